This design comes from an exercise in tuning for small area on the open sky130 flow, not from production work. Where RTL was checked, it was by simulation tests only, not by an equivalence proof against the original. Runs are listed by start time; runs that overlapped did not see each other's results, and the first one shown may already differ from the original design. Not every run is shown, and edits may drop behaviour that the tests do not exercise. Function not checked in runs 2 and 14: the RTL went through the layout flow alone. Power figures rest on the tool's default switching activity, not on a simulated workload.

==> flow/design.v <==
package dataMemPkg;
    localparam int ByteWidth = 8;
    localparam int WordBytes = 4;
    typedef logic [ByteWidth-1:0] byteT;
    typedef logic [ByteWidth*WordBytes-1:0] wordT;
    typedef enum logic
    {
        IDLE,
        ACK
    } wbStateT;
endpackage
`timescale 1ns/1ps
module wbSlaveCtrl
(
    input  logic clk,
    input  logic rst,
    input  logic cyc,
    input  logic stb,
    input  logic we,
    output logic ack,
    output logic commitWrite,
    output logic commitRead
);
    dataMemPkg::wbStateT state;
    dataMemPkg::wbStateT nextState;
    logic request;
    always_ff @(posedge clk)
    begin
        if (rst)
        begin
            state <= dataMemPkg::IDLE;
        end
        else
        begin
            state <= nextState;
        end
    end
    always_comb
    begin
        nextState = state;
        case (state)
            dataMemPkg::IDLE:
            begin
                if (cyc && stb)
                begin
                    nextState = dataMemPkg::ACK;
                end
            end
            dataMemPkg::ACK:
            begin
                nextState = dataMemPkg::IDLE;
            end
            default:
            begin
                nextState = dataMemPkg::IDLE;
            end
        endcase
    end
    assign request = (state == dataMemPkg::IDLE) && cyc && stb;
    assign commitWrite = request && we;
    assign commitRead  = request && !we;
    assign ack = (state == dataMemPkg::ACK);
endmodule
`timescale 1ns/1ps
module byteStore
#(
    parameter int AddrWidth = 5
)
(
    input  logic                 clk,
    input  logic                 rst,
    input  logic                 commitWrite,
    input  logic [AddrWidth-1:0] adr,
    input  logic                 byteAccess,
    input  dataMemPkg::wordT     datIn,
    output dataMemPkg::byteT     cellsAtAdr0,
    output dataMemPkg::byteT     cellsAtAdr1,
    output dataMemPkg::byteT     cellsAtAdr2,
    output dataMemPkg::byteT     cellsAtAdr3
);
    localparam int Depth = 2 ** AddrWidth;
    typedef logic [AddrWidth-1:0] adrT;
    dataMemPkg::byteT mem [Depth];
    adrT laneAdr [dataMemPkg::WordBytes];
    dataMemPkg::byteT laneData [dataMemPkg::WordBytes];
    for (genvar g = 0; g < dataMemPkg::WordBytes; g++)
    begin : gLane
        assign laneAdr[g]  = adr + adrT'(g);
        assign laneData[g] = datIn[g*dataMemPkg::ByteWidth +: dataMemPkg::ByteWidth];
    end
    always_ff @(posedge clk)
    begin
        if (rst)
        begin
            for (int i = 0; i < Depth; i++)
            begin
                mem[i] <= '0;
            end
        end
        else if (commitWrite)
        begin
            if (byteAccess)
            begin
                mem[adr] <= laneData[0];
            end
            else
            begin
                for (int b = 0; b < dataMemPkg::WordBytes; b++)
                begin
                    mem[laneAdr[b]] <= laneData[b];
                end
            end
        end
    end
    assign cellsAtAdr0 = mem[laneAdr[0]];
    assign cellsAtAdr1 = mem[laneAdr[1]];
    assign cellsAtAdr2 = mem[laneAdr[2]];
    assign cellsAtAdr3 = mem[laneAdr[3]];
endmodule
`timescale 1ns/1ps
module readAligner
(
    input  logic             clk,
    input  logic             rst,
    input  logic             commitRead,
    input  logic             byteAccess,
    input  dataMemPkg::byteT cellsAtAdr0,
    input  dataMemPkg::byteT cellsAtAdr1,
    input  dataMemPkg::byteT cellsAtAdr2,
    input  dataMemPkg::byteT cellsAtAdr3,
    output dataMemPkg::wordT datOut
);
    localparam int PadWidth = dataMemPkg::ByteWidth * (dataMemPkg::WordBytes - 1);
    dataMemPkg::wordT byteWord;
    dataMemPkg::wordT fullWord;
    dataMemPkg::wordT readWord;
    assign byteWord = {{PadWidth{1'b0}}, cellsAtAdr0};
    assign fullWord = {cellsAtAdr3, cellsAtAdr2, cellsAtAdr1, cellsAtAdr0};
    assign readWord = byteAccess ? byteWord : fullWord;
    always_ff @(posedge clk)
    begin
        if (rst)
        begin
            datOut <= '0;
        end
        else if (commitRead)
        begin
            datOut <= readWord;
        end
    end
endmodule
`timescale 1ns/1ps
module dataMemory
#(
    parameter int AddrWidth = 5
)
(
    input  logic                 clk,
    input  logic                 rst,
    input  logic                 cyc,
    input  logic                 stb,
    input  logic                 we,
    input  logic [AddrWidth-1:0] adr,
    input  logic                 byteAccess,
    input  dataMemPkg::wordT     datIn,
    output dataMemPkg::wordT     datOut,
    output logic                 ack
);
    logic commitWrite;
    logic commitRead;
    dataMemPkg::byteT cellsAtAdr0;
    dataMemPkg::byteT cellsAtAdr1;
    dataMemPkg::byteT cellsAtAdr2;
    dataMemPkg::byteT cellsAtAdr3;
    wbSlaveCtrl busCtrl
    (
        .clk         (clk),
        .rst         (rst),
        .cyc         (cyc),
        .stb         (stb),
        .we          (we),
        .ack         (ack),
        .commitWrite (commitWrite),
        .commitRead  (commitRead)
    );
    byteStore
    #(
        .AddrWidth (AddrWidth)
    )
    store
    (
        .clk         (clk),
        .rst         (rst),
        .commitWrite (commitWrite),
        .adr         (adr),
        .byteAccess  (byteAccess),
        .datIn       (datIn),
        .cellsAtAdr0 (cellsAtAdr0),
        .cellsAtAdr1 (cellsAtAdr1),
        .cellsAtAdr2 (cellsAtAdr2),
        .cellsAtAdr3 (cellsAtAdr3)
    );
    readAligner aligner
    (
        .clk         (clk),
        .rst         (rst),
        .commitRead  (commitRead),
        .byteAccess  (byteAccess),
        .cellsAtAdr0 (cellsAtAdr0),
        .cellsAtAdr1 (cellsAtAdr1),
        .cellsAtAdr2 (cellsAtAdr2),
        .cellsAtAdr3 (cellsAtAdr3),
        .datOut      (datOut)
    );
endmodule
==> flow/run.sh <==
#!/bin/bash
# synth_recipe.tcl (not shown) runs the flow's synth.tcl, then flattens the netlist and writes it again
# the make line also repeats each setting of config.mk as NAME=value (left out here)
make -C /OpenROAD-flow-scripts/flow DESIGN_CONFIG=/design/flow/config.mk WORK_HOME=/design/flow/orfs CLKGATE_MAP_FILE= SYNTH_SCRIPT=/design/flow/synth_recipe.tcl finish
==> flow/config.mk <==
export PLATFORM = sky130hd
export DESIGN_NAME = dataMemory
export DESIGN_NICKNAME = dataMemory
export VERILOG_FILES = /design/flow/design.v
export SDC_FILE = /design/flow/constraint.sdc
export NUM_CORES = 4
export LEC_CHECK = 0
export CAP_MARGIN = 20
export CORE_MARGIN = 2
export CORE_UTILIZATION = 35
export PLACE_DENSITY = 0.55
export SLEW_MARGIN = 20
==> flow/constraint.sdc <==
create_clock -name core_clock -period 8.0 [get_ports {clk}]
set_input_delay 1.6000 -clock core_clock [delete_from_list [all_inputs] [get_ports {clk}]]
set_output_delay 1.6000 -clock core_clock [all_outputs]
set_load 0.01 [all_outputs]
==> impl_results.md, run 1 <==
- Share of final-layout standard cells stronger than drive strength 1: between 10% and 20%
- Starting density of the core: between 30% and 40%
- Switch share: between 30% and 40%
- Count of nets after finishing: approximately 2900
- Hold Path Cell Cnt: 2
- Placeable core region: about 76000 um^2
- Number of enable-type register cells in the synthesized netlist: between 200 and 300
- Leading post-synthesis cells by cell area: sky130_fd_sc_hd__edfxtp_1, sky130_fd_sc_hd__mux4_2, sky130_fd_sc_hd__o21ai_0
- Average wire per cell in the routed design: a little over 40 um
- Buffers and inverters on the worst path: 4
- Proportion of power drawn by the clock network: a little under two fifths
- Placed Cells: ~3800
- Maximum number of pins on one net before global-route repair: 54
- Worst Reg2Reg Path Length in Cells: 8
- Sequential cell area: ~8300 um^2
- Proportion of power drawn by combinational gates: between 20% and 30%
- Number of buffers added to fix hold violations after cts: 0
- Number of buffers added by the clock tree synthesis step: 37
- Standard-cell rows: between 100 and 150
- Required time of the critical path: between 8 and 9 ns
- CP Depth: 10
- Final setup violation count: 0
- Antenna-violating nets left: 0
- Syn_area_per_cell: slightly above 9 um^2
- Initial antenna violation count: 10
- Count of warnings emitted by yosys: 5
- Fillcell total: between 7000 and 8000
- P_leak: approximately 10 nW
- I/O pin count: 76
- Met2 usage in global routing: 54.6%
- Maximum clock path buffer count: 3
- Area grow syn2layout: 10.2%
- Cell type contributing the most total cell area after synthesis: sky130_fd_sc_hd__edfxtp_1
- Vias in the first global route: 27122
- Delay of the slowest cell on the worst path: about 0.76 ns
- Sequential share of the synthesized area: 31.0%
- Grt met1 use: 52.1%
- Fin. max-slew vios: 0
- Worst slew margin: 24.7%
- Final core utilization: roughly 40%
- CP max-delay cell: sky130_fd_sc_hd__inv_1
- Routed vias: about 30000
- Most frequent cell after synthesis: sky130_fd_sc_hd__o21ai_0
- Width of the die: approximately 280 um
- List of most frequent post-synthesis cells: sky130_fd_sc_hd__o21ai_0, sky130_fd_sc_hd__nand2_1, sky130_fd_sc_hd__edfxtp_1, sky130_fd_sc_hd__mux4_2, sky130_fd_sc_hd__clkbuf_1
- Number of distinct standard cells referenced by the synthesized netlist: 88
- Register bit count reported by yosys: just under 300
- Area of combinational cells with multiple inputs: around 17000 um^2
- Sequential cell fraction of total power: between 30% and 40%
- Post-Place Cell Area: between 20000 and 30000 um^2
- Final Instance Area: between 20000 and 30000 um^2
- Time the final worst path needs with I/O delays and setup: approximately 5.4 ns
- Number of gates resized after cts: 0
- Asr flop ratio synth: 0%
- Area share of the largest cell type after synthesis: roughly 29%
- Ordered list of cells on the worst path: buf_4 > inv_1 > buf_4 > ha_4 > buf_4 > mux4_2 > a22o_1 > a221oi_1 > a21oi_1 > a221o_1
- FMAX: around 190 MHz
- NetSw: 1.61 mW
- HPWL after detailed placement: 107 mm
- Accumulated negative setup slack: 0 ns
- Mapped Cells: about 3000
- Worst path top cell family by delay: buffers and inverters
- Number of H-tree levels: 2
- Period Utilization, post-route: a little under 70%
- Post-route DRC: 0
- Count of routing violations after the opening detailed-route iteration: 6182
- Most common cell type on the critical path: sky130_fd_sc_hd__buf_4
- Die height: ~280 um
- Transition time at the pin with the least slew margin: approximately 1.1 ns
- Combined area of all synthesized cells: ~27000 um^2
- Nature of the critical path endpoint: flop
- Data arrival time of the critical path: 5.85 ns
- Max_cap viols: 0
- Detailed-routing iteration count for the pre-antenna-repair pass: 7
- Highest-utilization routing layer at the global route stage: met2
- Total internal power: 3.11 mW
- Routing usage on met3: between 10 and 15%
- Global-route total usage across every layer: approximately 39%
- Non-filler instance count after layout: roughly 3900
- Layout Skew: ~0.035 ns
- Number of buffers inserted to repair setup after CTS: 0
- Detail-routed via count per cell: roughly 7.6
- Global placer's final weighted congestion: about 1.1
- Clock slew at the register clock pins of the worst setup and hold paths: around 0.06 ns
- Power per cell area: roughly 160 nW/um^2
- CTS tree: done
- Global route overflow: 0
- Clock sink count: a little under 300
- Number of input and output port buffers inserted: 75
- Clk Latency, worst-skew pair: 0.59 ns
- Status: finished clean
- Main synth FF type: sky130_fd_sc_hd__edfxtp_1
- Wire length of the first global-routing pass: around 220 mm
- Setup repair after global routing missed its margin: false
- Startpoint type of the worst setup path: input pin
- Worst hold path class: flop to flop
- Area of the die: about 79000 um^2
- Detailed-route wire length: between 150 and 200 mm
- Master cell of the clock root buffer: sky130_fd_sc_hd__clkbuf_16
- Number of endpoints with negative hold slack in the final report: 0
- Path type of the worst setup path: input pin to flop
- Synthesized netlist net count: around 3000
- Peak VDD IR: 0.0932 mV
- Critical-path maximum fanout: 47
==> final cells by class <==
type	instances	share of cell area, %
Multi-Input combinational cell	2305	58.3
Sequential cell	289	28.1
Clock buffer	49	3.48
Tap cell	1030	4.34
Timing Repair Buffer	174	4.75
Clock inverter	19	0.721
Inverter	18	0.228
Antenna cell	7	0.0590
==> registers in the layout (all words and copies together), names as in the netlist <==
signal / flops
aligner.datOut: 32
store.mem: 256
busCtrl.state: 1
==> worst register-to-register path: stages (launching register included) <==
cell and delay [ns]:
sky130_fd_sc_hd__dfxtp_1 0.35, sky130_fd_sc_hd__nand4bb_1 0.18, sky130_fd_sc_hd__buf_4 0.22, sky130_fd_sc_hd__inv_2 0.30
sky130_fd_sc_hd__and3_2 1.01, sky130_fd_sc_hd__o21ai_0 0.69, sky130_fd_sc_hd__mux2i_1 0.34, sky130_fd_sc_hd__a211oi_1 0.10
sky130_fd_sc_hd__a21o_1 0.19
==> per-stage QoR <==
stage | hold WS (ns) | total power [mW] | worst slack [ns]
2_1_floorplan | 0.467 | 2.39 | 2.96
3_3_place_gp | 0.439 | 2.90 | 2.07
3_5_place_dp | 0.438 | 2.90 | 2.12
4_1_cts | 0.448 | 4.64 | 2.72
5_1_grt | 0.474 | 4.75 | 2.54
6_report | 0.445 | 4.72 | 2.62
==> power by group through the flow <==
stage	combinational (mW)	sequential (mW)	clock, mW
floorplan	0.615	1.77	0
finish	1.12	1.82	1.77
global route	1.11	1.82	1.82
detailed placement	1.06	1.84	0
global placement	1.06	1.84	0
CTS	1.06	1.81	1.77
==> cell families after synthesis <==
logic type / share of synthesized area (%)
buf+inv: 5.18
mux: 23.0
flops: 31.0
xor+xnor: 0.441
fa+ha+maj: 0.372
compound gates: 25.2
simple gates: 14.7
==> worst paths after layout <==
path                                          from                  to  slack (ns)
worst min-delay path            aligner.datOut[18]  aligner.datOut[18]        0.44
worst max register to register       busCtrl.state    store.mem[10][2]        4.39
worst max-delay path                        adr[1]  aligner.datOut[11]        2.62
worst min register to register  aligner.datOut[18]  aligner.datOut[18]        0.44
==> cell usage in the layout (no fill, tap or decap), drive strengths merged, types with 29 or more instances in the layout <==
cell,Yosys,routed
dfxtp,33,33
nor2,187,187
a31oi,72,72
a221oi,107,107
and3,29,29
o21ai,467,467
nand3,81,81
edfxtp,256,256
nand2,401,401
nor3,53,53
clkdlybuf4s50,0,55
buf,113,118
mux4,219,219
a21oi,106,106
mux2i,117,117
clkbuf,189,49
o21a,59,59
o22ai,70,70
==> per-layer routing <==
| metal | vias to the layer above | part of all wire [%] | wire [um] |
|---|---|---|---|
| li1 | 11318 | - | - |
| met1 | 14416 | 36 | 58000 |
| met2 | 3152 | 40 | 63200 |
| met3 | 740 | 17 | 26500 |
| met4 | 4 | 7.5 | 12000 |
| met5 | - | 0.025 | 40 |
==> inputs of run 2 (changes only) <==
==> flow/design.v (replaced) <==
package dataMemPkg;
    localparam int ByteWidth = 8;
    localparam int WordBytes = 4;
    typedef logic [ByteWidth-1:0] byteT;
    typedef logic [ByteWidth*WordBytes-1:0] wordT;
    typedef enum logic
    {
        IDLE,
        ACK
    } wbStateT;
endpackage
`timescale 1ns/1ps
module wbSlaveCtrl
(
    input  logic clk,
    input  logic rst,
    input  logic cyc,
    input  logic stb,
    input  logic we,
    output logic ack,
    output logic commitWrite,
    output logic commitRead
);
    logic request;
    assign request = !rst && !ack && cyc && stb;
    always_ff @(posedge clk)
    begin
        ack <= request;
    end
    assign commitWrite = request && we;
    assign commitRead  = request && !we;
endmodule
`timescale 1ns/1ps
module byteHold
(
    input  logic             keep,
    input  logic             load,
    input  dataMemPkg::byteT q,
    input  dataMemPkg::byteT d,
    output dataMemPkg::byteT nxt
);
    assign nxt = ({8{keep}} & q) | ({8{load}} & d);
endmodule
module byteSel4
(
    input  logic [3:0]       sel,
    input  dataMemPkg::byteT d0,
    input  dataMemPkg::byteT d1,
    input  dataMemPkg::byteT d2,
    input  dataMemPkg::byteT d3,
    output dataMemPkg::byteT y
);
    assign y = ({8{sel[0]}} & d0) | ({8{sel[1]}} & d1) |
               ({8{sel[2]}} & d2) | ({8{sel[3]}} & d3);
endmodule
module byteStore
(
    input  logic             clk,
    input  logic             rst,
    input  logic             commitWrite,
    input  logic [4:0]       adr,
    input  logic             byteAccess,
    input  dataMemPkg::wordT datIn,
    output dataMemPkg::wordT bankOut
);
    logic [1:0] a;
    logic [2:0] w;
    logic [2:0] wNext;
    assign a     = adr[1:0];
    assign w     = adr[4:2];
    assign wNext = w + 3'd1;
    logic [7:0] rowSel [4];
    logic [3:0] laneSel;
    dataMemPkg::byteT mem [4][8];
    for (genvar k = 0; k < 4; k++)
    begin : gLaneSel
        assign laneSel[k] = (a == 2'(k));
    end
    for (genvar j = 0; j < 4; j++)
    begin : gBank
        logic [2:0] row;
        assign row = (a > 2'(j)) ? wNext : w;
        for (genvar r = 0; r < 8; r++)
        begin : gRowSel
            assign rowSel[j][r] = (row == 3'(r));
        end
        dataMemPkg::byteT bankData;
        byteSel4 wrRot
        (
            .sel ({laneSel[(j + 1) & 3], laneSel[(j + 2) & 3], laneSel[(j + 3) & 3], laneSel[j]}),
            .d0  (datIn[7:0]),
            .d1  (datIn[15:8]),
            .d2  (datIn[23:16]),
            .d3  (datIn[31:24]),
            .y   (bankData)
        );
        logic bankWrite;
        assign bankWrite = commitWrite && (!byteAccess || laneSel[j]);
        for (genvar r = 0; r < 8; r++)
        begin : gCell
            logic keep;
            logic load;
            dataMemPkg::byteT nxt;
            assign load = bankWrite && rowSel[j][r];
            assign keep = !(rst || load);
            byteHold hold
            (
                .keep (keep),
                .load (load),
                .q    (mem[j][r]),
                .d    (bankData),
                .nxt  (nxt)
            );
            always_ff @(posedge clk)
            begin
                mem[j][r] <= nxt;
            end
        end
        dataMemPkg::byteT lo;
        dataMemPkg::byteT hi;
        byteSel4 rdLo
        (
            .sel (rowSel[j][3:0]),
            .d0  (mem[j][0]),
            .d1  (mem[j][1]),
            .d2  (mem[j][2]),
            .d3  (mem[j][3]),
            .y   (lo)
        );
        byteSel4 rdHi
        (
            .sel (rowSel[j][7:4]),
            .d0  (mem[j][4]),
            .d1  (mem[j][5]),
            .d2  (mem[j][6]),
            .d3  (mem[j][7]),
            .y   (hi)
        );
        assign bankOut[j*8 +: 8] = lo | hi;
    end
endmodule
`timescale 1ns/1ps
module laneNext
(
    input  logic             keep,
    input  logic [3:0]       sel,
    input  dataMemPkg::byteT q,
    input  dataMemPkg::wordT banks,
    output dataMemPkg::byteT nxt
);
    assign nxt = ({8{keep}} & q) |
                 ({8{sel[0]}} & banks[7:0])   | ({8{sel[1]}} & banks[15:8]) |
                 ({8{sel[2]}} & banks[23:16]) | ({8{sel[3]}} & banks[31:24]);
endmodule
module readAligner
(
    input  logic             clk,
    input  logic             rst,
    input  logic             commitRead,
    input  logic             byteAccess,
    input  logic [1:0]       a,
    input  dataMemPkg::wordT bankOut,
    output dataMemPkg::wordT datOut
);
    logic keep;
    logic [3:0] bankSel;
    assign keep = !(rst || commitRead);
    for (genvar k = 0; k < 4; k++)
    begin : gBankSel
        assign bankSel[k] = (a == 2'(k));
    end
    for (genvar b = 0; b < 4; b++)
    begin : gLane
        logic laneOn;
        if (b == 0)
        begin : gLow
            assign laneOn = commitRead;
        end
        else
        begin : gHigh
            assign laneOn = commitRead && !byteAccess;
        end
        logic [3:0] sel;
        for (genvar j = 0; j < 4; j++)
        begin : gSel
            assign sel[j] = laneOn && bankSel[(j - b) & 3];
        end
        dataMemPkg::byteT nxt;
        laneNext next
        (
            .keep  (keep),
            .sel   (sel),
            .q     (datOut[b*8 +: 8]),
            .banks (bankOut),
            .nxt   (nxt)
        );
        always_ff @(posedge clk)
        begin
            datOut[b*8 +: 8] <= nxt;
        end
    end
endmodule
`timescale 1ns/1ps
module dataMemory
#(
    parameter int AddrWidth = 5
)
(
    input  logic                 clk,
    input  logic                 rst,
    input  logic                 cyc,
    input  logic                 stb,
    input  logic                 we,
    input  logic [AddrWidth-1:0] adr,
    input  logic                 byteAccess,
    input  dataMemPkg::wordT     datIn,
    output dataMemPkg::wordT     datOut,
    output logic                 ack
);
    logic commitWrite;
    logic commitRead;
    dataMemPkg::wordT bankOut;
    wbSlaveCtrl busCtrl
    (
        .clk         (clk),
        .rst         (rst),
        .cyc         (cyc),
        .stb         (stb),
        .we          (we),
        .ack         (ack),
        .commitWrite (commitWrite),
        .commitRead  (commitRead)
    );
    byteStore store
    (
        .clk         (clk),
        .rst         (rst),
        .commitWrite (commitWrite),
        .adr         (adr),
        .byteAccess  (byteAccess),
        .datIn       (datIn),
        .bankOut     (bankOut)
    );
    readAligner aligner
    (
        .clk         (clk),
        .rst         (rst),
        .commitRead  (commitRead),
        .byteAccess  (byteAccess),
        .a           (adr[1:0]),
        .bankOut     (bankOut),
        .datOut      (datOut)
    );
endmodule
--- a/flow/config.mk
+++ b/flow/config.mk
@@ -12 +12,2 @@
 export SLEW_MARGIN = 20
+export SYNTH_HIERARCHICAL = 1
==> run 2 against run 1 <==
Compared with the run above:
- wire length is 73% lower
- largest power group unchanged
- synthesized cell count down 55%
- first-iteration DRC count is 83% lower
- cell area is 50% lower
- setup slack gained 0.53 ns
- sequential share of layout area is 11 points higher
- global-route usage decreased by 19 points
- total power down 33%
- fmax rose by 11%
- highest routed layer is now met4
==> impl_results.md, run 2 <==
- Status: finished clean
- Initial antenna violation count: 0
- Clock slew at the register clock pins of the worst setup and hold paths: ~0.060 ns
- Routed vias: ~11000
- Antenna diode count: 0
- Number of buffers inserted to repair setup after CTS: 0
- P_leak: about 5.8 nW
- Area of combinational cells with multiple inputs: 6630 um^2
- HPWL after detailed placement: roughly 30 mm
- Asr flop ratio synth: 0%
- Delay of the slowest cell on the worst path: between 0.8 and 0.9 ns
- Ordered list of cells on the worst path: clkdlybuf4s50_1 > nor2_4 > buf_4 > mux2_2 > nor2_1 > a22oi_1 > nand2_1 > or2_2 > a22oi_1 > nand2_1
- Layout Skew: around 0.011 ns
- Number of endpoints with negative hold slack in the final report: 0
- Number of enable-type register cells in the synthesized netlist: 0
- Power consumption: approximately 3.2 mW
- Number of distinct standard cells referenced by the synthesized netlist: 49
- CP max-delay cell: sky130_fd_sc_hd__clkdlybuf4s50_1
- Detail-routed via count per cell: just under 6
- FMAX: about 210 MHz
- I/O pin count: 76
- Width of the die: ~200 um
- Grt met1 use: between 20% and 30%
- Maximum number of pins on one net before global-route repair: 43
- Placed Cells: between 1500 and 2000
- Highest-utilization routing layer at the global route stage: met2
- Cell type contributing the most total cell area after synthesis: sky130_fd_sc_hd__dfxtp_1
- Master cell of the clock root buffer: sky130_fd_sc_hd__clkbuf_16
- Number of gates resized after cts: 0
- Accumulated negative setup slack: 0 ns
- Antenna-violating nets left: 0
- Vias in the first global route: between 10000 and 15000
- Number of buffers added to fix hold violations after cts: 0
- Syn_area_per_cell: 10.5 um^2
- Die height: between 200 and 250 um
- Fillcell total: 3830
- Setup repair after global routing missed its margin: false
- Clk Latency, worst-skew pair: approximately 0.57 ns
- Detailed-route wire length: about 42 mm
- Post-route DRC: 0
- Area grow syn2layout: 9.14%
- Worst hold path class: flop to flop
- Count of nets after finishing: approximately 1300
- Maximum clock path buffer count: 3
- Reg with most FFs: store.mem
- Number of buffers added by the clock tree synthesis step: 31
- Time the final worst path needs with I/O delays and setup: 4.85 ns
- Number of flip-flops in the largest register: 256
- Number of H-tree levels: 1
- Final Instance Area: between 10000 and 15000 um^2
- Power per cell area: 212 nW/um^2
- Worst slew margin: between 20% and 30%
- Count of routing violations after the opening detailed-route iteration: between 1000 and 1500
- Leading post-synthesis cells by cell area: sky130_fd_sc_hd__dfxtp_1, sky130_fd_sc_hd__a22o_1, sky130_fd_sc_hd__a22oi_1
- Setup WS post-layout: 3.15 ns
- Met2 usage in global routing: 30.9%
- Share of final-layout standard cells stronger than drive strength 1: approximately 14%
- Synthesized netlist net count: roughly 1300
- Average wire per cell in the routed design: roughly 23 um
- Clock sink count: roughly 290
- Period Utilization, post-route: a little over 60%
- Final setup violation count: 0
- Nature of the critical path endpoint: flop
- Starting density of the core: 35.4%
- Most frequent cells in the layout: sky130_fd_sc_hd__dfxtp_1, sky130_fd_sc_hd__a22o_1, sky130_fd_sc_hd__a22oi_1
- Startpoint type of the worst setup path: input pin
- Commonest non-fill, non-tap cell in the layout: sky130_fd_sc_hd__dfxtp_1
- Worst-case setup slack after placement: about 2.6 ns
- Register bit count reported by yosys: around 290
- Critical-path maximum fanout: between 40 and 50
- Global placer's final weighted congestion: slightly above 0.9
- Area of the die: slightly above 40000 um^2
- Peak VDD IR: 0.156 mV
- Post-Place Cell Area: approximately 14000 um^2
- Main synth FF type: sky130_fd_sc_hd__dfxtp_1
- Non-filler instance count after layout: between 1500 and 2000
- Standard-cell rows: 72
- Mapped Cells: 1297
- Transition time at the pin with the least slew margin: about 1.2 ns
- Largest regs: store.mem x256, aligner.datOut x32, busCtrl.ack x1
- Most frequent cell after synthesis: sky130_fd_sc_hd__dfxtp_1
- Path type of the worst setup path: input pin to flop
- List of most frequent post-synthesis cells: sky130_fd_sc_hd__dfxtp_1, sky130_fd_sc_hd__a22o_1, sky130_fd_sc_hd__a22oi_1, sky130_fd_sc_hd__nand2_1, sky130_fd_sc_hd__buf_6
- Number of input and output port buffers inserted: between 70 and 80
- Global-route total usage across every layer: between 20% and 30%
- Sequential cell area: roughly 5800 um^2
- Max_cap viols: 0
- Routing usage on met3: 2.38%
- Fin. max-slew vios: 0
- Sequential share of the synthesized area: between 40% and 50%
- CTS tree: done
- Combined area of all synthesized cells: ~14000 um^2
- Required time of the critical path: approximately 8.5 ns
- Count of warnings emitted by yosys: 13
- Global route overflow: 0
- Detailed-routing iteration count for the pre-antenna-repair pass: 8
- Placeable core region: just under 40000 um^2
- Data arrival time of the critical path: approximately 5.4 ns
- Area share of the largest cell type after synthesis: 42.4%
- Wire length of the first global-routing pass: 63.9 mm
run 2: cell types whose count changed after synthesis, moves of 87 or more:
cell,previous run,this run
sky130_fd_sc_hd__mux4_2,219,0
sky130_fd_sc_hd__a221oi_1,107,0
sky130_fd_sc_hd__clkbuf_1,188,20
sky130_fd_sc_hd__dfxtp_1,33,289
sky130_fd_sc_hd__a22oi_1,24,153
sky130_fd_sc_hd__edfxtp_1,256,0
sky130_fd_sc_hd__mux2i_1,117,12
sky130_fd_sc_hd__a21oi_1,100,13
sky130_fd_sc_hd__nor2_1,182,37
sky130_fd_sc_hd__a22o_1,13,257
sky130_fd_sc_hd__o21ai_0,420,3
sky130_fd_sc_hd__nand2_1,401,134
run 2: area by class of cell:
type / count / area share, %
clock buffers: 50 / 6.09
clock inverters: 6 / 0.555
inverters: 5 / 0.126
multi-input cells: 859 / 44.5
flip-flops and latches: 289 / 38.9
well taps: 518 / 4.35
repair buffers: 84 / 5.49
run 2: per-module statistics from Yosys (local to each module, per instance), a selection:
module / cells / flops+latches
byteStore: 484 / 256
readAligner: 41 / 32
byteSel4: 28 / 0
laneNext: 28 / 0
byteHold: 10 / 0
wbSlaveCtrl: 4 / 1
run 2: power by group:
group	switching, mW	internal [mW]
clock	0.584	0.832
combinational	0.221	0.0754
sequential	0.00413	1.45
run 2: layer usage:
layer | wire (um) | share of wire [%] | vias up
met5 | 0 | 0 | -
met4 | 1090 | 2.6 | 0
met3 | 2390 | 5.6 | 52
met2 | 18500 | 44 | 383
met1 | 20500 | 48 | 5300
li1 | - | - | 4978
run 2: stage by stage:
step                      util, %  hold WS, ns
after floorplan                 -        0.456
after global placement       36.0        0.466
after detailed placement     36.0        0.471
after CTS                    38.6        0.487
after global routing         38.6        0.496
final                        38.6        0.484
run 2: cell families after synthesis:
group	Yosys count	synth area share, %
AO/OA/AOI/OAI	561	36.4
multiplexers	24	1.93
AND/OR/NAND/NOR	264	9.25
flip-flops	289	42.4
XOR/XNOR	4	0.257
buffers and inverters	149	9.24
adder cells (fa/ha/maj)	6	0.550
run 2: worst paths after layout:
check | from | endpoint | slack, ns | cells after the start
hold / removal | store.mem[29][0] | store.mem[29][0] | 0.48 | 1
setup reg to reg | busCtrl.ack | store.mem[28][6] | 4.96 | 7
setup / recovery | adr[0] | aligner.datOut[23] | 3.15 | 10
hold reg to reg | store.mem[29][0] | store.mem[29][0] | 0.48 | 1
run 2: critical path: cells and delay by family:
family / cells / cell delay [ns]
AOI/OAI and AO/OA: 2 / 0.36
muxes: 1 / 0.45
buffers and inverters: 2 / 1.41
and+or+nand+nor: 5 / 1.50
==> inputs of run 3 (changes only) <==
--- a/flow/design.v
+++ b/flow/design.v
@@ -55,2 +55,21 @@
 endmodule
+module byteSelN3
+(
+    input  logic [2:0]       sel,
+    input  dataMemPkg::byteT d0,
+    input  dataMemPkg::byteT d1,
+    input  dataMemPkg::byteT d2,
+    output dataMemPkg::byteT yn
+);
+    assign yn = ~(({8{sel[0]}} & d0) | ({8{sel[1]}} & d1) | ({8{sel[2]}} & d2));
+endmodule
+module byteSelN2
+(
+    input  logic [1:0]       sel,
+    input  dataMemPkg::byteT d0,
+    input  dataMemPkg::byteT d1,
+    output dataMemPkg::byteT yn
+);
+    assign yn = ~(({8{sel[0]}} & d0) | ({8{sel[1]}} & d1));
+endmodule
 module byteStore
@@ -67,6 +86,5 @@
     logic [2:0] w;
-    logic [2:0] wNext;
-    assign a     = adr[1:0];
-    assign w     = adr[4:2];
-    assign wNext = w + 3'd1;
+    assign a = adr[1:0];
+    assign w = adr[4:2];
+    logic [7:0] rowDec;
     logic [7:0] rowSel [4];
@@ -74,2 +92,6 @@
     dataMemPkg::byteT mem [4][8];
+    for (genvar r = 0; r < 8; r++)
+    begin : gRowDec
+        assign rowDec[r] = (w == 3'(r));
+    end
     for (genvar k = 0; k < 4; k++)
@@ -80,7 +102,7 @@
     begin : gBank
-        logic [2:0] row;
-        assign row = (a > 2'(j)) ? wNext : w;
+        logic wrap;
+        assign wrap = (a > 2'(j));
         for (genvar r = 0; r < 8; r++)
         begin : gRowSel
-            assign rowSel[j][r] = (row == 3'(r));
+            assign rowSel[j][r] = wrap ? rowDec[(r + 7) % 8] : rowDec[r];
         end
@@ -118,7 +140,8 @@
         end
-        dataMemPkg::byteT lo;
-        dataMemPkg::byteT hi;
-        byteSel4 rdLo
-        (
-            .sel (rowSel[j][3:0]),
+        dataMemPkg::byteT rdN0;
+        dataMemPkg::byteT rdN1;
+        dataMemPkg::byteT rdN2;
+        byteSelN3 rd0
+        (
+            .sel (rowSel[j][2:0]),
             .d0  (mem[j][0]),
@@ -126,15 +149,20 @@
             .d2  (mem[j][2]),
-            .d3  (mem[j][3]),
-            .y   (lo)
-        );
-        byteSel4 rdHi
-        (
-            .sel (rowSel[j][7:4]),
-            .d0  (mem[j][4]),
-            .d1  (mem[j][5]),
-            .d2  (mem[j][6]),
-            .d3  (mem[j][7]),
-            .y   (hi)
-        );
-        assign bankOut[j*8 +: 8] = lo | hi;
+            .yn  (rdN0)
+        );
+        byteSelN3 rd1
+        (
+            .sel (rowSel[j][5:3]),
+            .d0  (mem[j][3]),
+            .d1  (mem[j][4]),
+            .d2  (mem[j][5]),
+            .yn  (rdN1)
+        );
+        byteSelN2 rd2
+        (
+            .sel (rowSel[j][7:6]),
+            .d0  (mem[j][6]),
+            .d1  (mem[j][7]),
+            .yn  (rdN2)
+        );
+        assign bankOut[j*8 +: 8] = ~(rdN0 & rdN1 & rdN2);
     end
==> flow/flow/run.sh (new file) <==
#!/bin/bash
# Standard layout with smaller port buffers and area recovery on paths with slack.
set -euo pipefail
export BUFFER_PORTS_ARGS="-buffer_cell sky130_fd_sc_hd__buf_1"
export RECOVER_POWER=100
bash standard.sh > standard.log 2>&1
==> flow/standard.sh (new file) <==
#!/bin/bash
# synth_recipe.tcl (not shown) runs the flow's synth.tcl, then flattens the netlist and writes it again
# the make line also repeats each setting of config.mk as NAME=value (left out here)
make -C /OpenROAD-flow-scripts/flow DESIGN_CONFIG=/design/flow/config.mk WORK_HOME=/design/flow/orfs CLKGATE_MAP_FILE= SYNTH_SCRIPT=/design/flow/synth_recipe.tcl "${@:-finish}"
removed: flow/run.sh
==> run 3 against run 2 <==
Compared with the run above:
- the layout now fails its checks (capacitance limit, slew limit)
- cell area down 7.7%
- wire length decreased by 4.2%
- critical path depth fell by 3
- sequential cell count unchanged
- hold slack improved by 0.0012 ns
- via count shrank 2.5%
- non-clock buffer count is 1 higher
- clock power increased by 6%
- global-route usage rose by 0.46 points
- critical endpoint is now store.mem[8][6]
- largest cell class unchanged
==> impl_results.md, run 3 <==
- Status: finished with violations
- Checks failing in the layout checks: capacitance limit, slew limit
- Final worst hold slack: just under 0.5 ns
- Standard-cell rows: a little under 70
- CP Depth: 7
- Final core utilization: between 30% and 40%
- Area of the die: roughly 38000 um^2
- Time the final worst path needs with I/O delays and setup: 5.59 ns
- Detailed-routing iteration count for the pre-antenna-repair pass: 8
- Number of input and output port buffers inserted: 75
- Sequential share of the synthesized area: around 45%
- Final Instance Area: 13700 um^2
- Fin. max-slew vios: 70
- Critical-path maximum fanout: 34
- Asr flop ratio synth: 0%
- Wire length on met1: 18.7 mm
- Number of buffers inserted to repair setup after CTS: 0
- List of most frequent post-synthesis cells: sky130_fd_sc_hd__dfxtp_1, sky130_fd_sc_hd__a22o_1, sky130_fd_sc_hd__a222oi_1, sky130_fd_sc_hd__a22oi_1, sky130_fd_sc_hd__nand2_1
- Post-route DRC: 0
- Width of the die: ~200 um
- Clock sink count: 289
- Worst Reg2Reg Path Length in Cells: 6
- Main synth FF type: sky130_fd_sc_hd__dfxtp_1
- Leading post-synthesis cells by cell area: sky130_fd_sc_hd__dfxtp_1, sky130_fd_sc_hd__a22o_1, sky130_fd_sc_hd__a222oi_1
- Number of buffers added to fix hold violations after cts: 0
- Data arrival time of the critical path: ~6.0 ns
- Synthesized netlist net count: about 1200
- HPWL after detailed placement: roughly 28 mm
- Startpoint type of the worst setup path: input pin
- Delay of the slowest cell on the worst path: ~1.1 ns
- Clk Latency, worst-skew pair: between 0.5 and 0.6 ns
- Number of gates resized after cts: 0
- Number of endpoints with negative hold slack in the final report: 0
- FMAX: between 150 and 200 MHz
- Path type of the worst setup path: input pin to flop
- Worst hold path class: flop to flop
- P_leak: 5.18 nW
- Maximum clock path buffer count: 3
- Maximum number of pins on one net before global-route repair: 40
- Worst-case setup slack after placement: 2.82 ns
- Starting density of the core: between 30% and 40%
- Vias in the first global route: 9612
- Routed vias: between 10000 and 15000
- Area of combinational cells with multiple inputs: approximately 5900 um^2
- Setup WS post-layout: 2.41 ns
- Average wire per cell in the routed design: roughly 25 um
- Accumulated negative setup slack: 0 ns
- Nature of the critical path endpoint: flop
- Cell type contributing the most total cell area after synthesis: sky130_fd_sc_hd__dfxtp_1
- Area share of the largest cell type after synthesis: ~45%
- Routed met2 length: 18.3 mm
- Global-route total usage across every layer: between 20% and 30%
- Required time of the critical path: ~8.4 ns
- Global route overflow: 0
- Non-filler instance count after layout: 1639
- Number of distinct standard cells referenced by the synthesized netlist: just under 60
- Reg with most FFs: store.mem
- Sequential cell area: roughly 5800 um^2
- Syn_area_per_cell: 10.9 um^2
- Die height: 195 um
- Final setup violation count: 0
- Global placer's final weighted congestion: between 0.8 and 0.9
- CP max-delay cell: sky130_fd_sc_hd__a221oi_1
- I/O pin count: 76
- Area grow syn2layout: 7.78%
- Period Utilization, post-route: 69.8%
- Peak VDD IR: about 0.16 mV
- Buffers and inverters on the worst path: 2
- Count of nets after finishing: around 1200
- Master cell of the clock root buffer: sky130_fd_sc_hd__clkbuf_16
- Hold Path Cell Cnt: 1
- Max_cap viols: 2
- Most frequent cell after synthesis: sky130_fd_sc_hd__dfxtp_1
- Mapped Cells: 1174
- Count of warnings emitted by yosys: 13
- Largest regs: store.mem x256, aligner.datOut x32, busCtrl.ack x1
- Number of enable-type register cells in the synthesized netlist: 0
- Transition time at the pin with the least slew margin: between 1.5 and 2 ns
- Commonest non-fill, non-tap cell in the layout: sky130_fd_sc_hd__dfxtp_1
- Fillcell total: 3525
- Share of final-layout standard cells stronger than drive strength 1: between 10% and 20%
- Layout Skew: around 0.009 ns
- Number of H-tree levels: 1
- Placed Cells: about 1600
- Count of routing violations after the opening detailed-route iteration: roughly 1400
- Power consumption: about 3.2 mW
- Detail-routed via count per cell: about 6.4
- Setup repair after global routing missed its margin: false
- Most frequent cells in the layout: sky130_fd_sc_hd__dfxtp_1, sky130_fd_sc_hd__a22o_1, sky130_fd_sc_hd__a222oi_1
- Post-Place Cell Area: 12700 um^2
- Clock slew at the register clock pins of the worst setup and hold paths: 0.06 ns
- Ordered list of cells on the worst path: clkbuf_1 > and4bb_1 > and2_0 > inv_1 > a221oi_1 > nor2_1 > a22o_1
- Uppermost signal routing layer after detailed routing: met4
- Worst path top cell family by delay: simple AND/OR/NAND/NOR gates
- Initial antenna violation count: 1
- Detailed-route wire length: between 40 and 50 mm
- Number of flip-flops in the largest register: 256
- Length of routed met3 wiring: 2.83 mm
- Number of buffers added by the clock tree synthesis step: 31
- Register bit count reported by yosys: roughly 290
- Placeable core region: around 36000 um^2
- CTS tree: done
- Power per cell area: roughly 230 nW/um^2
- Antenna-violating nets left: 0
- Wire length of the first global-routing pass: between 60 and 70 mm
- Combined area of all synthesized cells: about 13000 um^2
- Worst slew margin: -33.1%
[run 3: changes by cell type after synthesis, sizes merged, moves of 10 or more]
cell    previous run  this run
and3               4        14
a22oi            225       128
mux2              12         2
mux2i             12         0
a222oi            32        96
clkbuf            20        37
nand3              1        33
nand2            135        71
or2               32         2
nor3              16         6
buf              124       102
[run 3: report_power, final]
group / internal, mW / switching (mW) / leakage, nW
clock network: 0.918 / 0.590 / 0.534
logic: 0.0488 / 0.192 / 2.31
registers: 1.45 / 0.00377 / 2.33
total: 2.41 / 0.786 / 5.18
[run 3: kinds of logic (layout without fill, tap and decap cells)]
| kind of cell | after synthesis | after routing | share of synthesized area [%] |
|---|---|---|---|
| AOI/OAI and AO/OA | 532 | 532 | 37.9 |
| xor gates and xnor gates | 3 | 3 | 0.206 |
| buffers and inverters | 147 | 149 | 8.42 |
| DFF | 289 | 289 | 45.4 |
| muxes | 2 | 2 | 0.177 |
| other | 0 | 2 | 0 |
| and+or+nand+nor | 201 | 201 | 7.86 |
[run 3: per-module statistics from Yosys, one instance, submodules excluded, excerpt]
module,cells inside,times used,flops+latches,area (um^2)
byteSelN2,10,4,0,128
byteSelN3,10,8,0,90.1
laneNext,28,4,0,193
readAligner,41,1,32,729
byteHold,10,32,0,86.3
byteSel4,28,4,0,225
byteStore,465,1,256,6300
wbSlaveCtrl,4,1,1,46.3
[run 3: area by class of cell]
| cell class | count | share of cell area (%) |
|---|---|---|
| diodes | 2 | 0.0364 |
| clock buffers | 42 | 6.60 |
| clock inverters | 14 | 1.32 |
| inverters | 8 | 0.219 |
| multi-input cells | 738 | 42.9 |
| flip-flops and latches | 289 | 42.1 |
| well taps | 461 | 4.20 |
| repair buffers | 85 | 2.57 |
[run 3: worst paths after layout]
check	endpoint	startpoint	slack (ns)
worst max-delay path	store.mem[8][6]	rst	2.41
worst max register to register	store.mem[8][6]	busCtrl.ack	4.07
worst min register to register	store.mem[2][4]	store.mem[2][4]	0.49
worst min-delay path	store.mem[2][4]	store.mem[2][4]	0.49
[run 3: routing by layer]
metal | vias to the layer above | track usage, %
met2 | 453 | 31.9
met3 | 55 | 2.85
met5 | - | 0
li1 | 4724 | -
met4 | 0 | 5.46
met1 | 5209 | 30.1
==> inputs of run 4 (changes only) <==
--- a/flow/config.mk
+++ b/flow/config.mk
@@ -10,2 +10,3 @@
 export CORE_UTILIZATION = 35
+export CTS_BUF_LIST = sky130_fd_sc_hd__clkbuf_4
 export PLACE_DENSITY = 0.55
==> run 4 against run 3 <==
Compared with the run above:
- still fails the layout checks on capacitance limit, slew limit
- utilization fell by 0.42 points
- cell area fell by 1.1%
- clock power fell by 15%
- via count is 2.1% higher
- clock-buffer cell count rose by 73
- critical path type unchanged
- largest power group is now registers
==> impl_results.md, run 4 <==
- Setup repair after global routing missed its margin: false
- Setup WS post-layout: 2.52 ns
- Antenna-violating nets left: 0
- Final worst hold slack: 0.483 ns
- Largest regs: store.mem x256, aligner.datOut x32, busCtrl.ack x1
- Critical-path maximum fanout: 34
- Max_cap viols: 2
- Mapped Cells: 1174
- Area of the die: roughly 38000 um^2
- Area share of the largest cell type after synthesis: a little under half
- Starting density of the core: a little over a third
- Number of buffers added by the clock tree synthesis step: 77
- Number of enable-type register cells in the synthesized netlist: 0
- Average wire per cell in the routed design: 24.0 um
- NetSw: 0.792 mW
- Global route overflow: 0
- Syn_area_per_cell: between 10 and 15 um^2
- Accumulated negative setup slack: 0 ns
- Count of routing violations after the opening detailed-route iteration: about 1400
- Routed vias: 10656
- Final core utilization: between 30% and 40%
- Post-Place Cell Area: approximately 13000 um^2
- Wire length of the first global-routing pass: just over 60 mm
- Main synth FF type: sky130_fd_sc_hd__dfxtp_1
- Worst hold path class: flop to flop
- Required time of the critical path: around 8.6 ns
- Final Instance Area: around 14000 um^2
- List of most frequent post-synthesis cells: sky130_fd_sc_hd__dfxtp_1, sky130_fd_sc_hd__a22o_1, sky130_fd_sc_hd__a222oi_1, sky130_fd_sc_hd__a22oi_1, sky130_fd_sc_hd__nand2_1
- Proportion of power drawn by combinational gates: under 10%
- Global placer's final weighted congestion: approximately 0.82
- Reg with most FFs: store.mem
- Path type of the worst setup path: input pin to flop
- Number of endpoints with negative hold slack in the final report: 0
- Fillcell total: roughly 3600
- Synthesized netlist net count: 1217
- Clk Latency, worst-skew pair: 0.70 ns
- Transition time at the pin with the least slew margin: 2.01 ns
- Vias in the first global route: approximately 9900
- Number of buffers added to fix hold violations after cts: 0
- Most frequent cells in the layout: sky130_fd_sc_hd__dfxtp_1, sky130_fd_sc_hd__a22o_1, sky130_fd_sc_hd__clkbuf_4
- Sequential cell area: around 5800 um^2
- P_leak: between 5 and 6 nW
- Data arrival time of the critical path: about 6 ns
- Maximum number of pins on one net before global-route repair: 40
- Post-route DRC: 0
- Checks failing in the layout checks: capacitance limit, slew limit
- Detail-routed via count per cell: ~6.2
- Final setup violation count: 0
- Asr flop ratio synth: 0%
- Peak VDD IR: a little under 0.06 mV
- CTS tree: done
- Worst slew margin: -33.7%
- Switch share: between 20% and 30%
- Share of final-layout standard cells stronger than drive strength 1: between 10% and 20%
- Detailed-routing iteration count for the pre-antenna-repair pass: 9
- Layout Skew: ~0.047 ns
- Width of the die: ~190 um
- Number of flip-flops in the largest register: 256
- Time the final worst path needs with I/O delays and setup: ~5.5 ns
- Nature of the critical path endpoint: flop
- Status: finished with violations
- Number of gates resized after cts: 0
- Number of input and output port buffers inserted: 75
- I/O pin count: 76
- Detailed-route wire length: approximately 40 mm
- Proportion of power drawn by the clock network: roughly 43%
- FMAX: ~180 MHz
- Number of distinct standard cells referenced by the synthesized netlist: between 50 and 60
- Period Utilization, post-route: roughly 69%
- Number of H-tree levels: 3
- HPWL after detailed placement: ~28 mm
- Standard-cell rows: between 60 and 70
- Placeable core region: 35700 um^2
- Cell type contributing the most total cell area after synthesis: sky130_fd_sc_hd__dfxtp_1
- Sequential cell fraction of total power: between 40% and 50%
- Die height: 195 um
- Register bit count reported by yosys: between 200 and 300
- Count of warnings emitted by yosys: 13
- Commonest non-fill, non-tap cell in the layout: sky130_fd_sc_hd__dfxtp_1
- Area grow syn2layout: 6.61%
- Worst-case setup slack after placement: roughly 2.8 ns
- Clock slew at the register clock pins of the worst setup and hold paths: about 0.06 ns
- Master cell of the clock root buffer: sky130_fd_sc_hd__clkbuf_4
- Power per cell area: 218 nW/um^2
- Area of combinational cells with multiple inputs: slightly below 6000 um^2
- Global-route total usage across every layer: 21.1%
- Fin. max-slew vios: 70
- Leading post-synthesis cells by cell area: sky130_fd_sc_hd__dfxtp_1, sky130_fd_sc_hd__a22o_1, sky130_fd_sc_hd__a222oi_1
- Clock sink count: a little under 300
- Initial antenna violation count: 2
- Startpoint type of the worst setup path: input pin
- Total internal power: 2.18 mW
- Most frequent cell after synthesis: sky130_fd_sc_hd__dfxtp_1
- Maximum clock path buffer count: 3
- Sequential share of the synthesized area: between 40 and 50%
- Number of buffers inserted to repair setup after CTS: 0
- Count of nets after finishing: 1242
- Combined area of all synthesized cells: ~13000 um^2
-- run 4: cell counts after synthesis --
Identical to the previous run, type by type.
-- run 4: cells by family after synthesis --
kind of cell,Yosys count,synth area share [%]
compound gates,532,37.9
flops,289,45.4
mux,2,0.177
buf+inv,147,8.42
simple gates,201,7.86
xor+xnor,3,0.206
-- run 4: cell type report --
cell class	count	share of cell area [%]
multi-input cells	738	43.4
flip-flops and latches	289	42.6
clock buffers	115	6.35
well taps	461	4.24
repair buffers	85	2.60
clock inverters	13	0.552
inverters	8	0.221
diodes	2	0.0368
-- run 4: path summary, 6_finish.rpt --
kind	from	to	slack, ns	cells after the start
setup reg to reg	busCtrl.ack	store.mem[8][6]	4.08	6
hold reg to reg	store.mem[13][2]	store.mem[13][2]	0.48	1
setup / recovery	rst	store.mem[8][6]	2.52	7
hold / removal	store.mem[13][2]	store.mem[13][2]	0.48	1
-- run 4: Yosys stat by module, one instance, submodules excluded, a selection --
module / flops+latches / cells
byteSelN2: 0 / 10
byteSel4: 0 / 28
byteSelN3: 0 / 10
wbSlaveCtrl: 1 / 4
readAligner: 32 / 41
laneNext: 0 / 28
byteStore: 256 / 465
byteHold: 0 / 10
-- run 4: layer usage --
layer	vias to the layer above	share of wire (%)	global-route usage, %
met5	-	0	0
met1	5231	45	29.8
met2	516	45	32.0
met4	0	2.2	7.24
li1	4849	-	-
met3	60	7.6	4.22
-- run 4: per-stage QoR --
stage                     instances  power [mW]
final                          1711        2.97
after detailed placement       1581        1.72
after CTS                      1709        3.00
after global routing           1710        3.09
after global placement         1581        1.72
after floorplan                1174        1.65
-- run 4: power by group through the flow --
stage	logic, mW	registers, mW	clock network, mW
after floorplan	0.171	1.48	0
after global placement	0.235	1.48	0
after detailed placement	0.237	1.48	0
after CTS	0.237	1.45	1.31
after global routing	0.256	1.45	1.39
final	0.241	1.45	1.28
-- run 4: critical path, cell delays in order --
cell and delay, ns:
sky130_fd_sc_hd__clkbuf_1 0.64, sky130_fd_sc_hd__and4bb_1 0.57, sky130_fd_sc_hd__and2_0 1.07, sky130_fd_sc_hd__inv_1 0.36
sky130_fd_sc_hd__a221oi_1 1.04, sky130_fd_sc_hd__nor2_1 0.36, sky130_fd_sc_hd__a22o_1 0.37
==> inputs of run 5 (changes only) <==
==> flow/flow/run.sh (replaced) <==
#!/bin/bash
# Standard layout with the smallest port buffers and a coarser clock tree without dummy loads.
set -euo pipefail
export BUFFER_PORTS_ARGS="-buffer_cell sky130_fd_sc_hd__buf_1"
export CTS_ARGS="-sink_clustering_enable -repair_clock_nets -dont_use_dummy_load -sink_clustering_size 25 -sink_clustering_max_diameter 300 -buf_list sky130_fd_sc_hd__clkbuf_16"
bash standard.sh > standard.log 2>&1
--- a/flow/config.mk
+++ b/flow/config.mk
@@ -10,3 +10,2 @@
 export CORE_UTILIZATION = 35
-export CTS_BUF_LIST = sky130_fd_sc_hd__clkbuf_4
 export PLACE_DENSITY = 0.55
==> run 5 against run 4 <==
Compared with the run above:
- now clean on timing, DRC and antenna
- register-to-register slack better by 0.68 ns
- via count is 3.9% lower
- fmax is 16% higher
- sequential power hardly changed
- critical path depth stayed put
- first-iteration DRC count is 2.6% lower
- final cell count is 6.7% lower
- combinational power hardly changed
- critical endpoint is now store.mem[27][6]
- largest cell class unchanged
- highest routed layer unchanged
==> impl_results.md, run 5 <==
- Antenna-violating nets left: 0
- Period Utilization, post-route: 58.9%
- Area grow syn2layout: 2.26%
- Register bit count reported by yosys: between 200 and 300
- Length of routed met3 wiring: approximately 3 mm
- I/O pin count: 76
- Master cell of the clock root buffer: sky130_fd_sc_hd__clkbuf_16
- Final setup violation count: 0
- CTS tree: done
- Max_cap viols: 0
- Path type of the worst setup path: input pin to flop
- Setup WS post-layout: 3.29 ns
- Fin. max-slew vios: 0
- Most frequent cells in the layout: sky130_fd_sc_hd__dfxtp_1, sky130_fd_sc_hd__a22o_1, sky130_fd_sc_hd__a222oi_1
- Number of endpoints with negative hold slack in the final report: 0
- Area share of the largest cell type after synthesis: between 40 and 50%
- Number of enable-type register cells in the synthesized netlist: 0
- Crit path from: rst
- Worst slew margin: a little over a quarter
- Mapped Cells: ~1200
- Layout Skew: about 0.04 ns
- Power per cell area: about 190 nW/um^2
- Wire length of the first global-routing pass: ~61 mm
- Peak VDD IR: 0.102 mV
- Combined area of all synthesized cells: 12700 um^2
- Detailed-routing iteration count for the pre-antenna-repair pass: 10
- Number of buffers added to fix hold violations after cts: 0
- Starting density of the core: a little over a third
- Number of distinct standard cells referenced by the synthesized netlist: a little under 60
- Detail-routed via count per cell: about 6.4
- Worst Min Path Start: store.mem[18][7]
- Post-route DRC: 0
- Required time of the critical path: about 8.4 ns
- Commonest non-fill, non-tap cell in the layout: sky130_fd_sc_hd__dfxtp_1
- Cell type contributing the most total cell area after synthesis: sky130_fd_sc_hd__dfxtp_1
- Number of buffers inserted to repair setup after CTS: 0
- Maximum number of pins on one net before global-route repair: 40
- Final core utilization: 36.5%
- Global route overflow: 0
- Number of gates resized after cts: 0
- Setup repair after global routing missed its margin: false
- Number of H-tree levels: 1
- Routed vias: approximately 10000
- FMAX: around 210 MHz
- Number of buffers added by the clock tree synthesis step: 15
- Largest regs: store.mem x256, aligner.datOut x32, busCtrl.ack x1
- Leading post-synthesis cells by cell area: sky130_fd_sc_hd__dfxtp_1, sky130_fd_sc_hd__a22o_1, sky130_fd_sc_hd__a222oi_1
- P_leak: 4.84 nW
- Launch point of the worst reg-to-reg path: busCtrl.ack
- Average wire per cell in the routed design: approximately 25 um
- Fillcell total: roughly 3600
- Startpoint type of the worst setup path: input pin
- Syn_area_per_cell: approximately 11 um^2
- Number of input and output port buffers inserted: 75
- Reg with most FFs: store.mem
- Asr flop ratio synth: 0%
- Initial antenna violation count: 1
- Global placer's final weighted congestion: slightly above 0.8
- Clock sink count: about 290
- Data arrival time of the critical path: roughly 5.1 ns
- Number of flip-flops in the largest register: between 200 and 300
- Worst-case setup slack after placement: 2.82 ns
- Accumulated negative setup slack: 0 ns
- Share of final-layout standard cells stronger than drive strength 1: 8.46%
- Width of the die: roughly 190 um
- Routed met2 length: approximately 18 mm
- Wire length on met1: between 15 and 20 mm
- Area of the die: between 30000 and 40000 um^2
- Count of routing violations after the opening detailed-route iteration: between 1000 and 1500
- Worst hold path class: flop to flop
- Time the final worst path needs with I/O delays and setup: approximately 4.7 ns
- Synthesized netlist net count: 1217
- Uppermost signal routing layer after detailed routing: met4
- Most frequent cell after synthesis: sky130_fd_sc_hd__dfxtp_1
- Standard-cell rows: 69
- Clock slew at the register clock pins of the worst setup and hold paths: around 0.090 ns
- Vias in the first global route: 9465
- Placed Cells: between 1500 and 2000
- Main synth FF type: sky130_fd_sc_hd__dfxtp_1
- Die height: between 150 and 200 um
- Non-filler instance count after layout: 1597
- Nature of the critical path endpoint: flop
- Power consumption: roughly 2.5 mW
- Final Instance Area: around 13000 um^2
- Detailed-route wire length: 40.3 mm
- Global-route total usage across every layer: about a fifth
- List of most frequent post-synthesis cells: sky130_fd_sc_hd__dfxtp_1, sky130_fd_sc_hd__a22o_1, sky130_fd_sc_hd__a222oi_1, sky130_fd_sc_hd__a22oi_1, sky130_fd_sc_hd__nand2_1
- HPWL after detailed placement: 28.2 mm
- Count of nets after finishing: 1180
- Transition time at the pin with the least slew margin: between 1 and 1.5 ns
- Clk Latency, worst-skew pair: 0.51 ns
- Count of warnings emitted by yosys: 13
- Critical-path maximum fanout: 34
- Maximum clock path buffer count: 3
- Final worst hold slack: approximately 0.49 ns
- Placeable core region: between 30000 and 40000 um^2
- Post-Place Cell Area: 12700 um^2
- Status: finished clean
- Sequential share of the synthesized area: roughly 45%
## run 5: layout make-up
class,instances,area [um^2],area share (%)
Clock buffer,15,375,2.88
Sequential cell,289,5790,44.4
Multi-Input combinational cell,738,5910,45.3
Timing Repair Buffer,85,358,2.75
Antenna cell,1,2.50,0.0192
Inverter,8,30.0,0.230
Tap cell,461,577,4.43
## run 5: cell families after synthesis
group / Yosys count / share of synthesized area, %
buffers and inverters: 147 / 8.42
AND/OR/NAND/NOR: 201 / 7.86
AO/OA/AOI/OAI: 532 / 37.9
flip-flops: 289 / 45.4
multiplexers: 2 / 0.177
XOR/XNOR: 3 / 0.206
## run 5: path summary, 6_finish.rpt
path	end	slack, ns	depth (start not counted)
hold reg to reg	store.mem[18][7]	0.49	1
hold / removal	store.mem[18][7]	0.49	1
setup reg to reg	store.mem[27][6]	4.76	6
setup / recovery	store.mem[27][6]	3.29	7
## run 5: where the power goes
| part | switching (mW) | total (mW) | internal (mW) |
|---|---|---|---|
| clock | 0.466 | 0.805 | 0.339 |
| sequential | 0.00375 | 1.45 | 1.44 |
| combinational | 0.193 | 0.242 | 0.0488 |
## run 5: Yosys stat by module (local to each module, per instance), excerpt
module	cell area, um^2	flip-flops and latches	cells	times used
wbSlaveCtrl	46.3	1	4	1
byteSel4	225	0	28	4
byteStore	6300	256	465	1
byteHold	86.3	0	10	32
readAligner	729	32	41	1
laneNext	193	0	28	4
## run 5: per-layer routing
layer	GRT usage, %	vias up
met3	2.81	52
li1	-	4658
met2	31.9	433
met4	4.30	0
met5	0	-
met1	30.1	5096
## run 5: critical path, cell delays in order
cell                       delay (ns)
sky130_fd_sc_hd__clkbuf_2        0.45
sky130_fd_sc_hd__and4bb_1        0.50
sky130_fd_sc_hd__and2_1          0.78
sky130_fd_sc_hd__inv_1           0.34
sky130_fd_sc_hd__a21oi_1         0.70
sky130_fd_sc_hd__a21oi_1         0.40
sky130_fd_sc_hd__a22o_1          0.33
==> inputs of run 6 (changes only) <==
--- a/flow/config.mk
+++ b/flow/config.mk
@@ -9,4 +9,4 @@
 export CORE_MARGIN = 2
-export CORE_UTILIZATION = 35
-export PLACE_DENSITY = 0.55
+export CORE_UTILIZATION = 60
+export PLACE_DENSITY = 0.75
 export SLEW_MARGIN = 20
==> run 6 against run 5 <==
Compared with the run above:
- total power shrank 1.2%
- cell area shrank 1.8%
- clock skew grew 0.031 ns
- wire length shrank 8.8%
- non-clock buffer count shrank 1
- via count grew 1.8%
- fmax grew 2.3%
- clock power shrank 2.9%
- synthesized area is the same
- combinational power shrank 3%
- critical path type unchanged
- largest cell class unchanged
- highest routed layer unchanged
==> impl_results.md, run 6 <==
- Global route overflow: 0
- Time the final worst path needs with I/O delays and setup: about 4.6 ns
- Final setup violation count: 0
- Number of flip-flops in the largest register: 256
- Power per cell area: 193 nW/um^2
- Clock slew at the register clock pins of the worst setup and hold paths: approximately 0.090 ns
- Total internal power: 1.83 mW
- Clock sink count: around 290
- Setup WS post-layout: 3.39 ns
- Worst-case setup slack after placement: roughly 3.0 ns
- Worst Reg2Reg Path Length in Cells: 6
- Average wire per cell in the routed design: between 20 and 30 um
- Fin. max-slew vios: 0
- Hold Path Cell Cnt: 1
- Wire length of the first global-routing pass: roughly 56 mm
- Period Utilization, post-route: 57.6%
- Number of H-tree levels: 1
- Post-route DRC: 0
- Sequential cell fraction of total power: 58.7%
- Reg with most FFs: store.mem
- Routed vias: around 10000
- Number of buffers added to fix hold violations after cts: 0
- Area of combinational cells with multiple inputs: a little under 6000 um^2
- Launch point of the worst reg-to-reg path: busCtrl.ack
- Maximum number of pins on one net before global-route repair: 40
- Commonest non-fill, non-tap cell in the layout: sky130_fd_sc_hd__dfxtp_1
- Worst Min Path Start: store.mem[12][6]
- Path type of the worst setup path: input pin to flop
- Peak VDD IR: about 0.13 mV
- Endpoint with the worst hold slack: store.mem[12][6]
- Combined area of all synthesized cells: 12700 um^2
- FMAX: between 200 and 250 MHz
- Area grow syn2layout: 0.412%
- Syn_area_per_cell: roughly 11 um^2
- Area share of the largest cell type after synthesis: between 40 and 50%
- Antenna-violating nets left: 0
- Vias in the first global route: 9589
- Width of the die: about 150 um
- List of most frequent post-synthesis cells: sky130_fd_sc_hd__dfxtp_1, sky130_fd_sc_hd__a22o_1, sky130_fd_sc_hd__a222oi_1, sky130_fd_sc_hd__a22oi_1, sky130_fd_sc_hd__nand2_1
- Reg2reg end: store.mem[27][6]
- Final worst hold slack: approximately 0.48 ns
- HPWL after detailed placement: around 26 mm
- I/O pin count: 76
- P_leak: between 4 and 5 nW
- Switch share: between 20% and 30%
- Largest regs: store.mem x256, aligner.datOut x32, busCtrl.ack x1
- Accumulated negative setup slack: 0 ns
- Max_cap viols: 0
- Synthesized netlist net count: 1217
- Standard-cell rows: 53
- Proportion of power drawn by the clock network: 31.7%
- Maximum clock path buffer count: 3
- Register bit count reported by yosys: roughly 290
- Startpoint type of the worst setup path: input pin
- Proportion of power drawn by combinational gates: 9.5%
- Clk Latency, worst-skew pair: 0.51 ns
- Fillcell total: between 1500 and 2000
- Count of routing violations after the opening detailed-route iteration: 1631
- Count of nets after finishing: between 1000 and 1500
- Setup repair after global routing missed its margin: false
- Die height: ~150 um
- NetSw: about 0.63 mW
- Worst hold path class: flop to flop
- CTS tree: done
- Main synth FF type: sky130_fd_sc_hd__dfxtp_1
- Global placer's final weighted congestion: 0.936
- Number of buffers inserted to repair setup after CTS: 0
- Detailed-route wire length: 36.8 mm
- Nature of the critical path endpoint: flop
- Area of the die: between 20000 and 25000 um^2
- Placeable core region: roughly 21000 um^2
- Global-route total usage across every layer: between 30% and 40%
- Transition time at the pin with the least slew margin: around 1.1 ns
- Master cell of the clock root buffer: sky130_fd_sc_hd__clkbuf_16
- Layout Skew: 0.0704 ns
- Critical-path maximum fanout: 34
- Detail-routed via count per cell: 7.39
- Starting density of the core: approximately three fifths
- Number of distinct standard cells referenced by the synthesized netlist: 58
- Most frequent cell after synthesis: sky130_fd_sc_hd__dfxtp_1
- Leading post-synthesis cells by cell area: sky130_fd_sc_hd__dfxtp_1, sky130_fd_sc_hd__a22o_1, sky130_fd_sc_hd__a222oi_1
- Sequential share of the synthesized area: 45.4%
- Status: finished clean
- Detailed-routing iteration count for the pre-antenna-repair pass: 8
- Share of final-layout standard cells stronger than drive strength 1: under 10%
- Count of warnings emitted by yosys: 13
- Most frequent cells in the layout: sky130_fd_sc_hd__dfxtp_1, sky130_fd_sc_hd__a22o_1, sky130_fd_sc_hd__a222oi_1
- Cell type contributing the most total cell area after synthesis: sky130_fd_sc_hd__dfxtp_1
- Number of enable-type register cells in the synthesized netlist: 0
- Sequential cell area: slightly below 6000 um^2
- Register-to-Register Setup Slack: 4.77 ns
- Data arrival time of the critical path: between 5 and 6 ns
- Number of gates resized after cts: 0
- Required time of the critical path: between 8 and 9 ns
- Number of input and output port buffers inserted: between 70 and 80
- Number of endpoints with negative hold slack in the final report: 0
- Asr flop ratio synth: 0%
- Worst slew margin: around a quarter
- Number of buffers added by the clock tree synthesis step: 15
- Mapped Cells: between 1000 and 1500
- Initial antenna violation count: 0
[run 6: cell types whose count changed in the layout (fill, tap and decap cells not counted)]
cell                      previous run  this run
sky130_fd_sc_hd__nor3b_2             1         0
sky130_fd_sc_hd__nor3b_1             2         3
sky130_fd_sc_hd__buf_4              10         8
sky130_fd_sc_hd__buf_8               0         1
sky130_fd_sc_hd__diode_2             1         2
[run 6: cells by family after synthesis]
family          count (synthesis)  synth area share (%)
compound gates                532                  37.9
xor+xnor                        3                 0.206
buf+inv                       147                  8.42
flops                         289                  45.4
mux                             2                 0.177
simple gates                  201                  7.86
[run 6: per-module statistics from Yosys (local to each module, per instance), a selection]
module / flip-flops and latches / cell area, um^2 / copies in the design
byteSelN2: 0 / 128 / 4
readAligner: 32 / 729 / 1
byteHold: 0 / 86.3 / 32
byteSelN3: 0 / 90.1 / 8
byteSel4: 0 / 225 / 4
laneNext: 0 / 193 / 4
wbSlaveCtrl: 1 / 46.3 / 1
byteStore: 256 / 6300 / 1
[run 6: per-layer routing]
| layer | vias to the layer above | GRT usage, % | routed length [um] |
|---|---|---|---|
| met5 | - | 0 | 0 |
| met4 | 0 | 10.8 | 1270 |
| met3 | 89 | 5.95 | 3850 |
| met2 | 599 | 48.2 | 16100 |
| met1 | 5079 | 45.3 | 15600 |
| li1 | 4658 | - | - |
[run 6: area by class of cell]
cell class / instances / area share (%)
antenna: 2 / 0.0391
timing repair buffer: 84 / 2.80
multi-input combinational: 738 / 46.1
tap: 275 / 2.69
sequential: 289 / 45.2
inverter: 8 / 0.235
clock buffer: 15 / 2.93
[run 6: worst max path at each step]
stage | to | slack (ns) | startpoint
final | store.mem[27][6] | 3.39 | rst
after detailed placement | store.mem[27][6] | 2.98 | rst
after CTS | store.mem[27][6] | 3.50 | rst
after floorplan | aligner.datOut[0] | 4.53 | adr[2]
after global placement | store.mem[27][6] | 3.05 | rst
after global routing | store.mem[30][6] | 3.22 | rst
[run 6: power groups by stage]
stage                     clock network [mW]  logic (mW)  registers, mW
final                                  0.782       0.235           1.45
after detailed placement                   0       0.225           1.48
after floorplan                            0       0.171           1.48
after global routing                   0.841       0.245           1.45
after global placement                     0       0.222           1.48
after CTS                              0.787       0.226           1.45
[run 6: through the flow]
stage	instances	area [um^2]	utilization, %	power [mW]
5_1_grt	1409	12800	61.1	2.53
4_1_cts	1409	12800	61.1	2.46
2_1_floorplan	1174	12700	-	1.65
3_5_place_dp	1394	12400	59.3	1.71
6_report	1411	12800	61.1	2.46
3_3_place_gp	1393	12400	59.2	1.70
[run 6: worst max-delay path, stage by stage]
cell,delay [ns]
sky130_fd_sc_hd__clkbuf_2,0.44
sky130_fd_sc_hd__and4bb_1,0.48
sky130_fd_sc_hd__and2_1,0.76
sky130_fd_sc_hd__inv_1,0.35
sky130_fd_sc_hd__a21oi_1,0.66
sky130_fd_sc_hd__a21oi_1,0.39
sky130_fd_sc_hd__a22o_1,0.32
==> inputs of run 7 (changes only) <==
--- a/flow/design.v
+++ b/flow/design.v
@@ -52,4 +52,27 @@
 );
-    assign y = ({8{sel[0]}} & d0) | ({8{sel[1]}} & d1) |
-               ({8{sel[2]}} & d2) | ({8{sel[3]}} & d3);
+    dataMemPkg::byteT yn012;
+    dataMemPkg::byteT yn3;
+    byteSelN3 sel012
+    (
+        .sel (sel[2:0]),
+        .d0  (d0),
+        .d1  (d1),
+        .d2  (d2),
+        .yn  (yn012)
+    );
+    byteNand sel3
+    (
+        .sel (sel[3]),
+        .d   (d3),
+        .yn  (yn3)
+    );
+    assign y = ~(yn012 & yn3);
+endmodule
+module byteNand
+(
+    input  logic             sel,
+    input  dataMemPkg::byteT d,
+    output dataMemPkg::byteT yn
+);
+    assign yn = ~({8{sel}} & d);
 endmodule
@@ -64,11 +87,2 @@
     assign yn = ~(({8{sel[0]}} & d0) | ({8{sel[1]}} & d1) | ({8{sel[2]}} & d2));
-endmodule
-module byteSelN2
-(
-    input  logic [1:0]       sel,
-    input  dataMemPkg::byteT d0,
-    input  dataMemPkg::byteT d1,
-    output dataMemPkg::byteT yn
-);
-    assign yn = ~(({8{sel[0]}} & d0) | ({8{sel[1]}} & d1));
 endmodule
@@ -108,2 +122,7 @@
         end
+        logic bankWrite;
+        assign bankWrite = commitWrite && (!byteAccess || laneSel[j]);
+        logic [3:0] rotSel;
+        assign rotSel = {4{bankWrite}} &
+            {laneSel[(j + 1) & 3], laneSel[(j + 2) & 3], laneSel[(j + 3) & 3], laneSel[j]};
         dataMemPkg::byteT bankData;
@@ -111,3 +130,3 @@
         (
-            .sel ({laneSel[(j + 1) & 3], laneSel[(j + 2) & 3], laneSel[(j + 3) & 3], laneSel[j]}),
+            .sel (rotSel),
             .d0  (datIn[7:0]),
@@ -118,4 +137,2 @@
         );
-        logic bankWrite;
-        assign bankWrite = commitWrite && (!byteAccess || laneSel[j]);
         for (genvar r = 0; r < 8; r++)
@@ -125,4 +142,4 @@
             dataMemPkg::byteT nxt;
-            assign load = bankWrite && rowSel[j][r];
-            assign keep = !(rst || load);
+            assign load = rowSel[j][r];
+            assign keep = !(rst || (bankWrite && rowSel[j][r]));
             byteHold hold
@@ -159,10 +176,16 @@
         );
-        byteSelN2 rd2
-        (
-            .sel (rowSel[j][7:6]),
-            .d0  (mem[j][6]),
-            .d1  (mem[j][7]),
+        dataMemPkg::byteT rdN3;
+        byteNand rd2
+        (
+            .sel (rowSel[j][6]),
+            .d   (mem[j][6]),
             .yn  (rdN2)
         );
-        assign bankOut[j*8 +: 8] = ~(rdN0 & rdN1 & rdN2);
+        byteNand rd3
+        (
+            .sel (rowSel[j][7]),
+            .d   (mem[j][7]),
+            .yn  (rdN3)
+        );
+        assign bankOut[j*8 +: 8] = ~(rdN0 & rdN1 & rdN2 & rdN3);
     end
==> run 7 against run 6 <==
Compared with the run above:
- setup slack better by 0.13 ns
- clock-buffer cell count is the same
- fmax rose by 2.9%
- final cell count increased by 1.1%
- die area is 4.3% lower
- largest power group unchanged
==> impl_results.md, run 7 <==
- Vias in the first global route: about 9300
- Leading post-synthesis cells by cell area: sky130_fd_sc_hd__dfxtp_1, sky130_fd_sc_hd__a22o_1, sky130_fd_sc_hd__a222oi_1
- Global placer's final weighted congestion: about 0.95
- Width of the die: 147 um
- Average wire per cell in the routed design: around 24 um
- Power per cell area: just under 200 nW/um^2
- Starting density of the core: a little over 60%
- Detailed-route wire length: between 30 and 40 mm
- Worst slew margin: 24.9%
- Time the final worst path needs with I/O delays and setup: 4.48 ns
- Clock slew at the register clock pins of the worst setup and hold paths: about 0.06 ns
- Die height: ~150 um
- Clk Latency, worst-skew pair: 0.50 ns
- Delay of the slowest cell on the worst path: around 0.83 ns
- Synthesized netlist net count: 1219
- List of most frequent post-synthesis cells: sky130_fd_sc_hd__dfxtp_1, sky130_fd_sc_hd__a22o_1, sky130_fd_sc_hd__nand2_1, sky130_fd_sc_hd__a222oi_1, sky130_fd_sc_hd__buf_2
- HPWL after detailed placement: 23.2 mm
- Number of input and output port buffers inserted: 75
- Maximum clock path buffer count: 3
- Count of routing violations after the opening detailed-route iteration: 1604
- Initial antenna violation count: 0
- Final setup violation count: 0
- Number of gates resized after cts: 0
- Number of buffers added to fix hold violations after cts: 0
- Maximum number of pins on one net before global-route repair: 35
- Detail-routed via count per cell: 7.18
- Post-route DRC: 0
- Number of buffers inserted to repair setup after CTS: 0
- Main synth FF type: sky130_fd_sc_hd__dfxtp_1
- Commonest non-fill, non-tap cell in the layout: sky130_fd_sc_hd__dfxtp_1
- Ordered list of cells on the worst path: buf_1 > buf_4 > and4bb_1 > and2_1 > nand2_1 > nor3_1 > a222oi_1 > nand2_1 > a22o_1
- Cell type contributing the most total cell area after synthesis: sky130_fd_sc_hd__dfxtp_1
- P_leak: about 4.7 nW
- Post-Place Cell Area: 12100 um^2
- FMAX: around 220 MHz
- Syn_area_per_cell: about 10 um^2
- Wire length of the first global-routing pass: ~53 mm
- Critical-path maximum fanout: 34
- Count of nets after finishing: between 1000 and 1500
- Area share of the largest cell type after synthesis: roughly 47%
- Register bit count reported by yosys: 289
- Worst hold path class: flop to flop
- Standard-cell rows: 52
- Fin. max-slew vios: 0
- Number of flip-flops in the largest register: between 200 and 300
- Peak VDD IR: roughly 0.16 mV
- Buffers and inverters on the worst path: 2
- Global-route total usage across every layer: 30.7%
- Reg with most FFs: store.mem
- Worst path top cell family by delay: simple AND/OR/NAND/NOR gates
- Sequential share of the synthesized area: ~47%
- Antenna diode count: 0
- Status: finished clean
- Transition time at the pin with the least slew margin: about 1.1 ns
- Accumulated negative setup slack: 0 ns
- Number of distinct standard cells referenced by the synthesized netlist: 50
- Number of enable-type register cells in the synthesized netlist: 0
- Layout Skew: between 0.03 and 0.04 ns
- Placeable core region: 20100 um^2
- Clock sink count: between 200 and 300
- Most frequent cell after synthesis: sky130_fd_sc_hd__dfxtp_1
- Most frequent cells in the layout: sky130_fd_sc_hd__dfxtp_1, sky130_fd_sc_hd__a22o_1, sky130_fd_sc_hd__nand2_1
- Final Instance Area: roughly 12000 um^2
- Max_cap viols: 0
- CP max-delay cell: sky130_fd_sc_hd__nor3_1
- Largest regs: store.mem x256, aligner.datOut x32, busCtrl.ack x1
- Data arrival time of the critical path: slightly below 5 ns
- Nature of the critical path endpoint: flop
- Share of final-layout standard cells stronger than drive strength 1: between 5 and 6%
- Area of the die: about 21000 um^2
- Number of H-tree levels: 1
- Setup repair after global routing missed its margin: false
- Mapped Cells: about 1200
- Detailed-routing iteration count for the pre-antenna-repair pass: 10
- Number of endpoints with negative hold slack in the final report: 0
- Antenna-violating nets left: 0
- Most common cell type on the critical path: sky130_fd_sc_hd__nand2_1
- Combined area of all synthesized cells: 12200 um^2
- Global route overflow: 0
- Required time of the critical path: roughly 8.4 ns
- Area grow syn2layout: 2.36%
- Asr flop ratio synth: 0%
- Master cell of the clock root buffer: sky130_fd_sc_hd__clkbuf_16
- Number of buffers added by the clock tree synthesis step: 15
- Startpoint type of the worst setup path: input pin
- Routed vias: a little over 10000
- Path type of the worst setup path: input pin to flop
- Count of warnings emitted by yosys: 13
- CTS tree: done
- Period Utilization, post-route: between 50% and 60%
- I/O pin count: 76
## run 7: cell types whose count changed after synthesis, sizes merged, moves of 5 or more
cell    before  now
a22oi      128   33
nor2        41   33
a222oi      96  128
o22ai        5    0
nand4        1   33
nand2       71  166
and3        14    1
a31oi       16   11
buf        102   92
nand3       33    1
## run 7: path summary, 6_finish.rpt
| check | slack [ns] | from | cells past startpoint | to |
|---|---|---|---|---|
| worst max-delay path | 3.52 | rst | 9 | store.mem[10][1] |
| worst min-delay path | 0.49 | store.mem[14][5] | 1 | store.mem[14][5] |
| worst max register to register | 4.70 | busCtrl.ack | 7 | store.mem[10][1] |
| worst min register to register | 0.49 | store.mem[14][5] | 1 | store.mem[14][5] |
## run 7: final cells by class
| type | count | area, um^2 |
|---|---|---|
| Sequential cell | 289 | 5790 |
| Inverter | 4 | 15.0 |
| Multi-Input combinational cell | 750 | 5510 |
| Timing Repair Buffer | 98 | 454 |
| Tap cell | 270 | 338 |
| Fill cell | 1675 | 7630 |
| Clock buffer | 15 | 375 |
## run 7: kinds of logic after synthesis
kind of cell	count (synthesis)	share of synthesized area, %
simple gates	275	10.5
buf+inv	137	7.58
compound gates	467	33.8
mux	5	0.452
flops	289	47.5
xor+xnor	3	0.216
## run 7: per-module statistics from Yosys, one instance, submodules excluded, a selection
| module | flops+latches | area (um^2) | cells | copies in the design |
|---|---|---|---|---|
| byteStore | 256 | 6260 | 439 | 1 |
| readAligner | 32 | 729 | 41 | 1 |
| laneNext | 0 | 193 | 28 | 4 |
| byteSelN3 | 0 | 90.1 | 10 | 12 |
| byteHold | 0 | 86.3 | 10 | 32 |
| wbSlaveCtrl | 1 | 46.3 | 4 | 1 |
| byteNand | 0 | 35.0 | 9 | 12 |
| byteSel4 | 0 | 30.0 | 8 | 4 |
## run 7: metrics by stage
step	cells	hold WS (ns)	total power, mW	util, %	worst slack, ns
after floorplan	1176	0.448	1.61	-	4.61
after global placement	1410	0.461	1.64	60.1	3.22
after detailed placement	1410	0.463	1.64	60.1	3.20
after CTS	1425	0.489	2.41	62.0	3.70
after global routing	1426	0.499	2.47	62.1	3.38
final	1426	0.486	2.40	62.1	3.52
## run 7: worst reg2reg max path, cell delays in order, from the launching register on
cell and delay, ns:
sky130_fd_sc_hd__dfxtp_1 0.32, sky130_fd_sc_hd__and4bb_1 0.33, sky130_fd_sc_hd__and2_1 0.61, sky130_fd_sc_hd__nand2_1 0.39
sky130_fd_sc_hd__nor3_1 0.83, sky130_fd_sc_hd__a222oi_1 0.23, sky130_fd_sc_hd__nand2_1 0.33, sky130_fd_sc_hd__a22o_1 0.19
## run 7: power breakdown
part	total, mW	internal, mW	switching, mW
Combinational	0.170	0.0376	0.132
Clock	0.784	0.338	0.446
Sequential	1.45	1.45	0.00412
## run 7: layer usage
layer	share of wire [%]	track usage, %	vias to the layer above
met2	44	47.0	577
met5	0	0	-
li1	-	-	4646
met1	45	45.4	4968
met3	9.2	4.38	49
met4	2.6	8.83	0
==> inputs of run 8 (changes only) <==
==> flow/flow/run.sh (replaced) <==
#!/bin/bash
# Standard layout with the smallest port buffers and a coarser clock tree without dummy loads.
set -euo pipefail
export BUFFER_PORTS_ARGS="-buffer_cell sky130_fd_sc_hd__buf_1"
export CTS_ARGS="-sink_clustering_enable -repair_clock_nets -dont_use_dummy_load -sink_clustering_size 16 -sink_clustering_max_diameter 300 -buf_list sky130_fd_sc_hd__clkbuf_8"
bash standard.sh > standard.log 2>&1
--- a/flow/config.mk
+++ b/flow/config.mk
@@ -7,7 +7,7 @@
 export LEC_CHECK = 0
-export CAP_MARGIN = 20
+export CAP_MARGIN = 0
 export CORE_MARGIN = 2
-export CORE_UTILIZATION = 60
-export PLACE_DENSITY = 0.75
-export SLEW_MARGIN = 20
+export CORE_UTILIZATION = 50
+export PLACE_DENSITY = 0.65
+export SLEW_MARGIN = 0
 export SYNTH_HIERARCHICAL = 1
==> run 8 against run 7 <==
Compared with the run above:
- wire length up 8.3%
- sequential share of layout area is essentially flat
- sequential cell count unchanged
- largest cell class unchanged
- critical path type unchanged
- still clean on timing, DRC and antenna
==> impl_results.md, run 8 <==
- Cell type contributing the most total cell area after synthesis: sky130_fd_sc_hd__dfxtp_1
- Routed vias: 10352
- Transition time at the pin with the least slew margin: between 1 and 1.5 ns
- Detail-routed via count per cell: just under 7
- Final setup violation count: 0
- Clock slew at the register clock pins of the worst setup and hold paths: roughly 0.10 ns
- Nature of the critical path endpoint: flop
- Accumulated negative setup slack: 0 ns
- Synthesized netlist net count: roughly 1200
- Largest regs: store.mem x256, aligner.datOut x32, busCtrl.ack x1
- P_leak: 4.69 nW
- Number of enable-type register cells in the synthesized netlist: 0
- Leading post-synthesis cells by cell area: sky130_fd_sc_hd__dfxtp_1, sky130_fd_sc_hd__a22o_1, sky130_fd_sc_hd__a222oi_1
- Data arrival time of the critical path: between 5 and 6 ns
- Setup repair after global routing missed its margin: false
- Fillcell total: 2262
- Number of buffers inserted to repair setup after CTS: 0
- Critical-path maximum fanout: 34
- Number of gates resized after cts: 0
- Wire length of the first global-routing pass: between 50 and 60 mm
- Count of warnings emitted by yosys: 13
- Starting density of the core: 50.6%
- Clock sink count: a little under 300
- Register bit count reported by yosys: just under 300
- Status: finished clean
- Number of buffers added to fix hold violations after cts: 0
- Most frequent cell after synthesis: sky130_fd_sc_hd__dfxtp_1
- Combined area of all synthesized cells: about 12000 um^2
- Number of input and output port buffers inserted: 75
- Power per cell area: between 150 and 200 nW/um^2
- Maximum number of pins on one net before global-route repair: 35
- Area share of the largest cell type after synthesis: between 40 and 50%
- Commonest non-fill, non-tap cell in the layout: sky130_fd_sc_hd__dfxtp_1
- Worst slew margin: 14.7%
- Global route overflow: 0
- Master cell of the clock root buffer: sky130_fd_sc_hd__clkbuf_8
- Worst hold path class: flop to flop
- Startpoint type of the worst setup path: input pin
- Share of final-layout standard cells stronger than drive strength 1: under 10%
- Antenna-violating nets left: 0
- Placeable core region: between 20000 and 25000 um^2
- Post-route DRC: 0
- Average wire per cell in the routed design: ~25 um
- Proportion of power drawn by the clock network: around 30%
- Clk Latency, worst-skew pair: around 0.57 ns
- Standard-cell rows: 57
- Global placer's final weighted congestion: between 0.9 and 1
- Sequential cell fraction of total power: between 60% and 70%
- List of most frequent post-synthesis cells: sky130_fd_sc_hd__dfxtp_1, sky130_fd_sc_hd__a22o_1, sky130_fd_sc_hd__nand2_1, sky130_fd_sc_hd__a222oi_1, sky130_fd_sc_hd__buf_2
- Required time of the critical path: about 8.5 ns
- Layout Skew: 0.0630 ns
- Number of flip-flops in the largest register: 256
- Number of distinct standard cells referenced by the synthesized netlist: 50
- Initial antenna violation count: 0
- Count of routing violations after the opening detailed-route iteration: about 1900
- Final Instance Area: about 12000 um^2
- Switch share: between 20% and 30%
- Max_cap viols: 0
- CTS tree: done
- Number of buffers added by the clock tree synthesis step: 22
- Period Utilization, post-route: 57.4%
- HPWL after detailed placement: approximately 25 mm
- Global-route total usage across every layer: 27.9%
- Area of the die: between 20000 and 30000 um^2
- Power consumption: around 2.3 mW
- NetSw: approximately 0.59 mW
- Syn_area_per_cell: around 10 um^2
- FMAX: ~220 MHz
- Number of H-tree levels: 1
- Detailed-route wire length: 37.4 mm
- Vias in the first global route: between 9000 and 10000
- Proportion of power drawn by combinational gates: between 7 and 8%
- Peak VDD IR: 0.128 mV
- Fin. max-slew vios: 0
- Reg with most FFs: store.mem
- Area grow syn2layout: 2.46%
- Most frequent cells in the layout: sky130_fd_sc_hd__dfxtp_1, sky130_fd_sc_hd__a22o_1, sky130_fd_sc_hd__nand2_1
- I/O pin count: 76
- Asr flop ratio synth: 0%
- Count of nets after finishing: about 1200
- Die height: 160 um
- Time the final worst path needs with I/O delays and setup: about 4.6 ns
- Mapped Cells: about 1200
- Path type of the worst setup path: input pin to flop
- Number of endpoints with negative hold slack in the final report: 0
- Sequential share of the synthesized area: between 40% and 50%
- Maximum clock path buffer count: 3
- Total internal power: between 1.5 and 2 mW
- Width of the die: approximately 160 um
- Detailed-routing iteration count for the pre-antenna-repair pass: 10
- Post-Place Cell Area: roughly 12000 um^2
- Main synth FF type: sky130_fd_sc_hd__dfxtp_1
run 8: cell families after synthesis:
kind of cell	count (synthesis)	share of synthesized area (%)
AO/OA/AOI/OAI	467	33.8
XOR/XNOR	3	0.216
buffers and inverters	137	7.58
multiplexers	5	0.452
AND/OR/NAND/NOR	275	10.5
flip-flops	289	47.5
run 8: critical path: stages:
cell and delay, ns:
sky130_fd_sc_hd__buf_1 0.07, sky130_fd_sc_hd__buf_4 0.24, sky130_fd_sc_hd__and4bb_1 0.44, sky130_fd_sc_hd__and2_1 0.61, sky130_fd_sc_hd__nand2_1 0.43, sky130_fd_sc_hd__nor3_1 0.92, sky130_fd_sc_hd__a222oi_1 0.23, sky130_fd_sc_hd__nand2_1 0.35
sky130_fd_sc_hd__a22o_1 0.19
run 8: metal layers:
metal  track usage, %  part of all wire (%)  vias to the layer above
li1                 -                     -                     4670
met1             41.1                    45                     5093
met2             41.5                    43                      513
met3             4.39                   8.0                       76
met4             9.66                   3.5                        0
met5                0                     0                        -
run 8: modules after synthesis (local to each module, per instance), a selection:
module,flops+latches,cells
byteNand,0,9
laneNext,0,28
byteSelN3,0,10
byteSel4,0,8
wbSlaveCtrl,1,4
byteHold,0,10
readAligner,32,41
byteStore,256,439
run 8: power by group through the flow:
stage	clock, mW	sequential, mW	combinational (mW)
CTS	0.711	1.45	0.170
global placement	0	1.48	0.171
global route	0.767	1.45	0.185
detailed placement	0	1.48	0.170
finish	0.698	1.45	0.176
floorplan	0	1.48	0.123
run 8: final cells by class:
cell class	count	area [um^2]	share of cell area, %
repair buffers	102	484	3.88
multi-input cells	750	5490	44.0
inverters	4	15.0	0.120
flip-flops and latches	289	5790	46.3
diodes	1	2.50	0.0200
clock buffers	22	303	2.42
well taps	324	405	3.25
run 8: through the flow:
| stage | setup WS (ns) | hold slack (ns) | instances | utilization [%] |
|---|---|---|---|---|
| after floorplan | 4.61 | 0.448 | 1176 | - |
| after global placement | 3.04 | 0.461 | 1469 | 50.5 |
| after detailed placement | 3.04 | 0.464 | 1469 | 50.5 |
| after CTS | 3.61 | 0.485 | 1491 | 51.8 |
| after global routing | 3.24 | 0.502 | 1491 | 51.8 |
| final | 3.40 | 0.484 | 1492 | 51.8 |
run 8: final timing paths:
kind                                  startpoint          endpoint  slack, ns  cells after the start
worst min register to register  store.mem[10][2]  store.mem[10][2]       0.48                      1
worst min-delay path            store.mem[10][2]  store.mem[10][2]       0.48                      1
worst max register to register       busCtrl.ack  store.mem[11][0]       4.51                      7
worst max-delay path                         rst  store.mem[11][0]       3.40                      9
==> inputs of run 9 (changes only) <==
--- a/flow/flow/run.sh
+++ b/flow/flow/run.sh
@@ -1,4 +1,8 @@
 #!/bin/bash
-# Standard layout with the smallest port buffers and a coarser clock tree without dummy loads.
+# Standard layout with: synthesis buffers removed and cells set to their smallest drive
+# after floorplan (repair_design re-buffers and resizes where needed), the smallest port
+# buffers, and a coarser clock tree without dummy loads.
 set -euo pipefail
+here=$(pwd)
+export POST_FLOORPLAN_TCL="$here/flow/post_floorplan.tcl"
 export BUFFER_PORTS_ARGS="-buffer_cell sky130_fd_sc_hd__buf_1"
==> flow/flow/post_floorplan.tcl (new file) <==
# Remove the buffers synthesis inserted and take every combinational cell down to its
# smallest drive strength; placement's repair_design adds back what slew and load need.
remove_buffers
set n 0
foreach inst [get_cells *] {
  set m [get_property $inst ref_name]
  if {[regexp {^(sky130_fd_sc_hd__[a-z0-9]+)_([0-9]+)$} $m -> base drive]} {
    if {$drive == 1 || [string match "*df*" $base] || [string match "*conb*" $base]} { continue }
    foreach d {1 0} {
      set cand [get_lib_cells -quiet */${base}_$d]
      if {[llength $cand] > 0} {
        replace_cell $inst [lindex $cand 0]
        incr n
        break
      }
    }
  }
}
puts "post_floorplan: resized $n cells to their smallest drive"
--- a/flow/config.mk
+++ b/flow/config.mk
@@ -7,7 +7,8 @@
 export LEC_CHECK = 0
-export CAP_MARGIN = 0
+export CAP_MARGIN = 20
 export CORE_MARGIN = 2
 export CORE_UTILIZATION = 50
+export GPL_TIMING_DRIVEN = 0
 export PLACE_DENSITY = 0.65
-export SLEW_MARGIN = 0
+export SLEW_MARGIN = 20
 export SYNTH_HIERARCHICAL = 1
==> run 9 against run 8 <==
Compared with the run above:
- still clean
- combinational power shrank 9%
- clock power decreased by 1%
- via count shrank 3.4%
- die area stayed put
- synthesized cell count is the same
- wire length shrank 6.7%
- largest power group unchanged
==> impl_results.md, run 9 <==
- Detail-routed via count per cell: just under 7
- Placed Cells: ~1500
- Number of gates resized after cts: 0
- Sequential share of the synthesized area: 47.5%
- Period Utilization, post-route: a little under three fifths
- Time the final worst path needs with I/O delays and setup: between 4 and 5 ns
- Number of distinct standard cells referenced by the synthesized netlist: 50
- Number of buffers inserted to repair setup after CTS: 0
- End of the critical path: store.mem[10][0]
- Post-Place Cell Area: around 12000 um^2
- Share of final-layout standard cells stronger than drive strength 1: roughly 4.6%
- Worst hold path class: flop to flop
- Number of endpoints with negative hold slack in the final report: 0
- Detailed-routing iteration count for the pre-antenna-repair pass: 9
- List of most frequent post-synthesis cells: sky130_fd_sc_hd__dfxtp_1, sky130_fd_sc_hd__a22o_1, sky130_fd_sc_hd__nand2_1, sky130_fd_sc_hd__a222oi_1, sky130_fd_sc_hd__buf_2
- Accumulated negative setup slack: 0 ns
- Most frequent cells in the layout: sky130_fd_sc_hd__dfxtp_1, sky130_fd_sc_hd__a22o_1, sky130_fd_sc_hd__nand2_1
- Fin. max-slew vios: 0
- Maximum number of pins on one net before global-route repair: 35
- Number of buffers added to fix hold violations after cts: 0
- CTS tree: done
- Main synth FF type: sky130_fd_sc_hd__dfxtp_1
- Master cell of the clock root buffer: sky130_fd_sc_hd__clkbuf_8
- Combined area of all synthesized cells: ~12000 um^2
- Number of enable-type register cells in the synthesized netlist: 0
- Non-filler instance count after layout: about 1500
- Starting density of the core: 50.6%
- Wire length of the first global-routing pass: about 53 mm
- Launch point of the worst reg-to-reg path: busCtrl.ack
- Transition time at the pin with the least slew margin: between 1 and 1.5 ns
- Setup WS post-layout: between 3 and 4 ns
- Layout Skew: approximately 0.072 ns
- Clock sink count: 289
- Commonest non-fill, non-tap cell in the layout: sky130_fd_sc_hd__dfxtp_1
- Mapped Cells: around 1200
- Global-route total usage across every layer: 26.0%
- Area of the die: ~26000 um^2
- Number of buffers added by the clock tree synthesis step: 22
- Required time of the critical path: between 8 and 9 ns
- Clk Latency, worst-skew pair: between 0.5 and 0.6 ns
- Fillcell total: approximately 2300
- Syn_area_per_cell: ~10 um^2
- Power per cell area: 186 nW/um^2
- Standard-cell rows: 57
- Data arrival time of the critical path: between 4 and 5 ns
- Post-route DRC: 0
- Worst Reg2Reg Path Length in Cells: 7
- Average wire per cell in the routed design: roughly 24 um
- Vias in the first global route: between 9000 and 10000
- Nature of the critical path endpoint: flop
- Reg2reg end: store.mem[10][0]
- Count of routing violations after the opening detailed-route iteration: 1586
- P_leak: about 4.6 nW
- Register-to-Register Setup Slack: between 4 and 5 ns
- Final Instance Area: between 10000 and 15000 um^2
- Number of flip-flops in the largest register: about 260
- Reg with most FFs: store.mem
- Synthesized netlist net count: roughly 1200
- Critical-path maximum fanout: 34
- I/O pin count: 76
- Clock slew at the register clock pins of the worst setup and hold paths: about 0.03 ns
- Crit path from: rst
- Antenna-violating nets left: 0
- Path type of the worst setup path: input pin to flop
- Placeable core region: between 20000 and 25000 um^2
- Setup repair after global routing missed its margin: false
- Cell type contributing the most total cell area after synthesis: sky130_fd_sc_hd__dfxtp_1
- Number of input and output port buffers inserted: 75
- Die height: about 160 um
- Detailed-route wire length: between 30 and 40 mm
- Area share of the largest cell type after synthesis: about 47%
- Most frequent cell after synthesis: sky130_fd_sc_hd__dfxtp_1
- Register bit count reported by yosys: roughly 290
- Startpoint type of the worst setup path: input pin
- Number of H-tree levels: 1
- Maximum clock path buffer count: 3
- Max_cap viols: 0
- Width of the die: 160 um
- Global route overflow: 0
- Area grow syn2layout: 1.43%
- Routed vias: about 10000
- Largest regs: store.mem x256, aligner.datOut x32, busCtrl.ack x1
- Initial antenna violation count: 1
- Count of nets after finishing: approximately 1200
- Worst-case setup slack after placement: roughly 2.9 ns
- Count of warnings emitted by yosys: 13
- Worst slew margin: 21.2%
- Status: finished clean
- Final setup violation count: 0
- FMAX: roughly 220 MHz
- HPWL after detailed placement: about 24 mm
- Peak VDD IR: roughly 0.15 mV
- Asr flop ratio synth: 0%
- Global placer's final weighted congestion: around 0.97
- Leading post-synthesis cells by cell area: sky130_fd_sc_hd__dfxtp_1, sky130_fd_sc_hd__a22o_1, sky130_fd_sc_hd__a222oi_1
## run 9: cell counts after synthesis
Identical to the previous run, type by type.
## run 9: worst min path at each step
stage,startpoint,end,depth (start not counted)
6_report,store.mem[10][0],store.mem[10][0],1
2_1_floorplan,store.mem[0][6],store.mem[0][6],1
5_1_grt,store.mem[10][0],store.mem[10][0],1
3_5_place_dp,store.mem[7][6],store.mem[7][6],1
4_1_cts,store.mem[10][0],store.mem[10][0],1
3_3_place_gp,store.mem[3][6],store.mem[3][6],1
## run 9: layer usage
metal,vias to the layer above,wire length [um],track usage (%)
met3,44,3040,5.19
met1,4874,15500,36.5
li1,4637,-,-
met4,0,930,7.41
met2,448,15400,40.6
met5,-,0,0
## run 9: final cells by class
cell class              instances  area, um^2  share of cell area, %
inverters                       4        15.0                  0.121
clock buffers                  22         303                   2.45
multi-input cells             750        5510                   44.5
well taps                     324         405                   3.28
diodes                          1        2.50                 0.0202
flip-flops and latches        289        5790                   46.8
repair buffers                 83         347                   2.80
## run 9: power breakdown
| group | internal, mW | switching (mW) | total [mW] |
|---|---|---|---|
| Sequential | 1.45 | 0.00420 | 1.45 |
| Clock | 0.247 | 0.442 | 0.689 |
| Combinational | 0.0326 | 0.127 | 0.160 |
| Total | 1.72 | 0.574 | 2.30 |
## run 9: worst max-delay path, stage by stage
cell and delay (ns):
sky130_fd_sc_hd__buf_2 0.31, sky130_fd_sc_hd__and4bb_1 0.40, sky130_fd_sc_hd__and2_1 0.55, sky130_fd_sc_hd__nand2_1 0.39, sky130_fd_sc_hd__nor3_1 0.93, sky130_fd_sc_hd__a222oi_1 0.25
sky130_fd_sc_hd__nand2_1 0.33, sky130_fd_sc_hd__a22o_1 0.17
## run 9: modules after synthesis, one instance, submodules excluded, excerpt
module / flops+latches / times used
byteSel4: 0 / 4
readAligner: 32 / 1
laneNext: 0 / 4
byteStore: 256 / 1
byteHold: 0 / 32
byteNand: 0 / 12
wbSlaveCtrl: 1 / 1
byteSelN3: 0 / 12
## run 9: cell families (layout without fill, tap and decap cells)
logic type	after synthesis	after routing	synth area share (%)
AOI/OAI and AO/OA	467	467	33.8
DFF	289	289	47.5
and+or+nand+nor	275	275	10.5
buffers and inverters	137	109	7.58
muxes	5	5	0.452
xor gates and xnor gates	3	3	0.216
other	0	1	0
## run 9: stage by stage
stage               total power, mW  util, %  hold WS, ns
floorplan                      1.61        -        0.448
finish                         2.30     51.3        0.483
global placement               1.63     49.4        0.461
detailed placement             1.64     49.9        0.464
global route                   2.38     51.3        0.493
CTS                            2.31     51.2        0.481
==> inputs of run 10 (changes only) <==
--- a/flow/design.v
+++ b/flow/design.v
@@ -35,3 +35,4 @@
 (
-    input  logic             keep,
+    input  logic             rst,
+    input  logic             bankWrite,
     input  logic             load,
@@ -41,3 +42,14 @@
 );
-    assign nxt = ({8{keep}} & q) | ({8{load}} & d);
+    logic keep;
+    assign keep = !(rst || (bankWrite && load));
+    assign nxt  = ({8{keep}} & q) | ({8{load}} & d);
+endmodule
+module rowPick
+(
+    input  logic       wrap,
+    input  logic       nowrap,
+    input  logic [7:0] rowDec,
+    output logic [7:0] rowSel
+);
+    assign rowSel = ({8{wrap}} & {rowDec[6:0], rowDec[7]}) | ({8{nowrap}} & rowDec);
 endmodule
@@ -116,7 +128,19 @@
     begin : gBank
-        logic wrap;
-        assign wrap = (a > 2'(j));
-        for (genvar r = 0; r < 8; r++)
-        begin : gRowSel
-            assign rowSel[j][r] = wrap ? rowDec[(r + 7) % 8] : rowDec[r];
+        if (j == 3)
+        begin : gNoWrap
+            assign rowSel[j] = rowDec;
+        end
+        else
+        begin : gWrap
+            logic wrap;
+            logic nowrap;
+            assign wrap   = (a > 2'(j));
+            assign nowrap = !wrap;
+            rowPick pick
+            (
+                .wrap   (wrap),
+                .nowrap (nowrap),
+                .rowDec (rowDec),
+                .rowSel (rowSel[j])
+            );
         end
@@ -139,14 +163,11 @@
         begin : gCell
-            logic keep;
-            logic load;
             dataMemPkg::byteT nxt;
-            assign load = rowSel[j][r];
-            assign keep = !(rst || (bankWrite && rowSel[j][r]));
             byteHold hold
             (
-                .keep (keep),
-                .load (load),
-                .q    (mem[j][r]),
-                .d    (bankData),
-                .nxt  (nxt)
+                .rst       (rst),
+                .bankWrite (bankWrite),
+                .load      (rowSel[j][r]),
+                .q         (mem[j][r]),
+                .d         (bankData),
+                .nxt       (nxt)
             );
==> run 10 against run 9 <==
Compared with the run above:
- clock-buffer cell count unchanged
- via count decreased by 1.5%
- fmax grew 6.0%
- sequential power barely moved
- global-route usage is 0.066 points lower
- synthesized cell count decreased by 6.8%
- total power down 0.14%
- first-iteration DRC count rose by 7.8%
- die area down 0.71%
- sequential share of layout area up 0.92 points
- hold slack worse by 0.0051 ns
- largest cell class unchanged
==> impl_results.md, run 10 <==
- Number of endpoints with negative hold slack in the final report: 0
- Power per cell area: roughly 190 nW/um^2
- Die height: 160 um
- Global route overflow: 0
- Placed Cells: about 1400
- Final worst hold slack: 0.478 ns
- Switch share: approximately a quarter
- Count of nets after finishing: between 1000 and 1500
- Routed met2 length: approximately 14 mm
- Most frequent cell after synthesis: sky130_fd_sc_hd__dfxtp_1
- Length of routed met3 wiring: 3.43 mm
- Sequential cell fraction of total power: between 60% and 70%
- Max_cap viols: 0
- Number of buffers added to fix hold violations after cts: 0
- NetSw: 0.574 mW
- Endpoint with the worst hold slack: store.mem[12][2]
- Power consumption: 2.30 mW
- Path type of the worst setup path: input pin to flop
- Leading post-synthesis cells by cell area: sky130_fd_sc_hd__dfxtp_1, sky130_fd_sc_hd__a22o_1, sky130_fd_sc_hd__a222oi_1
- Initial antenna violation count: 0
- Mapped Cells: roughly 1100
- Number of distinct standard cells referenced by the synthesized netlist: 28
- Period Utilization, post-route: between 50% and 60%
- List of most frequent post-synthesis cells: sky130_fd_sc_hd__dfxtp_1, sky130_fd_sc_hd__a22o_1, sky130_fd_sc_hd__nand2_1, sky130_fd_sc_hd__a222oi_1, sky130_fd_sc_hd__buf_6
- Total internal power: ~1.7 mW
- Number of flip-flops in the largest register: around 260
- Area of combinational cells with multiple inputs: ~5200 um^2
- Clock slew at the register clock pins of the worst setup and hold paths: roughly 0.10 ns
- Sequential share of the synthesized area: between 40% and 50%
- Main synth FF type: sky130_fd_sc_hd__dfxtp_1
- Starting density of the core: 51.2%
- Clk Latency, worst-skew pair: about 0.56 ns
- Register-to-Register Setup Slack: roughly 5.4 ns
- Proportion of power drawn by combinational gates: about 6.4%
- CTS tree: done
- Global placer's final weighted congestion: approximately 1.0
- Fillcell total: about 2200
- Antenna diode count: 0
- Placeable core region: between 20000 and 25000 um^2
- Wire length on met1: between 15 and 20 mm
- Data arrival time of the critical path: about 4.7 ns
- Post-route DRC: 0
- Setup WS post-layout: 3.71 ns
- Peak VDD IR: roughly 0.12 mV
- Most frequent cells in the layout: sky130_fd_sc_hd__dfxtp_1, sky130_fd_sc_hd__a22o_1, sky130_fd_sc_hd__nand2_1
- Uppermost signal routing layer after detailed routing: met4
- Detailed-routing iteration count for the pre-antenna-repair pass: 9
- Time the final worst path needs with I/O delays and setup: 4.29 ns
- Routed vias: slightly below 10000
- Final Instance Area: around 12000 um^2
- Cell type contributing the most total cell area after synthesis: sky130_fd_sc_hd__dfxtp_1
- Worst Min Path Start: store.mem[12][2]
- Setup repair after global routing missed its margin: false
- Area grow syn2layout: 0.207%
- Count of warnings emitted by yosys: 13
- Reg with most FFs: store.mem
- Fin. max-slew vios: 0
- Status: finished clean
- Nature of the critical path endpoint: flop
- Worst slew margin: approximately 28%
- Number of H-tree levels: 1
- Layout Skew: approximately 0.060 ns
- Number of enable-type register cells in the synthesized netlist: 0
- Worst-case setup slack after placement: 3.25 ns
- Standard-cell rows: 56
- Number of input and output port buffers inserted: 75
- Count of routing violations after the opening detailed-route iteration: roughly 1700
- Launch point of the worst reg-to-reg path: busCtrl.ack
- Global-route total usage across every layer: ~26%
- Post-Place Cell Area: 11800 um^2
- Startpoint type of the worst setup path: input pin
- Register bit count reported by yosys: 289
- I/O pin count: 76
- Critical-path maximum fanout: 21
- Average wire per cell in the routed design: 24.2 um
- Worst Reg2Reg Path Length in Cells: 7
- Maximum clock path buffer count: 3
- Number of gates resized after cts: 0
- Proportion of power drawn by the clock network: between 30% and 40%
- Final setup violation count: 0
- P_leak: 4.54 nW
- Non-filler instance count after layout: around 1400
- Required time of the critical path: about 8.4 ns
- Clock sink count: between 200 and 300
- Worst hold path class: flop to flop
- Syn_area_per_cell: 11.0 um^2
- Asr flop ratio synth: 0%
- FMAX: 233 MHz
- Area share of the largest cell type after synthesis: between 40% and 50%
- Maximum number of pins on one net before global-route repair: 35
- Width of the die: between 150 and 200 um
- Area of the die: approximately 25000 um^2
- HPWL after detailed placement: between 20 and 25 mm
- Final core utilization: 51.4%
- Wire length of the first global-routing pass: around 53 mm
- Vias in the first global route: between 8000 and 9000
- Sequential cell area: 5790 um^2
- Detail-routed via count per cell: roughly 6.9
- Largest regs: store.mem x256, aligner.datOut x32, busCtrl.ack x1
- Antenna-violating nets left: 0
- Master cell of the clock root buffer: sky130_fd_sc_hd__clkbuf_8
- Detailed-route wire length: 34.6 mm
- Crit path from: adr[1]
- Commonest non-fill, non-tap cell in the layout: sky130_fd_sc_hd__dfxtp_1
- Reg2reg end: store.mem[16][6]
- Number of buffers inserted to repair setup after CTS: 0
- Number of buffers added by the clock tree synthesis step: 22
- Accumulated negative setup slack: 0 ns
- Transition time at the pin with the least slew margin: between 1 and 1.5 ns
- Hold Path Cell Cnt: 1
- Share of final-layout standard cells stronger than drive strength 1: roughly 3.7%
- Synthesized netlist net count: approximately 1100
- Combined area of all synthesized cells: between 10000 and 15000 um^2
## run 10: metal layers
metal  up-vias  track usage (%)
met1      4800             39.4
met4         0             7.52
met2       489             37.2
met3        67             4.74
met5         -                0
li1       4500                -
## run 10: kinds of logic (layout without fill, tap and decap cells)
| family | count (synthesis) | in the layout | share of synthesized area (%) |
|---|---|---|---|
| flip-flops | 289 | 289 | 47.8 |
| AO/OA/AOI/OAI | 476 | 476 | 37.3 |
| buffers and inverters | 97 | 112 | 6.06 |
| AND/OR/NAND/NOR | 234 | 234 | 8.79 |
## run 10: cell type report
cell class / count / area share (%)
Sequential cell: 289 / 47.7
Clock buffer: 22 / 2.50
Inverter: 4 / 0.124
Multi-Input combinational cell: 710 / 43.2
Tap cell: 319 / 3.29
Timing Repair Buffer: 86 / 3.13
## run 10: how the worst max path moves through the flow
| stage | to | slack (ns) | cells after the start |
|---|---|---|---|
| after global placement | aligner.datOut[14] | 1.31 | 6 |
| after detailed placement | aligner.datOut[27] | 3.25 | 8 |
| final | aligner.datOut[14] | 3.71 | 8 |
| after global routing | aligner.datOut[11] | 3.55 | 8 |
| after CTS | aligner.datOut[27] | 3.84 | 8 |
| after floorplan | store.mem[10][0] | 4.31 | 6 |
## run 10: worst max-delay path: stages
cell	delay, ns
sky130_fd_sc_hd__buf_1	0.62
sky130_fd_sc_hd__or2_1	0.49
sky130_fd_sc_hd__inv_1	0.24
sky130_fd_sc_hd__a22o_1	0.46
sky130_fd_sc_hd__a222oi_1	0.59
sky130_fd_sc_hd__nand4_1	0.36
sky130_fd_sc_hd__a22oi_1	0.27
sky130_fd_sc_hd__nand2_1	0.08
## run 10: power by group through the flow
stage	clock network [mW]	logic [mW]	registers, mW
after floorplan	0	0.113	1.48
after global placement	0	0.136	1.48
after detailed placement	0	0.142	1.48
after CTS	0.712	0.142	1.45
after global routing	0.764	0.155	1.45
final	0.700	0.146	1.45
## run 10: Yosys stat by module, one instance, submodules excluded, excerpt
module       cells inside  flops+latches  copies in the design  area (um^2)
rowPick                10              0                     3         92.6
byteHold               10              0                    32         97.6
byteNand                9              0                    12         35.0
byteStore             329            256                     1         5530
wbSlaveCtrl             4              1                     1         46.3
laneNext               28              0                     4          193
byteSel4                8              0                     4         30.0
readAligner            41             32                     1          729
byteSelN3              10              0                    12         90.1
==> inputs of run 11 (changes only) <==
--- a/flow/design.v
+++ b/flow/design.v
@@ -82,2 +82,11 @@
 endmodule
+module byteSelN2
+(
+    input  logic [1:0]       sel,
+    input  dataMemPkg::byteT d0,
+    input  dataMemPkg::byteT d1,
+    output dataMemPkg::byteT yn
+);
+    assign yn = ~(({8{sel[0]}} & d0) | ({8{sel[1]}} & d1));
+endmodule
 module byteNand
@@ -197,16 +206,10 @@
         );
-        dataMemPkg::byteT rdN3;
-        byteNand rd2
+        byteSelN2 rd2
         (
-            .sel (rowSel[j][6]),
-            .d   (mem[j][6]),
+            .sel (rowSel[j][7:6]),
+            .d0  (mem[j][6]),
+            .d1  (mem[j][7]),
             .yn  (rdN2)
         );
-        byteNand rd3
-        (
-            .sel (rowSel[j][7]),
-            .d   (mem[j][7]),
-            .yn  (rdN3)
-        );
-        assign bankOut[j*8 +: 8] = ~(rdN0 & rdN1 & rdN2 & rdN3);
+        assign bankOut[j*8 +: 8] = ~(rdN0 & rdN1 & rdN2);
     end
==> run 11 against run 10 <==
Compared with the run above:
- wire length is 2.7% lower
- clock skew is 0.0016 ns higher
- critical path depth stayed put
- synthesized cell count is 2.9% lower
- fmax is 0.86% lower
- register-to-register slack better by 0.03 ns
- final cell count is 2.0% lower
- total power is 0.37% lower
==> impl_results.md, run 11 <==
- Largest regs: store.mem x256, aligner.datOut x32, busCtrl.ack x1
- Max_cap viols: 0
- Syn_area_per_cell: between 10 and 15 um^2
- P_leak: around 4.5 nW
- Commonest non-fill, non-tap cell in the layout: sky130_fd_sc_hd__dfxtp_1
- Critical-path maximum fanout: 21
- Clock slew at the register clock pins of the worst setup and hold paths: 0.10 ns
- Number of buffers inserted to repair setup after CTS: 0
- Number of distinct standard cells referenced by the synthesized netlist: 31
- Reg with most FFs: store.mem
- Path type of the worst setup path: input pin to flop
- Master cell of the clock root buffer: sky130_fd_sc_hd__clkbuf_8
- Antenna diode count: 0
- Placeable core region: ~24000 um^2
- Wire length of the first global-routing pass: between 50 and 60 mm
- Average wire per cell in the routed design: 24.0 um
- Clock sink count: 289
- Fillcell total: 2248
- Count of routing violations after the opening detailed-route iteration: roughly 1600
- Width of the die: roughly 160 um
- Number of endpoints with negative hold slack in the final report: 0
- Power per cell area: 190 nW/um^2
- Initial antenna violation count: 0
- Number of enable-type register cells in the synthesized netlist: 0
- CTS tree: done
- Area of combinational cells with multiple inputs: around 5200 um^2
- Setup repair after global routing missed its margin: false
- Period Utilization, post-route: ~54%
- Fin. max-slew vios: 0
- Crit path from: adr[1]
- Asr flop ratio synth: 0%
- Layout Skew: about 0.062 ns
- Worst slew margin: ~29%
- Vias in the first global route: slightly below 9000
- Maximum clock path buffer count: 3
- Transition time at the pin with the least slew margin: 1.07 ns
- Status: finished clean
- Most frequent cells in the layout: sky130_fd_sc_hd__dfxtp_1, sky130_fd_sc_hd__a22o_1, sky130_fd_sc_hd__a222oi_1
- Number of flip-flops in the largest register: between 200 and 300
- Number of gates resized after cts: 0
- Most frequent cell after synthesis: sky130_fd_sc_hd__dfxtp_1
- Synthesized netlist net count: between 1000 and 1500
- Global-route total usage across every layer: roughly a quarter
- Area of the die: between 20000 and 30000 um^2
- Leading post-synthesis cells by cell area: sky130_fd_sc_hd__dfxtp_1, sky130_fd_sc_hd__a22o_1, sky130_fd_sc_hd__a222oi_1
- Nature of the critical path endpoint: flop
- Startpoint type of the worst setup path: input pin
- Detailed-route wire length: between 30 and 40 mm
- Peak VDD IR: about 0.11 mV
- Number of input and output port buffers inserted: 75
- Required time of the critical path: 8.43 ns
- Mapped Cells: roughly 1100
- Count of nets after finishing: 1122
- Number of buffers added by the clock tree synthesis step: 22
- Share of final-layout standard cells stronger than drive strength 1: between 3 and 4%
- Time the final worst path needs with I/O delays and setup: between 4 and 5 ns
- Detailed-routing iteration count for the pre-antenna-repair pass: 10
- Final Instance Area: about 12000 um^2
- Number of H-tree levels: 1
- Global placer's final weighted congestion: 0.925
- I/O pin count: 76
- Area share of the largest cell type after synthesis: 47.1%
- Routed vias: ~9600
- Register-to-Register Setup Slack: 5.46 ns
- Maximum number of pins on one net before global-route repair: 35
- Die height: 161 um
- Post-Place Cell Area: ~12000 um^2
- Area grow syn2layout: -1.80%
- Cell type contributing the most total cell area after synthesis: sky130_fd_sc_hd__dfxtp_1
- Sequential cell area: roughly 5800 um^2
- Post-route DRC: 0
- Number of buffers added to fix hold violations after cts: 0
- Worst Min Path Start: store.mem[10][0]
- Global route overflow: 0
- Register bit count reported by yosys: 289
- Standard-cell rows: between 50 and 60
- Accumulated negative setup slack: 0 ns
- Detail-routed via count per cell: 6.88
- List of most frequent post-synthesis cells: sky130_fd_sc_hd__dfxtp_1, sky130_fd_sc_hd__a22o_1, sky130_fd_sc_hd__a222oi_1, sky130_fd_sc_hd__nand2_1, sky130_fd_sc_hd__buf_6
- Final setup violation count: 0
- Launch point of the worst reg-to-reg path: busCtrl.ack
- Combined area of all synthesized cells: about 12000 um^2
- Clk Latency, worst-skew pair: around 0.55 ns
- FMAX: 231 MHz
- Main synth FF type: sky130_fd_sc_hd__dfxtp_1
- Data arrival time of the critical path: approximately 4.8 ns
- Starting density of the core: 50.7%
- Antenna-violating nets left: 0
- Count of warnings emitted by yosys: 13
- Sequential share of the synthesized area: between 40% and 50%
- Worst hold path class: flop to flop
- HPWL after detailed placement: 23.1 mm
## run 11: cell count changes after synthesis
cell / change
sky130_fd_sc_hd__nand3_1: +32
sky130_fd_sc_hd__buf_2: -8
sky130_fd_sc_hd__a22oi_2: +28
sky130_fd_sc_hd__a22oi_4: +4
sky130_fd_sc_hd__buf_6: +4
sky130_fd_sc_hd__nand2_1: -64
sky130_fd_sc_hd__buf_4: +4
sky130_fd_sc_hd__nand4_1: -32
## run 11: power by group
group	internal (mW)	switching, mW	total [mW]
registers	1.45	0.00405	1.45
logic	0.0289	0.113	0.142
clock network	0.247	0.449	0.696
total	1.72	0.566	2.29
## run 11: area by class of cell
cell class	count	share of cell area (%)
well taps	324	3.36
multi-input cells	678	43.1
flip-flops and latches	289	47.9
repair buffers	84	2.95
clock buffers	22	2.51
inverters	4	0.124
## run 11: worst paths after layout
kind                                            to  cells past startpoint
worst max register to register     store.mem[4][7]                      6
worst min register to register    store.mem[10][0]                      1
worst min-delay path              store.mem[10][0]                      1
worst max-delay path            aligner.datOut[26]                      8
## run 11: cells by family (layout without fill, tap and decap cells)
| group | Yosys count | after routing | synth area share [%] |
|---|---|---|---|
| AOI/OAI and AO/OA | 508 | 508 | 40.3 |
| DFF | 289 | 289 | 47.1 |
| and+or+nand+nor | 170 | 170 | 6.37 |
| buffers and inverters | 97 | 110 | 6.25 |
## run 11: per-module statistics from Yosys (local to each module, per instance), a selection
module | cells inside | times used | flops+latches
byteNand | 9 | 4 | 0
byteSelN3 | 10 | 12 | 0
byteHold | 10 | 32 | 0
laneNext | 28 | 4 | 0
byteStore | 329 | 1 | 256
byteSel4 | 8 | 4 | 0
rowPick | 10 | 3 | 0
wbSlaveCtrl | 4 | 1 | 1
readAligner | 41 | 1 | 32
byteSelN2 | 10 | 4 | 0
## run 11: worst max-delay path: stages
cell                       delay [ns]
sky130_fd_sc_hd__buf_1           0.66
sky130_fd_sc_hd__or2_1           0.49
sky130_fd_sc_hd__inv_1           0.23
sky130_fd_sc_hd__a22o_1          0.48
sky130_fd_sc_hd__a222oi_1        0.57
sky130_fd_sc_hd__nand3_1         0.36
sky130_fd_sc_hd__a22oi_1         0.27
sky130_fd_sc_hd__nand2_1         0.08
## run 11: per-stage QoR
stage                     hold slack (ns)  util (%)  cells  total power [mW]  setup slack [ns]
after floorplan                     0.441         -   1064              1.60              4.31
after global placement              0.456      48.1   1370              1.62              1.27
after detailed placement            0.454      48.5   1379              1.62              3.24
after CTS                           0.479      49.8   1401              2.30              3.83
after global routing                0.493      49.8   1401              2.36              3.52
final                               0.474      49.8   1401              2.29              3.68
## run 11: per-layer routing
| metal | share of wire, % | track usage (%) | vias up |
|---|---|---|---|
| li1 | - | - | 4443 |
| met1 | 44 | 35.6 | 4713 |
| met2 | 47 | 41.3 | 422 |
| met3 | 6.5 | 3.13 | 60 |
| met4 | 2.6 | 6.37 | 0 |
| met5 | 0 | 0 | - |
==> inputs of run 12 (changes only) <==
--- a/flow/flow/run.sh
+++ b/flow/flow/run.sh
@@ -8,3 +8,3 @@
 export BUFFER_PORTS_ARGS="-buffer_cell sky130_fd_sc_hd__buf_1"
-export CTS_ARGS="-sink_clustering_enable -repair_clock_nets -dont_use_dummy_load -sink_clustering_size 16 -sink_clustering_max_diameter 300 -buf_list sky130_fd_sc_hd__clkbuf_8"
+export CTS_ARGS="-sink_clustering_enable -repair_clock_nets -dont_use_dummy_load -sink_clustering_size 18 -sink_clustering_max_diameter 300 -buf_list sky130_fd_sc_hd__clkbuf_8"
 bash standard.sh > standard.log 2>&1
--- a/flow/config.mk
+++ b/flow/config.mk
@@ -9,5 +9,5 @@
 export CORE_MARGIN = 2
-export CORE_UTILIZATION = 50
+export CORE_UTILIZATION = 60
 export GPL_TIMING_DRIVEN = 0
-export PLACE_DENSITY = 0.65
+export PLACE_DENSITY = 0.72
 export SLEW_MARGIN = 20
==> run 12 against run 11 <==
Compared with the run above:
- largest power group unchanged
- critical path depth is the same
- first-iteration DRC count grew 9.6%
- largest cell class unchanged
- combinational power grew 4%
==> impl_results.md, run 12 <==
- Detailed-route wire length: 34.0 mm
- Number of buffers added by the clock tree synthesis step: 20
- Setup repair after global routing missed its margin: false
- Sequential cell area: ~5800 um^2
- Number of buffers added to fix hold violations after cts: 0
- P_leak: roughly 4.5 nW
- Maximum number of pins on one net before global-route repair: 35
- Fillcell total: approximately 1700
- Largest regs: store.mem x256, aligner.datOut x32, busCtrl.ack x1
- Period Utilization, post-route: roughly 54%
- Average wire per cell in the routed design: roughly 25 um
- Standard-cell rows: between 50 and 60
- Time the final worst path needs with I/O delays and setup: roughly 4.3 ns
- CP max-delay cell: sky130_fd_sc_hd__a222oi_1
- Reg with most FFs: store.mem
- Sequential share of the synthesized area: a little under half
- Launch point of the worst reg-to-reg path: busCtrl.ack
- Placed Cells: 1327
- Layout Skew: about 0.070 ns
- FMAX: 233 MHz
- I/O pin count: between 70 and 80
- Ordered list of cells on the worst path: buf_1 > or2_1 > inv_1 > a22o_1 > a222oi_1 > nand3_1 > a22oi_1 > nand2_1
- Worst slew margin: about a fifth
- Area of the die: approximately 22000 um^2
- Number of enable-type register cells in the synthesized netlist: 0
- Accumulated negative setup slack: 0 ns
- Required time of the critical path: 8.46 ns
- Number of endpoints with negative hold slack in the final report: 0
- Detailed-routing iteration count for the pre-antenna-repair pass: 10
- Mapped Cells: 1064
- Most frequent cells in the layout: sky130_fd_sc_hd__dfxtp_1, sky130_fd_sc_hd__a22o_1, sky130_fd_sc_hd__a222oi_1
- Leading post-synthesis cells by cell area: sky130_fd_sc_hd__dfxtp_1, sky130_fd_sc_hd__a22o_1, sky130_fd_sc_hd__a222oi_1
- Cell type contributing the most total cell area after synthesis: sky130_fd_sc_hd__dfxtp_1
- List of most frequent post-synthesis cells: sky130_fd_sc_hd__dfxtp_1, sky130_fd_sc_hd__a22o_1, sky130_fd_sc_hd__a222oi_1, sky130_fd_sc_hd__nand2_1, sky130_fd_sc_hd__buf_6
- Peak VDD IR: roughly 0.14 mV
- Number of H-tree levels: 1
- Count of nets after finishing: between 1000 and 1500
- Asr flop ratio synth: 0%
- Routed vias: just under 10000
- Commonest non-fill, non-tap cell in the layout: sky130_fd_sc_hd__dfxtp_1
- Worst hold path class: flop to flop
- Area of combinational cells with multiple inputs: roughly 5200 um^2
- Global-route total usage across every layer: a little under a third
- Reg2reg end: store.mem[19][6]
- Path type of the worst setup path: input pin to flop
- Register-to-Register Setup Slack: roughly 5.4 ns
- Clock slew at the register clock pins of the worst setup and hold paths: 0.11 ns
- Final setup violation count: 0
- Number of buffers inserted to repair setup after CTS: 0
- Placeable core region: ~20000 um^2
- Wire length of the first global-routing pass: approximately 52 mm
- Number of flip-flops in the largest register: around 260
- Data arrival time of the critical path: 4.76 ns
- Area share of the largest cell type after synthesis: ~47%
- Vias in the first global route: approximately 9000
- Clock sink count: a little under 300
- Main synth FF type: sky130_fd_sc_hd__dfxtp_1
- Delay of the slowest cell on the worst path: between 0.6 and 0.7 ns
- Starting density of the core: ~61%
- End of the critical path: aligner.datOut[24]
- Initial antenna violation count: 4
- Number of gates resized after cts: 0
- Global route overflow: 0
- Area grow syn2layout: -2.41%
- Critical-path maximum fanout: 21
- HPWL after detailed placement: ~23 mm
- Nature of the critical path endpoint: flop
- Syn_area_per_cell: around 12 um^2
- Non-filler instance count after layout: approximately 1300
- Register bit count reported by yosys: about 290
- Maximum clock path buffer count: 3
- Clk Latency, worst-skew pair: roughly 0.57 ns
- Status: finished clean
- Count of warnings emitted by yosys: 13
- CTS tree: done
- Detail-routed via count per cell: 7.20
- Combined area of all synthesized cells: approximately 12000 um^2
- Fin. max-slew vios: 0
- Share of final-layout standard cells stronger than drive strength 1: ~3.6%
- Power per cell area: 189 nW/um^2
- Transition time at the pin with the least slew margin: between 1 and 1.5 ns
- Global placer's final weighted congestion: a little over 0.9
- Worst Reg2Reg Path Length in Cells: 7
- Die height: 147 um
- Count of routing violations after the opening detailed-route iteration: roughly 1700
- Max_cap viols: 0
- Width of the die: ~150 um
- Number of distinct standard cells referenced by the synthesized netlist: 31
- Startpoint type of the worst setup path: input pin
- Synthesized netlist net count: roughly 1100
- Crit path from: adr[1]
- Number of input and output port buffers inserted: 75
- Antenna-violating nets left: 0
- Post-route DRC: 0
- Master cell of the clock root buffer: sky130_fd_sc_hd__clkbuf_8
- Most frequent cell after synthesis: sky130_fd_sc_hd__dfxtp_1
-- run 12: cell counts after synthesis --
Identical to the previous run, type by type.
-- run 12: per-stage QoR --
step	util [%]	power, mW	setup WS, ns	hold WS (ns)	instance area, um^2
after floorplan	-	1.60	4.31	0.441	12300
final	59.5	2.27	3.70	0.483	12000
after CTS	59.4	2.27	3.82	0.474	12000
after global routing	59.5	2.34	3.56	0.484	12000
after detailed placement	58.1	1.62	3.19	0.454	11700
after global placement	57.5	1.62	1.31	0.455	11600
-- run 12: final cells by class --
class / count / share of cell area, %
Sequential cell: 289 / 48.2
Inverter: 4 / 0.125
Tap cell: 270 / 2.82
Clock buffer: 20 / 2.30
Antenna cell: 2 / 0.0417
Timing Repair Buffer: 86 / 3.10
Multi-Input combinational cell: 678 / 43.4
-- run 12: how the worst min path moves through the flow --
stage | startpoint | endpoint | slack [ns] | cells after the start
after floorplan | store.mem[0][6] | store.mem[0][6] | 0.44 | 1
after global placement | store.mem[16][6] | store.mem[16][6] | 0.45 | 1
after detailed placement | store.mem[8][1] | store.mem[8][1] | 0.45 | 1
after CTS | store.mem[28][3] | store.mem[28][3] | 0.47 | 1
after global routing | store.mem[28][3] | store.mem[28][3] | 0.48 | 1
final | store.mem[28][3] | store.mem[28][3] | 0.48 | 1
-- run 12: kinds of logic (layout without fill, tap and decap cells) --
logic type / after synthesis / in the layout / share of synthesized area, %
compound gates: 508 / 508 / 40.3
other cells: 0 / 2 / 0
simple gates: 170 / 170 / 6.37
buf+inv: 97 / 110 / 6.25
flops: 289 / 289 / 47.1
-- run 12: power by group --
group	leakage (nW)	internal, mW	switching (mW)	total [mW]
sequential	2.33	1.45	0.00412	1.45
clock	0.144	0.226	0.444	0.670
combinational	2.07	0.0294	0.117	0.147
-- run 12: critical path, delay by kind of cell --
kind                   cells  cell delay [ns]
and+or+nand+nor            3             0.96
AOI/OAI and AO/OA          3             1.36
buffers and inverters      2             0.84
-- run 12: per-module statistics from Yosys, one instance, submodules excluded, excerpt --
module | cell area, um^2 | flops+latches | cells
byteStore | 5490 | 256 | 329
byteSelN2 | 128 | 0 | 10
byteSelN3 | 90.1 | 0 | 10
byteHold | 97.6 | 0 | 10
byteNand | 35.0 | 0 | 9
byteSel4 | 30.0 | 0 | 8
laneNext | 193 | 0 | 28
readAligner | 729 | 32 | 41
wbSlaveCtrl | 46.3 | 1 | 4
rowPick | 92.6 | 0 | 10
-- run 12: routing by layer --
metal	up-vias	part of all wire, %	global-route usage, %
li1	4442	-	-
met1	4688	42	42.2
met2	488	45	47.1
met3	91	8.3	5.34
met4	2	4.2	12.8
met5	-	0.032	0
==> inputs of run 13 (changes only) <==
--- a/flow/flow/run.sh
+++ b/flow/flow/run.sh
@@ -8,3 +8,3 @@
 export BUFFER_PORTS_ARGS="-buffer_cell sky130_fd_sc_hd__buf_1"
-export CTS_ARGS="-sink_clustering_enable -repair_clock_nets -dont_use_dummy_load -sink_clustering_size 18 -sink_clustering_max_diameter 300 -buf_list sky130_fd_sc_hd__clkbuf_8"
+export CTS_ARGS="-sink_clustering_enable -repair_clock_nets -dont_use_dummy_load -sink_clustering_size 9 -sink_clustering_max_diameter 300 -buf_list sky130_fd_sc_hd__clkbuf_4"
 bash standard.sh > standard.log 2>&1
--- a/flow/config.mk
+++ b/flow/config.mk
@@ -9,5 +9,5 @@
 export CORE_MARGIN = 2
-export CORE_UTILIZATION = 60
+export CORE_UTILIZATION = 50
 export GPL_TIMING_DRIVEN = 0
-export PLACE_DENSITY = 0.72
+export PLACE_DENSITY = 0.65
 export SLEW_MARGIN = 20
==> run 13 against run 12 <==
Compared with the run above:
- still clean
- first-iteration DRC count decreased by 17%
- synthesized area unchanged
- clock skew fell by 0.0039 ns
- sequential cell count unchanged
- via count increased by 0.54%
- die area grew 19%
- fmax up 2.3%
- cell area is 0.52% higher
- sequential power barely moved
- global-route usage decreased by 4.8 points
- critical path type unchanged
==> impl_results.md, run 13 <==
- Status: finished clean
- Setup repair after global routing missed its margin: false
- I/O pin count: 76
- Number of distinct standard cells referenced by the synthesized netlist: 31
- Number of gates resized after cts: 0
- Area share of xor/xnor cells in the synthesized design: 0%
- Final worst hold slack: about 0.48 ns
- Dominant combinational cell family by area after synthesis: compound AO/OA/AOI/OAI gates
- Global-route total usage across every layer: 25.6%
- Proportion of power drawn by the clock network: between 30% and 40%
- Starting density of the core: between 50 and 60%
- Number of endpoints with negative hold slack in the final report: 0
- Commonest non-fill, non-tap cell in the layout: sky130_fd_sc_hd__dfxtp_1
- Clk Latency, worst-skew pair: 0.65 ns
- Crit path from: adr[1]
- Register bit count reported by yosys: 289
- Required time of the critical path: roughly 8.5 ns
- Nature of the critical path endpoint: flop
- Launch point of the worst reg-to-reg path: busCtrl.ack
- Delay of the slowest cell on the worst path: 0.64 ns
- Critical-path maximum fanout: 21
- Post-synthesis share of cell area spent on full adders, half adders and majority gates: 0%
- Die height: between 150 and 200 um
- Syn_area_per_cell: 11.6 um^2
- Worst slew margin: between 20% and 30%
- Ordered list of cells on the worst path: buf_1 > or2_1 > inv_1 > a22o_1 > a222oi_1 > nand3_1 > a22oi_1 > nand2_1
- Most frequent cell after synthesis: sky130_fd_sc_hd__dfxtp_1
- Maximum number of pins on one net before global-route repair: 35
- Count of routing violations after the opening detailed-route iteration: between 1000 and 1500
- Post-route DRC: 0
- Multiplexer share of the synthesized area: 0%
- Sequential cell fraction of total power: 63.7%
- Count of nets after finishing: between 1000 and 1500
- Clock slew at the register clock pins of the worst setup and hold paths: 0.09 ns
- Width of the die: between 150 and 200 um
- Startpoint type of the worst setup path: input pin
- Wire length of the first global-routing pass: roughly 53 mm
- FMAX: 238 MHz
- Number of buffers inserted to repair setup after CTS: 0
- Global placer's final weighted congestion: about 0.92
- Placeable core region: about 24000 um^2
- Count of warnings emitted by yosys: 13
- Time the final worst path needs with I/O delays and setup: 4.20 ns
- Number of H-tree levels: 2
- Switch share: between 20% and 30%
- Master cell of the clock root buffer: sky130_fd_sc_hd__clkbuf_4
- Synthesized netlist net count: ~1100
- Placed Cells: 1379
- Asr flop ratio synth: 0%
- Detailed-route wire length: ~34 mm
- Global route overflow: 0
- Non-filler instance count after layout: ~1400
- Data arrival time of the critical path: ~4.7 ns
- Detailed-routing iteration count for the pre-antenna-repair pass: 9
- Path type of the worst setup path: input pin to flop
- Share of final-layout standard cells stronger than drive strength 1: under 10%
- Layout Skew: between 0.06 and 0.07 ns
- NetSw: 0.580 mW
- P_leak: 4.56 nW
- Transition time at the pin with the least slew margin: between 1 and 1.5 ns
- Maximum clock path buffer count: 3
- Combined area of all synthesized cells: between 10000 and 15000 um^2
- Detail-routed via count per cell: a little under 7
- Area of the die: 25900 um^2
- Standard-cell rows: 57
- Area grow syn2layout: -1.90%
- Largest regs: store.mem x256, aligner.datOut x32, busCtrl.ack x1
- Sequential share of the synthesized area: between 40% and 50%
- Total internal power: roughly 1.7 mW
- Worst Min Path Start: store.mem[10][0]
- Worst Reg2Reg Path Length in Cells: 6
- Number of input and output port buffers inserted: between 70 and 80
- Mapped Cells: about 1100
- Antenna-violating nets left: 0
- Cell type contributing the most total cell area after synthesis: sky130_fd_sc_hd__dfxtp_1
- Number of flip-flops in the largest register: 256
- Number of buffers added by the clock tree synthesis step: 38
- Hold Path Cell Cnt: 1
- Power per cell area: ~190 nW/um^2
- Number of enable-type register cells in the synthesized netlist: 0
- Max_cap viols: 0
- HPWL after detailed placement: 23.1 mm
- Initial antenna violation count: 1
- Average wire per cell in the routed design: 23.9 um
- Share of the synthesized area in compound gates (AO/OA/AOI/OAI): 40.3%
- Final setup violation count: 0
- Accumulated negative setup slack: 0 ns
- Clock sink count: a little under 300
- Fin. max-slew vios: 0
- Number of buffers added to fix hold violations after cts: 0
- Worst hold path class: flop to flop
- Vias in the first global route: slightly below 9000
- CP max-delay cell: sky130_fd_sc_hd__buf_1
- Proportion of power drawn by combinational gates: 6.2%
- Peak VDD IR: 0.0996 mV
- Area share of and/or/nand/nor cells after synthesis: between 6 and 7%
- Main synth FF type: sky130_fd_sc_hd__dfxtp_1
- Reg with most FFs: store.mem
- Most frequent cells in the layout: sky130_fd_sc_hd__dfxtp_1, sky130_fd_sc_hd__a22o_1, sky130_fd_sc_hd__a222oi_1
- Period Utilization, post-route: between 50% and 60%
- Routed vias: 9763
- CTS tree: done
- List of most frequent post-synthesis cells: sky130_fd_sc_hd__dfxtp_1, sky130_fd_sc_hd__a22o_1, sky130_fd_sc_hd__a222oi_1, sky130_fd_sc_hd__nand2_1, sky130_fd_sc_hd__buf_6
- Leading post-synthesis cells by cell area: sky130_fd_sc_hd__dfxtp_1, sky130_fd_sc_hd__a22o_1, sky130_fd_sc_hd__a222oi_1
- Area share of the largest cell type after synthesis: a little under half
## run 13: cell count changes in the layout (fill, tap and decap cells not counted), sizes merged
cell	before	now
clkbuf	20	38
buf	86	84
## run 13: critical path: cells and delay by family
kind	cells	cell delay, ns
AOI/OAI and AO/OA	3	1.31
buffers and inverters	2	0.87
and+or+nand+nor	3	0.93
## run 13: routing by layer
layer  routed length (um)  track usage [%]  vias to the layer above  part of all wire [%]
met5                    0                0                        -                     0
li1                     -                -                     4479                     -
met2                15900             41.6                      430                    47
met4                  891             7.47                        0                   2.6
met3                 2230             3.18                       72                   6.6
met1                15000             36.0                     4782                    44
## run 13: cell type report
cell class	count	area, um^2
well taps	324	405
multi-input cells	678	5200
flip-flops and latches	289	5790
diodes	2	5.00
repair buffers	84	357
clock buffers	38	285
inverters	4	15.0
fillers	2264	12200
## run 13: per-stage QoR
step / utilization, % / worst slack (ns) / power [mW] / cell area, um^2
CTS: 49.7 / 3.93 / 2.29 / 12100
global placement: 48.1 / 1.27 / 1.62 / 11700
finish: 49.7 / 3.80 / 2.27 / 12100
global route: 49.7 / 3.64 / 2.36 / 12100
detailed placement: 48.5 / 3.24 / 1.62 / 11800
floorplan: - / 4.31 / 1.60 / 12300
## run 13: per-module statistics from Yosys (local to each module, per instance), a selection
module | copies in the design | flip-flops and latches | cells inside
wbSlaveCtrl | 1 | 1 | 4
laneNext | 4 | 0 | 28
byteSelN3 | 12 | 0 | 10
readAligner | 1 | 32 | 41
byteSelN2 | 4 | 0 | 10
byteHold | 32 | 0 | 10
byteStore | 1 | 256 | 329
rowPick | 3 | 0 | 10
byteSel4 | 4 | 0 | 8
byteNand | 4 | 0 | 9
## run 13: logic make-up after synthesis
logic type,Yosys count
buffers and inverters,97
flip-flops,289
AND/OR/NAND/NOR,170
AO/OA/AOI/OAI,508
## run 13: power by group through the flow
stage / combinational (mW) / sequential, mW / clock (mW)
global placement: 0.134 / 1.48 / 0
CTS: 0.138 / 1.45 / 0.700
floorplan: 0.119 / 1.48 / 0
global route: 0.152 / 1.45 / 0.753
finish: 0.142 / 1.45 / 0.683
detailed placement: 0.138 / 1.48 / 0
## run 13: final timing paths
| check | end | slack, ns |
|---|---|---|
| setup / recovery | aligner.datOut[24] | 3.80 |
| hold / removal | store.mem[10][0] | 0.48 |
| setup reg to reg | store.mem[4][2] | 5.45 |
| hold reg to reg | store.mem[10][0] | 0.48 |
==> inputs of run 14 (changes only) <==
--- a/flow/design.v
+++ b/flow/design.v
@@ -109,2 +109,12 @@
 endmodule
+module rowDecode
+(
+    input  logic [2:0] w,
+    output logic [7:0] rowDec
+);
+    for (genvar r = 0; r < 8; r++)
+    begin : gRow
+        assign rowDec[r] = (w == 3'(r));
+    end
+endmodule
 module byteStore
@@ -127,6 +137,7 @@
     dataMemPkg::byteT mem [4][8];
-    for (genvar r = 0; r < 8; r++)
-    begin : gRowDec
-        assign rowDec[r] = (w == 3'(r));
-    end
+    rowDecode dec
+    (
+        .w      (w),
+        .rowDec (rowDec)
+    );
     for (genvar k = 0; k < 4; k++)
@@ -139,3 +150,7 @@
         begin : gNoWrap
-            assign rowSel[j] = rowDec;
+            rowDecode dec
+            (
+                .w      (w),
+                .rowDec (rowSel[j])
+            );
         end
==> run 14 against run 13 <==
Compared with the run above:
- synthesized cell count grew 0.66%
- critical path depth is the same
- setup slack better by 0.052 ns
- combinational power hardly changed
- cell area increased by 0.31%
- die area grew 0.56%
- synthesized area rose by 0.58%
- clock power shrank 1%
- clock-buffer cell count did not move
- sequential cell count unchanged
- critical path type unchanged
- critical endpoint is now aligner.datOut[31]
- largest power group unchanged
==> impl_results.md, run 14 <==
- Mapped Cells: ~1100
- Clock slew at the register clock pins of the worst setup and hold paths: 0.10 ns
- Syn_area_per_cell: roughly 12 um^2
- Number of endpoints with negative hold slack in the final report: 0
- Sequential share of the synthesized area: a little under half
- Maximum clock path buffer count: 3
- Clk Latency, worst-skew pair: around 0.64 ns
- Number of H-tree levels: 2
- Number of input and output port buffers inserted: between 70 and 80
- Largest regs: store.mem x256, aligner.datOut x32, busCtrl.ack x1
- Peak VDD IR: roughly 0.13 mV
- Main synth FF type: sky130_fd_sc_hd__dfxtp_1
- Setup WS post-layout: between 3 and 4 ns
- Detailed-route wire length: ~34 mm
- Maximum number of pins on one net before global-route repair: 35
- Number of gates resized after cts: 0
- Fin. max-slew vios: 0
- Power consumption: between 2 and 2.5 mW
- Width of the die: approximately 160 um
- Leading post-synthesis cells by cell area: sky130_fd_sc_hd__dfxtp_1, sky130_fd_sc_hd__a22o_1, sky130_fd_sc_hd__a222oi_1
- Starting density of the core: just over 50%
- Combined area of all synthesized cells: about 12000 um^2
- Placeable core region: approximately 24000 um^2
- Worst hold path class: flop to flop
- Launch point of the worst reg-to-reg path: busCtrl.ack
- Worst-case setup slack after placement: 3.28 ns
- Number of flip-flops in the largest register: approximately 260
- Initial antenna violation count: 6
- Time the final worst path needs with I/O delays and setup: 4.15 ns
- Period Utilization, post-route: between 50% and 60%
- Wire length of the first global-routing pass: 51.8 mm
- Data arrival time of the critical path: 4.68 ns
- Critical-path maximum fanout: 21
- Accumulated negative setup slack: 0 ns
- Area share of the largest cell type after synthesis: a little under half
- Number of enable-type register cells in the synthesized netlist: 0
- Die height: 161 um
- Max_cap viols: 0
- Commonest non-fill, non-tap cell in the layout: sky130_fd_sc_hd__dfxtp_1
- Count of warnings emitted by yosys: 12
- Final Instance Area: about 12000 um^2
- Reg2reg end: store.mem[25][6]
- Routed vias: between 9000 and 10000
- Area of the die: between 20000 and 30000 um^2
- Clock sink count: a little under 300
- Most frequent cells in the layout: sky130_fd_sc_hd__dfxtp_1, sky130_fd_sc_hd__a22o_1, sky130_fd_sc_hd__a222oi_1
- HPWL after detailed placement: about 23 mm
- Nature of the critical path endpoint: flop
- Antenna-violating nets left: 0
- Number of distinct standard cells referenced by the synthesized netlist: 29
- Worst slew margin: a little over a quarter
- Final core utilization: approximately 50%
- List of most frequent post-synthesis cells: sky130_fd_sc_hd__dfxtp_1, sky130_fd_sc_hd__a22o_1, sky130_fd_sc_hd__a222oi_1, sky130_fd_sc_hd__nand2_1, sky130_fd_sc_hd__buf_6
- Global-route total usage across every layer: between 20 and 30%
- Path type of the worst setup path: input pin to flop
- Detailed-routing iteration count for the pre-antenna-repair pass: 12
- CTS tree: done
- Standard-cell rows: 57
- Number of buffers inserted to repair setup after CTS: 0
- Average wire per cell in the routed design: approximately 24 um
- Power per cell area: about 190 nW/um^2
- Global placer's final weighted congestion: 0.986
- Count of nets after finishing: 1143
- Setup repair after global routing missed its margin: false
- Post-route DRC: 0
- Status: finished clean
- Register bit count reported by yosys: 289
- FMAX: roughly 240 MHz
- Register-to-Register Setup Slack: 5.41 ns
- Most frequent cell after synthesis: sky130_fd_sc_hd__dfxtp_1
- Worst Reg2Reg Path Length in Cells: 7
- Hold Path Cell Cnt: 1
- P_leak: 4.58 nW
- Required time of the critical path: between 8 and 9 ns
- Area grow syn2layout: -2.17%
- Number of buffers added by the clock tree synthesis step: 38
- I/O pin count: 76
- Layout Skew: around 0.067 ns
- Endpoint with the worst hold slack: store.mem[10][7]
- Post-Place Cell Area: roughly 12000 um^2
- Vias in the first global route: just under 9000
- Global route overflow: 0
- Synthesized netlist net count: between 1000 and 1500
- Master cell of the clock root buffer: sky130_fd_sc_hd__clkbuf_4
- Count of routing violations after the opening detailed-route iteration: about 1300
- Cell type contributing the most total cell area after synthesis: sky130_fd_sc_hd__dfxtp_1
- Startpoint type of the worst setup path: input pin
- Final setup violation count: 0
- Share of final-layout standard cells stronger than drive strength 1: under 10%
- Reg with most FFs: store.mem
- Transition time at the pin with the least slew margin: between 1 and 1.5 ns
- Worst Min Path Start: store.mem[10][7]
- Number of buffers added to fix hold violations after cts: 0
- Detail-routed via count per cell: 6.80
- Asr flop ratio synth: 0%
==> run 14: critical path: stages <==
cell and delay [ns]:
sky130_fd_sc_hd__buf_1 0.55, sky130_fd_sc_hd__or2_1 0.50, sky130_fd_sc_hd__inv_1 0.24, sky130_fd_sc_hd__a22o_1 0.51, sky130_fd_sc_hd__a222oi_1 0.50, sky130_fd_sc_hd__nand3_1 0.39, sky130_fd_sc_hd__a22oi_1 0.29, sky130_fd_sc_hd__nand2_1 0.08
==> run 14: per-module statistics from Yosys (local to each module, per instance), excerpt <==
module	flops+latches	area [um^2]
byteSelN2	0	128
rowDecode	0	65.1
byteHold	0	97.6
wbSlaveCtrl	1	46.3
byteNand	0	35.0
byteSel4	0	30.0
byteSelN3	0	90.1
byteStore	256	5430
readAligner	32	729
laneNext	0	193
rowPick	0	92.6
==> run 14: worst max path at each step <==
stage / depth (start not counted) / start / to
2_1_floorplan: 6 / rst / store.mem[10][0]
3_3_place_gp: 6 / rst / aligner.datOut[14]
3_5_place_dp: 8 / adr[1] / aligner.datOut[31]
4_1_cts: 8 / adr[1] / aligner.datOut[31]
5_1_grt: 8 / adr[1] / aligner.datOut[7]
6_report: 8 / adr[1] / aligner.datOut[31]
==> run 14: logic make-up after synthesis <==
family / after synthesis / synth area share (%)
compound gates: 508 / 40.1
buf+inv: 97 / 6.21
flops: 289 / 46.8
simple gates: 177 / 6.91
==> run 14: cell type report <==
type,count,area [um^2]
multi-input cells,685,5260
inverters,4,15.0
fillers,2236,12200
diodes,5,12.5
well taps,324,405
clock buffers,38,285
flip-flops and latches,289,5790
repair buffers,82,328
==> run 14: power breakdown <==
| group | switching, mW | internal [mW] | leakage (nW) | total, mW |
|---|---|---|---|---|
| logic | 0.110 | 0.0289 | 2.08 | 0.139 |
| registers | 0.00410 | 1.45 | 2.33 | 1.45 |
| clock network | 0.454 | 0.220 | 0.175 | 0.673 |
==> run 14: per-stage QoR <==
step / hold WS, ns / instances
after floorplan: 0.441 / 1071
after global placement: 0.455 / 1377
after detailed placement: 0.454 / 1384
after CTS: 0.476 / 1422
after global routing: 0.492 / 1426
final: 0.474 / 1427
==> run 14: layer usage <==
| metal | routed length [um] | share of wire, % | track usage (%) | vias to the layer above |
|---|---|---|---|---|
| met5 | 13 | 0.039 | 0 | - |
| met2 | 15300 | 45 | 39.2 | 382 |
| met3 | 2120 | 6.3 | 3.95 | 70 |
| met1 | 15100 | 45 | 35.1 | 4741 |
| li1 | - | - | - | 4513 |
| met4 | 1050 | 3.1 | 9.33 | 2 |
==> inputs of run 15 (changes only) <==
--- a/flow/design.v
+++ b/flow/design.v
@@ -109,12 +109,2 @@
 endmodule
-module rowDecode
-(
-    input  logic [2:0] w,
-    output logic [7:0] rowDec
-);
-    for (genvar r = 0; r < 8; r++)
-    begin : gRow
-        assign rowDec[r] = (w == 3'(r));
-    end
-endmodule
 module byteStore
@@ -137,7 +127,6 @@
     dataMemPkg::byteT mem [4][8];
-    rowDecode dec
-    (
-        .w      (w),
-        .rowDec (rowDec)
-    );
+    for (genvar r = 0; r < 8; r++)
+    begin : gRowDec
+        assign rowDec[r] = (w == 3'(r));
+    end
     for (genvar k = 0; k < 4; k++)
@@ -150,7 +139,3 @@
         begin : gNoWrap
-            rowDecode dec
-            (
-                .w      (w),
-                .rowDec (rowSel[j])
-            );
+            assign rowSel[j] = rowDec;
         end
--- a/flow/config.mk
+++ b/flow/config.mk
@@ -7,3 +7,3 @@
 export LEC_CHECK = 0
-export CAP_MARGIN = 20
+export CAP_MARGIN = 0
 export CORE_MARGIN = 2
@@ -12,3 +12,3 @@
 export PLACE_DENSITY = 0.65
-export SLEW_MARGIN = 20
+export SLEW_MARGIN = 0
 export SYNTH_HIERARCHICAL = 1
==> run 15 against run 14 <==
Compared with the run above:
- non-clock buffer count rose by 2
- die area decreased by 0.56%
- utilization up 0.074 points
- wire length increased by 1.4%
- critical path depth stayed put
- critical endpoint is now aligner.datOut[30]
- synthesized cell count fell by 0.65%
- sequential power hardly changed
- cell area decreased by 0.14%
==> impl_results.md, run 15 <==
- Placed Cells: 1379
- Width of the die: roughly 160 um
- Final worst hold slack: around 0.48 ns
- Delay of the slowest cell on the worst path: roughly 0.65 ns
- Final setup violation count: 0
- Worst hold path class: flop to flop
- Setup repair after global routing missed its margin: false
- Antenna-violating nets left: 0
- Transition time at the pin with the least slew margin: about 1.1 ns
- Number of H-tree levels: 2
- Final core utilization: 49.8%
- CP max-delay cell: sky130_fd_sc_hd__a222oi_1
- Endpoint with the worst hold slack: store.mem[0][4]
- Worst slew margin: 29.1%
- Peak VDD IR: between 0.1 and 0.15 mV
- Reg2reg end: store.mem[20][4]
- Initial antenna violation count: 1
- Leading post-synthesis cells by cell area: sky130_fd_sc_hd__dfxtp_1, sky130_fd_sc_hd__a22o_1, sky130_fd_sc_hd__a222oi_1
- HPWL after detailed placement: approximately 23 mm
- Maximum clock path buffer count: 3
- Number of gates resized after cts: 0
- Commonest non-fill, non-tap cell in the layout: sky130_fd_sc_hd__dfxtp_1
- Launch point of the worst reg-to-reg path: busCtrl.ack
- Path type of the worst setup path: input pin to flop
- Clock slew at the register clock pins of the worst setup and hold paths: around 0.090 ns
- Number of endpoints with negative hold slack in the final report: 0
- Area grow syn2layout: -1.74%
- Layout Skew: about 0.1 ns
- Startpoint type of the worst setup path: input pin
- Data arrival time of the critical path: roughly 4.8 ns
- Share of final-layout standard cells stronger than drive strength 1: 5.03%
- Status: finished clean
- Wire length of the first global-routing pass: roughly 53 mm
- Count of routing violations after the opening detailed-route iteration: 1608
- Non-filler instance count after layout: between 1000 and 1500
- Accumulated negative setup slack: 0 ns
- Ordered list of cells on the worst path: buf_1 > or2_1 > inv_1 > a22o_1 > a222oi_1 > nand3_1 > a22oi_1 > nand2_1
- Number of buffers inserted to repair setup after CTS: 0
- List of most frequent post-synthesis cells: sky130_fd_sc_hd__dfxtp_1, sky130_fd_sc_hd__a22o_1, sky130_fd_sc_hd__a222oi_1, sky130_fd_sc_hd__nand2_1, sky130_fd_sc_hd__buf_6
- Register-to-Register Setup Slack: 5.50 ns
- Combined area of all synthesized cells: 12300 um^2
- Buffers and inverters on the worst path: 2
- Average wire per cell in the routed design: between 20 and 25 um
- Synthesized netlist net count: around 1100
- Reg with most FFs: store.mem
- Count of nets after finishing: approximately 1100
- Vias in the first global route: ~9000
- Worst Min Path Start: store.mem[0][4]
- Detail-routed via count per cell: 6.77
- Worst Reg2Reg Path Length in Cells: 7
- Main synth FF type: sky130_fd_sc_hd__dfxtp_1
- I/O pin count: 76
- Maximum number of pins on one net before global-route repair: 35
- Period Utilization, post-route: between 50% and 60%
- Global-route total usage across every layer: roughly a quarter
- Sequential share of the synthesized area: between 40% and 50%
- Routed vias: 9596
- Detailed-routing iteration count for the pre-antenna-repair pass: 10
- Hold Path Cell Cnt: 1
- Number of enable-type register cells in the synthesized netlist: 0
- Register bit count reported by yosys: between 200 and 300
- Number of distinct standard cells referenced by the synthesized netlist: 31
- Worst path top cell family by delay: compound AO/OA/AOI/OAI gates
- CTS tree: done
- Clock sink count: roughly 290
- Detailed-route wire length: between 30 and 40 mm
- Starting density of the core: 50.7%
- Number of buffers added to fix hold violations after cts: 0
- Count of warnings emitted by yosys: 13
- Clk Latency, worst-skew pair: roughly 0.68 ns
- Number of flip-flops in the largest register: approximately 260
- Critical-path maximum fanout: 21
- Fin. max-slew vios: 0
- Largest regs: store.mem x256, aligner.datOut x32, busCtrl.ack x1
- Area of the die: approximately 26000 um^2
- Power per cell area: between 150 and 200 nW/um^2
- Fillcell total: approximately 2300
- Mapped Cells: 1064
- Most frequent cells in the layout: sky130_fd_sc_hd__dfxtp_1, sky130_fd_sc_hd__a22o_1, sky130_fd_sc_hd__a222oi_1
- Global placer's final weighted congestion: approximately 0.92
- Master cell of the clock root buffer: sky130_fd_sc_hd__clkbuf_4
- Syn_area_per_cell: roughly 12 um^2
- Number of buffers added by the clock tree synthesis step: 38
- Placeable core region: ~24000 um^2
- Global route overflow: 0
- Final Instance Area: 12100 um^2
- Nature of the critical path endpoint: flop
- Number of input and output port buffers inserted: between 70 and 80
- Cell type contributing the most total cell area after synthesis: sky130_fd_sc_hd__dfxtp_1
- Max_cap viols: 0
- Asr flop ratio synth: 0%
- FMAX: 232 MHz
- Area of combinational cells with multiple inputs: roughly 5200 um^2
- Most frequent cell after synthesis: sky130_fd_sc_hd__dfxtp_1
- Post-Place Cell Area: between 10000 and 15000 um^2
- Required time of the critical path: around 8.5 ns
- Standard-cell rows: 57
- Post-route DRC: 0
- P_leak: around 4.6 nW
- Sequential cell area: between 5000 and 6000 um^2
- Area share of the largest cell type after synthesis: a little under half
- Time the final worst path needs with I/O delays and setup: between 4 and 5 ns
- Die height: between 150 and 200 um
-- run 15: how the worst max path moves through the flow --
| stage | startpoint | end | slack, ns | cells after the start |
|---|---|---|---|---|
| finish | adr[1] | aligner.datOut[30] | 3.70 | 8 |
| floorplan | rst | store.mem[10][0] | 4.31 | 6 |
| global placement | rst | aligner.datOut[14] | 1.27 | 6 |
| detailed placement | adr[1] | aligner.datOut[2] | 3.24 | 7 |
| global route | adr[1] | aligner.datOut[5] | 3.60 | 8 |
| CTS | adr[1] | aligner.datOut[13] | 3.92 | 8 |
-- run 15: worst reg2reg max path, delay by kind of cell, from the launching register on --
| family | cells | cell delay (ns) |
|---|---|---|
| compound gates | 2 | 0.72 |
| simple gates | 5 | 1.31 |
| flops | 1 | 0.34 |
-- run 15: logic make-up after synthesis --
group / share of synthesized area (%)
flops: 47.1
simple gates: 6.37
buf+inv: 6.25
compound gates: 40.3
-- run 15: per-module statistics from Yosys, one instance, submodules excluded, a selection --
module       copies in the design  cells  flops+latches
laneNext                        4     28              0
rowPick                         3     10              0
wbSlaveCtrl                     1      4              1
byteSelN2                       4     10              0
byteSelN3                      12     10              0
byteSel4                        4      8              0
byteHold                       32     10              0
byteStore                       1    329            256
byteNand                        4      9              0
readAligner                     1     41             32
-- run 15: area by class of cell --
cell class | instances | area share (%)
Clock buffer | 38 | 2.36
Multi-Input combinational cell | 678 | 43.0
Sequential cell | 289 | 47.9
Timing Repair Buffer | 84 | 3.18
Tap cell | 324 | 3.36
Antenna cell | 1 | 0.0207
Inverter | 4 | 0.124
-- run 15: report_power, final --
part           internal [mW]  total (mW)  switching [mW]  leakage (nW)
Combinational         0.0299       0.143           0.113          2.06
Clock                  0.220       0.683           0.463         0.175
Sequential              1.45        1.45         0.00407          2.33
Total                   1.69        2.28           0.580          4.56
-- run 15: per-layer routing --
layer	up-vias	GRT usage, %	part of all wire (%)
met3	63	3.64	6.6
li1	4478	-	-
met1	4641	35.7	44
met2	414	41.8	47
met5	-	0	0
met4	0	7.10	2.0
-- run 15: metrics by stage --
step,power (mW),setup slack (ns)
finish,2.28,3.70
global placement,1.62,1.27
CTS,2.29,3.92
global route,2.36,3.60
floorplan,1.60,4.31
detailed placement,1.62,3.24

what the ideal ports hide:
No port has a modelled driver above. Below, the same layouts with a new extraction and two added sets of constraints.
Step 1: set_driving_cell puts a clkbuf_16 on clk and a buf_2 on each other input, an assumption about the parent block.
Step 2 times the ports against the registers' clock, not the clock port: input delays grow and output delays shrink by t, the midpoint of the rising clock arrivals with the driver on.
a / b / c = ideal ports / drivers / drivers and shift; a / b = the first two.
run	shift t [ns]	slack for setup (ns)	hold slack, ns	slew at the worst register clock pin (ns)	pins driven straight from the clock port
run 1	0.639	2.622 / 2.638 / 1.999	0.445 / 0.445 / 0.445	0.07 / 0.07	1
run 2	0.613	3.155 / 3.186 / 2.572	0.484 / 0.484 / 0.484	0.06 / 0.06	1
run 3	0.605	2.412 / 2.448 / 1.844	0.485 / 0.485 / 0.485	0.07 / 0.07	1
run 4	0.723	2.519 / 2.550 / 1.827	0.483 / 0.483 / 0.483	0.07 / 0.07	1
run 5	0.544	3.287 / 3.318 / 2.774	0.492 / 0.492 / 0.492	0.10 / 0.10	1
run 6	0.529	3.392 / 3.419 / 2.890	0.485 / 0.485 / 0.485	0.10 / 0.10	1
run 7	0.526	3.522 / 3.546 / 3.020	0.486 / 0.486 / 0.486	0.10 / 0.10	1
run 8	0.589	3.405 / 3.429 / 2.840	0.484 / 0.484 / 0.484	0.11 / 0.11	1
run 9	0.564	3.456 / 3.466 / 2.902	0.483 / 0.483 / 0.483	0.11 / 0.11	1
run 10	0.581	3.714 / 3.733 / 3.152	0.478 / 0.478 / 0.478	0.11 / 0.11	1
run 11	0.564	3.677 / 3.694 / 3.131	0.474 / 0.474 / 0.474	0.11 / 0.11	1
run 12	0.585	3.701 / 3.717 / 3.132	0.483 / 0.483 / 0.483	0.12 / 0.12	1
run 13	0.663	3.798 / 3.811 / 3.148	0.475 / 0.475 / 0.475	0.11 / 0.11	1
run 14	0.654	3.850 / 3.831 / 3.177	0.474 / 0.474 / 0.474	0.11 / 0.11	1
run 15	0.672	3.698 / 3.713 / 3.041	0.479 / 0.479 / 0.479	0.12 / 0.12	1
For run 4, which loses most, drivers alone change the setup slack by +0.031 ns; drivers and shift together by -0.692 ns.
